This is an optimization exercise on Yosys and OpenROAD, whose aim is small area, a short achievable clock period and few clock cycles per item, not a production implementation.
RTL that was checked went through simulation tests only; none was proved equivalent to the original.
The runs stand in the order in which they began. Some may have run side by side, so a run need not build on the results above it, and the first need not be the original design.
Not every run is shown, and edits may drop behaviour that the tests do not exercise.
For runs 3, 8 and 9, only the layout was checked, not whether the RTL still works.
Power figures rest on the tool's default switching activity, not on a simulated workload.

$ cat flow/run.sh
#!/bin/bash
# synth_recipe.tcl (not shown) runs the flow's synth.tcl, then flattens the netlist and writes it again
# the make line also repeats each setting of config.mk as NAME=value (left out here)
make -C /OpenROAD-flow-scripts/flow DESIGN_CONFIG=/design/flow/config.mk WORK_HOME=/design/flow/orfs CLKGATE_MAP_FILE= SYNTH_SCRIPT=/design/flow/synth_recipe.tcl finish
$ cat flow/design.v
package huffPkg;
    localparam int WeightW    = 9;                      
    localparam int IdxW       = 5;
    localparam int EntryW     = 3 * IdxW;               
    localparam int NumLeaves  = 10;
    localparam int NumNodes   = 18;
    localparam int NumEntries = NumNodes - NumLeaves;   
    localparam int EntryIdxW  = $clog2(NumEntries);
    typedef logic [WeightW-1:0] weight_t;
    typedef logic [IdxW-1:0]    nodeIdx_t;
    typedef logic [EntryW-1:0]  treeEntry_t;
    localparam weight_t TotalWeight = weight_t'(256);
    localparam weight_t NoneWeight = weight_t'(256);
    localparam nodeIdx_t NoNode = nodeIdx_t'(31);
    typedef enum logic [2:0]
    {
        Idle,
        Load,
        PickFirst,
        PickSecond,
        Merge,
        Done
    } ctrlState_t;
endpackage
`timescale 1ns/1ps
module nodeWeightStore
(
    input  logic                                       Clk_in,
    input  logic                                       n_Rst,
    input  huffPkg::weight_t [huffPkg::NumLeaves-1:0]  LeafWeights,
    input  logic                                       Load,
    input  logic                                       MarkUsed,    
    input  huffPkg::nodeIdx_t                          MinIdx,
    input  logic                                       WrEn,
    input  huffPkg::nodeIdx_t                          WrIdx,
    input  huffPkg::weight_t                           WrWeight,
    output huffPkg::weight_t [huffPkg::NumNodes-1:0]   Weights
);
    huffPkg::weight_t             nodeWeight [huffPkg::NumNodes];
    logic [huffPkg::NumNodes-1:0] nodeUsed;
    always_ff @(posedge Clk_in or negedge n_Rst)
    begin
        if (!n_Rst)
        begin
            nodeUsed <= '1;                     
        end
        else if (Load)
        begin
            nodeUsed <= {{(huffPkg::NumNodes - huffPkg::NumLeaves){1'b1}},
                         {huffPkg::NumLeaves{1'b0}}};
        end
        else
        begin
            if (MarkUsed)
            begin
                nodeUsed[MinIdx] <= 1'b1;
            end
            if (WrEn)
            begin
                nodeUsed[WrIdx] <= 1'b0;        
            end
        end
    end
    always_ff @(posedge Clk_in)
    begin
        if (Load)
        begin
            for (int i = 0; i < huffPkg::NumLeaves; i++)
            begin
                nodeWeight[i] <= LeafWeights[i];
            end
        end
        else if (WrEn)
        begin
            nodeWeight[WrIdx] <= WrWeight;
        end
    end
    always_comb
    begin
        for (int i = 0; i < huffPkg::NumNodes; i++)
        begin
            Weights[i] = nodeUsed[i] ? huffPkg::NoneWeight : nodeWeight[i];
        end
    end
endmodule
`timescale 1ns/1ps
module minFinder
(
    input  huffPkg::weight_t [huffPkg::NumNodes-1:0]  Weights,
    output huffPkg::nodeIdx_t                         MinIdx,
    output huffPkg::weight_t                          MinWeight
);
    huffPkg::weight_t  bestWeight;
    huffPkg::nodeIdx_t bestIdx;
    always_comb
    begin
        bestWeight = huffPkg::NoneWeight;
        bestIdx    = huffPkg::NoNode;       
        for (int i = 0; i < huffPkg::NumNodes; i++)
        begin
            if (Weights[i] < bestWeight)
            begin
                bestWeight = Weights[i];
                bestIdx    = huffPkg::nodeIdx_t'(i);
            end
        end
    end
    assign MinWeight = bestWeight;
    assign MinIdx    = bestIdx;
endmodule
`timescale 1ns/1ps
module mergeController
(
    input  logic                                           Clk_in,
    input  logic                                           n_Rst,
    input  huffPkg::nodeIdx_t                              MinIdx,
    input  huffPkg::weight_t                               MinWeight,
    output logic                                           Load,
    output logic                                           MarkUsed,
    output logic                                           WrEn,
    output huffPkg::nodeIdx_t                              WrIdx,
    output huffPkg::weight_t                               WrWeight,
    input  logic                                           Req,
    output logic                                           Ack,
    output huffPkg::treeEntry_t [huffPkg::NumEntries-1:0]  TreeTable,
    output huffPkg::nodeIdx_t                              RootRight,
    output huffPkg::nodeIdx_t                              RootLeft
);
    huffPkg::ctrlState_t state;
    huffPkg::nodeIdx_t parentIdx;           
    huffPkg::nodeIdx_t firstIdx;
    huffPkg::nodeIdx_t secondIdx;
    huffPkg::weight_t  firstWeight;
    huffPkg::weight_t  secondWeight;
    huffPkg::weight_t  mergeSum;
    huffPkg::nodeIdx_t entryOffset;
    logic [huffPkg::EntryIdxW-1:0] entryIdx;
    logic              isParent;
    assign mergeSum    = firstWeight + secondWeight;
    assign isParent    = (mergeSum < huffPkg::TotalWeight);
    assign entryOffset = parentIdx - huffPkg::nodeIdx_t'(huffPkg::NumLeaves);
    assign entryIdx    = entryOffset[huffPkg::EntryIdxW-1:0];
    assign Load     = (state == huffPkg::Load);
    assign MarkUsed = (state == huffPkg::PickFirst) || (state == huffPkg::PickSecond);
    assign WrEn     = (state == huffPkg::Merge) && isParent;
    assign WrIdx    = parentIdx;
    assign WrWeight = mergeSum;
    always_ff @(posedge Clk_in or negedge n_Rst)
    begin
        if (!n_Rst)
        begin
            state     <= huffPkg::Idle;
            Ack       <= 1'b0;
            TreeTable <= '0;
            RootRight <= '0;
            RootLeft  <= '0;
            parentIdx <= huffPkg::nodeIdx_t'(huffPkg::NumLeaves);
        end
        else
        begin
            case (state)
                huffPkg::Idle:
                begin
                    if (Req)
                    begin
                        state <= huffPkg::Load;
                    end
                end
                huffPkg::Load:
                begin
                    TreeTable <= '0;
                    RootRight <= '0;
                    RootLeft  <= '0;
                    parentIdx <= huffPkg::nodeIdx_t'(huffPkg::NumLeaves);
                    state     <= huffPkg::PickFirst;
                end
                huffPkg::PickFirst:  state <= huffPkg::PickSecond;
                huffPkg::PickSecond: state <= huffPkg::Merge;
                huffPkg::Merge:
                begin
                    if (isParent)
                    begin
                        TreeTable[entryIdx] <= huffPkg::treeEntry_t'({parentIdx, secondIdx, firstIdx});
                        parentIdx           <= parentIdx + huffPkg::nodeIdx_t'(1);
                        state               <= huffPkg::PickFirst;
                    end
                    else
                    begin
                        RootRight <= firstIdx;      
                        RootLeft  <= secondIdx;
                        Ack       <= 1'b1;
                        state     <= huffPkg::Done;
                    end
                end
                huffPkg::Done:
                begin
                    if (!Req)
                    begin
                        Ack   <= 1'b0;
                        state <= huffPkg::Idle;
                    end
                end
                default: state <= huffPkg::Idle;
            endcase
        end
    end
    always_ff @(posedge Clk_in)
    begin
        if (state == huffPkg::PickFirst)
        begin
            firstIdx    <= MinIdx;
            firstWeight <= MinWeight;
        end
        else if (state == huffPkg::PickSecond)
        begin
            secondIdx    <= MinIdx;
            secondWeight <= MinWeight;
        end
    end
endmodule
`timescale 1ns/1ps
module huffTreeTop
(
    input  logic                                           Clk_in,
    input  logic                                           n_Rst,
    input  logic                                           Req,
    output logic                                           Ack,
    input  huffPkg::weight_t [huffPkg::NumLeaves-1:0]      LeafWeights,
    output huffPkg::treeEntry_t [huffPkg::NumEntries-1:0]  TreeTable,
    output huffPkg::nodeIdx_t                              RootRight,
    output huffPkg::nodeIdx_t                              RootLeft
);
    huffPkg::weight_t [huffPkg::NumNodes-1:0] weights;
    huffPkg::nodeIdx_t                        minIdx;
    huffPkg::weight_t                         minWeight;
    logic                                     load;
    logic                                     markUsed;
    logic                                     wrEn;
    huffPkg::nodeIdx_t                        wrIdx;
    huffPkg::weight_t                         wrWeight;
    nodeWeightStore store_i
    (
        .Clk_in      (Clk_in),
        .n_Rst       (n_Rst),
        .LeafWeights (LeafWeights),
        .Load        (load),
        .MarkUsed    (markUsed),
        .MinIdx      (minIdx),
        .WrEn        (wrEn),
        .WrIdx       (wrIdx),
        .WrWeight    (wrWeight),
        .Weights     (weights)
    );
    minFinder finder_i
    (
        .Weights   (weights),
        .MinIdx    (minIdx),
        .MinWeight (minWeight)
    );
    mergeController ctrl_i
    (
        .Clk_in    (Clk_in),
        .n_Rst     (n_Rst),
        .MinIdx    (minIdx),
        .MinWeight (minWeight),
        .Load      (load),
        .MarkUsed  (markUsed),
        .WrEn      (wrEn),
        .WrIdx     (wrIdx),
        .WrWeight  (wrWeight),
        .Req       (Req),
        .Ack       (Ack),
        .TreeTable (TreeTable),
        .RootRight (RootRight),
        .RootLeft  (RootLeft)
    );
endmodule
$ cat flow/constraint.sdc
create_clock -name core_clock -period 35.0 [get_ports {Clk_in}]
set_input_delay 7.0000 -clock core_clock [delete_from_list [all_inputs] [get_ports {Clk_in}]]
set_output_delay 7.0000 -clock core_clock [all_outputs]
set_load 0.01 [all_outputs]
$ cat flow/config.mk
export PLATFORM = sky130hd
export DESIGN_NAME = huffTreeTop
export DESIGN_NICKNAME = huffTreeTop
export VERILOG_FILES = /design/flow/design.v
export SDC_FILE = /design/flow/constraint.sdc
export NUM_CORES = 4
export LEC_CHECK = 0
export CAP_MARGIN = 20
export CORE_MARGIN = 2
export CORE_UTILIZATION = 40
export SLEW_MARGIN = 20
==> results of run 1 <==
[layout by cell type, fill, tap and decap left out, types with 20 or more instances in the layout]
master           Yosys  layout
clkdlybuf4s50_1      0     222
and2_1              22      22
a21o_1              35      35
ha_1               141     141
nor2b_1            129     129
mux2i_1             30      24
and3_1              21      21
nor2_1             138     135
clkbuf_16            0      39
buf_4                4      84
dfstp_2             20      20
nand3_1             40      39
a21oi_1            139     120
inv_1               57      57
a21oi_2              1      20
dfrtp_1            137     137
mux2_2              45      45
nand2_1            218     215
nand2b_1            59      58
a22o_1              78      78
o21ai_0            146     132
edfxtp_1           190     190
a32o_1              28      28
[logic make-up after synthesis]
logic type / Yosys count
AOI/OAI and AO/OA: 608
xor gates and xnor gates: 14
adders and majority gates: 143
buffers and inverters: 172
DFF: 347
muxes: 84
and+or+nand+nor: 741
[registers in the layout (all words and copies together) (netlist names)]
register             count
ctrl_i.Ack               1
ctrl_i.RootLeft          5
ctrl_i.RootRight         5
ctrl_i.TreeTable       120
ctrl_i.firstIdx          5
ctrl_i.firstWeight       9
ctrl_i.parentIdx         5
ctrl_i.secondIdx         5
ctrl_i.secondWeight      9
ctrl_i.state             3
store_i.nodeUsed        18
store_i.nodeWeight     162
[worst max-delay path, delay by kind of cell, from the launching register on]
kind | cells | cell delay [ps]
compound gates | 75 | 14080
fa+ha+maj | 18 | 5250
buf+inv | 15 | 2300
flops | 1 | 440
mux | 8 | 1960
simple gates | 56 | 8790
[through the flow]
step / util / area (sq um) / cells / hold slack (ps)
floorplan: - / 21300 / 2109 / 512
global placement: 0.462 / 24300 / 2951 / 465
detailed placement: 0.462 / 24300 / 2951 / 470
CTS: 0.490 / 25800 / 3032 / 487
global route: 0.502 / 26400 / 3071 / 501
finish: 0.502 / 26400 / 3072 / 478
[how the worst max path moves through the flow]
stage,start,end,slack (ps)
floorplan,store_i.nodeWeight[0][8],store_i.nodeUsed[10],360
detailed placement,store_i.nodeWeight[0][8],store_i.nodeUsed[11],-920
CTS,store_i.nodeWeight[0][8],store_i.nodeUsed[11],3
global route,store_i.nodeUsed[1],store_i.nodeUsed[12],-300
global placement,store_i.nodeWeight[0][8],store_i.nodeUsed[12],-90
finish,store_i.nodeWeight[0][8],store_i.nodeUsed[1],2020
[final cells by class]
type                            count  area, sq um
Antenna cell                        2         5.00
Clock buffer                       50         1080
Clock inverter                     21          283
Fill cell                        4775        26200
Inverter                           57          214
Multi-Input combinational cell   1592        11400
Sequential cell                   347         9660
Tap cell                          688          861
Timing Repair Buffer              315         2980
[per-layer routing]
metal / part of all wire / wire (um) / up-vias
met4: 0.032 / 2230 / 0
met2: 0.47 / 33200 / 631
met3: 0.067 / 4720 / 138
met5: 0 / 0 / -
li1: - / - / 8272
met1: 0.43 / 30300 / 8747
[timing repair]
| item | CTS | global route |
|---|---|---|
| gates resized for setup | 10 | 76 |
| setup buffers | 9 | 36 |
| setup endpoints to repair | 18 | 46 |
| cloned | 1 | 2 |
| pin swaps | 4 | 23 |
==> impl_metrics.csv, run 1 <==
group,metric,value,unit
worst_hold_path,min_path_type,"flip-flop to flip-flop",
global_routing,met2_usage,0.403,
yosys,synth_common_cells,"nand2_1 (218), edfxtp_1 (190), o21ai_0 (146)",
floorplan,ios,224,
global_routing,grt_util_met3,0.0512,
timing,min_period,32980,ps
global_routing,grtUsageMet1,0.326,
worst_hold_path,worstHoldStart,"ctrl_i.TreeTable[104]",
worst_setup_path,path_class,"flip-flop to flip-flop",
timing,tns,0,ps
global_routing,grt_antenna_before_repair,2,
timing,maxSlewHeadroom,0.270,
floorplan,start_util,0.405,
timing,finalSetupViolCount,0,
worst_setup_path,worstPathArrival,33470,ps
yosys,synth_area_leader_cell,"edfxtp_1",
floorplan,num_rows,84,
global_routing,busiest_layer,"met2",
timing,fin_crit_sh,0.942,
global_routing,grt_pass1_wl,107000,um
yosys,yosys.area.top_type_share,0.267,
worst_setup_path,r2r-start,"store_i.nodeWeight[0][8]",
yosys,ys_ff_latch,347,
yosys,synth_comb_area_leader,"compound AO/OA/AOI/OAI gates",
yosys,syn_area,21300,sq um
clock_tree,clock_latency,580,ps
yosys,synth-xor-area-share,0.00575,
route,route.detailed.drc,0,
worst_setup_path,reg2reg_to,"store_i.nodeUsed[1]",
timing,hold_violations,0,
timing,slew_viol_final,0,
global_routing,grtUsageTotal,0.248,
yosys,postSynthAreaPerCell,10.1,sq um
cells_and_area,fin_nets,2587,
placement,dp_slack,-916,ps
floorplan,dieArea,55200,sq um
timing,timing.final.ws_setup,2020,ps
floorplan,die_y,235,um
yosys,synthFlopType,"edfxtp_1",
yosys,synth.distinct_cells,115,
yosys,synth-simple-area-share,0.179,
clock_tree,ctsHtreeMaxLevel,2,
clock_tree,cts.sinks,347,
worst_setup_path,worstPathMaxFanout,11,
yosys,yosys_warnings,3,
worst_setup_path,r2r_slack,2020,ps
clock_tree,cts_tree,"done",
yosys,syn_inst,2109,
status,outcome,"finished clean",
global_routing,grt_max_degree,91,
worst_hold_path,hold_end,"ctrl_i.TreeTable[104]",
worst_setup_path,critical_path.most_common_cell,"ha_1",
yosys,async_flop_share,0.452,
timing,worst_slew_pin_slew,1090,ps
placement,place_hpwl,50600,um
placement,gp_congestion,0.954,
timing,fmax,30.3,MHz
yosys,synthTopCellsByArea,"edfxtp_1 (27%), dfrtp_1 (16%), ha_1 (8.3%)",
route,avgRoutedWirePerCell,22.9,um
floorplan,coreArea,52700,sq um
cells_and_area,area_growth,23.9,%
worst_setup_path,endpoint_kind,"flip-flop",
worst_hold_path,min_path_cells,2,
global_routing,overflow,0,
clock_tree,cts_root_buffer,"clkbuf_16",
clock_tree,postCtsHoldBufs,0,
worst_setup_path,rr_worst_depth,172,
yosys,synthMuxAreaShare,0.0435,
yosys,seq_area_frac_synth,0.453,
route,drt_first_pass_iters,6,
route,routed_wirelength,70500,um
cells_and_area,drive_gt1_frac,0.155,
clock_tree,cts_buffers,39,
clock_tree,cts_buffer_depth,3,
worst_setup_path,cp.required,35480,ps
yosys,synthAdderAreaFrac,0.0841,
yosys,synth.most_common_cell,"nand2_1",
yosys,synth_compound_area_frac,0.201,
placement,io_buffers,223,
timing,fin_worst_skew,17.2,ps
yosys,synth_edf_count,190,
floorplan,die_w,235,um
route,vias,17800,
global_routing,grt_pass1_vias,17800,
worst_setup_path,cpPeakStageDelay,570,ps
route,ant_nets,0,
clock_tree,clk_pin_slew,60,ps
route,vias_per_cell,5.79,
worst_setup_path,cp_slowest_cell,"or4_4",
worst_setup_path,start_kind,"flip-flop",
job,drv_cap,0,
route,drt-initial-drc-count,1453,
Testbench counts, summed over its fixed seeds: cycles 71,992, trees 2,400.
Power of run 1 is not shown: default switching activity piles up to over one toggle a cycle in this logic, so the estimate is an artifact.
==> run 2: changes to the inputs <==
==> flow/design.v (replaced) <==
`timescale 1ns/1ps
module huffTreeTop
(
    input  logic          Clk_in,
    input  logic          n_Rst,
    input  logic          Req,
    output logic          Ack,
    input  logic [89:0]   LeafWeights,
    output logic [119:0]  TreeTable,
    output logic [4:0]    RootRight,
    output logic [4:0]    RootLeft
);
    localparam int NC = 12;         
    logic       busy;
    logic [3:0] step;               
    logic [7:0] lw [10];            
    logic [9:0] open;               
    logic [7:0] q [5];              
    logic [2:0] qn;                 
    logic [2:0] qb;                 
    logic [9:0] res [8];
    logic [4:0] rootR;
    logic [4:0] rootL;
    logic [7:0]    cw [NC];
    logic [NC-1:0] cv;
    always_comb
    begin
        for (int i = 0; i < 10; i++)
        begin
            cw[i] = lw[i];
            cv[i] = open[i];
        end
        cw[10] = q[0];
        cw[11] = q[1];
        cv[10] = (qn != 3'd0);
        cv[11] = (qn > 3'd1);
    end
    logic [NC-1:0] c;               
    logic [NC-1:0] s;               
    logic          need2;
    logic [7:0]    v1;
    logic [7:0]    v2;
    always_comb
    begin
        logic [NC-1:0] z;
        logic          any;
        logic          two;
        logic          seen;
        logic          sbit;
        c     = cv;
        s     = '0;
        need2 = 1'b1;
        for (int b = 7; b >= 0; b--)
        begin
            sbit = 1'b0;
            for (int i = 0; i < NC; i++)
            begin
                z[i] = c[i] & ~cw[i][b];
                sbit = sbit | (s[i] & cw[i][b]);
            end
            any  = |z;
            two  = 1'b0;
            seen = 1'b0;
            for (int i = 0; i < NC; i++)
            begin
                two  = two | (seen & z[i]);
                seen = seen | z[i];
            end
            v1[b] = need2 ? ~any : sbit;
            v2[b] = need2 ? ~two : ~any;
            if (need2)
            begin
                if (two)
                begin
                    c = z;
                end
                else if (any)
                begin
                    s     = z;
                    c     = c & ~z;
                    need2 = 1'b0;
                end
            end
            else if (any)
            begin
                c = z;
            end
        end
    end
    logic [NC-1:0] c1;
    logic [NC-1:0] c2;
    always_comb
    begin
        logic f1;
        logic f2;
        f1 = 1'b0;
        f2 = 1'b0;
        for (int i = 0; i < NC; i++)
        begin
            c1[i] = c[i] & ~f1;
            c2[i] = c[i] & f1 & ~f2;
            f2 = f2 | (c[i] & f1);
            f1 = f1 | c[i];
        end
    end
    logic [NC-1:0] p1;              
    logic [NC-1:0] p2;              
    assign p1 = need2 ? c1 : s;
    assign p2 = need2 ? c2 : c1;
    function automatic logic [4:0] nodeOf(input logic [NC-1:0] p, input logic [2:0] hb);
        logic [4:0] n;
        n = '0;
        for (int i = 0; i < 10; i++)
        begin
            n = n | ({5{p[i]}} & 5'(i));
        end
        n = n | ({5{p[10]}} & (5'd10 + 5'(hb)));
        n = n | ({5{p[11]}} & (5'd11 + 5'(hb)));
        nodeOf = n;
    endfunction
    logic [4:0] firstIdx;
    logic [4:0] secondIdx;
    assign firstIdx  = nodeOf(p1, qb);
    assign secondIdx = nodeOf(p2, qb);
    logic [7:0] sum;
    assign sum = v1 + v2;
    logic [1:0] pop;
    assign pop = 2'(p1[10] | p2[10]) + 2'(p2[11]);
    logic start;
    assign start = Req & ~busy & ~Ack;
    always_ff @(posedge Clk_in or negedge n_Rst)
    begin
        if (!n_Rst)
        begin
            busy <= 1'b0;
            Ack  <= 1'b0;
        end
        else
        begin
            if (start)
            begin
                busy <= 1'b1;
            end
            else if (busy && step == 4'd8)
            begin
                busy <= 1'b0;
                Ack  <= 1'b1;
            end
            else if (Ack && !Req)
            begin
                Ack <= 1'b0;
            end
        end
    end
    always_ff @(posedge Clk_in)
    begin
        if (!busy)
        begin
            for (int i = 0; i < 10; i++)
            begin
                lw[i] <= LeafWeights[9*i +: 8];
            end
            open <= '1;
            qn   <= '0;
            qb   <= '0;
            step <= '0;
        end
        else
        begin
            open <= open & ~p1[9:0] & ~p2[9:0];
            for (int m = 0; m < 5; m++)
            begin
                if (3'(m) == qn - 3'(pop))
                begin
                    q[m] <= sum;
                end
                else if (pop == 2'd1)
                begin
                    q[m] <= (m + 1 < 5) ? q[(m + 1) % 5] : 8'd0;
                end
                else if (pop == 2'd2)
                begin
                    q[m] <= (m + 2 < 5) ? q[(m + 2) % 5] : 8'd0;
                end
            end
            qn   <= qn - 3'(pop) + 3'd1;
            qb   <= qb + 3'(pop);
            step <= step + 4'd1;
            for (int k = 0; k < 8; k++)
            begin
                if (step == 4'(k))
                begin
                    res[k] <= {secondIdx, firstIdx};
                end
            end
            if (step == 4'd8)
            begin
                rootR <= firstIdx;
                rootL <= secondIdx;
            end
        end
    end
    always_comb
    begin
        for (int k = 0; k < 8; k++)
        begin
            TreeTable[15*k +: 15] = {5'(10 + k), res[k]};
        end
    end
    assign RootRight = rootR;
    assign RootLeft  = rootL;
endmodule
==> run 2 against run 1 <==
  * Still clean on timing, DRC and antenna
  * Sequential share of layout area down 2.0 points
  * Critical endpoint is now q[0][3]
  * Via count down 15%
  * Sequential cell count shrank 115
  * Largest cell class unchanged
  * Clock-buffer cell count shrank 15
  * Maximum frequency up 52%
  * First-iteration DRC count increased by 8.8%
  * Core utilization is 2.5 points lower
==> impl_metrics.csv, run 2 <==
group,metric,value,unit
timing,fmax,46.2,MHz
floorplan,die_y,208,um
clock_tree,post-cts-setup-buffers,0,
global_routing,grt_pass1_wl,85300,um
global_routing,overflow,0,
cells_and_area,antennaDiodeCount,0,
global_routing,grt_max_degree,53,
global_routing,grt_antenna_before_repair,0,
yosys,yosys.area.top_type_share,0.379,
cells_and_area,fin_nets,2036,
route,ant_nets,0,
timing,min_period,21640,ps
yosys,synth_common_cells,"edfxtp_1 (210), nor2_1 (173), nand2_1 (171)",
floorplan,ios,224,
placement,io_buffers,173,
worst_setup_path,worstPathArrival,21920,ps
clock_tree,ctsHtreeMaxLevel,1,
worst_hold_path,min_path_cells,1,
yosys,synth_area_leader_cell,"edfxtp_1",
cells_and_area,reg_top3,"lw x80, res x80, q x40",
yosys,ys_ff_latch,232,
job,drv_cap,0,
route,avgRoutedWirePerCell,22.8,um
timing,worst_slew_pin_slew,1060,ps
clock_tree,cts_root_buffer,"clkbuf_16",
route,routed_wirelength,56200,um
worst_setup_path,start_kind,"flip-flop",
worst_setup_path,path_class,"flip-flop to flip-flop",
worst_setup_path,cp.required,35280,ps
global_routing,grtUsageTotal,0.250,
route,vias_per_cell,6.14,
floorplan,coreArea,40900,sq um
timing,hold_violations,0,
timing,tns,0,ps
floorplan,start_util,0.407,
status,outcome,"finished clean",
clock_tree,cts.sinks,232,
clock_tree,cts_buffer_depth,3,
timing,maxSlewHeadroom,0.295,
yosys,synthTopCellsByArea,"edfxtp_1 (38%), nor2_1 (3.9%), nand2_1 (3.9%)",
worst_setup_path,worstPathMaxFanout,29,
floorplan,die_w,208,um
worst_setup_path,r2r_slack,13360,ps
clock_tree,postCtsHoldBufs,0,
route,route.detailed.drc,0,
route,drt-initial-drc-count,1581,
clock_tree,cts_resized,0,
cells_and_area,final_common_cell,"edfxtp_1",
floorplan,num_rows,74,
yosys,async_flop_share,0.00862,
global_routing,grt_pass1_vias,14000,
global_routing,grt_util_met3,0.0350,
placement,place_hpwl,43200,um
global_routing,met2_usage,0.405,
yosys,syn_area,16700,sq um
cells_and_area,drive_gt1_frac,0.0915,
yosys,synthFlopType,"edfxtp_1",
yosys,seq_area_frac_synth,0.406,
clock_tree,cts_buffers,27,
timing,rsz0062_at_grt,"false",
cells_and_area,area_growth,17.3,%
timing,fin_worst_skew,14.7,ps
placement,dp_slack,13920,ps
timing,timing.final.ws_setup,13360,ps
yosys,synth_edf_count,210,
worst_hold_path,min_path_type,"flip-flop to flip-flop",
route,vias,15200,
worst_setup_path,endpoint_kind,"flip-flop",
clock_tree,clock_latency,570,ps
yosys,synth.most_common_cell,"edfxtp_1",
worst_setup_path,cpPeakStageDelay,770,ps
timing,fin_crit_sh,0.618,
worst_setup_path,rr_worst_depth,58,
clock_tree,cts_tree,"done",
yosys,synth.distinct_cells,133,
placement,gp_congestion,0.974,
floorplan,dieArea,43300,sq um
worst_setup_path,cp_slowest_cell,"a311oi_2",
global_routing,grtUsageMet1,0.347,
route,drt_first_pass_iters,6,
yosys,postSynthAreaPerCell,9.37,sq um
clock_tree,clk_pin_slew,60,ps
yosys,syn_inst,1778,
timing,finalSetupViolCount,0,
timing,slew_viol_final,0,
global_routing,busiest_layer,"met2",
cells_and_area,most-common-layout-cells,"edfxtp_1 (210), nor2_1 (173), clkdlybuf4s50_1 (173)",
yosys,yosys_warnings,5,
## run 2: changes by cell type in the layout (fill, tap and decap cells not counted), moves of 49 or more
cell,delta
nor2b_1,-113
ha_1,-115
a22o_1,-63
dfrtp_1,-135
buf_4,-69
clkdlybuf4s50_1,-49
## run 2: critical path: cells and delay by family, from the launching register on
kind                       cells  cell delay [ps]
and+or+nand+nor               25             9910
AOI/OAI and AO/OA             20             7290
adders and majority gates      5             1700
buffers and inverters          7             1580
DFF                            1              530
muxes                          1              280
## run 2: cells by family (layout without fill, tap and decap cells)
kind of cell / count (synthesis) / in the layout / share of synthesized area
AO/OA/AOI/OAI: 595 / 595 / 0.267
buffers and inverters: 203 / 322 / 0.0610
adder cells (fa/ha/maj): 37 / 37 / 0.0281
flip-flops: 232 / 232 / 0.406
multiplexers: 41 / 41 / 0.0257
AND/OR/NAND/NOR: 643 / 643 / 0.198
XOR/XNOR: 25 / 25 / 0.0131
other: 2 / 40 / 0.000451
## run 2: worst paths after layout
kind | from | endpoint
worst max-delay path | open[9] | q[0][3]
worst min-delay path | step[0] | step[0]
worst max register to register | open[9] | q[0][3]
worst min register to register | step[0] | step[0]
max in group asynchronous | n_Rst | Ack
min in group asynchronous | n_Rst | busy
## run 2: routing by layer
metal,vias up,share of wire
li1,7044,-
met1,7291,0.43
met4,0,0.034
met3,117,0.076
met5,-,0
met2,699,0.46
## run 2: layout make-up
type	instances	area, sq um
Clock inverter	15	199
Timing Repair Buffer	188	1840
Inverter	84	319
Multi-Input combinational cell	1381	9040
Fill cell	3926	21400
Sequential cell	232	6760
Clock buffer	35	706
Tap cell	532	666
## run 2: metrics by stage
step	util	instances	instance area, sq um	hold slack [ps]
after floorplan	-	1816	16800	445
after global placement	0.455	2416	18600	466
after detailed placement	0.455	2417	18600	478
after CTS	0.477	2467	19500	494
after global routing	0.477	2467	19500	504
final	0.477	2467	19500	491
Testbench counts for the RTL of run 2, summed over its fixed seeds: cycles 26,392, trees 2,400.
Power of run 2 is left out for the same reason.
==> run 3: changes to the inputs <==
==> flow/design.v (replaced) <==
`timescale 1ns/1ps
module huffTreeTop
(
    input  logic          Clk_in,
    input  logic          n_Rst,
    input  logic          Req,
    output logic          Ack,
    input  logic [89:0]   LeafWeights,
    output logic [119:0]  TreeTable,
    output logic [4:0]    RootRight,
    output logic [4:0]    RootLeft
);
    logic       busy;
    logic [3:0] step;               
    logic [7:0] lw [10];            
    logic [9:0] open;               
    logic [7:0] q [5];              
    logic [2:0] qn;                 
    logic [2:0] qb;                 
    logic [9:0] res [8];
    logic [4:0] rootR;
    logic [4:0] rootL;
    logic [99:0] befN;
    logic [99:0] bef;
    always_comb
    begin
        for (int i = 0; i < 10; i++)
        begin
            for (int j = 0; j < 10; j++)
            begin
                if (i == j)
                begin
                    befN[10*i+j] = 1'b1;
                end
                else if (i < j)
                begin
                    befN[10*i+j] = (LeafWeights[9*i +: 8] <= LeafWeights[9*j +: 8]);
                end
                else
                begin
                    befN[10*i+j] = ~(LeafWeights[9*j +: 8] <= LeafWeights[9*i +: 8]);
                end
            end
        end
    end
    logic [44:0] befR;
    always_comb
    begin
        int n;
        n = 0;
        for (int i = 0; i < 10; i++)
        begin
            for (int j = 0; j < 10; j++)
            begin
                if (i == j)
                begin
                    bef[10*i+j] = 1'b1;
                end
                else if (i < j)
                begin
                    bef[10*i+j] = befR[n];
                    n = n + 1;
                end
            end
        end
        for (int i = 0; i < 10; i++)
        begin
            for (int j = 0; j < i; j++)
            begin
                bef[10*i+j] = ~bef[10*j+i];
            end
        end
    end
    function automatic logic [9:0] headOf(input logic [9:0] r, input logic [99:0] bm);
        logic [9:0] h;
        for (int i = 0; i < 10; i++)
        begin
            h[i] = r[i] & (&(~r | bm[10*i +: 10]));
        end
        headOf = h;
    endfunction
    logic [9:0] h0;
    logic [9:0] h1;
    logic [9:0] open1;
    assign h0    = headOf(open, bef);
    assign open1 = open & ~h0;
    assign h1    = headOf(open1, bef);
    logic [7:0] L0;
    logic [7:0] L1;
    logic [3:0] I0;
    logic [3:0] I1;
    always_comb
    begin
        L0 = '0;
        L1 = '0;
        I0 = '0;
        I1 = '0;
        for (int i = 0; i < 10; i++)
        begin
            L0 = L0 | ({8{h0[i]}} & lw[i]);
            L1 = L1 | ({8{h1[i]}} & lw[i]);
            I0 = I0 | ({4{h0[i]}} & 4'(i));
            I1 = I1 | ({4{h1[i]}} & 4'(i));
        end
    end
    logic hL0;
    logic hL1;
    logic hP0;
    logic hP1;
    logic [7:0] P0;
    logic [7:0] P1;
    assign hL0 = |open;
    assign hL1 = |open1;
    assign hP0 = (qn != 3'd0);
    assign hP1 = (qn > 3'd1);
    assign P0  = q[0];
    assign P1  = q[1];
    logic fL;                       
    logic sL;                       
    assign fL = hL0 & (~hP0 | (L0 <= P0));
    assign sL = fL ? (hL1 & (~hP0 | (L1 <= P0))) : (hL0 & (~hP1 | (L0 <= P1)));
    logic [7:0] sum;
    always_comb
    begin
        if (fL & sL)
        begin
            sum = L0 + L1;
        end
        else if (~fL & ~sL)
        begin
            sum = P0 + P1;
        end
        else
        begin
            sum = L0 + P0;
        end
    end
    logic [4:0] firstIdx;
    logic [4:0] secondIdx;
    assign firstIdx  = fL ? {1'b0, I0} : (5'd10 + 5'(qb));
    assign secondIdx = (fL & sL) ? {1'b0, I1} :
                       (~fL & ~sL) ? (5'd11 + 5'(qb)) :
                       fL ? (5'd10 + 5'(qb)) : {1'b0, I0};
    logic [9:0] used;
    assign used = ((fL | sL) ? h0 : 10'd0) | ((fL & sL) ? h1 : 10'd0);
    logic [1:0] pop;
    assign pop = 2'(!fL) + 2'(!sL);
    logic start;
    assign start = Req & ~busy & ~Ack;
    always_ff @(posedge Clk_in or negedge n_Rst)
    begin
        if (!n_Rst)
        begin
            busy <= 1'b0;
            Ack  <= 1'b0;
        end
        else
        begin
            if (start)
            begin
                busy <= 1'b1;
            end
            else if (busy && step == 4'd8)
            begin
                busy <= 1'b0;
                Ack  <= 1'b1;
            end
            else if (Ack && !Req)
            begin
                Ack <= 1'b0;
            end
        end
    end
    always_ff @(posedge Clk_in)
    begin
        if (!busy)
        begin
            for (int i = 0; i < 10; i++)
            begin
                lw[i] <= LeafWeights[9*i +: 8];
            end
            begin
                int n;
                n = 0;
                for (int i = 0; i < 10; i++)
                begin
                    for (int j = i + 1; j < 10; j++)
                    begin
                        befR[n] <= befN[10*i+j];
                        n = n + 1;
                    end
                end
            end
            open <= '1;
            qn   <= '0;
            qb   <= '0;
            step <= '0;
        end
        else
        begin
            open <= open & ~used;
            for (int m = 0; m < 5; m++)
            begin
                if (3'(m) == qn - 3'(pop))
                begin
                    q[m] <= sum;
                end
                else if (pop == 2'd1)
                begin
                    q[m] <= (m + 1 < 5) ? q[(m + 1) % 5] : 8'd0;
                end
                else if (pop == 2'd2)
                begin
                    q[m] <= (m + 2 < 5) ? q[(m + 2) % 5] : 8'd0;
                end
            end
            qn   <= qn - 3'(pop) + 3'd1;
            qb   <= qb + 3'(pop);
            step <= step + 4'd1;
            for (int k = 0; k < 8; k++)
            begin
                if (step == 4'(k))
                begin
                    res[k] <= {secondIdx, firstIdx};
                end
            end
            if (step == 4'd8)
            begin
                rootR <= firstIdx;
                rootL <= secondIdx;
            end
        end
    end
    always_comb
    begin
        for (int k = 0; k < 8; k++)
        begin
            TreeTable[15*k +: 15] = {5'(10 + k), res[k]};
        end
    end
    assign RootRight = rootR;
    assign RootLeft  = rootL;
endmodule
--- a/flow/config.mk
+++ b/flow/config.mk
@@ -6,6 +6,8 @@
 export NUM_CORES = 4
 export LEC_CHECK = 0
+export ABC_CLOCK_PERIOD_IN_PS = 8000
 export CAP_MARGIN = 20
 export CORE_MARGIN = 2
 export CORE_UTILIZATION = 40
+export PLACE_DENSITY = 0.45
 export SLEW_MARGIN = 20
==> run 3 against run 2 <==
  * Area after synthesis increased by 30%
  * Clock skew rose by 20 ps
  * Setup slack better by 12000 ps
  * Non-clock buffer count rose by 17
  * Die area rose by 30%
  * Core utilization is 0.67 points lower
==> impl_metrics.csv, run 3 <==
group,metric,value,unit
yosys,synth.distinct_cells,85,
timing,min_period,9250,ps
yosys,synth_common_cells,"ha_1 (413), edfxtp_1 (255), o21ai_0 (173)",
route,vias_per_cell,6.00,
clock_tree,clk_pin_slew,60,ps
placement,place_hpwl,62400,um
cells_and_area,reg_top3,"lw x80, res x80, befR x45",
yosys,seq_area_frac_synth,0.374,
route,vias,18000,
timing,holdWs,496,ps
worst_setup_path,worstPathMaxFanout,10,
clock_tree,cts_tree,"done",
pwr,ir_drop,0.0000420,V
timing,hold_violations,0,
route,ant_nets,0,
yosys,synth_area_leader_cell,"edfxtp_1",
global_routing,grt_antenna_before_repair,1,
yosys,synthTopCellsByArea,"edfxtp_1 (35%), ha_1 (24%), o21ai_0 (4.0%)",
floorplan,start_util,0.404,
timing,fmax,108,MHz
cells_and_area,area_growth,16.6,%
yosys,synth_edf_count,255,
floorplan,die_y,237,um
yosys,async_flop_share,0.00722,
clock_tree,clock_latency,600,ps
cells_and_area,final_common_cell,"ha_1",
clock_tree,cts_buffers,30,
yosys,synthFlopType,"edfxtp_1",
clock_tree,postCtsHoldBufs,0,
yosys,yosys.area.top_type_share,0.353,
yosys,postSynthAreaPerCell,10.5,sq um
floorplan,coreArea,53700,sq um
route,route.detailed.drc,0,
yosys,synth.most_common_cell,"ha_1",
timing,fin_worst_skew,35.0,ps
global_routing,grt_pass1_vias,17500,
yosys,syn_area,21700,sq um
global_routing,grt_max_degree,78,
global_routing,overflow,0,
yosys,yosys_warnings,4,
route,drt-initial-drc-count,1565,
timing,timing.final.ws_setup,25750,ps
worst_setup_path,endpoint_kind,"flip-flop",
global_routing,grtUsageTotal,0.295,
clock_tree,cts.sinks,277,
route,routed_wirelength,84000,um
placement,dp_cells,2940,
worst_setup_path,worstPathArrival,9560,ps
status,outcome,"finished clean",
worst_hold_path,min_path_type,"flip-flop to flip-flop",
cells_and_area,layout.cells.non_filler,2996,
yosys,ys_ff_latch,277,
timing,slew_viol_final,0,
clock_tree,cts_resized,0,
placement,gp_congestion,0.965,
cells_and_area,fin_nets,2786,
placement,dp_slack,25150,ps
timing,finalSetupViolCount,0,
clock_tree,cts_buffer_depth,3,
cells_and_area,drive_gt1_frac,0.0617,
pwr,power_density,59.2,nW/um^2
floorplan,num_rows,85,
worst_setup_path,cp.required,35310,ps
clock_tree,post-cts-setup-buffers,0,
timing,rsz0062_at_grt,"false",
global_routing,grt_pass1_wl,121000,um
pwr,p_leak,10.8,nW
timing,fin_crit_sh,0.264,
placement,io_buffers,173,
clock_tree,ctsHtreeMaxLevel,1,
route,drt_first_pass_iters,6,
clock_tree,cts_root_buffer,"clkbuf_16",
timing,worst_slew_pin_slew,1100,ps
route,avgRoutedWirePerCell,28.0,um
floorplan,die_w,237,um
worst_setup_path,path_class,"primary input to flip-flop",
timing,tns,0,ps
job,drv_cap,0,
timing,maxSlewHeadroom,0.264,
yosys,syn_inst,2074,
worst_setup_path,r2r_slack,26540,ps
worst_setup_path,start_kind,"primary input",
floorplan,ios,224,
floorplan,dieArea,56100,sq um
cells_and_area,most-common-layout-cells,"ha_1 (413), edfxtp_1 (255), o21ai_0 (173), clkdlybuf4s50_1 (173), inv_1 (132)",
cells_and_area,antennaDiodeCount,0,
run 3: worst paths after layout:
check / from / end / cells after the start
max: LeafWeights[1] / befR[6] / 9
max in group asynchronous: n_Rst / busy / 1
min: step[0] / step[0] / 1
min in group asynchronous: n_Rst / Ack / 1
min reg2reg: step[0] / step[0] / 1
max reg2reg: open[4] / q[2][0] / 24
run 3: final cells by class:
cell class	instances	area (sq um)
repair buffers	205	1970
flip-flops and latches	277	8110
clock inverters	18	250
well taps	696	871
clock buffers	38	791
inverters	140	536
fillers	4971	28400
multi-input cells	1622	12700
run 3: logic make-up after synthesis:
| family | count (synthesis) | share of synthesized area |
|---|---|---|
| muxes | 24 | 0.0119 |
| other | 2 | 0.000346 |
| and+or+nand+nor | 502 | 0.126 |
| buffers and inverters | 213 | 0.0462 |
| AOI/OAI and AO/OA | 624 | 0.193 |
| xor gates and xnor gates | 15 | 0.00606 |
| DFF | 277 | 0.374 |
| adders and majority gates | 417 | 0.242 |
run 3: routing by layer:
metal  GRT usage  vias up  part of all wire
li1            -     8300                 -
met1       0.393     8777              0.43
met2       0.483      702              0.46
met3      0.0328      196             0.058
met4       0.136        2             0.049
met5           0        -           0.00013
run 3: power breakdown:
part	total, mW	switching, mW	internal [mW]
logic	0.560	0.362	0.198
registers	0.598	0.0942	0.504
clock network	0.338	0.140	0.198
run 3: through the flow:
stage	util	instance area (sq um)	total power, mW
6_report	0.471	25300	1.50
5_1_grt	0.471	25300	1.58
4_1_cts	0.470	25300	1.50
3_5_place_dp	0.451	24200	1.16
3_3_place_gp	0.451	24200	1.15
2_1_floorplan	-	21800	0.923
run 3: critical path, cell delays in order:
cell,delay [ps]
clkdlybuf4s50_1,1000
ha_1,600
nor2b_1,150
o21a_1,160
o21ai_0,130
nand2b_1,70
a21oi_1,150
o21ai_0,80
o21ai_0,210
==> run 4: changes to the inputs <==
--- a/flow/design.v
+++ b/flow/design.v
@@ -21,4 +21,13 @@
     logic [4:0] rootR;
     logic [4:0] rootL;
+    function automatic logic le8(input logic [7:0] a, input logic [7:0] b);
+        logic c;
+        c = 1'b1;
+        for (int k = 0; k < 8; k++)
+        begin
+            c = (~a[k] & b[k]) | (~a[k] & c) | (b[k] & c);
+        end
+        le8 = c;
+    endfunction
     logic [99:0] befN;
     logic [99:0] bef;
@@ -35,9 +44,9 @@
                 else if (i < j)
                 begin
-                    befN[10*i+j] = (LeafWeights[9*i +: 8] <= LeafWeights[9*j +: 8]);
+                    befN[10*i+j] = le8(LeafWeights[9*i +: 8], LeafWeights[9*j +: 8]);
                 end
                 else
                 begin
-                    befN[10*i+j] = ~(LeafWeights[9*j +: 8] <= LeafWeights[9*i +: 8]);
+                    befN[10*i+j] = ~le8(LeafWeights[9*j +: 8], LeafWeights[9*i +: 8]);
                 end
             end
@@ -118,6 +127,6 @@
     logic fL;                       
     logic sL;                       
-    assign fL = hL0 & (~hP0 | (L0 <= P0));
-    assign sL = fL ? (hL1 & (~hP0 | (L1 <= P0))) : (hL0 & (~hP1 | (L0 <= P1)));
+    assign fL = hL0 & (~hP0 | le8(L0, P0));
+    assign sL = fL ? (hL1 & (~hP0 | le8(L1, P0))) : (hL0 & (~hP1 | le8(L0, P1)));
     logic [7:0] sum;
     always_comb
==> run 4 against run 3 <==
  * Design area decreased by 18%
  * Clock power decreased by 1%
  * Hold slack got worse by 8.7 ps
==> impl_metrics.csv, run 4 <==
group,metric,value,unit
worst_setup_path,worstPathMaxFanout,10,
timing,fmax,95.0,MHz
yosys,synth_common_cells,"edfxtp_1 (255), o21ai_0 (227), maj3_1 (131)",
clock_tree,cts_buffers,30,
global_routing,grt_pass1_vias,15100,
timing,fin_worst_skew,26.0,ps
cells_and_area,multi_input_area,8470,sq um
pwr,p_leak,7.51,nW
clock_tree,postCtsHoldBufs,0,
worst_setup_path,start_kind,"primary input",
pwr,ir_drop,0.0000379,V
yosys,ys_ff_latch,277,
worst_setup_path,worstPathArrival,10840,ps
floorplan,die_y,214,um
cells_and_area,layout.cells.non_filler,2457,
timing,worst_slew_pin_slew,1090,ps
placement,place_hpwl,50500,um
clock_tree,cts_tree,"done",
floorplan,ios,224,
route,vias_per_cell,6.17,
yosys,yosys_warnings,4,
timing,rsz0062_at_grt,"false",
yosys,synth_edf_count,255,
timing,slew_viol_final,0,
timing,holdWs,487,ps
yosys,synth.most_common_cell,"edfxtp_1",
timing,hold_violations,0,
worst_hold_path,min_path_cells,1,
floorplan,num_rows,76,
yosys,yosys.area.top_type_share,0.435,
clock_tree,cts.sinks,277,
timing,maxSlewHeadroom,0.254,
floorplan,coreArea,43300,sq um
yosys,async_flop_share,0.00722,
worst_setup_path,endpoint_kind,"flip-flop",
cells_and_area,fin_nets,1974,
clock_tree,clk_pin_slew,60,ps
route,drt_first_pass_iters,8,
yosys,synth_area_leader_cell,"edfxtp_1",
floorplan,start_util,0.407,
status,outcome,"finished clean",
cells_and_area,most-common-layout-cells,"edfxtp_1 (255), o21ai_0 (227), clkdlybuf4s50_1 (173)",
worst_setup_path,cp.required,35320,ps
worst_setup_path,r2r-start,"open[7]",
cells_and_area,antennaDiodeCount,0,
yosys,syn_area,17600,sq um
timing,fin_crit_sh,0.301,
timing,min_period,10520,ps
cells_and_area,n_fill_cell,4094,
worst_setup_path,reg2reg_to,"q[3][6]",
pwr,total_power,1.42,mW
placement,dp_slack,23870,ps
clock_tree,cts_resized,0,
placement,dp_cells,2401,
route,route.detailed.drc,0,
yosys,seq_area_frac_synth,0.461,
worst_setup_path,cpPeakStageDelay,760,ps
worst_hold_path,min_path_type,"flip-flop to flip-flop",
global_routing,overflow,0,
route,routed_wirelength,66500,um
worst_setup_path,critPathCapture,"befR[43]",
global_routing,grtUsageTotal,0.286,
clock_tree,cts_root_buffer,"clkbuf_16",
clock_tree,clock_latency,580,ps
cells_and_area,seq_area,8110,sq um
route,avgRoutedWirePerCell,27.1,um
floorplan,dieArea,45700,sq um
pwr,power_density,68.1,nW/um^2
yosys,syn_inst,1712,
route,drt-initial-drc-count,1768,
yosys,postSynthAreaPerCell,10.3,sq um
timing,timing.final.ws_setup,24480,ps
job,drv_cap,0,
cells_and_area,reg_top3,"lw x80, res x80, befR x45",
worst_setup_path,path_class,"primary input to flip-flop",
worst_setup_path,cp_slowest_cell,"clkdlybuf4s50_1",
yosys,synth.distinct_cells,86,
route,vias,15200,
cells_and_area,final_common_cell,"edfxtp_1",
clock_tree,post-cts-setup-buffers,0,
placement,gp_congestion,0.952,
cells_and_area,stdcell_area,20800,sq um
placement,io_buffers,173,
clock_tree,ctsHtreeMaxLevel,1,
clock_tree,cts_buffer_depth,3,
cells_and_area,area_growth,18.1,%
route,ant_nets,0,
worst_setup_path,r2r_slack,26460,ps
timing,finalSetupViolCount,0,
cells_and_area,drive_gt1_frac,0.0694,
floorplan,die_w,214,um
global_routing,grt_antenna_before_repair,0,
yosys,synthTopCellsByArea,"edfxtp_1 (43%), maj3_1 (7.4%), o21ai_0 (6.5%)",
worst_setup_path,startpoint,"LeafWeights[63]",
worst_setup_path,rr_worst_depth,22,
timing,tns,0,ps
global_routing,grt_max_degree,80,
worst_setup_path,crit_chain,"clkdlybuf4s50_1, clkinv_1, o21ai_0, a22oi_1, maj3_1, maj3_1, maj3_1, maj3_1, maj3_1, maj3_1",
yosys,synthFlopType,"edfxtp_1",
cells_and_area,utilization,0.480,
global_routing,grt_pass1_wl,96700,um
placement,place_area,19700,sq um
worst_setup_path,critical_path.most_common_cell,"maj3_1",
[run 4: final cells by class]
cell class	instances	area share
sequential	277	0.390
tap	585	0.0352
multi-input combinational	1207	0.407
inverter	132	0.0240
timing repair buffer	200	0.0931
clock inverter	24	0.0140
clock buffer	32	0.0365
[run 4: critical path: cells and delay by family]
family | cells | cell delay, ps
adder cells (fa/ha/maj) | 6 | 2330
AO/OA/AOI/OAI | 2 | 350
buffers and inverters | 2 | 1150
[run 4: logic make-up after synthesis]
family | synth area share
compound gates | 0.233
xor+xnor | 0.00846
fa+ha+maj | 0.103
buf+inv | 0.0683
flops | 0.461
mux | 0.0400
other cells | 0.000427
simple gates | 0.0858
[run 4: power by group]
group          leakage [nW]  internal, mW  total [mW]  switching (mW)
Combinational          4.45         0.173       0.482           0.310
Clock                 0.506         0.196       0.334           0.138
Sequential             2.55         0.499       0.599           0.101
Total                  7.51         0.868        1.42           0.548
[run 4: per-layer routing]
metal  share of wire  GRT usage  vias up
met3           0.069     0.0372      166
met4           0.041      0.109        0
li1                -          -     6810
met5               0          0        -
met1            0.42      0.384     7445
met2            0.47      0.472      750
[run 4: worst min-delay path by stage]
stage / start / end / slack, ps
finish: step[0] / step[0] / 490
global route: Ack / Ack / 530
CTS: step[0] / step[0] / 480
detailed placement: step[0] / step[0] / 470
global placement: step[0] / step[0] / 470
floorplan: step[0] / step[0] / 440
Testbench counts for the RTL of run 4, summed over its fixed seeds: cycles 26,392, trees 2,400.
==> run 5: changes to the inputs <==
==> flow/flow/run.sh (new file) <==
#!/bin/bash
set -euo pipefail
bash standard.sh SETUP_SLACK_MARGIN=27 finish > standard_flow.log 2>&1
==> flow/standard.sh (new file) <==
#!/bin/bash
# synth_recipe.tcl (not shown) runs the flow's synth.tcl, then flattens the netlist and writes it again
# the make line also repeats each setting of config.mk as NAME=value (left out here)
make -C /OpenROAD-flow-scripts/flow DESIGN_CONFIG=/design/flow/config.mk WORK_HOME=/design/flow/orfs CLKGATE_MAP_FILE= SYNTH_SCRIPT=/design/flow/synth_recipe.tcl "${@:-finish}"
removed: flow/run.sh
==> run 5 against run 4 <==
  * Area after synthesis stayed put
  * Final cell count is 2.5% higher
  * Clock skew fell by 0.80 ps
  * Clock-buffer cell count up 6
  * Maximum frequency increased by 16%
  * Core utilization rose by 3.8 points
  * Sequential cell count unchanged
  * Critical path type unchanged
  * Largest cell class unchanged
==> impl_metrics.csv, run 5 <==
group,metric,value,unit
clock_tree,cts_buffer_depth,3,
worst_setup_path,r2r_slack,27190,ps
pwr,power_density,65.7,nW/um^2
clock_tree,cts_tree,"done",
yosys,synth-xor-area-share,0.00846,
cells_and_area,drive_gt1_frac,0.352,
clock_tree,cts.sinks,277,
yosys,syn_area,17600,sq um
pwr,p_leak,8.37,nW
worst_setup_path,start_kind,"primary input",
yosys,syn_inst,1712,
yosys,synth_comb_area_leader,"compound AO/OA/AOI/OAI gates",
floorplan,dieArea,45700,sq um
timing,rsz0062_at_grt,"true",
worst_setup_path,endpoint_kind,"flip-flop",
yosys,synthAdderAreaFrac,0.103,
job,drv_cap,0,
cells_and_area,n_fill_cell,3845,
route,routed_wirelength,70100,um
cells_and_area,final_common_cell,"edfxtp_1",
timing,fin_worst_skew,25.2,ps
cells_and_area,fin_nets,2034,
clock_tree,ctsHtreeMaxLevel,2,
worst_hold_path,hold_end,"step[0]",
floorplan,die_y,214,um
global_routing,grtUsageTotal,0.299,
route,ant_nets,0,
placement,gp_congestion,0.963,
yosys,postSynthAreaPerCell,10.3,sq um
timing,finalSetupViolCount,0,
timing,maxSlewHeadroom,0.305,
clock_tree,postCtsHoldBufs,0,
worst_hold_path,worstHoldStart,"step[0]",
global_routing,overflow,0,
pwr,ir_drop,0.0000420,V
route,vias_per_cell,6.27,
yosys,yosys.area.top_type_share,0.435,
global_routing,grt_pass1_wl,100000,um
worst_hold_path,min_path_cells,1,
timing,slew_viol_final,0,
worst_setup_path,path_class,"primary input to flip-flop",
yosys,synthFlopType,"edfxtp_1",
route,drt-initial-drc-count,1781,
worst_setup_path,cpPeakStageDelay,340,ps
yosys,seq_area_frac_synth,0.461,
worst_setup_path,crit_chain,"buf_12, clkinvlp_4, o21ai_2, a22oi_2, maj3_2, maj3_2, maj3_2, maj3_2, maj3_2, maj3_2",
yosys,synthMuxAreaShare,0.0400,
floorplan,die_w,214,um
cells_and_area,area_growth,27.5,%
timing,min_period,9040,ps
yosys,async_flop_share,0.00722,
floorplan,num_rows,76,
clock_tree,clk_pin_slew,60,ps
cells_and_area,antennaDiodeCount,0,
timing,tns,0,ps
timing,timing.final.ws_setup,25960,ps
clock_tree,clock_latency,570,ps
timing,worst_slew_pin_slew,1010,ps
yosys,synth-simple-area-share,0.0858,
yosys,ys_ff_latch,277,
global_routing,grt_antenna_before_repair,0,
worst_hold_path,min_path_type,"flip-flop to flip-flop",
route,drt_first_pass_iters,6,
worst_setup_path,r2r-start,"open[8]",
route,avgRoutedWirePerCell,27.8,um
yosys,synth_compound_area_frac,0.233,
clock_tree,cts_root_buffer,"clkbuf_16",
yosys,synth.most_common_cell,"edfxtp_1",
yosys,synth_edf_count,255,
yosys,synth.distinct_cells,86,
floorplan,coreArea,43300,sq um
floorplan,ios,224,
cells_and_area,most-common-layout-cells,"edfxtp_1 (255), o21ai_1 (141), maj3_2 (133)",
placement,dp_slack,24260,ps
yosys,yosys_warnings,4,
global_routing,grt_pass1_vias,15400,
global_routing,grt_max_degree,72,
worst_setup_path,worstPathArrival,9350,ps
worst_setup_path,rr_worst_depth,23,
yosys,synth_common_cells,"edfxtp_1 (255), o21ai_0 (227), maj3_1 (131)",
route,route.detailed.drc,0,
cells_and_area,reg_top3,"lw x80, res x80, befR x45",
placement,io_buffers,173,
timing,fmax,111,MHz
yosys,synthTopCellsByArea,"edfxtp_1 (43%), maj3_1 (7.4%), o21ai_0 (6.5%)",
yosys,synth_area_leader_cell,"edfxtp_1",
worst_setup_path,reg2reg_to,"q[0][0]",
worst_setup_path,cp.required,35310,ps
clock_tree,cts_buffers,34,
status,outcome,"finished clean",
route,vias,15800,
placement,place_hpwl,50400,um
timing,hold_violations,0,
timing,fin_crit_sh,0.258,
floorplan,start_util,0.407,
worst_setup_path,critical_path.most_common_cell,"maj3_2",
worst_setup_path,cp_slowest_cell,"maj3_2",
worst_setup_path,worstPathMaxFanout,4,
## run 5: cell count changes in the layout (fill, tap and decap cells not counted), moves of 70 or more
cell	delta
a21oi_1	-76
o21ai_1	+135
a21oi_2	+70
clkdlybuf4s50_1	-140
o21ai_0	-209
o21ai_2	+72
buf_2	+89
maj3_2	+127
maj3_1	-127
## run 5: worst max-delay path by stage
stage / slack, ps / startpoint / end
floorplan: 25590 / LeafWeights[54] / befR[41]
global placement: 24290 / LeafWeights[72] / befR[44]
detailed placement: 24260 / LeafWeights[72] / befR[44]
CTS: 25980 / LeafWeights[72] / befR[44]
global route: 25960 / LeafWeights[74] / befR[44]
finish: 25960 / LeafWeights[72] / befR[44]
## run 5: final cells by class
cell class                 count  area, sq um  share of cell area
inverter                     132          567              0.0252
multi-input combinational   1207         9650               0.430
tap                          585          732              0.0326
clock inverter                23          277              0.0123
sequential                   277         8110               0.361
timing repair buffer         256         2250               0.100
clock buffer                  38          866              0.0386
## run 5: logic make-up (layout without fill, tap and decap cells)
| kind of cell | count (synthesis) | after routing |
|---|---|---|
| AO/OA/AOI/OAI | 636 | 636 |
| AND/OR/NAND/NOR | 283 | 283 |
| flip-flops | 277 | 277 |
| buffers and inverters | 266 | 449 |
| adder cells (fa/ha/maj) | 170 | 170 |
| multiplexers | 61 | 61 |
| XOR/XNOR | 17 | 17 |
| other | 2 | 40 |
## run 5: metal layers
| layer | vias to the layer above | wire, um | global-route usage |
|---|---|---|---|
| li1 | 6984 | - | - |
| met1 | 7635 | 29000 | 0.400 |
| met2 | 947 | 32000 | 0.475 |
| met3 | 233 | 5570 | 0.0565 |
| met4 | 0 | 3470 | 0.129 |
| met5 | - | 0 | 0 |
## run 5: worst max-delay path: cells and delay by family
family                   cells  cell delay, ps
adder cells (fa/ha/maj)      6            1950
AO/OA/AOI/OAI                2             190
buffers and inverters        2             190
## run 5: stage by stage
step	hold WS [ps]	utilization	total power, mW	instance area [sq um]	cells
2_1_floorplan	445	-	0.892	18400	1750
3_3_place_gp	464	0.463	1.09	20000	2397
3_5_place_dp	474	0.463	1.09	20000	2397
4_1_cts	488	0.505	1.46	21800	2505
5_1_grt	506	0.519	1.54	22500	2518
6_report	485	0.519	1.48	22500	2518
## run 5: report_power, final
group          switching [mW]  leakage, nW  total (mW)  internal (mW)
Combinational           0.333         5.28       0.513          0.180
Sequential              0.102         2.55       0.601          0.499
Clock                   0.150        0.545       0.362          0.213
Total                   0.585         8.37        1.48          0.891
## run 5: timing repair
| action | CTS | global route |
|---|---|---|
| cloned | 1 | 1 |
| endpoints found under the setup margin | 176 | 176 |
| pin swaps | 133 | 116 |
| gates resized for setup | 809 | 118 |
| setup buffers | 46 | 12 |
==> run 6: changes to the inputs <==
--- a/flow/design.v
+++ b/flow/design.v
@@ -23,10 +23,19 @@
     function automatic logic le8(input logic [7:0] a, input logic [7:0] b);
         logic c;
+        logic lt;
+        logic eq;
         c = 1'b1;
-        for (int k = 0; k < 8; k++)
+        for (int k = 0; k < 4; k++)
         begin
             c = (~a[k] & b[k]) | (~a[k] & c) | (b[k] & c);
         end
-        le8 = c;
+        lt = 1'b0;
+        eq = 1'b1;
+        for (int k = 7; k >= 4; k--)
+        begin
+            lt = lt | (eq & ~a[k] & b[k]);
+            eq = eq & ~(a[k] ^ b[k]);
+        end
+        le8 = lt | (eq & c);
     endfunction
     logic [99:0] befN;
==> run 6 against run 5 <==
  * Still clean
  * Via count grew 3.1%
  * Final cell count grew 3.8%
  * First-iteration DRC count grew 0.84%
  * Sequential share of layout area shrank 0.74 points
  * Clock power shrank 6.9%
  * Combinational power grew 54%
  * Critical path type unchanged
==> impl_metrics.csv, run 6 <==
group,metric,value,unit
status,outcome,"finished clean",
timing,fin_crit_sh,0.250,
route,avgRoutedWirePerCell,27.8,um
worst_setup_path,r2r-start,"open[3]",
global_routing,grt_antenna_before_repair,0,
placement,place_hpwl,53000,um
floorplan,num_rows,78,
cells_and_area,reg_top3,"lw x80, res x80, befR x45",
placement,io_buffers,173,
placement,gp_congestion,0.935,
clock_tree,clock_latency,530,ps
yosys,synthTopCellsByArea,"edfxtp_1 (42%), ha_1 (5.3%), maj3_1 (5.1%)",
timing,tns,0,ps
pwr,pwr-share-seq,0.373,
timing,fin_worst_skew,17.4,ps
worst_hold_path,min_path_type,"flip-flop to flip-flop",
cells_and_area,final_common_cell,"edfxtp_1",
timing,hold_violations,0,
route,vias_per_cell,6.23,
yosys,postSynthAreaPerCell,10.2,sq um
global_routing,overflow,0,
pwr,power.share.clock,0.188,
yosys,ys_ff_latch,277,
yosys,synth.distinct_cells,97,
floorplan,coreArea,45100,sq um
cells_and_area,layout.cells.non_filler,2614,
floorplan,ios,224,
yosys,syn_inst,1790,
global_routing,grtUsageTotal,0.299,
worst_setup_path,startpoint,"LeafWeights[37]",
yosys,yosys_warnings,4,
pwr,ir_drop,0.0000733,V
clock_tree,cts_buffer_depth,3,
timing,min_period,8750,ps
yosys,synth_edf_count,255,
pwr,sw_frac_of_total,0.438,
worst_setup_path,r2r_slack,27320,ps
worst_setup_path,rr_worst_depth,21,
clock_tree,cts_tree,"done",
yosys,synth_common_cells,"edfxtp_1 (255), a21oi_1 (149), o21ai_0 (141)",
cells_and_area,fin_nets,2164,
floorplan,die_w,217,um
timing,maxSlewHeadroom,0.266,
clock_tree,cts_buffers,34,
route,drt_first_pass_iters,6,
timing,finalSetupViolCount,0,
yosys,seq_area_frac_synth,0.446,
cells_and_area,utilization,0.508,
cells_and_area,area_growth,26.1,%
clock_tree,postCtsHoldBufs,0,
pwr,power_density,78.3,nW/um^2
cells_and_area,drive_gt1_frac,0.325,
pwr,p_sw,0.785,mW
global_routing,grt_max_degree,78,
timing,slew_viol_final,0,
timing,worst_slew_pin_slew,1090,ps
floorplan,die_y,217,um
cells_and_area,most-common-layout-cells,"edfxtp_1 (255), nand2_1 (122), buf_2 (96)",
pwr,internal_power,1.01,mW
global_routing,grt_pass1_vias,15900,
worst_setup_path,start_kind,"primary input",
worst_setup_path,endpoint_kind,"flip-flop",
pwr,p_leak,8.94,nW
worst_setup_path,worstPathMaxFanout,7,
yosys,yosys.area.top_type_share,0.421,
timing,timing.final.ws_setup,26250,ps
yosys,synthFlopType,"edfxtp_1",
worst_setup_path,worstPathArrival,9030,ps
route,drt-initial-drc-count,1796,
yosys,synth.most_common_cell,"edfxtp_1",
placement,dp_slack,24560,ps
floorplan,start_util,0.403,
route,vias,16300,
route,ant_nets,0,
placement,place_area,20500,sq um
worst_setup_path,cp.required,35280,ps
pwr,p_comb_frac,0.440,
clock_tree,cts.sinks,277,
clock_tree,ctsHtreeMaxLevel,2,
route,route.detailed.drc,0,
global_routing,grt_pass1_wl,105000,um
cells_and_area,antennaDiodeCount,0,
worst_setup_path,reg2reg_to,"q[3][2]",
yosys,async_flop_share,0.00722,
floorplan,dieArea,47200,sq um
worst_setup_path,path_class,"primary input to flip-flop",
placement,dp_cells,2472,
yosys,syn_area,18200,sq um
cells_and_area,stdcell_area,22900,sq um
clock_tree,cts_root_buffer,"clkbuf_16",
timing,rsz0062_at_grt,"true",
timing,fmax,114,MHz
yosys,synth_area_leader_cell,"edfxtp_1",
route,routed_wirelength,72600,um
worst_setup_path,critPathCapture,"befR[11]",
clock_tree,clk_pin_slew,60,ps
job,drv_cap,0,
[run 6: changes by cell type in the layout (fill, tap and decap cells not counted), sizes merged, moves of 16 or more]
cell	before	now
nor4	34	13
inv	125	103
mux2i	59	16
a22oi	49	66
a21oi	124	152
o22ai	40	71
buf	201	217
a21o	7	57
and4	2	19
o21ai	235	157
nand2	74	129
ha	29	77
maj3	137	95
[run 6: cells by family (layout without fill, tap and decap cells)]
kind of cell    after synthesis  in the layout  synth area share
compound gates              669            669             0.249
simple gates                365            365             0.107
flops                       277            277             0.446
buf+inv                     266            452            0.0690
fa+ha+maj                   176            176             0.110
xor+xnor                     19             19           0.00915
mux                          16             16           0.00991
other cells                   2             40          0.000413
[run 6: stage by stage]
step	hold WS, ps	power (mW)
5_1_grt	553	1.89
3_5_place_dp	470	1.44
4_1_cts	484	1.78
2_1_floorplan	445	1.16
6_report	480	1.79
3_3_place_gp	462	1.44
[run 6: worst max-delay path, stage by stage]
cell     delay, ps
buf_16         130
nor2_4         130
a22oi_2         90
maj3_2         330
maj3_2         320
maj3_2         330
o21ai_2         70
o21ai_1        100
maj3_2         370
a21o_1         160
[run 6: cell type report]
type,count,area (sq um)
clock buffer,39,911
clock inverter,21,158
fill,4186,22200
inverter,122,583
multi-input combinational,1285,10100
sequential,277,8110
tap,600,751
timing repair buffer,269,2290
timing repair inverter,1,5.00
[run 6: layer usage]
| metal | up-vias | wire length [um] | track usage |
|---|---|---|---|
| met3 | 202 | 5050 | 0.0410 |
| met5 | - | 0 | 0 |
| met1 | 7979 | 29900 | 0.394 |
| met4 | 0 | 2930 | 0.112 |
| met2 | 843 | 34700 | 0.500 |
| li1 | 7264 | - | - |
[run 6: what timing repair did]
action                                  CTS  global route
setup buffers                            40            39
endpoints found under the hold margin     0             0
resized for setup                       787           164
endpoints found under the setup margin  176           208
cloned                                    2             0
pin swaps                               127           126
[run 6: worst min path at each step]
stage | from | end | slack (ps) | cells after the start
2_1_floorplan | step[0] | step[0] | 440 | 1
3_3_place_gp | step[0] | step[0] | 460 | 1
3_5_place_dp | step[0] | step[0] | 470 | 1
4_1_cts | step[0] | step[0] | 480 | 1
5_1_grt | step[0] | step[0] | 550 | 1
6_report | step[0] | step[0] | 480 | 1
[run 6: power groups by stage]
stage	clock network (mW)	registers [mW]	logic (mW)
CTS	0.343	0.663	0.770
global route	0.357	0.675	0.860
floorplan	0	0.625	0.532
finish	0.337	0.669	0.789
detailed placement	0	0.671	0.769
global placement	0	0.673	0.762
Testbench counts for the RTL of run 6, summed over its fixed seeds: cycles 26,392, trees 2,400.
==> run 7: changes to the inputs <==
--- a/flow/config.mk
+++ b/flow/config.mk
@@ -10,4 +10,5 @@
 export CORE_MARGIN = 2
 export CORE_UTILIZATION = 40
+export CTS_BUF_LIST = sky130_fd_sc_hd__clkbuf_4 sky130_fd_sc_hd__clkbuf_8
 export PLACE_DENSITY = 0.45
 export SLEW_MARGIN = 20
==> run 7 against run 6 <==
  * Sequential share of layout area barely moved
  * First-iteration DRC count rose by 0.84%
  * Clock-buffer cell count rose by 33
  * Core utilization rose by 0.067 points
  * Combinational power barely moved
  * Global-route usage rose by 0.098 points
  * Sequential cell count did not move
  * Clock skew rose by 10 ps
  * Area after synthesis did not move
==> impl_metrics.csv, run 7 <==
group,metric,value,unit
timing,worst_slew_pin_slew,982,ps
yosys,syn_inst,1790,
floorplan,start_util,0.403,
route,avgRoutedWirePerCell,27.5,um
timing,finalSetupViolCount,0,
yosys,synth.most_common_cell,"edfxtp_1",
global_routing,overflow,0,
global_routing,grt_antenna_before_repair,0,
worst_setup_path,cp.required,35370,ps
timing,min_period,8630,ps
route,route.detailed.drc,0,
floorplan,die_w,217,um
cells_and_area,most-common-layout-cells,"edfxtp_1 (255), nand2_1 (120), buf_2 (96)",
clock_tree,ctsHtreeMaxLevel,2,
yosys,synth_edf_count,255,
worst_hold_path,worstHoldStart,"step[0]",
cells_and_area,seq_area,8120,sq um
worst_setup_path,start_kind,"primary input",
floorplan,coreArea,45100,sq um
yosys,syn_area,18200,sq um
yosys,synth_area_leader_cell,"edfxtp_1",
status,outcome,"finished clean",
placement,io_buffers,173,
yosys,yosys.area.top_type_share,0.421,
cells_and_area,final_common_cell,"edfxtp_1",
cells_and_area,n_fill_cell,4184,
yosys,ys_ff_latch,277,
cells_and_area,reg_top3,"lw x80, res x80, befR x45",
route,drt-initial-drc-count,1811,
timing,tns,0,ps
timing,rsz0062_at_grt,"true",
timing,fin_crit_sh,0.247,
pwr,ir_drop,0.0000729,V
yosys,synthTopCellsByArea,"edfxtp_1 (42%), ha_1 (5.3%), maj3_1 (5.1%)",
route,vias_per_cell,6.20,
cells_and_area,multi_input_area,10100,sq um
floorplan,num_rows,78,
worst_setup_path,r2r-start,"befR[22]",
yosys,yosys_warnings,4,
route,vias,16400,
pwr,power_density,77.4,nW/um^2
floorplan,ios,224,
yosys,synth.distinct_cells,97,
cells_and_area,fin_nets,2175,
pwr,p_leak,8.98,nW
yosys,async_flop_share,0.00722,
timing,slew_viol_final,0,
timing,maxSlewHeadroom,0.326,
cells_and_area,area_growth,26.3,%
global_routing,grt_pass1_wl,105000,um
clock_tree,postCtsHoldBufs,0,
timing,fmax,116,MHz
worst_setup_path,startpoint,"LeafWeights[37]",
global_routing,grtUsageTotal,0.300,
yosys,synth_common_cells,"edfxtp_1 (255), a21oi_1 (149), o21ai_0 (141)",
clock_tree,cts_root_buffer,"clkbuf_8",
job,drv_cap,0,
placement,place_area,20500,sq um
clock_tree,cts.sinks,277,
global_routing,grt_max_degree,78,
yosys,postSynthAreaPerCell,10.2,sq um
timing,hold_violations,0,
placement,place_hpwl,53000,um
clock_tree,clock_latency,620,ps
worst_setup_path,endpoint_kind,"flip-flop",
clock_tree,cts_buffers,50,
route,ant_nets,0,
timing,fin_worst_skew,27.6,ps
route,routed_wirelength,72600,um
clock_tree,clk_pin_slew,60,ps
worst_setup_path,worstPathMaxFanout,5,
route,drt_first_pass_iters,6,
worst_hold_path,min_path_type,"flip-flop to flip-flop",
yosys,seq_area_frac_synth,0.446,
cells_and_area,drive_gt1_frac,0.335,
worst_setup_path,worstPathArrival,9000,ps
global_routing,grt_pass1_vias,16000,
floorplan,die_y,217,um
cells_and_area,stdcell_area,23000,sq um
floorplan,dieArea,47200,sq um
cells_and_area,antennaDiodeCount,0,
placement,gp_congestion,0.935,
clock_tree,cts_buffer_depth,3,
clock_tree,cts_tree,"done",
pwr,total_power,1.78,mW
yosys,synthFlopType,"edfxtp_1",
worst_setup_path,path_class,"primary input to flip-flop",
[run 7: cell types whose count changed in the layout (fill, tap and decap cells not counted), moves of 4 or more]
cell / delta
clkinv_1: +4
clkbuf_16: -34
o21ai_1: -4
inv_6: -6
clkbuf_8: +50
a21oi_4: -4
clkbuf_4: +20
buf_4: -8
[run 7: layer usage]
| metal | wire length [um] | vias up | share of wire | GRT usage |
|---|---|---|---|---|
| li1 | - | 7315 | - | - |
| met1 | 29900 | 8006 | 0.41 | 0.393 |
| met2 | 34600 | 874 | 0.48 | 0.501 |
| met3 | 5240 | 197 | 0.072 | 0.0456 |
| met4 | 2910 | 0 | 0.040 | 0.113 |
| met5 | 0 | - | 0 | 0 |
[run 7: cell type report]
cell class / instances / share of cell area
clock inverter: 22 / 0.00812
clock buffer: 72 / 0.0377
inverter: 122 / 0.0254
sequential: 277 / 0.354
multi-input combinational: 1285 / 0.441
timing repair buffer: 265 / 0.101
tap: 600 / 0.0327
[run 7: path summary, 6_finish.rpt]
path	endpoint	slack, ps	depth (start not counted)
max in group asynchronous	Ack	28320	1
max reg2reg	q[3][1]	27270	22
min in group asynchronous	Ack	6560	1
max	befR[11]	26370	10
min reg2reg	step[0]	480	1
min	step[0]	480	1
[run 7: cell families (layout without fill, tap and decap cells)]
kind of cell	Yosys count	in the layout	share of synthesized area
buffers and inverters	266	481	0.0690
and+or+nand+nor	365	365	0.107
DFF	277	277	0.446
AOI/OAI and AO/OA	669	669	0.249
xor gates and xnor gates	19	19	0.00915
muxes	16	16	0.00991
adders and majority gates	176	176	0.110
other	2	40	0.000413
[run 7: what timing repair did]
| item | CTS | global route |
|---|---|---|
| setup buffers | 41 | 31 |
| endpoints found under the setup margin | 176 | 204 |
| resized for setup | 757 | 185 |
| pin swaps | 112 | 136 |
| cloned | 3 | 1 |
[run 7: through the flow]
step                instances  hold slack [ps]  setup slack, ps   util
finish                   2643              480            26370  0.509
global route             2643              554            26350  0.509
CTS                      2610              484            26350  0.489
detailed placement       2472              470            24560  0.454
global placement         2472              462            24530  0.454
floorplan                1828              445            25950      -
[run 7: where the power goes]
group / switching, mW / total, mW / internal, mW
registers: 0.115 / 0.668 / 0.553
logic: 0.528 / 0.789 / 0.260
clock network: 0.137 / 0.319 / 0.182
total: 0.780 / 1.78 / 0.996
[run 7: critical path, stage by stage]
cell and delay, ps:
buf_16 120, nor2_4 130, a22oi_2 90, maj3_2 320
maj3_2 310, maj3_2 320, o21ai_2 70, o21ai_1 100
maj3_2 360, a21o_1 160
==> run 8: changes to the inputs <==
--- a/flow/design.v
+++ b/flow/design.v
@@ -138,20 +138,10 @@
     assign fL = hL0 & (~hP0 | le8(L0, P0));
     assign sL = fL ? (hL1 & (~hP0 | le8(L1, P0))) : (hL0 & (~hP1 | le8(L0, P1)));
+    logic [7:0] firstW;
+    logic [7:0] secondW;
     logic [7:0] sum;
-    always_comb
-    begin
-        if (fL & sL)
-        begin
-            sum = L0 + L1;
-        end
-        else if (~fL & ~sL)
-        begin
-            sum = P0 + P1;
-        end
-        else
-        begin
-            sum = L0 + P0;
-        end
-    end
+    assign firstW  = fL ? L0 : P0;
+    assign secondW = (fL & sL) ? L1 : (~fL & ~sL) ? P1 : fL ? P0 : L0;
+    assign sum     = firstW + secondW;
     logic [4:0] firstIdx;
     logic [4:0] secondIdx;
==> run 8 against run 7 <==
  * Still clean
  * Design area down 1.1%
  * Sequential cell count is the same
  * Wire length down 1.6%
  * Clock power is 4% higher
  * Via count shrank 0.12%
  * Core utilization increased by 0.55 points
  * Global-route usage up 0.085 points
  * Clock skew increased by 33 ps
  * Largest cell class unchanged
==> impl_metrics.csv, run 8 <==
group,metric,value,unit
yosys,synthTopCellsByArea,"edfxtp_1 (43%), maj3_1 (5.1%), ha_1 (4.9%)",
cells_and_area,reg_top3,"lw x80, res x80, befR x45",
yosys,syn_area,17800,sq um
global_routing,grt_pass1_wl,104000,um
worst_hold_path,hold_end,"step[0]",
timing,maxSlewHeadroom,0.197,
worst_setup_path,critPathBufInv,2,
yosys,synth.distinct_cells,85,
floorplan,ios,224,
yosys,synth.most_common_cell,"edfxtp_1",
yosys,synth_common_cells,"edfxtp_1 (255), o21ai_0 (152), a21oi_1 (143)",
clock_tree,cts_buffers,48,
floorplan,coreArea,44100,sq um
cells_and_area,final_common_cell,"edfxtp_1",
pwr,pwr-share-seq,0.363,
worst_setup_path,worstPathMaxFanout,2,
job,drv_cap,0,
worst_hold_path,worstHoldStart,"step[0]",
worst_setup_path,cp.required,35360,ps
worst_setup_path,reg2reg_to,"q[3][5]",
global_routing,busiest_layer,"met2",
worst_setup_path,worstPathArrival,8980,ps
yosys,postSynthAreaPerCell,10.0,sq um
clock_tree,cts_root_buffer,"clkbuf_8",
floorplan,num_rows,77,
pwr,power.share.clock,0.180,
global_routing,grtUsageMet1,0.387,
worst_hold_path,min_path_cells,1,
cells_and_area,area_growth,27.5,%
cells_and_area,n_fill_cell,4106,
global_routing,grt_util_met3,0.0476,
yosys,synth_edf_count,255,
timing,fin_worst_skew,61.0,ps
timing,finalSetupViolCount,0,
yosys,synth_area_leader_cell,"edfxtp_1",
timing,hold_violations,0,
placement,io_buffers,173,
cells_and_area,layout.cells.non_filler,2631,
yosys,synthFlopType,"edfxtp_1",
global_routing,grtUsageTotal,0.301,
cells_and_area,most-common-layout-cells,"edfxtp_1 (255), nand2_1 (101), buf_2 (100)",
floorplan,dieArea,46200,sq um
clock_tree,clock_latency,650,ps
yosys,ys_ff_latch,277,
cells_and_area,drive_gt1_frac,0.329,
route,ant_nets,0,
route,routed_wirelength,71400,um
global_routing,overflow,0,
placement,place_hpwl,51700,um
route,route.detailed.drc,0,
placement,dp_cells,2469,
yosys,seq_area_frac_synth,0.455,
timing,tns,0,ps
pwr,ir_drop,0.0000519,V
pwr,sw_frac_of_total,0.436,
worst_setup_path,crit_chain,"buf_12, clkinv_8, nand2_2, maj3_2, maj3_2, a21oi_2, a21oi_2, maj3_2, o21ai_1, o21ai_1, maj3_2, a21o_1",
route,vias_per_cell,6.22,
yosys,syn_inst,1776,
floorplan,start_util,0.404,
global_routing,grt_pass1_vias,16100,
worst_hold_path,min_path_type,"flip-flop to flip-flop",
timing,fin_crit_sh,0.246,
yosys,yosys_warnings,4,
placement,gp_congestion,0.975,
worst_setup_path,r2r-start,"open[0]",
global_routing,grt_max_degree,72,
yosys,yosys.area.top_type_share,0.430,
pwr,power_density,81.2,nW/um^2
timing,worst_slew_pin_slew,1200,ps
route,avgRoutedWirePerCell,27.2,um
worst_setup_path,critical_path.most_common_cell,"maj3_2",
global_routing,grt_antenna_before_repair,1,
timing,fmax,116,MHz
clock_tree,cts_tree,"done",
route,drt_first_pass_iters,7,
worst_setup_path,endpoint_kind,"flip-flop",
floorplan,die_w,215,um
clock_tree,ctsHtreeMaxLevel,2,
pwr,p_leak,8.88,nW
worst_setup_path,rr_worst_depth,27,
pwr,p_sw,0.805,mW
clock_tree,cts_buffer_depth,3,
worst_setup_path,cpPeakStageDelay,350,ps
cells_and_area,fin_nets,2165,
status,outcome,"finished clean",
timing,rsz0062_at_grt,"true",
pwr,internal_power,1.04,mW
worst_setup_path,r2r_slack,27240,ps
route,drt-initial-drc-count,1671,
worst_setup_path,path_class,"primary input to flip-flop",
yosys,async_flop_share,0.00722,
worst_setup_path,cp_slowest_cell,"maj3_2",
global_routing,met2_usage,0.502,
clock_tree,clk_pin_slew,70,ps
timing,min_period,8620,ps
clock_tree,postCtsHoldBufs,0,
timing,slew_viol_final,0,
worst_setup_path,cpLargestDelayFamily,"adder cells",
floorplan,die_y,215,um
route,vias,16400,
clock_tree,cts.sinks,277,
worst_setup_path,start_kind,"primary input",
pwr,p_comb_frac,0.458,
## run 8: cell types whose count changed after synthesis, sizes merged, moves of 12 or more
cell    previous run  this run
buf               79        62
clkbuf            65        78
nor3              24        42
o22ai             71        85
nor2              60        73
a22oi             66        45
nand2            129       112
nor4              13        25
mux2i             16        39
## run 8: kinds of logic after synthesis
family,synth area share
DFF,0.455
other,0.000422
xor gates and xnor gates,0.00541
adders and majority gates,0.104
AOI/OAI and AO/OA,0.240
muxes,0.0219
buffers and inverters,0.0651
and+or+nand+nor,0.107
## run 8: repair_timing
action                                  CTS  global route
endpoints found under the setup margin  209           194
setup buffers                            46            23
gates cloned                              2             1
pin swaps                               111           126
resized for setup                       806           130
## run 8: worst register-to-register path: cells and delay by family, from the launching register on
kind,cells,cell delay [ps]
AOI/OAI and AO/OA,7,1740
DFF,1,290
adders and majority gates,4,1210
and+or+nand+nor,7,2080
xor gates and xnor gates,1,300
buffers and inverters,8,1820
## run 8: power groups by stage
stage	Clock, mW	Sequential (mW)	Combinational [mW]
6_report	0.332	0.669	0.844
5_1_grt	0.352	0.679	0.918
4_1_cts	0.340	0.664	0.807
3_5_place_dp	0	0.670	0.795
3_3_place_gp	0	0.671	0.786
2_1_floorplan	0	0.630	0.537
## run 8: routing by layer
| layer | part of all wire | wire (um) | vias to the layer above |
|---|---|---|---|
| li1 | - | - | 7310 |
| met1 | 0.41 | 29000 | 7935 |
| met2 | 0.47 | 33600 | 894 |
| met3 | 0.075 | 5390 | 234 |
| met4 | 0.049 | 3500 | 0 |
| met5 | 0 | 0 | - |
## run 8: final cells by class
type,count,area [sq um],share of cell area
multi-input cells,1281,9900,0.436
diodes,1,2.50,0.000110
repair buffers,275,2330,0.102
flip-flops and latches,277,8120,0.357
well taps,592,741,0.0326
clock inverters,23,268,0.0118
clock buffers,66,821,0.0361
inverters,116,529,0.0233
## run 8: how the worst max path moves through the flow
stage | startpoint | end | slack [ps] | depth (start not counted)
global route | LeafWeights[46] | befR[35] | 26320 | 11
CTS | LeafWeights[54] | befR[35] | 26370 | 12
global placement | LeafWeights[81] | befR[34] | 24760 | 14
finish | LeafWeights[54] | befR[35] | 26380 | 12
detailed placement | LeafWeights[72] | befR[33] | 24690 | 12
floorplan | LeafWeights[54] | befR[35] | 25940 | 12
## run 8: metrics by stage
stage / hold slack (ps) / instance area, sq um / power [mW] / worst slack, ps / utilization
floorplan: 445 / 18600 / 1.17 / 25940 / -
global placement: 467 / 20300 / 1.46 / 24760 / 0.460
detailed placement: 484 / 20300 / 1.46 / 24690 / 0.460
CTS: 499 / 22000 / 1.81 / 26370 / 0.499
global route: 520 / 22700 / 1.95 / 26320 / 0.515
finish: 499 / 22700 / 1.84 / 26380 / 0.515
==> run 9: changes to the inputs <==
--- a/flow/config.mk
+++ b/flow/config.mk
@@ -6,5 +6,5 @@
 export NUM_CORES = 4
 export LEC_CHECK = 0
-export ABC_CLOCK_PERIOD_IN_PS = 8000
+export ABC_AREA = 1
 export CAP_MARGIN = 20
 export CORE_MARGIN = 2
==> run 9 against run 8 <==
  * Sequential cell count unchanged
  * Setup slack improved by 440 ps
  * Area after synthesis increased by 8.6%
  * Register-to-register slack improved by 340 ps
  * Via count increased by 12%
  * Die area increased by 8.5%
  * Largest cell class unchanged
  * Hold slack got worse by 14 ps
  * Design area increased by 1.9%
  * Sequential power decreased by 8.7%
  * Final cell count increased by 23%
  * Clock power increased by 7.5%
  * Sequential share of layout area decreased by 0.70 points
==> impl_metrics.csv, run 9 <==
group,metric,value,unit
worst_hold_path,min_path_type,"flip-flop to flip-flop",
placement,io_buffers,173,
cells_and_area,most-common-layout-cells,"nand2_1 (602), inv_1 (276), edfxtp_1 (255)",
clock_tree,clk_pin_slew,70,ps
yosys,synth_compound_area_frac,0.156,
cells_and_area,area_growth,19.6,%
yosys,synth-simple-area-share,0.253,
yosys,yosys_warnings,4,
worst_setup_path,path_class,"flip-flop to output port",
route,routed_wirelength,77900,um
worst_setup_path,cp.required,28000,ps
timing,fin_worst_skew,53.1,ps
worst_setup_path,endpoint_kind,"output port",
timing,min_period,8180,ps
yosys,synthFlopType,"edfxtp_1",
floorplan,die_y,224,um
route,avgRoutedWirePerCell,24.1,um
placement,place_hpwl,57500,um
clock_tree,cts_root_buffer,"clkbuf_8",
pwr,p_leak,10.2,nW
clock_tree,cts_buffers,49,
cells_and_area,fin_nets,2751,
timing,fmax,122,MHz
yosys,postSynthAreaPerCell,7.97,sq um
floorplan,start_util,0.405,
worst_setup_path,critPathBufInv,1,
clock_tree,ctsHtreeMaxLevel,2,
placement,dp_slack,25070,ps
cells_and_area,final_common_cell,"nand2_1",
floorplan,dieArea,50100,sq um
worst_setup_path,cpLargestDelayFamily,"flip-flops",
yosys,synthMuxAreaShare,0,
clock_tree,cts_tree,"done",
pwr,ir_drop,0.0000613,V
worst_setup_path,cpPeakStageDelay,400,ps
yosys,synth_edf_count,255,
timing,tns,0,ps
global_routing,grt_max_degree,79,
worst_setup_path,worstPathArrival,1180,ps
global_routing,grtUsageTotal,0.305,
floorplan,num_rows,80,
route,route.detailed.drc,0,
worst_setup_path,crit_chain,"buf_2",
clock_tree,clock_latency,630,ps
cells_and_area,stdcell_area,23100,sq um
timing,rsz0062_at_grt,"true",
placement,gp_congestion,1.01,
timing,worst_slew_pin_slew,1050,ps
cells_and_area,utilization,0.485,
worst_setup_path,cp_slowest_cell,"edfxtp_1",
yosys,synth-xor-area-share,0.00407,
status,outcome,"finished clean",
cells_and_area,multi_input_area,9870,sq um
yosys,synthTopCellsByArea,"edfxtp_1 (40%), nand2_1 (12%), inv_1 (5.8%)",
worst_setup_path,start_kind,"flip-flop",
cells_and_area,reg_top3,"lw x80, res x80, befR x45",
timing,finalSetupViolCount,0,
timing,timing.final.ws_setup,26820,ps
route,drt-initial-drc-count,1464,
timing,maxSlewHeadroom,0.302,
route,ant_nets,0,
clock_tree,cts.sinks,277,
cells_and_area,drive_gt1_frac,0.225,
worst_setup_path,worstPathMaxFanout,1,
placement,place_area,21300,sq um
floorplan,coreArea,47700,sq um
yosys,syn_inst,2427,
yosys,yosys.area.top_type_share,0.396,
route,vias,18300,
job,drv_cap,0,
clock_tree,cts_buffer_depth,3,
timing,fin_crit_sh,0.234,
global_routing,overflow,0,
yosys,synth_area_leader_cell,"edfxtp_1",
timing,slew_viol_final,0,
clock_tree,postCtsHoldBufs,0,
yosys,ys_ff_latch,277,
yosys,syn_area,19300,sq um
global_routing,grt_pass1_wl,114000,um
floorplan,die_w,224,um
cells_and_area,seq_area,8110,sq um
route,vias_per_cell,5.65,
pwr,power_density,76.4,nW/um^2
global_routing,grt_antenna_before_repair,0,
yosys,synth_common_cells,"nand2_1 (602), inv_1 (301), edfxtp_1 (255)",
yosys,async_flop_share,0.00722,
cells_and_area,n_fill_cell,4691,
cells_and_area,antennaDiodeCount,0,
route,drt_first_pass_iters,5,
yosys,synth.most_common_cell,"nand2_1",
yosys,seq_area_frac_synth,0.419,
yosys,synth_comb_area_leader,"simple AND/OR/NAND/NOR gates",
yosys,synth.distinct_cells,57,
global_routing,grt_pass1_vias,17700,
floorplan,ios,224,
timing,hold_violations,0,
yosys,synthAdderAreaFrac,0.0489,
==> run 9: cell types whose count changed after synthesis, sizes merged, moves of 66 or more <==
cell / delta
maj3: -91
nand3: +167
inv: +224
a21oi: -117
o21ai: +66
nand2: +512
nor2: +114
==> run 9: through the flow <==
step           hold WS (ps)  instances  power (mW)
6_report                485       3238        1.77
2_1_floorplan           445       2465        1.17
3_5_place_dp            472       3112        1.42
3_3_place_gp            464       3112        1.40
5_1_grt                 515       3238        1.89
4_1_cts                 487       3231        1.77
==> run 9: routing by layer <==
metal / routed length [um] / vias up / GRT usage
li1: - / 8610 / -
met1: 32000 / 8622 / 0.392
met2: 36400 / 839 / 0.503
met4: 4690 / 0 / 0.172
met3: 4780 / 214 / 0.0349
met5: 0 / - / 0
==> run 9: kinds of logic (layout without fill, tap and decap cells) <==
| logic type | Yosys count | after routing |
|---|---|---|
| XOR/XNOR | 9 | 9 |
| other | 2 | 40 |
| flip-flops | 277 | 277 |
| AO/OA/AOI/OAI | 493 | 493 |
| adder cells (fa/ha/maj) | 74 | 74 |
| buffers and inverters | 504 | 662 |
| AND/OR/NAND/NOR | 1068 | 1068 |
==> run 9: where the power goes <==
part / switching, mW / total [mW] / internal, mW
clock: 0.141 / 0.357 / 0.216
sequential: 0.0669 / 0.611 / 0.544
combinational: 0.568 / 0.800 / 0.233
==> run 9: worst reg2reg max path: cells and delay by family, from the launching register on <==
kind / cells / cell delay (ps)
simple gates: 19 / 3760
fa+ha+maj: 3 / 910
flops: 1 / 870
compound gates: 3 / 840
buf+inv: 5 / 730
==> run 9: path summary, 6_finish.rpt <==
| kind | startpoint | end | slack (ps) | cells past startpoint |
|---|---|---|---|---|
| worst max register to register | open[3] | q[2][3] | 27580 | 30 |
| worst min-delay path | step[0] | step[0] | 490 | 1 |
| max in group asynchronous | n_Rst | busy | 28330 | 1 |
| worst max-delay path | res[7][6] | TreeTable[111] | 26820 | 1 |
| worst min register to register | step[0] | step[0] | 490 | 1 |
| min in group asynchronous | n_Rst | Ack | 6540 | 1 |
==> run 9: layout make-up <==
class                           count  share of cell area
Multi-Input combinational cell   1684               0.427
Inverter                          349              0.0670
Sequential cell                   277               0.350
Clock buffer                       66              0.0363
Timing Repair inverter              5             0.00135
Tap cell                          615              0.0333
Timing Repair Buffer              219              0.0710
Clock inverter                     23              0.0141
==> run 9: what timing repair did <==
action,in CTS,in global routing
gates cloned,4,1
setup buffers,26,6
gates resized for setup,770,162
endpoints found under the setup margin,152,169
pin swaps,22,53
==> run 10: changes to the inputs <==
--- a/flow/design.v
+++ b/flow/design.v
@@ -138,10 +138,20 @@
     assign fL = hL0 & (~hP0 | le8(L0, P0));
     assign sL = fL ? (hL1 & (~hP0 | le8(L1, P0))) : (hL0 & (~hP1 | le8(L0, P1)));
-    logic [7:0] firstW;
-    logic [7:0] secondW;
     logic [7:0] sum;
-    assign firstW  = fL ? L0 : P0;
-    assign secondW = (fL & sL) ? L1 : (~fL & ~sL) ? P1 : fL ? P0 : L0;
-    assign sum     = firstW + secondW;
+    always_comb
+    begin
+        if (fL & sL)
+        begin
+            sum = L0 + L1;
+        end
+        else if (~fL & ~sL)
+        begin
+            sum = P0 + P1;
+        end
+        else
+        begin
+            sum = L0 + P0;
+        end
+    end
     logic [4:0] firstIdx;
     logic [4:0] secondIdx;
--- a/flow/config.mk
+++ b/flow/config.mk
@@ -10,5 +10,4 @@
 export CORE_MARGIN = 2
 export CORE_UTILIZATION = 40
-export CTS_BUF_LIST = sky130_fd_sc_hd__clkbuf_4 sky130_fd_sc_hd__clkbuf_8
 export PLACE_DENSITY = 0.45
 export SLEW_MARGIN = 20
==> run 10 against run 9 <==
  * Combinational power is 7.4% lower
  * Setup slack gained 87 ps
  * Register-to-register slack gained 90 ps
  * Clock skew fell by 31 ps
  * Global-route usage shrank 0.86 points
  * Maximum frequency rose by 1.1%
  * Clock-buffer cell count down 24
  * Sequential cell count stayed put
  * Via count up 0.91%
  * Hold slack better by 7.2 ps
  * Critical endpoint is now TreeTable[37]
==> impl_metrics.csv, run 10 <==
group,metric,value,unit
cells_and_area,area_growth,21.9,%
timing,tns,0,ps
placement,io_buffers,173,
yosys,synth_area_leader_cell,"edfxtp_1",
worst_setup_path,reg2reg_to,"q[2][1]",
clock_tree,clk_pin_slew,60,ps
pwr,ir_drop,0.0000405,V
clock_tree,ctsHtreeMaxLevel,2,
worst_setup_path,start_kind,"flip-flop",
yosys,synthFlopType,"edfxtp_1",
route,drt_first_pass_iters,5,
worst_setup_path,r2r-start,"open[6]",
yosys,synth_edf_count,255,
route,ant_nets,0,
yosys,yosys_warnings,4,
timing,rsz0062_at_grt,"true",
clock_tree,cts_root_buffer,"clkbuf_16",
global_routing,overflow,0,
clock_tree,cts_buffer_depth,3,
yosys,postSynthAreaPerCell,7.86,sq um
global_routing,grtUsageTotal,0.297,
yosys,synth.distinct_cells,59,
cells_and_area,reg_top3,"lw x80, res x80, befR x45",
cells_and_area,final_common_cell,"nand2_1",
placement,gp_congestion,0.938,
placement,place_hpwl,56600,um
placement,dp_slack,25300,ps
yosys,syn_area,19300,sq um
worst_hold_path,min_path_cells,1,
timing,min_period,8100,ps
floorplan,coreArea,47600,sq um
worst_setup_path,critPathBufInv,1,
route,vias_per_cell,5.65,
pwr,p_sw,0.735,mW
timing,fin_worst_skew,22.5,ps
yosys,syn_inst,2452,
worst_setup_path,worstPathMaxFanout,1,
pwr,total_power,1.67,mW
worst_setup_path,r2r_slack,27670,ps
clock_tree,cts_tree,"done",
yosys,synth.most_common_cell,"nand2_1",
yosys,synth_common_cells,"nand2_1 (616), inv_1 (335), edfxtp_1 (255)",
clock_tree,cts_buffers,34,
floorplan,ios,224,
timing,fmax,124,MHz
worst_hold_path,min_path_type,"flip-flop to flip-flop",
worst_setup_path,cp.required,28000,ps
timing,fin_crit_sh,0.231,
route,drt-initial-drc-count,1838,
route,vias,18500,
yosys,ys_ff_latch,277,
floorplan,die_w,223,um
floorplan,die_y,223,um
worst_setup_path,cpPeakStageDelay,380,ps
timing,hold_violations,0,
pwr,power.share.clock,0.201,
pwr,power_density,71.2,nW/um^2
global_routing,grt_antenna_before_repair,2,
worst_setup_path,path_class,"flip-flop to output port",
yosys,seq_area_frac_synth,0.421,
cells_and_area,fin_nets,2797,
clock_tree,clock_latency,560,ps
worst_setup_path,crit_chain,"buf_2",
floorplan,num_rows,80,
floorplan,start_util,0.404,
pwr,sw_frac_of_total,0.440,
route,routed_wirelength,76400,um
yosys,yosys.area.top_type_share,0.398,
timing,timing.final.ws_setup,26900,ps
pwr,p_comb_frac,0.443,
worst_setup_path,cpLargestDelayFamily,"flip-flops",
cells_and_area,most-common-layout-cells,"nand2_1 (614), inv_1 (304), edfxtp_1 (255)",
timing,maxSlewHeadroom,0.266,
global_routing,grt_pass1_vias,16900,
worst_hold_path,worstHoldStart,"step[0]",
timing,finalSetupViolCount,0,
cells_and_area,utilization,0.493,
timing,slew_viol_final,0,
worst_setup_path,endpoint_kind,"output port",
worst_setup_path,rr_worst_depth,25,
status,outcome,"finished clean",
yosys,async_flop_share,0.00722,
pwr,p_leak,10.6,nW
clock_tree,postCtsHoldBufs,0,
route,route.detailed.drc,0,
worst_hold_path,hold_end,"step[0]",
pwr,pwr-share-seq,0.356,
worst_setup_path,worstPathArrival,1100,ps
clock_tree,cts.sinks,277,
global_routing,grt_pass1_wl,110000,um
yosys,synthTopCellsByArea,"edfxtp_1 (40%), nand2_1 (12%), inv_1 (6.5%)",
floorplan,dieArea,49900,sq um
route,avgRoutedWirePerCell,23.4,um
pwr,internal_power,0.936,mW
worst_setup_path,cp_slowest_cell,"edfxtp_1",
global_routing,grt_max_degree,70,
cells_and_area,drive_gt1_frac,0.216,
timing,worst_slew_pin_slew,1100,ps
job,drv_cap,0,
## run 10: cell count changes after synthesis, moves of 6 or more
cell      change
nand3_2      -24
inv_2        -13
nand4_1      -23
o21ai_1      -27
nand3_1      +35
o211ai_1      +6
nand2_2      +11
nand2_1      +14
inv_1        +34
ha_1          +7
nor2_4       -10
buf_6         -6
## run 10: logic make-up (layout without fill, tap and decap cells)
| family | count (synthesis) | after routing | share of synthesized area |
|---|---|---|---|
| AOI/OAI and AO/OA | 475 | 475 | 0.153 |
| buffers and inverters | 520 | 679 | 0.118 |
| other | 2 | 41 | 0.000390 |
| and+or+nand+nor | 1085 | 1085 | 0.248 |
| adders and majority gates | 82 | 82 | 0.0547 |
| xor gates and xnor gates | 11 | 11 | 0.00500 |
| DFF | 277 | 277 | 0.421 |
## run 10: layout make-up
cell class,count,area (sq um)
inverter,371,1650
timing repair inverter,4,32.5
sequential,277,8110
fill,4714,24200
multi-input combinational,1693,9890
antenna,1,2.50
timing repair buffer,242,1960
clock buffer,42,901
tap,615,769
clock inverter,20,159
## run 10: what timing repair did
item                                    in CTS  in global routing
gates cloned                                 5                  2
endpoints found under the setup margin     136                132
resized for setup                          880                116
pin swaps                                   72                 68
setup buffers                               43                  6
## run 10: how the worst max path moves through the flow
stage / from / to / slack (ps) / depth (start not counted)
final: res[2][7] / TreeTable[37] / 26900 / 1
after global routing: res[1][5] / TreeTable[20] / 26860 / 1
after CTS: res[1][5] / TreeTable[20] / 26870 / 1
after detailed placement: LeafWeights[82] / befR[8] / 25300 / 9
after global placement: LeafWeights[65] / befR[21] / 25270 / 9
after floorplan: LeafWeights[82] / befR[38] / 26710 / 10
## run 10: power groups by stage
stage               logic [mW]  clock network, mW  registers (mW)
finish                   0.741              0.335           0.595
global route             0.820              0.355           0.603
CTS                      0.731              0.341           0.594
detailed placement       0.730                  0           0.601
global placement         0.722                  0           0.599
floorplan                0.492                  0           0.596
## run 10: layer usage
layer | part of all wire | up-vias | track usage
met1 | 0.43 | 8770 | 0.401
li1 | - | 8650 | -
met4 | 0.040 | 0 | 0.115
met2 | 0.47 | 886 | 0.490
met3 | 0.064 | 145 | 0.0325
met5 | 0 | - | 0
## run 10: metrics by stage
stage | cell area [sq um] | hold WS (ps) | instances
2_1_floorplan | 19800 | 445 | 2490
3_3_place_gp | 21400 | 466 | 3146
3_5_place_dp | 21400 | 485 | 3146
4_1_cts | 23100 | 500 | 3256
5_1_grt | 23500 | 527 | 3265
6_report | 23500 | 493 | 3265
Testbench counts for the RTL of run 10, summed over its fixed seeds: cycles 26,392, trees 2,400.
==> run 11: changes to the inputs <==
--- a/flow/design.v
+++ b/flow/design.v
@@ -138,20 +138,10 @@
     assign fL = hL0 & (~hP0 | le8(L0, P0));
     assign sL = fL ? (hL1 & (~hP0 | le8(L1, P0))) : (hL0 & (~hP1 | le8(L0, P1)));
+    logic [7:0] firstW;
+    logic [7:0] secondW;
     logic [7:0] sum;
-    always_comb
-    begin
-        if (fL & sL)
-        begin
-            sum = L0 + L1;
-        end
-        else if (~fL & ~sL)
-        begin
-            sum = P0 + P1;
-        end
-        else
-        begin
-            sum = L0 + P0;
-        end
-    end
+    assign firstW  = fL ? L0 : P0;
+    assign secondW = (fL & sL) ? L1 : (~fL & ~sL) ? P1 : fL ? P0 : L0;
+    assign sum     = firstW + secondW;
     logic [4:0] firstIdx;
     logic [4:0] secondIdx;
@@ -192,22 +182,23 @@
     always_ff @(posedge Clk_in)
     begin
+        int n;
+        for (int i = 0; i < 10; i++)
+        begin
+            lw[i] <= LeafWeights[9*i +: 8];
+        end
+        n = 0;
+        for (int i = 0; i < 10; i++)
+        begin
+            for (int j = i + 1; j < 10; j++)
+            begin
+                befR[n] <= befN[10*i+j];
+                n = n + 1;
+            end
+        end
+    end
+    always_ff @(posedge Clk_in)
+    begin
         if (!busy)
         begin
-            for (int i = 0; i < 10; i++)
-            begin
-                lw[i] <= LeafWeights[9*i +: 8];
-            end
-            begin
-                int n;
-                n = 0;
-                for (int i = 0; i < 10; i++)
-                begin
-                    for (int j = i + 1; j < 10; j++)
-                    begin
-                        befR[n] <= befN[10*i+j];
-                        n = n + 1;
-                    end
-                end
-            end
             open <= '1;
             qn   <= '0;
==> flow/flow/run.sh (replaced) <==
#!/bin/bash
set -euo pipefail
bash standard.sh SETUP_SLACK_MARGIN=26.5 finish > standard_flow.log 2>&1
--- a/flow/config.mk
+++ b/flow/config.mk
@@ -10,4 +10,5 @@
 export CORE_MARGIN = 2
 export CORE_UTILIZATION = 40
+export CTS_BUF_LIST = sky130_fd_sc_hd__clkbuf_4 sky130_fd_sc_hd__clkbuf_8
 export PLACE_DENSITY = 0.45
 export SLEW_MARGIN = 20
==> run 11 against run 10 <==
  * Still clean on timing, DRC and antenna
  * Sequential share of layout area down 1.4 points
  * Area after synthesis down 7.4%
  * Clock-buffer cell count up 22
  * Non-clock buffer count down 48
  * Largest power group unchanged
==> impl_metrics.csv, run 11 <==
group,metric,value,unit
status,outcome,"finished clean",
pwr,total_power,1.51,mW
worst_hold_path,min_path_cells,1,
cells_and_area,fin_nets,2740,
worst_setup_path,cpPeakStageDelay,480,ps
yosys,syn_area,17800,sq um
route,drt-initial-drc-count,1715,
yosys,postSynthAreaPerCell,7.28,sq um
route,drt_first_pass_iters,6,
clock_tree,clk_pin_slew,60,ps
placement,dp_slack,25150,ps
clock_tree,postCtsHoldBufs,0,
yosys,synth.distinct_cells,56,
route,route.detailed.drc,0,
floorplan,dieArea,46300,sq um
yosys,async_flop_share,0.00722,
cells_and_area,most-common-layout-cells,"nand2_1 (626), inv_1 (311), nand3_1 (195)",
worst_setup_path,worstPathArrival,9020,ps
placement,dp_cells,3117,
timing,fin_crit_sh,0.243,
pwr,power_density,73.0,nW/um^2
clock_tree,cts_buffers,47,
yosys,synth.most_common_cell,"nand2_1",
floorplan,coreArea,44100,sq um
yosys,yosys.area.top_type_share,0.219,
worst_hold_path,min_path_type,"flip-flop to flip-flop",
yosys,synth_common_cells,"nand2_1 (626), inv_1 (313), nand3_1 (195)",
yosys,ys_ff_latch,277,
global_routing,grt_max_degree,52,
global_routing,grt_pass1_vias,16800,
worst_setup_path,cp.required,35530,ps
pwr,ir_drop,0.0000580,V
clock_tree,post-cts-setup-buffers,0,
worst_setup_path,worstPathMaxFanout,10,
route,routed_wirelength,72800,um
placement,gp_congestion,0.987,
yosys,seq_area_frac_synth,0.385,
floorplan,ios,224,
yosys,synthTopCellsByArea,"edfxtp_1 (22%), dfxtp_1 (16%), nand2_1 (13%)",
timing,slew_viol_final,0,
global_routing,grtUsageTotal,0.310,
global_routing,grt_antenna_before_repair,1,
clock_tree,ctsHtreeMaxLevel,2,
cells_and_area,final_common_cell,"nand2_1",
worst_setup_path,cp_slowest_cell,"clkdlybuf4s15_1",
cells_and_area,stdcell_area,20700,sq um
worst_setup_path,path_class,"primary input to flip-flop",
clock_tree,cts_buffer_depth,3,
cells_and_area,layout.cells.non_filler,3201,
timing,tns,0,ps
yosys,synthFlopType,"dfxtp_1",
worst_setup_path,endpoint_kind,"flip-flop",
timing,hold_violations,0,
global_routing,grt_pass1_wl,108000,um
yosys,yosys_warnings,4,
job,drv_cap,0,
worst_setup_path,critical_path.most_common_cell,"o21ai_0",
cells_and_area,area_growth,15.9,%
yosys,synth_edf_count,130,
timing,worst_slew_pin_slew,1020,ps
placement,place_area,19700,sq um
worst_setup_path,rr_worst_depth,40,
timing,fmax,118,MHz
global_routing,overflow,0,
worst_setup_path,start_kind,"primary input",
worst_setup_path,crit_chain,"clkdlybuf4s15_1, inv_1, o21ai_0, o21ai_0, a31oi_1, a221oi_1, o21ai_0, nand2_1",
placement,place_hpwl,55800,um
clock_tree,cts_root_buffer,"clkbuf_8",
timing,min_period,8490,ps
yosys,syn_inst,2448,
cells_and_area,n_fill_cell,4611,
route,vias,17600,
clock_tree,clock_latency,650,ps
floorplan,num_rows,77,
yosys,synth_area_leader_cell,"edfxtp_1",
placement,io_buffers,173,
timing,fin_worst_skew,42.5,ps
cells_and_area,reg_top3,"lw x80, res x80, befR x45",
route,avgRoutedWirePerCell,22.8,um
clock_tree,cts_tree,"done",
pwr,p_leak,9.88,nW
timing,finalSetupViolCount,0,
route,ant_nets,0,
timing,rsz0062_at_grt,"true",
floorplan,start_util,0.404,
route,vias_per_cell,5.50,
timing,maxSlewHeadroom,0.318,
floorplan,die_y,215,um
clock_tree,cts.sinks,277,
cells_and_area,drive_gt1_frac,0.0867,
floorplan,die_w,215,um
timing,timing.final.ws_setup,26510,ps
-- run 11: changes by cell type after synthesis, moves of 10 or more --
cell and delta:
nand2_1 +10, nor2_2 -15, dfxtp_1 +125, nor2_1 +15, inv_1 -22, nand2_2 -19
edfxtp_1 -125, o21ai_0 +11, nand4_1 +15
-- run 11: metal layers --
metal	wire (um)	vias up	track usage
met2	34100	783	0.518
met1	30300	8216	0.395
met4	4030	2	0.154
li1	-	8433	-
met5	8	-	0
met3	4430	182	0.0415
-- run 11: final timing paths --
kind | start | to | slack, ps
worst max-delay path | LeafWeights[20] | befR[17] | 26510
worst min-delay path | step[0] | step[0] | 490
worst max register to register | open[5] | q[0][7] | 27270
worst min register to register | step[0] | step[0] | 490
max in group asynchronous | n_Rst | Ack | 28360
min in group asynchronous | n_Rst | busy | 6520
-- run 11: through the flow --
step | hold WS [ps] | util
after floorplan | 445 | -
after global placement | 471 | 0.447
after detailed placement | 478 | 0.447
after CTS | 491 | 0.468
after global routing | 514 | 0.468
final | 486 | 0.468
-- run 11: power breakdown --
group,internal (mW),leakage [nW],switching [mW],total (mW)
Clock,0.163,0.508,0.137,0.300
Combinational,0.207,6.90,0.473,0.681
Sequential,0.481,2.47,0.0477,0.529
-- run 11: repair_timing --
item / in CTS / in global routing
pin swaps: 2 / 2
setup endpoints to repair: 136 / 40
resized for setup: 173 / 44
cloned: 0 / 0
-- run 11: cells by family (layout without fill, tap and decap cells) --
family	count (synthesis)	count (layout)	share of synthesized area
simple gates	1092	1092	0.266
buf+inv	509	631	0.123
compound gates	486	486	0.169
flops	277	277	0.385
fa+ha+maj	74	74	0.0530
xor+xnor	8	8	0.00393
other cells	2	41	0.000421
-- run 11: layout make-up --
class	count	area, sq um	share of cell area
clock inverters	19	176	0.00854
flip-flops and latches	277	6860	0.332
well taps	592	741	0.0358
clock buffers	64	787	0.0381
inverters	354	1360	0.0659
multi-input cells	1700	9000	0.436
diodes	1	2.50	0.000121
repair buffers	194	1740	0.0840
-- run 11: worst max-delay path, delay by kind of cell --
family / cells / cell delay [ps]
compound gates: 5 / 1160
buf+inv: 2 / 780
simple gates: 1 / 70
Testbench counts for the RTL of run 11, summed over its fixed seeds: cycles 26,392, trees 2,400.
==> run 12: changes to the inputs <==
==> flow/flow/run.sh (replaced) <==
#!/bin/bash
set -euo pipefail
bash standard.sh SETUP_SLACK_MARGIN=27 finish > standard_flow.log 2>&1
==> run 12 against run 11 <==
  * Still clean
  * Clock power increased by 13%
  * Non-clock buffer count increased by 26
  * Wire length increased by 1.9%
  * Sequential cell count unchanged
  * Global-route usage increased by 0.13 points
  * Hold slack improved by 9.1 ps
  * Combinational power increased by 1%
  * Core utilization increased by 0.89 points
  * Clock-buffer cell count increased by 8
  * Clock skew decreased by 1.5 ps
  * Register-to-register slack improved by 580 ps
  * Design area increased by 1.9%
  * Critical path type is now flip-flop to output port
  * Largest cell class unchanged
==> impl_metrics.csv, run 12 <==
group,metric,value,unit
worst_setup_path,crit_chain,"buf_2",
yosys,synth.distinct_cells,56,
placement,place_area,19900,sq um
route,drt_first_pass_iters,8,
floorplan,dieArea,46300,sq um
cells_and_area,multi_input_area,9260,sq um
yosys,synth.most_common_cell,"nand2_1",
timing,slew_viol_final,0,
worst_setup_path,start_kind,"flip-flop",
timing,rsz0062_at_grt,"true",
clock_tree,clk_pin_slew,60,ps
timing,min_period,8200,ps
placement,gp_congestion,0.981,
route,vias,18100,
floorplan,die_w,215,um
placement,place_hpwl,55200,um
route,route.detailed.drc,0,
clock_tree,postCtsHoldBufs,0,
yosys,postSynthAreaPerCell,7.28,sq um
cells_and_area,final_common_cell,"nand2_1",
global_routing,grt_antenna_before_repair,0,
yosys,async_flop_share,0.00722,
cells_and_area,area_growth,18.1,%
worst_setup_path,critPathBufInv,1,
timing,hold_violations,0,
worst_setup_path,rr_worst_depth,32,
worst_setup_path,endpoint_kind,"output port",
worst_setup_path,path_class,"flip-flop to output port",
cells_and_area,drive_gt1_frac,0.179,
worst_setup_path,worstPathMaxFanout,1,
global_routing,overflow,0,
cells_and_area,reg_top3,"lw x80, res x80, befR x45",
yosys,seq_area_frac_synth,0.385,
worst_setup_path,cp.required,28000,ps
worst_setup_path,cp_slowest_cell,"edfxtp_1",
cells_and_area,fin_nets,2770,
worst_setup_path,cpLargestDelayFamily,"flip-flops",
floorplan,start_util,0.404,
worst_setup_path,worstPathArrival,1200,ps
floorplan,ios,224,
floorplan,num_rows,77,
job,drv_cap,0,
clock_tree,ctsHtreeMaxLevel,2,
yosys,yosys_warnings,4,
global_routing,grtUsageTotal,0.312,
timing,fin_worst_skew,40.9,ps
placement,dp_slack,25240,ps
clock_tree,cts_tree,"done",
yosys,synth_area_leader_cell,"edfxtp_1",
route,drt-initial-drc-count,2002,
yosys,syn_inst,2448,
route,ant_nets,0,
clock_tree,cts_root_buffer,"clkbuf_8",
clock_tree,cts_buffer_depth,3,
timing,worst_slew_pin_slew,1060,ps
yosys,syn_area,17800,sq um
clock_tree,cts_buffers,48,
clock_tree,clock_latency,640,ps
floorplan,die_y,215,um
yosys,synthTopCellsByArea,"edfxtp_1 (22%), dfxtp_1 (16%), nand2_1 (13%)",
route,routed_wirelength,74200,um
placement,io_buffers,173,
worst_setup_path,reg2reg_to,"q[2][5]",
status,outcome,"finished clean",
yosys,ys_ff_latch,277,
route,avgRoutedWirePerCell,23.0,um
timing,fin_crit_sh,0.234,
worst_setup_path,r2r_slack,27850,ps
global_routing,grt_pass1_wl,108000,um
cells_and_area,antennaDiodeCount,0,
worst_setup_path,cp_num_cells,1,
route,vias_per_cell,5.60,
timing,maxSlewHeadroom,0.292,
pwr,ir_drop,0.0000461,V
timing,fmax,122,MHz
yosys,yosys.area.top_type_share,0.219,
cells_and_area,most-common-layout-cells,"nand2_1 (625), inv_1 (290), nand3_1 (195)",
worst_setup_path,r2r-start,"open[5]",
timing,tns,0,ps
clock_tree,cts.sinks,277,
global_routing,grt_max_degree,52,
timing,finalSetupViolCount,0,
yosys,synth_common_cells,"nand2_1 (626), inv_1 (313), nand3_1 (195)",
worst_setup_path,cpPeakStageDelay,400,ps
worst_setup_path,critPathCapture,"TreeTable[2]",
worst_setup_path,startpoint,"res[0][2]",
yosys,synthFlopType,"dfxtp_1",
cells_and_area,stdcell_area,21100,sq um
yosys,synth_edf_count,130,
timing,timing.final.ws_setup,26800,ps
global_routing,grt_pass1_vias,16800,
pwr,power_density,74.2,nW/um^2
cells_and_area,n_fill_cell,4590,
floorplan,coreArea,44100,sq um
cells_and_area,seq_area,6870,sq um
worst_hold_path,min_path_type,"flip-flop to flip-flop",
pwr,p_leak,9.93,nW
-- run 12: cell type report --
| class | count | area share |
|---|---|---|
| Inverter | 354 | 0.0737 |
| Clock buffer | 72 | 0.0420 |
| Multi-Input combinational cell | 1700 | 0.440 |
| Clock inverter | 16 | 0.0104 |
| Timing Repair Buffer | 220 | 0.0717 |
| Sequential cell | 277 | 0.326 |
| Timing Repair inverter | 3 | 0.000951 |
| Tap cell | 592 | 0.0352 |
-- run 12: metal layers --
metal	share of wire	vias up	track usage	wire length, um
li1	-	8512	-	-
met1	0.41	8479	0.399	30200
met2	0.46	922	0.503	34300
met3	0.067	206	0.0378	4980
met4	0.064	0	0.192	4780
met5	0	-	0	0
-- run 12: worst min-delay path by stage --
stage                       start       to  slack, ps  cells past startpoint
after global routing      step[0]  step[0]        520                      1
after CTS                 step[0]  step[0]        490                      1
final                     step[0]  step[0]        490                      1
after global placement    step[0]  step[0]        470                      1
after floorplan           step[0]  step[0]        440                      1
after detailed placement  step[0]  step[0]        480                      1
-- run 12: what timing repair did --
action	4_1_cts	5_1_grt
cloned	3	0
setup buffers	15	18
endpoints found under the setup margin	136	172
gates resized for setup	652	117
pin swaps	14	14
-- run 12: kinds of logic (layout without fill, tap and decap cells) --
kind of cell	after synthesis	in the layout	synth area share
simple gates	1092	1092	0.266
buf+inv	509	665	0.123
compound gates	486	486	0.169
flops	277	277	0.385
fa+ha+maj	74	74	0.0530
xor+xnor	8	8	0.00393
other cells	2	40	0.000421
-- run 12: per-stage QoR --
stage                     instances  power, mW   util  hold WS (ps)
after floorplan                2486       1.01      -           445
after global placement         3110       1.22  0.451           472
after detailed placement       3110       1.24  0.451           480
after CTS                      3216       1.56  0.473           495
after global routing           3234       1.68  0.477           523
final                          3234       1.56  0.477           495
-- run 12: power by group --
group / total (mW) / switching (mW) / internal, mW
clock network: 0.339 / 0.145 / 0.194
logic: 0.689 / 0.480 / 0.208
registers: 0.535 / 0.0534 / 0.481
total: 1.56 / 0.679 / 0.884
==> run 13: changes to the inputs <==
--- a/flow/config.mk
+++ b/flow/config.mk
@@ -10,5 +10,7 @@
 export CORE_MARGIN = 2
 export CORE_UTILIZATION = 40
-export CTS_BUF_LIST = sky130_fd_sc_hd__clkbuf_4 sky130_fd_sc_hd__clkbuf_8
-export PLACE_DENSITY = 0.45
+export CTS_BUF_LIST = sky130_fd_sc_hd__clkbuf_8 sky130_fd_sc_hd__clkbuf_16
+export CTS_CLUSTER_DIAMETER = 80
+export CTS_CLUSTER_SIZE = 30
+export PLACE_DENSITY = 0.55
 export SLEW_MARGIN = 20
==> run 13 against run 12 <==
  * Still clean on timing, DRC and antenna
  * Sequential cell count is the same
  * Maximum frequency grew 0.86%
  * Via count shrank 0.45%
  * Die area is the same
  * Critical path depth is the same
  * Synthesized cell count is the same
  * Clock power shrank 27%
  * Combinational power grew 0.9%
  * Largest cell class unchanged
  * Highest routed layer unchanged
==> impl_metrics.csv, run 13 <==
group,metric,value,unit
status,outcome,"finished clean",
cells_and_area,layout.cells.non_filler,3188,
cells_and_area,most-common-layout-cells,"nand2_1 (622), inv_1 (288), nand3_1 (195)",
clock_tree,cts_tree,"done",
cells_and_area,fin_nets,2750,
placement,place_hpwl,56000,um
route,drt-initial-drc-count,1885,
floorplan,start_util,0.404,
route,routed_wirelength,75400,um
route,wl_met3,4990,um
floorplan,die_y,215,um
worst_setup_path,r2r_slack,27510,ps
global_routing,grt_pass1_wl,111000,um
timing,min_period,8130,ps
placement,io_buffers,173,
timing,fin_crit_sh,0.232,
yosys,yosys_warnings,4,
yosys,synth-simple-area-share,0.266,
worst_hold_path,min_path_cells,1,
timing,tns,0,ps
global_routing,overflow,0,
pwr,total_power,1.47,mW
timing,slew_viol_final,0,
worst_setup_path,r2r-start,"open[1]",
worst_setup_path,critPathBufInv,1,
yosys,synthMuxAreaShare,0,
clock_tree,cts_buffer_depth,3,
global_routing,grtUsageTotal,0.317,
job,drv_cap,0,
worst_setup_path,reg2reg_to,"q[2][7]",
cells_and_area,antennaDiodeCount,0,
global_routing,grt_antenna_before_repair,0,
yosys,synthAdderAreaFrac,0.0530,
yosys,synth_comb_area_leader,"simple AND/OR/NAND/NOR gates",
route,highest_layer,"met4",
yosys,async_flop_share,0.00722,
global_routing,grt_max_degree,52,
yosys,ys_ff_latch,277,
worst_setup_path,crit_chain,"buf_2",
worst_setup_path,rr_worst_depth,40,
placement,gp_congestion,0.974,
pwr,p_leak,9.88,nW
yosys,synth_edf_count,130,
cells_and_area,area_growth,19.0,%
worst_hold_path,hold_end,"step[0]",
floorplan,num_rows,77,
floorplan,dieArea,46300,sq um
yosys,synth_area_leader_cell,"edfxtp_1",
route,drt_first_pass_iters,6,
timing,finalSetupViolCount,0,
floorplan,die_w,215,um
route,wl_met2,33900,um
clock_tree,cts.sinks,277,
clock_tree,cts_root_buffer,"clkbuf_16",
timing,maxSlewHeadroom,0.259,
floorplan,coreArea,44100,sq um
timing,timing.final.ws_setup,26870,ps
timing,worst_slew_pin_slew,1110,ps
clock_tree,clk_pin_slew,100,ps
pwr,ir_drop,0.0000679,V
yosys,synth_common_cells,"nand2_1 (626), inv_1 (313), nand3_1 (195)",
timing,fin_worst_skew,19.5,ps
cells_and_area,final_common_cell,"nand2_1",
floorplan,ios,224,
worst_hold_path,worstHoldStart,"step[0]",
timing,rsz0062_at_grt,"true",
worst_setup_path,cp_slowest_cell,"edfxtp_1",
route,avgRoutedWirePerCell,23.6,um
worst_setup_path,cp.required,28000,ps
worst_setup_path,startpoint,"res[7][8]",
yosys,synth.distinct_cells,56,
yosys,synthTopCellsByArea,"edfxtp_1 (22%), dfxtp_1 (16%), nand2_1 (13%)",
clock_tree,ctsHtreeMaxLevel,1,
timing,hold_violations,0,
route,ant_nets,0,
cells_and_area,drive_gt1_frac,0.188,
route,vias,18000,
worst_hold_path,min_path_type,"flip-flop to flip-flop",
worst_setup_path,worstPathArrival,1130,ps
yosys,synth_compound_area_frac,0.169,
clock_tree,clock_latency,550,ps
yosys,synth.most_common_cell,"nand2_1",
route,vias_per_cell,5.66,
global_routing,grt_pass1_vias,17000,
yosys,synthFlopType,"dfxtp_1",
yosys,syn_area,17800,sq um
route,route.detailed.drc,0,
worst_setup_path,start_kind,"flip-flop",
clock_tree,postCtsHoldBufs,0,
worst_setup_path,cpLargestDelayFamily,"flip-flops",
clock_tree,cts_buffers,18,
cells_and_area,stdcell_area,21200,sq um
route,m1WireLength,31300,um
worst_setup_path,worstPathMaxFanout,1,
timing,fmax,123,MHz
cells_and_area,reg_top3,"lw x80, res x80, befR x45",
yosys,synth-xor-area-share,0.00393,
cells_and_area,utilization,0.481,
placement,place_area,19900,sq um
worst_setup_path,path_class,"flip-flop to output port",
worst_setup_path,cpPeakStageDelay,430,ps
timing,holdWs,522,ps
yosys,syn_inst,2448,
yosys,postSynthAreaPerCell,7.28,sq um
placement,dp_slack,25280,ps
worst_setup_path,endpoint_kind,"output port",
pwr,power_density,69.2,nW/um^2
yosys,seq_area_frac_synth,0.385,
placement,dp_cells,3115,
yosys,yosys.area.top_type_share,0.219,
## run 13: cell counts after synthesis
No cell type changed its count.
## run 13: area by class of cell
class,instances,area [sq um]
Clock buffer,19,475
Clock inverter,13,193
Fill cell,4500,22900
Inverter,354,1550
Multi-Input combinational cell,1700,9650
Sequential cell,277,6860
Tap cell,592,741
Timing Repair Buffer,229,1720
Timing Repair inverter,4,25.0
## run 13: worst max-delay path by stage
stage,to,cells after the start
2_1_floorplan,befR[8],10
3_3_place_gp,befR[34],9
3_5_place_dp,befR[34],9
4_1_cts,TreeTable[113],1
5_1_grt,TreeTable[113],1
6_report,TreeTable[113],1
## run 13: logic make-up after synthesis
family                     after synthesis
DFF                                    277
adders and majority gates               74
AOI/OAI and AO/OA                      486
and+or+nand+nor                       1092
xor gates and xnor gates                 8
buffers and inverters                  509
other                                    2
## run 13: power breakdown
group | switching (mW) | internal, mW | leakage, nW
sequential | 0.0484 | 0.480 | 2.47
clock | 0.131 | 0.116 | 0.321
combinational | 0.484 | 0.210 | 7.08
## run 13: what timing repair did
action                     in CTS  in global routing
setup endpoints to repair     136                156
cloned                          5                  0
setup buffers                  28                  8
gates resized for setup       769                140
pin swaps                      48                 71
## run 13: metal layers
| metal | track usage | up-vias |
|---|---|---|
| met1 | 0.413 | 8491 |
| met5 | 0 | - |
| met2 | 0.505 | 853 |
| met3 | 0.0372 | 221 |
| met4 | 0.189 | 0 |
| li1 | - | 8472 |
==> run 14: changes to the inputs <==
--- a/flow/config.mk
+++ b/flow/config.mk
@@ -13,4 +13,4 @@
 export CTS_CLUSTER_DIAMETER = 80
 export CTS_CLUSTER_SIZE = 30
-export PLACE_DENSITY = 0.55
+export PLACE_DENSITY = 0.45
 export SLEW_MARGIN = 20
==> run 14 against run 13 <==
  * Final cell count is 0.25% lower
  * Highest routed layer unchanged
  * Largest power group unchanged
  * Sequential power up 0.9%
  * Non-clock buffer count is 11 lower
==> impl_metrics.csv, run 14 <==
group,metric,value,unit
worst_setup_path,cp.required,28000,ps
worst_setup_path,worstPathArrival,1100,ps
yosys,seq_area_frac_synth,0.385,
worst_setup_path,r2r_slack,27540,ps
cells_and_area,drive_gt1_frac,0.171,
global_routing,grtUsageTotal,0.308,
worst_setup_path,endpoint_kind,"output port",
yosys,synthTopCellsByArea,"edfxtp_1 (22%), dfxtp_1 (16%), nand2_1 (13%)",
worst_setup_path,cpPeakStageDelay,410,ps
yosys,yosys_warnings,4,
worst_setup_path,cpLargestDelayFamily,"flip-flops",
job,drv_cap,0,
floorplan,ios,224,
global_routing,grt_pass1_vias,16600,
cells_and_area,most-common-layout-cells,"nand2_1 (626), inv_1 (291), nand3_1 (195)",
yosys,synthFlopType,"dfxtp_1",
clock_tree,postCtsHoldBufs,0,
route,route.detailed.drc,0,
route,routed_wirelength,73600,um
worst_setup_path,r2r-start,"open[7]",
cells_and_area,n_fill_cell,4592,
placement,io_buffers,173,
timing,fin_crit_sh,0.232,
clock_tree,cts_buffer_depth,3,
worst_setup_path,cp_num_cells,1,
route,ant_nets,0,
pwr,p_leak,9.75,nW
worst_setup_path,start_kind,"flip-flop",
placement,place_hpwl,55200,um
worst_setup_path,rr_worst_depth,32,
clock_tree,cts_tree,"done",
yosys,syn_inst,2448,
worst_hold_path,min_path_type,"flip-flop to flip-flop",
route,drt_first_pass_iters,6,
timing,min_period,8100,ps
clock_tree,ctsHtreeMaxLevel,1,
worst_setup_path,worstPathMaxFanout,1,
yosys,ys_ff_latch,277,
route,avgRoutedWirePerCell,23.1,um
placement,place_area,19900,sq um
worst_setup_path,critPathBufInv,1,
timing,worst_slew_pin_slew,1050,ps
cells_and_area,reg_top3,"lw x80, res x80, befR x45",
yosys,yosys.area.top_type_share,0.219,
yosys,synth_area_leader_cell,"edfxtp_1",
global_routing,grt_max_degree,52,
clock_tree,cts_buffers,19,
clock_tree,clock_latency,540,ps
global_routing,overflow,0,
yosys,async_flop_share,0.00722,
clock_tree,clk_pin_slew,90,ps
floorplan,num_rows,77,
worst_setup_path,crit_chain,"buf_2",
timing,fmax,123,MHz
timing,rsz0062_at_grt,"true",
worst_setup_path,startpoint,"res[0][2]",
clock_tree,cts_root_buffer,"clkbuf_16",
route,drt-initial-drc-count,1825,
timing,tns,0,ps
status,outcome,"finished clean",
pwr,power_density,70.5,nW/um^2
timing,hold_violations,0,
pwr,total_power,1.47,mW
timing,fin_worst_skew,34.8,ps
floorplan,start_util,0.404,
cells_and_area,final_common_cell,"nand2_1",
cells_and_area,antennaDiodeCount,0,
floorplan,dieArea,46300,sq um
yosys,synth_common_cells,"nand2_1 (626), inv_1 (313), nand3_1 (195)",
pwr,ir_drop,0.0000478,V
worst_setup_path,cp_slowest_cell,"edfxtp_1",
timing,maxSlewHeadroom,0.294,
route,vias,17800,
timing,finalSetupViolCount,0,
cells_and_area,stdcell_area,20800,sq um
yosys,synth.most_common_cell,"nand2_1",
timing,slew_viol_final,0,
yosys,synth_edf_count,130,
worst_hold_path,min_path_cells,1,
global_routing,grt_pass1_wl,108000,um
yosys,syn_area,17800,sq um
floorplan,die_y,215,um
worst_setup_path,critPathCapture,"TreeTable[2]",
yosys,postSynthAreaPerCell,7.28,sq um
floorplan,die_w,215,um
clock_tree,cts.sinks,277,
yosys,synth.distinct_cells,56,
cells_and_area,fin_nets,2741,
floorplan,coreArea,44100,sq um
worst_setup_path,path_class,"flip-flop to output port",
worst_setup_path,reg2reg_to,"q[2][7]",
placement,gp_congestion,0.981,
cells_and_area,area_growth,16.8,%
global_routing,grt_antenna_before_repair,0,
route,vias_per_cell,5.59,
==> run 14: cell types whose count changed in the layout (fill, tap and decap cells not counted), moves of 4 or more <==
cell             delta
o221ai_1           +10
buf_4               -4
o221ai_2           -10
nand2_2             -4
o22ai_1             +9
o21ai_0             +6
dlygate4sd2_1       +4
buf_12              -4
o22ai_2             -9
clkdlybuf4s15_2     -4
nand2_1             +4
==> run 14: final cells by class <==
| cell class | count | area, sq um | share of cell area |
|---|---|---|---|
| clock buffers | 19 | 475 | 0.0228 |
| clock inverters | 15 | 175 | 0.00841 |
| inverters | 354 | 1560 | 0.0749 |
| multi-input cells | 1700 | 9420 | 0.452 |
| flip-flops and latches | 277 | 6860 | 0.329 |
| well taps | 592 | 741 | 0.0356 |
| repair buffers | 218 | 1570 | 0.0752 |
| repair inverters | 5 | 35.0 | 0.00168 |
==> run 14: worst min path at each step <==
stage	slack, ps	start	endpoint
global placement	470	step[0]	step[0]
detailed placement	480	step[0]	step[0]
floorplan	440	step[0]	step[0]
CTS	500	step[0]	step[0]
finish	500	step[0]	step[0]
global route	530	step[0]	step[0]
==> run 14: where the power goes <==
group | switching (mW) | total (mW) | internal, mW
Clock | 0.133 | 0.243 | 0.110
Combinational | 0.483 | 0.693 | 0.210
Sequential | 0.0534 | 0.534 | 0.480
Total | 0.669 | 1.47 | 0.800
==> run 14: per-stage QoR <==
| stage | hold slack [ps] | utilization | setup WS (ps) | cells |
|---|---|---|---|---|
| finish | 496 | 0.472 | 26900 | 3180 |
| global route | 532 | 0.472 | 26870 | 3180 |
| CTS | 502 | 0.467 | 26870 | 3175 |
| detailed placement | 480 | 0.451 | 25240 | 3110 |
| global placement | 472 | 0.451 | 25240 | 3110 |
| floorplan | 445 | - | 26820 | 2486 |
==> run 14: timing repair <==
action                     4_1_cts  5_1_grt
setup buffers                   27        4
gates cloned                     4        1
gates resized for setup        742      112
setup endpoints to repair      136      167
pin swaps                       23       37
==> run 14: cells by family after synthesis <==
group,after synthesis,share of synthesized area
AO/OA/AOI/OAI,486,0.169
XOR/XNOR,8,0.00393
adder cells (fa/ha/maj),74,0.0530
buffers and inverters,509,0.123
flip-flops,277,0.385
other,2,0.000421
AND/OR/NAND/NOR,1092,0.266
==> run 14: routing by layer <==
metal / routed length, um / global-route usage
met5: 0 / 0
met4: 4540 / 0.163
met1: 30000 / 0.398
met2: 34200 / 0.506
met3: 4910 / 0.0333
==> run 15: changes to the inputs <==
--- a/flow/config.mk
+++ b/flow/config.mk
@@ -13,4 +13,4 @@
 export CTS_CLUSTER_DIAMETER = 80
 export CTS_CLUSTER_SIZE = 30
-export PLACE_DENSITY = 0.45
+export PLACE_DENSITY = 0.38
 export SLEW_MARGIN = 20
==> run 15 against run 14 <==
  * Non-clock buffer count stayed put
  * Design area unchanged
  * Final cell count stayed put
  * Clock power about the same
  * Synthesized cell count is the same
==> impl_metrics.csv, run 15 <==
group,metric,value,unit
floorplan,ios,224,
yosys,yosys.area.top_type_share,0.219,
route,vias,17800,
timing,fin_worst_skew,34.8,ps
worst_setup_path,cp.required,28000,ps
clock_tree,cts_tree,"done",
cells_and_area,area_growth,16.8,%
floorplan,dieArea,46300,sq um
worst_setup_path,cpPeakStageDelay,410,ps
cells_and_area,most-common-layout-cells,"nand2_1 (626), inv_1 (291), nand3_1 (195)",
status,outcome,"finished clean",
timing,fmax,123,MHz
clock_tree,cts_buffer_depth,3,
worst_setup_path,start_kind,"flip-flop",
cells_and_area,fin_nets,2741,
pwr,total_power,1.47,mW
cells_and_area,drive_gt1_frac,0.171,
clock_tree,cts_root_buffer,"clkbuf_16",
route,ant_nets,0,
floorplan,die_y,215,um
cells_and_area,reg_top3,"lw x80, res x80, befR x45",
global_routing,overflow,0,
worst_hold_path,min_path_type,"flip-flop to flip-flop",
cells_and_area,multi_input_area,9420,sq um
clock_tree,clk_pin_slew,90,ps
floorplan,coreArea,44100,sq um
yosys,synth_edf_count,130,
timing,worst_slew_pin_slew,1050,ps
global_routing,grtUsageTotal,0.308,
yosys,syn_inst,2448,
yosys,synth_compound_area_frac,0.169,
yosys,synth-xor-area-share,0.00393,
timing,fin_crit_sh,0.232,
yosys,synthTopCellsByArea,"edfxtp_1 (22%), dfxtp_1 (16%), nand2_1 (13%)",
worst_setup_path,critPathBufInv,1,
cells_and_area,n_fill_cell,4592,
worst_setup_path,worstPathMaxFanout,1,
placement,place_hpwl,55200,um
placement,gp_congestion,0.981,
global_routing,grt_pass1_vias,16600,
yosys,yosys_warnings,4,
pwr,p_leak,9.75,nW
yosys,synthFlopType,"dfxtp_1",
job,drv_cap,0,
yosys,syn_area,17800,sq um
placement,dp_slack,25240,ps
yosys,postSynthAreaPerCell,7.28,sq um
yosys,synth.most_common_cell,"nand2_1",
route,drt-initial-drc-count,1825,
floorplan,die_w,215,um
pwr,power_density,70.5,nW/um^2
yosys,ys_ff_latch,277,
floorplan,num_rows,77,
yosys,synth_common_cells,"nand2_1 (626), inv_1 (313), nand3_1 (195)",
timing,finalSetupViolCount,0,
worst_setup_path,path_class,"flip-flop to output port",
clock_tree,postCtsHoldBufs,0,
yosys,synthMuxAreaShare,0,
clock_tree,ctsHtreeMaxLevel,1,
cells_and_area,final_common_cell,"nand2_1",
timing,maxSlewHeadroom,0.294,
yosys,synth-simple-area-share,0.266,
timing,tns,0,ps
yosys,seq_area_frac_synth,0.385,
worst_setup_path,crit_chain,"buf_2",
timing,hold_violations,0,
timing,slew_viol_final,0,
yosys,async_flop_share,0.00722,
clock_tree,clock_latency,540,ps
placement,io_buffers,173,
route,routed_wirelength,73600,um
floorplan,start_util,0.404,
global_routing,grt_pass1_wl,108000,um
yosys,synth_comb_area_leader,"simple AND/OR/NAND/NOR gates",
global_routing,grt_max_degree,52,
worst_setup_path,worstPathArrival,1100,ps
route,vias_per_cell,5.59,
yosys,synth_area_leader_cell,"edfxtp_1",
clock_tree,cts_buffers,19,
pwr,ir_drop,0.0000478,V
timing,rsz0062_at_grt,"true",
global_routing,grt_antenna_before_repair,0,
route,route.detailed.drc,0,
cells_and_area,antennaDiodeCount,0,
worst_setup_path,endpoint_kind,"output port",
worst_setup_path,cpLargestDelayFamily,"flip-flops",
timing,timing.final.ws_setup,26900,ps
yosys,synth.distinct_cells,56,
clock_tree,cts.sinks,277,
yosys,synthAdderAreaFrac,0.0530,
worst_setup_path,cp_slowest_cell,"edfxtp_1",
route,drt_first_pass_iters,6,
timing,min_period,8100,ps
cells_and_area,seq_area,6860,sq um
route,avgRoutedWirePerCell,23.1,um
==> run 15: cell counts after synthesis <==
No cell type changed its count.
==> run 15: logic make-up after synthesis <==
| logic type | after synthesis |
|---|---|
| and+or+nand+nor | 1092 |
| other | 2 |
| DFF | 277 |
| AOI/OAI and AO/OA | 486 |
| adders and majority gates | 74 |
| buffers and inverters | 509 |
| xor gates and xnor gates | 8 |
==> run 15: cell type report <==
type                       instances  area share
clock inverter                    15     0.00841
timing repair buffer             218      0.0752
multi-input combinational       1700       0.452
clock buffer                      19      0.0228
tap                              592      0.0356
timing repair inverter             5     0.00168
sequential                       277       0.329
inverter                         354      0.0749
==> run 15: repair_timing <==
action / in CTS / in global routing
resized for setup: 742 / 112
setup endpoints to repair: 136 / 167
pin swaps: 23 / 37
cloned: 4 / 1
setup buffers: 27 / 4
==> run 15: final timing paths <==
path	cells past startpoint	start	endpoint	slack, ps
max	1	res[0][2]	TreeTable[2]	26900
min	1	step[0]	step[0]	500
max reg2reg	32	open[7]	q[2][7]	27540
min reg2reg	1	step[0]	step[0]	500
max in group asynchronous	1	n_Rst	busy	28230
min in group asynchronous	1	n_Rst	Ack	6630
==> run 15: metal layers <==
metal / global-route usage / vias to the layer above / share of wire
met5: 0 / - / 0
met4: 0.163 / 0 / 0.062
met3: 0.0333 / 190 / 0.067
met2: 0.506 / 870 / 0.46
met1: 0.398 / 8269 / 0.41
li1: - / 8449 / -
==> run 15: through the flow <==
stage | util | std cells | cell area (sq um) | hold WS (ps)
6_report | 0.472 | 3180 | 20800 | 496
5_1_grt | 0.472 | 3180 | 20800 | 532
3_5_place_dp | 0.451 | 3110 | 19900 | 480
3_3_place_gp | 0.451 | 3110 | 19900 | 472
4_1_cts | 0.467 | 3175 | 20600 | 502
2_1_floorplan | - | 2486 | 18400 | 445
==> run 15: report_power, final <==
part           switching, mW  internal [mW]
registers             0.0534          0.480
clock network          0.133          0.110
logic                  0.483          0.210
total                  0.669          0.800
==> run 16: changes to the inputs <==
--- a/flow/config.mk
+++ b/flow/config.mk
@@ -13,4 +13,5 @@
 export CTS_CLUSTER_DIAMETER = 80
 export CTS_CLUSTER_SIZE = 30
-export PLACE_DENSITY = 0.38
+export PLACE_DENSITY = 0.45
 export SLEW_MARGIN = 20
+export TNS_END_PERCENT = 10
==> run 16 against run 15 <==
  * Core utilization grew 0.23 points
  * Die area stayed put
  * Still clean
  * Critical path type unchanged
  * Via count up 0.94%
  * Sequential share of layout area down 0.19 points
  * Largest cell class unchanged
  * Largest power group unchanged
  * Clock power is 2% higher
  * Combinational power about the same
  * Maximum frequency decreased by 0.47%
==> impl_metrics.csv, run 16 <==
group,metric,value,unit
status,outcome,"finished clean",
pwr,total_power,1.47,mW
worst_setup_path,endpoint_kind,"output port",
cells_and_area,utilization,0.475,
worst_hold_path,min_path_type,"flip-flop to flip-flop",
yosys,syn_inst,2448,
yosys,ys_ff_latch,277,
cells_and_area,area_growth,17.4,%
worst_setup_path,critPathBufInv,1,
floorplan,ios,224,
pwr,p_leak,9.87,nW
placement,gp_congestion,0.974,
clock_tree,clk_pin_slew,110,ps
yosys,seq_area_frac_synth,0.385,
pwr,power_density,70.1,nW/um^2
yosys,synthFlopType,"dfxtp_1",
worst_setup_path,worstPathMaxFanout,1,
yosys,postSynthAreaPerCell,7.28,sq um
floorplan,coreArea,44100,sq um
placement,io_buffers,173,
worst_setup_path,crit_chain,"buf_2",
worst_setup_path,worstPathArrival,1140,ps
clock_tree,cts_tree,"done",
clock_tree,clock_latency,550,ps
global_routing,grt_pass1_vias,16700,
clock_tree,ctsHtreeMaxLevel,1,
placement,place_hpwl,55700,um
route,drt_first_pass_iters,6,
timing,min_period,8140,ps
timing,fin_worst_skew,40.1,ps
floorplan,num_rows,77,
global_routing,met2_usage,0.513,
floorplan,die_y,215,um
cells_and_area,reg_top3,"lw x80, res x80, befR x45",
cells_and_area,fin_nets,2760,
timing,maxSlewHeadroom,0.342,
yosys,synth.most_common_cell,"nand2_1",
worst_setup_path,cp_slowest_cell,"edfxtp_1",
global_routing,grtUsageTotal,0.308,
timing,tns,0,ps
floorplan,start_util,0.404,
worst_setup_path,cpPeakStageDelay,430,ps
worst_setup_path,path_class,"flip-flop to output port",
worst_setup_path,start_kind,"flip-flop",
yosys,synth_edf_count,130,
timing,worst_slew_pin_slew,984,ps
yosys,synthTopCellsByArea,"edfxtp_1 (22%), dfxtp_1 (16%), nand2_1 (13%)",
route,vias,17900,
floorplan,die_w,215,um
worst_setup_path,cp.required,28000,ps
route,route.detailed.drc,0,
job,drv_cap,0,
global_routing,grtUsageMet1,0.402,
worst_setup_path,cpLargestDelayFamily,"flip-flops",
yosys,yosys.area.top_type_share,0.219,
clock_tree,cts_root_buffer,"clkbuf_16",
floorplan,dieArea,46300,sq um
yosys,async_flop_share,0.00722,
route,routed_wirelength,73500,um
clock_tree,cts.sinks,277,
clock_tree,cts_buffer_depth,3,
timing,fin_crit_sh,0.233,
yosys,syn_area,17800,sq um
yosys,synth_area_leader_cell,"edfxtp_1",
route,avgRoutedWirePerCell,23.0,um
timing,hold_violations,0,
timing,slew_viol_final,0,
global_routing,grt_max_degree,52,
route,ant_nets,0,
yosys,synth.distinct_cells,56,
cells_and_area,most-common-layout-cells,"nand2_1 (623), inv_1 (293), nand3_1 (195)",
yosys,synth_common_cells,"nand2_1 (626), inv_1 (313), nand3_1 (195)",
cells_and_area,n_fill_cell,4516,
global_routing,grt_antenna_before_repair,2,
global_routing,grt_util_met3,0.0293,
cells_and_area,final_common_cell,"nand2_1",
pwr,ir_drop,0.0000609,V
route,vias_per_cell,5.61,
global_routing,busiest_layer,"met2",
yosys,yosys_warnings,4,
timing,rsz0062_at_grt,"true",
timing,fmax,123,MHz
timing,finalSetupViolCount,0,
global_routing,grt_pass1_wl,108000,um
clock_tree,cts_buffers,19,
cells_and_area,drive_gt1_frac,0.166,
route,drt-initial-drc-count,1897,
global_routing,overflow,0,
-- run 16: cell count changes in the layout (fill, tap and decap cells not counted), moves of 6 or more --
cell,before,now
a31oi_1,19,31
buf_2,95,102
o22ai_2,14,6
o21ai_0,77,112
o22ai_1,72,78
buf_4,51,61
a31oi_2,27,14
o21ai_1,121,90
-- run 16: area by class of cell --
type / instances / area [sq um] / area share
timing repair buffer: 239 / 1780 / 0.0852
antenna: 2 / 5.00 / 0.000239
tap: 592 / 741 / 0.0354
inverter: 354 / 1530 / 0.0729
sequential: 277 / 6860 / 0.328
clock buffer: 19 / 475 / 0.0227
multi-input combinational: 1700 / 9330 / 0.445
timing repair inverter: 3 / 22.5 / 0.00108
clock inverter: 15 / 200 / 0.00956
-- run 16: report_power, final --
part	internal (mW)	total, mW	leakage [nW]	switching [mW]
clock	0.112	0.248	0.334	0.136
combinational	0.209	0.696	7.06	0.486
sequential	0.480	0.524	2.47	0.0442
-- run 16: cell families after synthesis --
| logic type | share of synthesized area |
|---|---|
| AND/OR/NAND/NOR | 0.266 |
| adder cells (fa/ha/maj) | 0.0530 |
| XOR/XNOR | 0.00393 |
| AO/OA/AOI/OAI | 0.169 |
| other | 0.000421 |
| flip-flops | 0.385 |
| buffers and inverters | 0.123 |
-- run 16: timing repair --
action | in CTS | in global routing
pin swaps | 29 | 48
gates resized for setup | 711 | 141
hold buffers | 0 | 0
endpoints found under the setup margin | 136 | 157
cloned | 3 | 0
setup buffers | 32 | 12
-- run 16: final timing paths --
check                      startpoint             to  slack [ps]  depth (start not counted)
max                         res[2][5]  TreeTable[35]       26860                          1
max in group asynchronous       n_Rst            Ack       28270                          1
max reg2reg                   open[6]        q[2][7]       27370                         40
min                           step[0]        step[0]         500                          1
min reg2reg                   step[0]        step[0]         500                          1
min in group asynchronous       n_Rst           busy        6610                          1
-- run 16: layer usage --
metal  vias up  wire, um
met5         -         0
met4         0      4260
met3       180      4590
met2       858     34300
met1      8406     30400
li1       8501         -
-- run 16: stage by stage --
step | instance area, sq um | instances | hold slack, ps | setup WS, ps
after floorplan | 18100 | 2486 | 445 | 26770
after global placement | 19800 | 3118 | 468 | 25300
after detailed placement | 19800 | 3118 | 473 | 25280
after CTS | 20700 | 3187 | 505 | 26830
after global routing | 20900 | 3199 | 526 | 26820
final | 20900 | 3201 | 499 | 26860
==> run 17: changes to the inputs <==
==> flow/flow/run.sh (replaced) <==
#!/bin/bash
set -euo pipefail
bash standard.sh SETUP_SLACK_MARGIN=26.9 finish > standard_flow.log 2>&1
==> run 17 against run 16 <==
  * Still clean
  * Maximum frequency is 0.35% lower
  * Global-route usage is 0.16 points higher
  * Area after synthesis stayed put
  * Design area is 0.40% lower
  * Setup slack worse by 29 ps
  * Clock power hardly changed
  * Wire length is 0.58% higher
  * Non-clock buffer count is 20 lower
  * Sequential power is 1% higher
  * Sequential cell count stayed put
  * Register-to-register slack hardly changed
  * Critical endpoint is now befR[36]
  * Largest power group unchanged
==> impl_metrics.csv, run 17 <==
group,metric,value,unit
floorplan,ios,224,
route,routed_wirelength,73900,um
yosys,seq_area_frac_synth,0.385,
clock_tree,cts_root_buffer,"clkbuf_16",
timing,finalSetupViolCount,0,
timing,min_period,8170,ps
pwr,power_density,70.5,nW/um^2
pwr,total_power,1.47,mW
clock_tree,clk_pin_slew,100,ps
worst_setup_path,r2r_slack,27360,ps
status,outcome,"finished clean",
cells_and_area,area_growth,16.9,%
clock_tree,ctsHtreeMaxLevel,1,
clock_tree,cts.sinks,277,
floorplan,die_w,215,um
timing,maxSlewHeadroom,0.289,
global_routing,grt_max_degree,52,
route,drt_first_pass_iters,6,
pwr,ir_drop,0.0000463,V
worst_hold_path,worstHoldStart,"step[0]",
clock_tree,cts_buffers,18,
worst_setup_path,cp.required,35460,ps
yosys,syn_inst,2448,
worst_setup_path,r2r-start,"open[5]",
cells_and_area,n_fill_cell,4565,
yosys,synth.distinct_cells,56,
floorplan,coreArea,44100,sq um
route,avgRoutedWirePerCell,23.3,um
yosys,ys_ff_latch,277,
cells_and_area,most-common-layout-cells,"nand2_1 (624), inv_1 (292), nand3_1 (195)",
pwr,p_leak,9.71,nW
timing,worst_slew_pin_slew,1060,ps
route,route.detailed.drc,0,
cells_and_area,final_common_cell,"nand2_1",
timing,fin_worst_skew,42.4,ps
clock_tree,cts_buffer_depth,3,
route,vias,17800,
worst_setup_path,startpoint,"LeafWeights[65]",
floorplan,dieArea,46300,sq um
global_routing,grt_pass1_vias,16600,
job,drv_cap,0,
worst_setup_path,endpoint_kind,"flip-flop",
yosys,synth.most_common_cell,"nand2_1",
timing,rsz0062_at_grt,"true",
yosys,syn_area,17800,sq um
clock_tree,cts_tree,"done",
floorplan,num_rows,77,
route,ant_nets,0,
yosys,yosys_warnings,4,
placement,gp_congestion,0.966,
worst_hold_path,min_path_type,"flip-flop to flip-flop",
yosys,yosys.area.top_type_share,0.219,
timing,holdWs,505,ps
timing,tns,0,ps
yosys,synth_edf_count,130,
route,vias_per_cell,5.60,
yosys,synth_area_leader_cell,"edfxtp_1",
floorplan,die_y,215,um
worst_setup_path,worstPathMaxFanout,10,
yosys,async_flop_share,0.00722,
route,drt-initial-drc-count,1841,
timing,slew_viol_final,0,
yosys,synthFlopType,"dfxtp_1",
cells_and_area,drive_gt1_frac,0.143,
global_routing,grt_antenna_before_repair,1,
global_routing,grtUsageTotal,0.310,
clock_tree,postCtsHoldBufs,0,
global_routing,overflow,0,
timing,timing.final.ws_setup,26830,ps
cells_and_area,seq_area,6860,sq um
cells_and_area,fin_nets,2741,
timing,hold_violations,0,
clock_tree,clock_latency,550,ps
yosys,synthTopCellsByArea,"edfxtp_1 (22%), dfxtp_1 (16%), nand2_1 (13%)",
worst_setup_path,path_class,"primary input to flip-flop",
worst_setup_path,worstPathArrival,8630,ps
placement,dp_slack,25280,ps
placement,io_buffers,173,
yosys,synth_common_cells,"nand2_1 (626), inv_1 (313), nand3_1 (195)",
placement,place_hpwl,56200,um
floorplan,start_util,0.404,
timing,fmax,122,MHz
cells_and_area,reg_top3,"lw x80, res x80, befR x45",
cells_and_area,multi_input_area,9220,sq um
worst_setup_path,start_kind,"primary input",
timing,fin_crit_sh,0.233,
global_routing,grt_pass1_wl,108000,um
yosys,postSynthAreaPerCell,7.28,sq um
==> run 17: power by group <==
group | switching, mW | total (mW) | internal [mW]
sequential | 0.0501 | 0.530 | 0.480
clock | 0.135 | 0.246 | 0.111
combinational | 0.480 | 0.693 | 0.213
==> run 17: metrics by stage <==
step                instances   util  area (sq um)
global placement         3117  0.448         19800
CTS                      3172  0.471         20800
global route             3180  0.473         20900
finish                   3180  0.473         20900
detailed placement       3117  0.448         19800
floorplan                2486      -         18000
==> run 17: critical path, stage by stage <==
cell	delay (ps)
buf_4	210
clkinv_4	140
o221ai_1	270
o21ai_0	200
o21ai_0	120
a31oi_1	120
a221oi_1	330
o21ai_1	120
nand2_1	110
==> run 17: worst paths after layout <==
path | to | cells past startpoint
max reg2reg | q[2][6] | 32
max | befR[36] | 9
min in group asynchronous | Ack | 1
min reg2reg | step[0] | 1
min | step[0] | 1
max in group asynchronous | busy | 1
==> run 17: routing by layer <==
layer	share of wire	track usage	vias to the layer above
li1	-	-	8447
met1	0.41	0.401	8376
met2	0.47	0.522	813
met3	0.057	0.0280	184
met4	0.055	0.146	0
met5	0	0	-
==> run 17: logic make-up (layout without fill, tap and decap cells) <==
kind of cell | after synthesis | in the layout | synth area share
AOI/OAI and AO/OA | 486 | 486 | 0.169
other | 2 | 41 | 0.000421
and+or+nand+nor | 1092 | 1092 | 0.266
xor gates and xnor gates | 8 | 8 | 0.00393
adders and majority gates | 74 | 74 | 0.0530
buffers and inverters | 509 | 610 | 0.123
DFF | 277 | 277 | 0.385
==> run 17: area by class of cell <==
cell class	instances	share of cell area
well taps	592	0.0355
multi-input cells	1700	0.442
flip-flops and latches	277	0.329
repair inverters	5	0.00162
clock inverters	13	0.0108
clock buffers	19	0.0228
inverters	354	0.0711
diodes	1	0.000120
repair buffers	219	0.0870
==> run 17: what timing repair did <==
action | in CTS | in global routing
cloned | 5 | 0
pin swaps | 16 | 22
setup endpoints to repair | 136 | 141
gates resized for setup | 579 | 104
setup buffers | 18 | 7

==> static timing again, ports no longer ideal <==
The flow's constraints put no driver on any port. The routed layouts listed below were extracted and timed again, unchanged, in two steps. Step 1 assumes that a clkbuf_16 drives the clock port and a buf_2 every other input. Step 2 also shifts input and output timing later by t, the mid clock arrival at the registers, as if the neighbouring blocks saw the same clock. a / b / c = no drivers / after step 1 / after step 2; a / b = the first two.
run | shift t [ns] | setup WS [ns] | clock arrival spread, ns | slew at the worst register clock pin (ns) | worst slew at a driven data input, ns
run 1 | 0.637 | 2.019 / 2.019 / 2.019 | 0.019 / 0.020 | 0.07 / 0.07 | 0.08
run 2 | 0.623 | 13.361 / 13.361 / 13.361 | 0.015 / 0.016 | 0.07 / 0.07 | 0.07
run 3 | 0.642 | 25.748 / 25.781 / 25.139 | 0.035 / 0.036 | 0.06 / 0.06 | 0.09
run 4 | 0.628 | 24.479 / 24.514 / 23.886 | 0.026 / 0.026 | 0.07 / 0.07 | 0.04
run 5 | 0.621 | 25.958 / 25.901 / 25.280 | 0.025 / 0.025 | 0.06 / 0.06 | 0.26
run 6 | 0.581 | 26.251 / 26.242 / 25.661 | 0.018 / 0.018 | 0.06 / 0.06 | 0.10
run 7 | 0.653 | 26.366 / 26.320 / 25.667 | 0.028 / 0.028 | 0.07 / 0.07 | 0.15
run 8 | 0.674 | 26.376 / 26.386 / 25.712 | 0.061 / 0.061 | 0.08 / 0.08 | 0.20
run 9 | 0.663 | 26.817 / 26.759 / 26.312 | 0.053 / 0.053 | 0.08 / 0.08 | 0.07
run 10 | 0.605 | 26.904 / 26.844 / 26.296 | 0.024 / 0.024 | 0.07 / 0.07 | 0.18
run 11 | 0.683 | 26.510 / 26.538 / 25.855 | 0.042 / 0.042 | 0.06 / 0.06 | 0.04
run 12 | 0.678 | 26.803 / 26.746 / 26.303 | 0.041 / 0.041 | 0.07 / 0.07 | 0.07
run 13 | 0.598 | 26.873 / 26.813 / 26.379 | 0.019 / 0.020 | 0.11 / 0.11 | 0.07
run 14 | 0.583 | 26.895 / 26.839 / 26.426 | 0.035 / 0.035 | 0.11 / 0.11 | 0.06
run 15 | 0.583 | 26.895 / 26.839 / 26.426 | 0.035 / 0.035 | 0.11 / 0.11 | 0.06
run 16 | 0.583 | 26.857 / 26.807 / 26.319 | 0.040 / 0.040 | 0.11 / 0.11 | 0.07
run 17 | 0.591 | 26.828 / 26.774 / 26.275 | 0.043 / 0.042 | 0.11 / 0.11 | 0.08
After both steps setup and hold are still met in every run listed. The setup slack of run 7, which loses most, moves by -0.046 ns with the drivers and by -0.699 ns with both steps.
